This is an optimization exercise on Yosys and OpenROAD, whose aim is small area, a short achievable clock period and few clock cycles, not a production implementation. At most, simulation tests tie the RTL to the original design; equivalence was not proved. The runs stand in the order in which they began. Some may have run side by side, so a run need not build on the results above it, and the first need not be the original design. The series may have gaps, and a smaller design here may also do less where the tests do not look. Function not checked in runs 3 to 12 and 24 to 28: the RTL went through the layout flow alone. Power and IR drop assume default switching activity.

===== flow/config.mk =====
export PLATFORM = sky130hd
export DESIGN_NAME = nmea_gga_position_parser
export DESIGN_NICKNAME = nmea_gga_position_parser
export VERILOG_FILES = /design/flow/design.v
export SDC_FILE = /design/flow/constraint.sdc
export NUM_CORES = 4
export LEC_CHECK = 0
export CAP_MARGIN = 20
export CORE_MARGIN = 2
export CORE_UTILIZATION = 40
export SLEW_MARGIN = 20

===== flow/constraint.sdc =====
create_clock -name core_clock -period 7.5 [get_ports {clk_i}]
set_input_delay 1.5000 -clock core_clock [delete_from_list [all_inputs] [get_ports {clk_i}]]
set_output_delay 1.5000 -clock core_clock [all_outputs]
set_load 0.01 [all_outputs]

===== flow/design.v =====
package ngp_pkg;
  localparam logic [7:0] CHAR_SPACE = 8'h20;
  localparam logic [7:0] CHAR_NL    = 8'h0A;
  localparam logic [7:0] CHAR_POINT = 8'h2E;
  localparam logic [7:0] CHAR_ZERO  = 8'h30;
  localparam logic [7:0] CHAR_NINE  = 8'h39;
  localparam logic [7:0] SEP_RESET  = 8'd44;
  localparam int unsigned DEG_W  = 11;   
  localparam int unsigned MINS_W = 7;    
  localparam int unsigned FRAC_W = 24;   
  localparam int unsigned CNT_W  = 3;    
  localparam int unsigned X_W    = 30;   
  localparam int unsigned Q_W    = 24;   
  localparam int unsigned SUM_W  = 35;   
  localparam logic [13:0] DEG_SAT = 14'd1310;
  localparam logic [6:0]  LO_SAT  = 7'd71;
  localparam logic [29:0] LAT_MAX = 30'd900000000;
  localparam logic [30:0] LON_MAX = 31'd1800000000;
  localparam logic [23:0] E7      = 24'd10000000;
  localparam logic [31:0] RECIP15 = 32'h1111_1112;
  typedef struct packed {
    logic fin_lat;   
    logic fin_lon;   
    logic ok;        
    logic eol;       
    logic emit;      
  } ctl_t;
  typedef struct packed {
    ctl_t                    ctl;
    logic [DEG_W-1:0]        deg;
    logic [MINS_W-1:0]       mins;
    logic [FRAC_W-1:0]       frac;
  } evt_t;
endpackage
import ngp_pkg::*;
module ngp_parse #(
  parameter int unsigned MAX_FRACTION_DIGITS = 5
) (
  input  logic         clk_i,
  input  logic         rst_ni,
  input  logic         in_valid_i,
  output logic         in_stall_o,
  input  logic [7:0]   rx_byte_i,
  input  logic [7:0]   sep_i,
  output logic         ev_valid_o,
  output ngp_pkg::evt_t ev_o,
  input  logic         ev_ready_i
);
  localparam logic [CNT_W:0]   FD_NUM  = (CNT_W+1)'(MAX_FRACTION_DIGITS);
  localparam logic [CNT_W-1:0] FD_LAST = CNT_W'(MAX_FRACTION_DIGITS - 1);
  logic [6:0]        pos_q, pos_d;
  logic              hdr_ok_q, hdr_ok_d;
  logic [3:0]        fld_q, fld_d;
  logic [DEG_W-1:0]  hi_q, hi_d;
  logic [3:0]        tens_q, tens_d;
  logic [3:0]        units_q, units_d;
  logic [FRAC_W-1:0] frac_q, frac_d;
  logic [CNT_W-1:0]  cnt_q, cnt_d;
  logic              pt_q, pt_d;
  logic              dig_q, dig_d;
  logic              bad_q, bad_d;
  logic              ev_valid_q, ev_valid_d;
  ngp_pkg::evt_t ev_q;
  ngp_pkg::evt_t ev_d;
  function automatic logic [7:0] hdr_char(input logic [2:0] pos);
    case (pos)
      3'd1:    hdr_char = 8'h47;   
      3'd2:    hdr_char = 8'h50;   
      3'd3:    hdr_char = 8'h47;   
      3'd4:    hdr_char = 8'h47;   
      3'd5:    hdr_char = 8'h41;   
      default: hdr_char = 8'h00;
    endcase
  endfunction
  function automatic logic [23:0] pow10(input logic [2:0] k);
    case (k)
      3'd0:    pow10 = 24'd1;
      3'd1:    pow10 = 24'd10;
      3'd2:    pow10 = 24'd100;
      3'd3:    pow10 = 24'd1000;
      3'd4:    pow10 = 24'd10000;
      3'd5:    pow10 = 24'd100000;
      3'd6:    pow10 = 24'd1000000;
      default: pow10 = 24'd10000000;
    endcase
  endfunction
  logic        accept;
  logic        is_space, is_nl, is_point, is_digit, is_sep;
  logic        in_hdr, in_body, emit;
  logic [3:0]  dgt;
  logic [13:0] hi_ext;
  logic [6:0]  lo_ext;
  logic        int_sat;
  logic        fld_ok, fld_lat, fld_lon;
  logic [FRAC_W-1:0] frac_add;
  assign in_stall_o = ev_valid_q && !ev_ready_i;
  assign accept     = in_valid_i && !in_stall_o;
  assign is_space = rx_byte_i == CHAR_SPACE;
  assign is_nl    = rx_byte_i == CHAR_NL;
  assign is_sep   = rx_byte_i == sep_i;
  assign is_point = rx_byte_i == CHAR_POINT;
  assign is_digit = (rx_byte_i >= CHAR_ZERO) && (rx_byte_i <= CHAR_NINE);
  assign dgt      = rx_byte_i[3:0];
  assign in_hdr  = (pos_q >= 7'd1) && (pos_q <= 7'd5);
  assign in_body = pos_q >= 7'd7;
  assign emit    = hdr_ok_q && (pos_q >= 7'd6);
  assign hi_ext  = 14'(hi_q) * 14'd10 + 14'(tens_q);
  assign lo_ext  = 7'(units_q) * 7'd10 + 7'(dgt);
  assign int_sat = (hi_ext > DEG_SAT) || ((hi_ext == DEG_SAT) && (lo_ext > LO_SAT));
  assign frac_add = FRAC_W'(dgt) * pow10(FD_LAST - cnt_q);
  assign fld_ok  = dig_q && pt_q && !bad_q;
  assign fld_lat = fld_q == 4'd1;
  assign fld_lon = fld_q == 4'd3;
  always_comb begin
    pos_d    = pos_q;
    hdr_ok_d = hdr_ok_q;
    fld_d    = fld_q;
    hi_d     = hi_q;
    tens_d   = tens_q;
    units_d  = units_q;
    frac_d   = frac_q;
    cnt_d    = cnt_q;
    pt_d     = pt_q;
    dig_d    = dig_q;
    bad_d    = bad_q;
    ev_d.ctl.fin_lat = emit && in_body && fld_lat;
    ev_d.ctl.fin_lon = emit && in_body && fld_lon;
    ev_d.ctl.ok      = fld_ok;
    ev_d.ctl.eol     = is_nl;
    ev_d.ctl.emit    = emit;
    ev_d.deg         = hi_q;
    ev_d.mins        = MINS_W'(tens_q) * MINS_W'(10) + MINS_W'(units_q);
    ev_d.frac        = frac_q;
    ev_valid_d       = ev_valid_q && !ev_ready_i;
    if (accept && !is_space) begin
      if (is_nl) begin
        ev_valid_d = 1'b1;
        pos_d      = '0;
        hdr_ok_d   = 1'b1;
        fld_d      = '0;
        hi_d       = '0;
        tens_d     = '0;
        units_d    = '0;
        frac_d     = '0;
        cnt_d      = '0;
        pt_d       = 1'b0;
        dig_d      = 1'b0;
        bad_d      = 1'b0;
      end else begin
        if (in_hdr && (rx_byte_i != hdr_char(pos_q[2:0]))) begin
          hdr_ok_d = 1'b0;
        end
        if (in_body) begin
          if (is_sep) begin
            ev_d.ctl.fin_lat = fld_lat;
            ev_d.ctl.fin_lon = fld_lon;
            ev_d.ctl.eol     = 1'b0;
            ev_d.ctl.emit    = 1'b0;
            if (fld_lat || fld_lon) begin
              ev_valid_d = 1'b1;
            end
            if (fld_q != 4'd15) begin
              fld_d = fld_q + 4'd1;
            end
            hi_d    = '0;
            tens_d  = '0;
            units_d = '0;
            frac_d  = '0;
            cnt_d   = '0;
            pt_d    = 1'b0;
            dig_d   = 1'b0;
            bad_d   = 1'b0;
          end else if (is_point) begin
            bad_d = bad_q || pt_q;
            pt_d  = 1'b1;
          end else if (is_digit) begin
            dig_d = 1'b1;
            if (!pt_q) begin
              if (int_sat) begin
                hi_d    = DEG_W'(DEG_SAT);
                tens_d  = 4'd7;
                units_d = 4'd1;
              end else begin
                hi_d    = hi_ext[DEG_W-1:0];
                tens_d  = units_q;
                units_d = dgt;
              end
            end else if ({1'b0, cnt_q} < FD_NUM) begin
              frac_d = frac_q + frac_add;
              cnt_d  = cnt_q + CNT_W'(1);
            end
          end else begin
            bad_d = 1'b1;
          end
        end
        if (pos_q != 7'd127) begin
          pos_d = pos_q + 7'd1;
        end
      end
    end
  end
  always_ff @(posedge clk_i or negedge rst_ni) begin
    if (!rst_ni) begin
      pos_q      <= '0;
      hdr_ok_q   <= 1'b1;
      fld_q      <= '0;
      hi_q       <= '0;
      tens_q     <= '0;
      units_q    <= '0;
      frac_q     <= '0;
      cnt_q      <= '0;
      pt_q       <= 1'b0;
      dig_q      <= 1'b0;
      bad_q      <= 1'b0;
      ev_valid_q <= 1'b0;
    end else begin
      pos_q      <= pos_d;
      hdr_ok_q   <= hdr_ok_d;
      fld_q      <= fld_d;
      hi_q       <= hi_d;
      tens_q     <= tens_d;
      units_q    <= units_d;
      frac_q     <= frac_d;
      cnt_q      <= cnt_d;
      pt_q       <= pt_d;
      dig_q      <= dig_d;
      bad_q      <= bad_d;
      ev_valid_q <= ev_valid_d;
    end
  end
  always_ff @(posedge clk_i) begin
    if (accept && !is_space) begin
      ev_q <= ev_d;
    end
  end
  assign ev_valid_o = ev_valid_q;
  assign ev_o       = ev_q;
endmodule
import ngp_pkg::*;
module ngp_conv #(
  parameter int unsigned MAX_FRACTION_DIGITS = 5
) (
  input  logic          clk_i,
  input  logic          rst_ni,
  input  logic          ev_valid_i,
  input  ngp_pkg::evt_t ev_i,
  output logic          ev_ready_o,
  output logic          out_valid_o,
  input  logic          out_stall_i,
  output logic [29:0]   lat_e7_o,
  output logic [30:0]   lon_e7_o,
  output logic          lat_ok_o,
  output logic          lon_ok_o
);
  localparam logic [X_W-1:0] FRAC_SCALE = X_W'(10 ** (7 - MAX_FRACTION_DIGITS));
  logic              c1_valid_q;
  ngp_pkg::ctl_t c1_ctl_q;
  logic [DEG_W-1:0]  c1_deg_q;
  logic [X_W-1:0]    c1_x_q;
  logic              c2_valid_q;
  ngp_pkg::ctl_t c2_ctl_q;
  logic [Q_W-1:0]    c2_quot_q;
  logic [SUM_W-1:0]  c2_deg_q;
  logic [29:0]       lat_q, lat_d;
  logic [30:0]       lon_q, lon_d;
  logic              lat_v_q, lat_v_d;
  logic              lon_v_q, lon_v_d;
  logic              out_valid_q, out_valid_d;
  logic [29:0]       out_lat_q;
  logic [30:0]       out_lon_q;
  logic              out_lat_ok_q, out_lon_ok_q;
  logic              out_free, fin_ready, fin_take, c2_load, c1_load;
  logic [X_W-1:0]    x_d;
  logic [63:0]       prod;
  logic [SUM_W-1:0]  sum;
  logic [29:0]       lat_sat, lat_cur;
  logic [30:0]       lon_sat, lon_cur;
  logic              lat_v_cur, lon_v_cur;
  assign out_free   = !out_valid_q || !out_stall_i;
  assign fin_ready  = !c2_ctl_q.emit || out_free;
  assign fin_take   = c2_valid_q && fin_ready;
  assign c2_load    = !c2_valid_q || fin_ready;
  assign c1_load    = !c1_valid_q || c2_load;
  assign ev_ready_o = c1_load;
  assign x_d  = X_W'(ev_i.mins) * X_W'(E7) + X_W'(ev_i.frac) * FRAC_SCALE;
  assign prod = 64'(c1_x_q[X_W-1:2]) * 64'(RECIP15);
  assign sum  = c2_deg_q + SUM_W'(c2_quot_q);
  assign lat_sat = (sum > SUM_W'(LAT_MAX)) ? LAT_MAX : sum[29:0];
  assign lon_sat = (sum > SUM_W'(LON_MAX)) ? LON_MAX : sum[30:0];
  always_comb begin
    lat_cur   = lat_q;
    lon_cur   = lon_q;
    lat_v_cur = lat_v_q;
    lon_v_cur = lon_v_q;
    if (c2_ctl_q.fin_lat) begin
      lat_cur   = c2_ctl_q.ok ? lat_sat : '0;
      lat_v_cur = c2_ctl_q.ok;
    end
    if (c2_ctl_q.fin_lon) begin
      lon_cur   = c2_ctl_q.ok ? lon_sat : '0;
      lon_v_cur = c2_ctl_q.ok;
    end
    lat_d       = lat_q;
    lon_d       = lon_q;
    lat_v_d     = lat_v_q;
    lon_v_d     = lon_v_q;
    out_valid_d = out_valid_q && out_stall_i;
    if (fin_take) begin
      if (c2_ctl_q.eol) begin
        lat_d       = '0;
        lon_d       = '0;
        lat_v_d     = 1'b0;
        lon_v_d     = 1'b0;
        out_valid_d = c2_ctl_q.emit || out_valid_d;
      end else begin
        lat_d   = lat_cur;
        lon_d   = lon_cur;
        lat_v_d = lat_v_cur;
        lon_v_d = lon_v_cur;
      end
    end
  end
  always_ff @(posedge clk_i or negedge rst_ni) begin
    if (!rst_ni) begin
      c1_valid_q  <= 1'b0;
      c2_valid_q  <= 1'b0;
      out_valid_q <= 1'b0;
      lat_q       <= '0;
      lon_q       <= '0;
      lat_v_q     <= 1'b0;
      lon_v_q     <= 1'b0;
    end else begin
      if (c1_load) begin
        c1_valid_q <= ev_valid_i;
      end
      if (c2_load) begin
        c2_valid_q <= c1_valid_q;
      end
      out_valid_q <= out_valid_d;
      lat_q       <= lat_d;
      lon_q       <= lon_d;
      lat_v_q     <= lat_v_d;
      lon_v_q     <= lon_v_d;
    end
  end
  always_ff @(posedge clk_i) begin
    if (c1_load && ev_valid_i) begin
      c1_ctl_q <= ev_i.ctl;
      c1_deg_q <= ev_i.deg;
      c1_x_q   <= x_d;
    end
    if (c2_load && c1_valid_q) begin
      c2_ctl_q  <= c1_ctl_q;
      c2_quot_q <= prod[32+Q_W-1:32];
      c2_deg_q  <= SUM_W'(c1_deg_q) * SUM_W'(E7);
    end
    if (fin_take && c2_ctl_q.emit) begin
      out_lat_q    <= lat_cur;
      out_lon_q    <= lon_cur;
      out_lat_ok_q <= lat_v_cur;
      out_lon_ok_q <= lon_v_cur;
    end
  end
  assign out_valid_o = out_valid_q;
  assign lat_e7_o    = out_lat_q;
  assign lon_e7_o    = out_lon_q;
  assign lat_ok_o    = out_lat_ok_q;
  assign lon_ok_o    = out_lon_ok_q;
endmodule
import ngp_pkg::*;
module nmea_gga_position_parser #(
  parameter int unsigned MAX_FRACTION_DIGITS = 5
) (
  input  logic        clk_i,
  input  logic        rst_ni,
  input  logic        in_valid_i,
  output logic        in_stall_o,
  input  logic [7:0]  rx_byte_i,
  output logic        out_valid_o,
  input  logic        out_stall_i,
  output logic [29:0] lat_e7_o,
  output logic [30:0] lon_e7_o,
  output logic        lat_ok_o,
  output logic        lon_ok_o,
  input  logic        cfg_valid_i,
  output logic        cfg_ready_o,
  input  logic [7:0]  cfg_field_separator_i
);
  logic [7:0] sep_q;
  logic       ev_valid;
  logic       ev_ready;
  ngp_pkg::evt_t ev;
  assign cfg_ready_o = 1'b1;
  always_ff @(posedge clk_i or negedge rst_ni) begin
    if (!rst_ni) begin
      sep_q <= SEP_RESET;
    end else if (cfg_valid_i && cfg_ready_o) begin
      sep_q <= cfg_field_separator_i;
    end
  end
  ngp_parse #(
    .MAX_FRACTION_DIGITS(MAX_FRACTION_DIGITS)
  ) u_parse (
    .clk_i      (clk_i),
    .rst_ni     (rst_ni),
    .in_valid_i (in_valid_i),
    .in_stall_o (in_stall_o),
    .rx_byte_i  (rx_byte_i),
    .sep_i      (sep_q),
    .ev_valid_o (ev_valid),
    .ev_o       (ev),
    .ev_ready_i (ev_ready)
  );
  ngp_conv #(
    .MAX_FRACTION_DIGITS(MAX_FRACTION_DIGITS)
  ) u_conv (
    .clk_i       (clk_i),
    .rst_ni      (rst_ni),
    .ev_valid_i  (ev_valid),
    .ev_i        (ev),
    .ev_ready_o  (ev_ready),
    .out_valid_o (out_valid_o),
    .out_stall_i (out_stall_i),
    .lat_e7_o    (lat_e7_o),
    .lon_e7_o    (lon_e7_o),
    .lat_ok_o    (lat_ok_o),
    .lon_ok_o    (lon_ok_o)
  );
endmodule

===== flow/run.sh =====
#!/bin/bash
# synth_recipe.tcl (not shown) runs the flow's synth.tcl, then flattens the netlist and writes it again
# the make line also repeats each setting of config.mk as NAME=value (left out here)
make -C /OpenROAD-flow-scripts/flow DESIGN_CONFIG=/design/flow/config.mk WORK_HOME=/design/flow/orfs CLKGATE_MAP_FILE= SYNTH_SCRIPT=/design/flow/synth_recipe.tcl finish

==> flow_summary.toml, run 1 <==
[clocking]
path_clk_slew_ps = 60
ctsHoldBuffers = 0
cts_tree = "done"
cts_setup_buffers = 0
cts_root_buffer = "clkbuf_16"
htree_levels = 2
clock-sinks = 347
clk_latency_ps = 610
cts_buffers = 42
cts_resized = 0
ctsLongestPathBuffers = 3

[global_route]
first_global_vias = 24200
grt_start_max_net_pins = 93
grtUsageTotal_pct = 16.9
antenna_found_initial = 0
grt_pass1_wl_um = 124000
grt_remaining_overflow = 0

[drt]
highest_layer = "met4"
wire_per_inst_um = 15.8
initialDrtViolationCount = 1186
routed_wl_um = 74900
wirelength_met1_um = 35700
route.met3.wl_um = 2600
first_pass_iters = 5
detailroute.wirelength.met2_um = 35200
vias = 24400
drc_errors = 0
vias_per_cell = 5.15
final_antenna_net_count = 0

[yosys]
ys_seq_elements = 347
ys_async_sr_fraction_pct = 39.2
syn_area_per_cell_um2 = 9.89
syn_inst = 3488
ys_types = 89
synth.most_common_cell = "inv_1"
synth-seq-area-share_pct = 28.2
synth-warning-count = 3
synth.area.top_cells = "ha_1 20%, edfxtp_1 18%, fa_1 14%, dfrtp_1 9.6%, inv_1 7.2%"
synth_commonest_cells = "664 x inv_1, 561 x ha_1, 249 x fa_1"
syn_nets = 4319
synth_ff_type = "edfxtp_1"
synth_area_um2 = 34500
synth_top_area_share_pct = 20.3
synth_top_cell_by_area = "ha_1"
synth-edff-count = 211

[worst_setup_path]
crit_arrival_ps = 7000
crit_type = "register to register"
required_ps = 7960
critPathCaptureType = "register"
r2r-start = "u_parse.cnt_q[1]$_DFFE_PN0P_"
path_cells = "inv_1 -> ha_1 -> xnor2_1 -> and2_1 -> nor3b_1 -> buf_4 -> nand2b_1 -> a21o_1 -> and2_1 -> fa_1 -> fa_1 -> inv_1 -> fa_1 -> inv_1 -> ha_1 -> a21oi_1 -> o21bai_1 -> a21oi_1 -> o211ai_1 -> a211oi_1 -> nor3_1 -> o31ai_1 -> nand3_1 -> a32o_1"
slowest_delay_ps = 540
worstRegToRegCells = 24
critPathSlowestCell = "fa_1"
rr_endpoint = "u_parse.frac_q[22]$_DFFE_PN0P_"
cp_max_fo = 11
cpLargestDelayFamily = "compound AO/OA/AOI/OAI gates"
crit_buf_inv = 4
start_kind = "register"
r2r_slack_ps = 960

[timing]
fin_hold_ws_ps = 387
finalWorstSetupSlack_ps = 956
worst_pin_slew_ps = 1110
maxSlewHeadroom_pct = 25.7
max_freq_mhz = 153
slew_viol_final = 0
fin_skew_ps = 48.8
tns_ps = 0
fin_crit_ps = 6540
setup_violations = 0
final-hold-violation-count = 0
grt_setup_unrepaired = "false"
fin_crit_sh_pct = 87.3

[cells_and_area]
nets = 4389
fillers = 8150
post-route-util_pct = 44.8
multiInputGateArea_um2 = 22000
antenna_cells = 0
drive_gt1_share_pct = 4.09
seq_area_um2 = 9740
syn2layout_area_growth_pct = 10.7

[placed_design]
post-place-ws_ps = 732
gp_congestion = 0.884
dp_hpwl_um = 59300
numPortBuffers = 85

[floorplan]
core_um2 = 85300
io_pins = 87
dieArea_um2 = 88600
start_util_pct = 40.5
rows = 107
dieWidth_um = 298
fp.dieH_um = 298

[power]
powerDensity_nw_per_um2 = 214
p_seq_share_pct = 28.6
ir_worst_vdd_uv = 191
clockPowerShare_pct = 27.5
cellLeakagePower_nw = 18.4
switching_power_mw = 2.96
p_int_mw = 5.22
p_comb_share_pct = 44.0
total_power_mw = 8.18
p_sw_share_pct = 36.2

[outcome]
status = "no timing/DRC/antenna violations"

[min_path]
min_to = "u_conv.c1_deg_q[2]$_DFFE_PP_"
min_path_cells = 0
holdCritStartpoint = "u_parse.ev_q[33]$_DFFE_PP_"
worstHoldPathType = "register to register"

[flow_run]
cap_violations = 0
## cells in the final DEF (no fill, tap or decap), types with 13 or more instances in the layout
cell type / synthesis / routed
nand2_1: 186 / 186
o21ai_0: 137 / 137
ha_1: 561 / 561
nand3_1: 81 / 81
o21bai_1: 14 / 14
xor2_1: 61 / 61
o31ai_1: 23 / 23
xnor2_1: 102 / 102
edfxtp_1: 211 / 211
nor4_1: 16 / 15
a22o_1: 52 / 52
clkbuf_16: 0 / 42
a211o_1: 13 / 13
dfrtp_1: 132 / 132
buf_4: 3 / 24
a21oi_1: 116 / 116
a21o_1: 64 / 64
nor3_1: 55 / 54
o22ai_1: 24 / 24
clkdlybuf4s50_1: 0 / 84
o21a_1: 30 / 30
o21ai_1: 13 / 13
and3_1: 32 / 31
and2_1: 58 / 57
a31oi_1: 18 / 18
o2bb2ai_1: 14 / 14
a211oi_1: 13 / 13
o211ai_1: 24 / 24
inv_1: 664 / 664
nand4_1: 18 / 18
nand2b_1: 30 / 30
nor2b_1: 28 / 27
nor2_1: 152 / 152
fa_1: 249 / 249
## routing by layer
layer  vias to the layer above  track usage [%]
met1                     11800             23.5
li1                      12100                -
met4                         0             3.63
met3                        75             1.84
met5                         -                0
met2                       390             28.4
## worst register-to-register path, cell delays in order, from the launching register on
cell,delay [ps]
dfrtp_1,440
inv_1,140
ha_1,230
xnor2_1,360
and2_1,240
nor3b_1,60
buf_4,160
nand2b_1,220
a21o_1,230
and2_1,180
fa_1,490
fa_1,540
inv_1,50
fa_1,490
inv_1,40
ha_1,340
a21oi_1,240
o21bai_1,90
a21oi_1,310
o211ai_1,270
a211oi_1,470
nor3_1,150
o31ai_1,330
nand3_1,120
a32o_1,250
## kinds of logic after synthesis
group                      Yosys count  share of synthesized area, %
AOI/OAI and AO/OA                  674                          13.5
xor gates and xnor gates           164                          4.18
adders and majority gates          810                          34.8
buffers and inverters              749                          8.23
DFF                                347                          28.2
muxes                               16                         0.508
other                                1                        0.0109
and+or+nand+nor                    727                          10.5
## power groups by stage
stage,Combinational (mW),Clock (mW),Sequential (mW)
after floorplan,2.95,0,2.34
after global placement,3.57,0,2.37
after detailed placement,3.59,0,2.38
after CTS,3.63,2.31,2.34
after global routing,4.13,2.38,2.35
final,3.59,2.25,2.34
## state kept, by name, indices dropped and copies added, names as in the netlist, 3 cells and up
register and cells:
u_conv.out_lon_q 31, u_parse.fld_q 4, u_parse.ev_q 47, u_conv.c1_deg_q 11, u_parse.units_q 4, u_conv.c1_x_q 28, u_conv.lon_q 31, sep_q 8
u_conv.c1_ctl_q 5, u_conv.c2_deg_q 28, u_conv.c2_ctl_q 5, u_conv.c2_quot_q 24, u_parse.cnt_q 3, u_parse.pos_q 7, u_conv.out_lat_q 30, u_parse.tens_q 4
u_parse.frac_q 24, u_conv.lat_q 30, u_parse.hi_q 11
## area by class of cell
type	instances	area share [%]
clock inverter	28	1.14
tap	1144	3.75
sequential	347	25.5
timing repair buffer	111	2.77
clock buffer	50	2.88
multi-input combinational	2392	57.4
inverter	664	6.52
## how the worst max path moves through the flow
| stage | start | end | slack, ps | cells after the start |
|---|---|---|---|---|
| after floorplan | u_conv.c1_x_q[3]$_DFFE_PP_ | u_conv.c2_quot_q[22]$_DFFE_PP_ | 1500 | 19 |
| after global placement | rx_byte_i[3] | u_parse.frac_q[22]$_DFFE_PN0P_ | 740 | 17 |
| after detailed placement | rx_byte_i[3] | u_parse.frac_q[22]$_DFFE_PN0P_ | 730 | 17 |
| after CTS | u_parse.cnt_q[1]$_DFFE_PN0P_ | u_parse.frac_q[22]$_DFFE_PN0P_ | 970 | 24 |
| after global routing | u_parse.cnt_q[1]$_DFFE_PN0P_ | u_parse.frac_q[22]$_DFFE_PN0P_ | 430 | 24 |
| final | u_parse.cnt_q[1]$_DFFE_PN0P_ | u_parse.frac_q[22]$_DFFE_PN0P_ | 960 | 24 |
## metrics by stage
stage          area, um2  std cells
2_1_floorplan      34500       3488
3_3_place_gp       36700       4657
3_5_place_dp       36700       4657
4_1_cts            38200       4735
5_1_grt            38200       4736
6_report           38200       4736
Testbench counts, summed over its fixed seeds: cycles 28,353.
==> run 2, diff against run 1 <==
==> flow/design.v (replaced) <==
package ngp_pkg;
  localparam logic [7:0] CHAR_SPACE = 8'h20;
  localparam logic [7:0] CHAR_NL    = 8'h0A;
  localparam logic [7:0] CHAR_POINT = 8'h2E;
  localparam logic [7:0] SEP_RESET  = 8'd44;
  localparam logic [29:0] LAT_MAX = 30'd900000000;
  localparam logic [30:0] LON_MAX = 31'd1800000000;
endpackage
import ngp_pkg::*;
module nmea_gga_position_parser (
  input  logic        clk_i,
  input  logic        rst_ni,
  input  logic        in_valid_i,
  output logic        in_stall_o,
  input  logic [7:0]  rx_byte_i,
  output logic        out_valid_o,
  input  logic        out_stall_i,
  output logic [29:0] lat_e7_o,
  output logic [30:0] lon_e7_o,
  output logic        lat_ok_o,
  output logic        lon_ok_o,
  input  logic        cfg_valid_i,
  output logic        cfg_ready_o,
  input  logic [7:0]  cfg_field_separator_i
);
  function automatic logic [6:0] step_tab(input logic [1:0] r, input logic [3:0] d);
    logic [5:0] s;
    s = 6'(r) * 6'd10 + 6'(d) * 6'd2;
    step_tab[6:2] = 5'(d) + 5'(s / 6'd3);
    step_tab[1:0] = 2'(s % 6'd3);
  endfunction
  function automatic logic [8:0] point_tab(input logic [3:0] t, input logic [3:0] u);
    logic [7:0] s;
    s = 8'(t) * 8'd20 + 8'(u) * 8'd2;
    point_tab[8:2] = 7'(s / 8'd3);
    point_tab[1:0] = 2'(s % 8'd3);
  endfunction
  function automatic logic [7:0] hdr_char(input logic [2:0] pos);
    case (pos)
      3'd1:    hdr_char = 8'h47;   
      3'd2:    hdr_char = 8'h50;   
      3'd3:    hdr_char = 8'h47;   
      3'd4:    hdr_char = 8'h47;   
      3'd5:    hdr_char = 8'h41;   
      default: hdr_char = 8'h00;
    endcase
  endfunction
  logic [7:0]  sep_q;
  logic        stall_q, stall_d;
  logic        vld_q;
  logic [7:0]  byte_q;
  logic [2:0]  pos_q, pos_d;      
  logic        hdr_q, hdr_d;
  logic [2:0]  fld_q, fld_d;      
  logic        pt_q, pt_d;
  logic        dig_q, dig_d;
  logic        bad_q, bad_d;
  logic [3:0]  t_q, t_d;
  logic [3:0]  u_q, u_d;
  logic [2:0]  n_q, n_d;          
  logic [1:0]  r_q, r_d;
  logic        big_q, big_d;
  logic        pad_q, pad_d;
  logic        ptgt_q, ptgt_d;
  logic [29:0] lat_q, lat_d;
  logic [30:0] lon_q, lon_d;
  logic        latok_q, latok_d;
  logic        lonok_q, lonok_d;
  logic        emit_q, emit_d;
  logic        ov_q, ov_d;
  assign cfg_ready_o = 1'b1;
  always_ff @(posedge clk_i or negedge rst_ni) begin
    if (!rst_ni) begin
      sep_q <= SEP_RESET;
    end else if (cfg_valid_i) begin
      sep_q <= cfg_field_separator_i;
    end
  end
  always_ff @(posedge clk_i or negedge rst_ni) begin
    if (!rst_ni) begin
      vld_q <= 1'b0;
    end else begin
      vld_q <= in_valid_i && !stall_q;
    end
  end
  always_ff @(posedge clk_i) begin
    byte_q <= rx_byte_i;
  end
  logic       ch, is_nl, is_sep, is_pt, is_dig;
  logic [3:0] dgt;
  assign ch     = vld_q && (byte_q != CHAR_SPACE);
  assign is_nl  = byte_q == CHAR_NL;
  assign is_sep = byte_q == sep_q;
  assign is_pt  = byte_q == CHAR_POINT;
  assign is_dig = (byte_q[7:4] == 4'h3) && (byte_q[3:0] <= 4'd9);
  assign dgt    = byte_q[3:0];
  logic body, tfld, ftgt;
  logic ev_nl, ev_c, ev_sep, ev_fc, ev_close, ev_clr;
  logic ok_close, match, emit_now;
  assign body  = pos_q == 3'd7;
  assign tfld  = (fld_q == 3'd1) || (fld_q == 3'd3);
  assign ftgt  = fld_q[1];
  assign ev_nl    = ch && is_nl;
  assign ev_c     = ch && !is_nl;
  assign ev_sep   = ev_c && body && is_sep;
  assign ev_fc    = ev_c && body && !is_sep && tfld;
  assign ev_close = ((ev_c && is_sep) || ev_nl) && body && tfld;
  assign ev_clr   = ev_c && (pos_q == 3'd2);
  assign ok_close = dig_q && pt_q && !bad_q;
  assign match    = hdr_q && (pos_q >= 3'd6);
  assign emit_now = ev_nl && match;
  logic        tsel;
  logic [30:0] vsel;
  logic [3:0]  dd;
  logic [6:0]  st;
  logic [4:0]  e;
  logic [30:0] hsum;
  logic [8:0]  pq;
  logic [14:0] psum;
  logic        int_dig, frac_dig, pt_step, big_det, pad_close, hwr;
  assign tsel = pad_q ? ptgt_q : ftgt;
  assign vsel = tsel ? lon_q : {1'b0, lat_q};
  assign int_dig   = ev_fc && is_dig && !pt_q && !big_q;
  assign frac_dig  = ev_fc && is_dig && pt_q && !big_q && (n_q != 3'd5);
  assign pt_step   = ev_fc && is_pt && !pt_q && !big_q;
  assign big_det   = int_dig && (tsel ? (vsel >= 31'd1800) : (vsel >= 31'd900));
  assign pad_close = ev_close && ok_close && !big_q && (n_q != 3'd5);
  assign hwr       = (int_dig && !big_det) || frac_dig || pad_close || pad_q;
  assign dd   = (ev_fc && is_dig) ? dgt : 4'd0;
  assign st   = step_tab(r_q, dd);
  assign e    = (pt_q || pad_q) ? st[6:2] : {1'b0, dgt};
  assign hsum = {vsel[27:0], 3'b000} + {vsel[29:0], 1'b0} + 31'(e);
  assign pq   = point_tab(t_q, u_q);
  assign psum = vsel[14:0] + 15'(pq[8:2]);
  logic go;
  always_comb begin
    pos_d   = pos_q;
    hdr_d   = hdr_q;
    fld_d   = fld_q;
    pt_d    = pt_q;
    dig_d   = dig_q;
    bad_d   = bad_q;
    t_d     = t_q;
    u_d     = u_q;
    n_d     = n_q;
    r_d     = r_q;
    big_d   = big_q;
    pad_d   = pad_q;
    ptgt_d  = ptgt_q;
    lat_d   = lat_q;
    lon_d   = lon_q;
    latok_d = latok_q;
    lonok_d = lonok_q;
    if (lat_q > LAT_MAX) lat_d = LAT_MAX;
    if (lon_q > LON_MAX) lon_d = LON_MAX;
    if (pad_q) begin
      n_d = n_q + 3'd1;
      if (n_q == 3'd4) begin
        pad_d = 1'b0;
        n_d   = '0;
        r_d   = '0;
      end
    end
    if (ev_nl) begin
      pos_d = '0;
      hdr_d = 1'b1;
      fld_d = '0;
    end
    if (ev_c) begin
      if (pos_q != 3'd7) pos_d = pos_q + 3'd1;
      if ((pos_q >= 3'd1) && (pos_q <= 3'd5) && (byte_q != hdr_char(pos_q))) hdr_d = 1'b0;
    end
    if (ev_fc) begin
      if (is_pt) begin
        bad_d = bad_q || pt_q;
        pt_d  = 1'b1;
        if (pt_step) r_d = pq[1:0];
      end else if (is_dig) begin
        dig_d = 1'b1;
        if (!pt_q) begin
          t_d = u_q;
          u_d = dgt;
          if (big_det) big_d = 1'b1;
        end else if (frac_dig) begin
          n_d = n_q + 3'd1;
          r_d = st[1:0];
        end
      end else begin
        bad_d = 1'b1;
      end
    end
    if (ev_close) begin
      if (pad_close) begin
        n_d    = n_q + 3'd1;
        pad_d  = n_q != 3'd4;
        ptgt_d = ftgt;
        if (n_q == 3'd4) begin
          n_d = '0;
          r_d = '0;
        end
      end else begin
        n_d   = '0;
        r_d   = '0;
        big_d = 1'b0;
      end
      if (ftgt) lonok_d = ok_close;
      else      latok_d = ok_close;
    end
    if (ev_sep) begin
      if (fld_q != 3'd4) fld_d = fld_q + 3'd1;
      pt_d  = 1'b0;
      dig_d = 1'b0;
      bad_d = 1'b0;
      t_d   = '0;
      u_d   = '0;
    end
    if (hwr) begin
      if (tsel) lon_d = hsum;
      else      lat_d = hsum[29:0];
    end
    if (pt_step) begin
      if (tsel) lon_d = 31'(psum);
      else      lat_d = 30'(psum);
    end
    if (big_det) begin
      if (tsel) lon_d = LON_MAX;
      else      lat_d = LAT_MAX;
    end
    if (ev_close && !ok_close) begin
      if (ftgt) lon_d = '0;
      else      lat_d = '0;
    end
    if (ev_clr) begin
      lat_d   = '0;
      lon_d   = '0;
      latok_d = 1'b0;
      lonok_d = 1'b0;
      pad_d   = 1'b0;
      n_d     = '0;
      r_d     = '0;
      big_d   = 1'b0;
    end
  end
  assign go     = (emit_now || emit_q) && !pad_q && !pad_close;
  assign ov_d   = (ov_q && out_stall_i) || go;
  assign emit_d = (emit_now || emit_q) && !go;
  assign stall_d = ((ov_d || emit_d) && (pos_d != 3'd0)) ||
                   (pad_d && (n_d <= 3'd3) && ((fld_d == 3'd2) || (fld_d == 3'd3)));
  always_ff @(posedge clk_i or negedge rst_ni) begin
    if (!rst_ni) begin
      stall_q <= 1'b0;
      pos_q   <= '0;
      hdr_q   <= 1'b1;
      fld_q   <= '0;
      pad_q   <= 1'b0;
      emit_q  <= 1'b0;
      ov_q    <= 1'b0;
    end else begin
      stall_q <= stall_d;
      pos_q   <= pos_d;
      hdr_q   <= hdr_d;
      fld_q   <= fld_d;
      pad_q   <= pad_d;
      emit_q  <= emit_d;
      ov_q    <= ov_d;
    end
  end
  always_ff @(posedge clk_i) begin
    pt_q    <= pt_d;
    dig_q   <= dig_d;
    bad_q   <= bad_d;
    t_q     <= t_d;
    u_q     <= u_d;
    n_q     <= n_d;
    r_q     <= r_d;
    big_q   <= big_d;
    ptgt_q  <= ptgt_d;
    lat_q   <= lat_d;
    lon_q   <= lon_d;
    latok_q <= latok_d;
    lonok_q <= lonok_d;
  end
  assign in_stall_o  = stall_q;
  assign out_valid_o = ov_q;
  assign lat_e7_o    = lat_q;
  assign lon_e7_o    = lon_q;
  assign lat_ok_o    = latok_q;
  assign lon_ok_o    = lonok_q;
endmodule
==> run 2 against run 1 <==
  * Cell area down 67%
  * Global-route usage up 9.1 points
  * Now fails the layout checks on negative setup slack
  * Cell count down 64%
  * Count of clock-buffer cells in the layout down 41
  * Via count down 59%
  * Non-clock buffer count up 97
  * Register-to-register slack worse by 2000 ps
  * Clock power down 78%
  * Die area down 72%
==> flow_summary.toml, run 2 <==
[outcome]
status = "failed layout checks"
violatedChecks = "negative setup slack"

[cells_and_area]
final_common_cell = "nand2_1"
drive_gt1_share_pct = 22.8
layout_common_cells = "168 x nand2_1, 114 x nor2_1, 110 x buf_4"
final_cells = 1721
reg_top3 = "lon_q (31), lat_q (30)"
largest_reg_flops = 31
syn2layout_area_growth_pct = 33.6
antenna_cells = 0
nets = 1514
largest-register = "lon_q"
post-route-util_pct = 54.3
fillers = 2233

[power]
p_comb_share_pct = 22.7
total_power_mw = 1.53
p_seq_share_pct = 44.3
powerDensity_nw_per_um2 = 121
switching_power_mw = 0.507
cellLeakagePower_nw = 5.69
ir_worst_vdd_uv = 106
p_sw_share_pct = 33.1
clockPowerShare_pct = 33.0
p_int_mw = 1.03

[drt]
first_pass_iters = 6
vias_per_cell = 5.85
vias = 10100
final_antenna_net_count = 0
drc_errors = 0
wire_per_inst_um = 18.8
initialDrtViolationCount = 884
routed_wl_um = 32400

[clocking]
cts_tree = "done"
clock-sinks = 109
cts_buffers = 9
ctsLongestPathBuffers = 2
path_clk_slew_ps = 90
clk_latency_ps = 380
cts_root_buffer = "clkbuf_16"
htree_levels = 3

[timing]
worst_pin_slew_ps = 932
fin_crit_ps = 8580
setup_violations = 47
slew_viol_final = 0
maxSlewHeadroom_pct = 37.8
fin_crit_sh_pct = 114
grt_setup_unrepaired = "true"
final-hold-violation-count = 0
max_freq_mhz = 117
fin_skew_ps = 18.9
finalWorstSetupSlack_ps = -1080

[floorplan]
dieWidth_um = 158
core_um2 = 23400
io_pins = 87
dieArea_um2 = 25000
rows = 56
start_util_pct = 40.6
fp.dieH_um = 158

[yosys]
synth_ff_type = "dfxtp_1"
synth-edff-count = 1
synth_commonest_cells = "173 x nand2_1, 128 x nor2_1, 96 x a21oi_1"
synth_area_um2 = 9510
syn_area_per_cell_um2 = 7.74
synth-seq-area-share_pct = 24.2
ys_types = 103
synth_top_area_share_pct = 18.5
syn_nets = 1345
syn_inst = 1228
synth-warning-count = 1
ys_async_sr_fraction_pct = 18.3
synth.area.top_cells = "dfxtp_1 19%, ha_1 12%, nand2_1 6.8%, a21oi_1 5.1%, nor2_1 5.1%"
synth.most_common_cell = "nand2_1"
synth_top_cell_by_area = "dfxtp_1"
ys_seq_elements = 109

[placed_design]
place_inst = 1694
numPortBuffers = 85
gp_congestion = 0.938
post-place-ws_ps = -1240
dp_hpwl_um = 24000

[worst_setup_path]
rr_endpoint = "lon_q[24]$_SDFF_PP0_"
required_ps = 7750
crit_arrival_ps = 8830
r2r_slack_ps = -1080
worstRegToRegCells = 44
cp-startpoint = "fld_q[0]$_DFF_PN0_"
crit_buf_inv = 4
start_kind = "register"
crit_type = "register to register"
cpLargestDelayFamily = "compound AO/OA/AOI/OAI gates"
cp_max_fo = 5
critPathSlowestCell = "fa_1"
path_depth = 44
slowest_delay_ps = 490
cpMostUsedCell = "ha_4"
worstSetupEndpoint = "lon_q[24]$_SDFF_PP0_"
critPathCaptureType = "register"
r2r-start = "fld_q[0]$_DFF_PN0_"

[global_route]
first_global_vias = 9786
grtUsageTotal_pct = 26.0
grt_pass1_wl_um = 51600
grt_start_max_net_pins = 39
antenna_found_initial = 0
grt_remaining_overflow = 0

[min_path]
worstHoldPathType = "register to register"

[flow_run]
cap_violations = 0
## run 2: cell count changes in the layout (fill, tap and decap cells not counted), moves of 86 or more
cell | before | now
inv_1 | 664 | 39
ha_1 | 561 | 80
fa_1 | 249 | 5
edfxtp_1 | 211 | 1
dfrtp_1 | 132 | 16
o21ai_0 | 137 | 33
dfxtp_1 | 0 | 87
buf_4 | 24 | 110
## run 2: kinds of logic after synthesis
family | count (synthesis) | synth area share [%]
xor gates and xnor gates | 63 | 5.80
muxes | 26 | 2.88
buffers and inverters | 92 | 3.97
other | 1 | 0.0394
DFF | 109 | 24.2
and+or+nand+nor | 494 | 24.3
AOI/OAI and AO/OA | 346 | 25.6
adders and majority gates | 97 | 13.2
## run 2: power by group through the flow
stage	combinational [mW]	clock, mW	sequential, mW
6_report	0.349	0.506	0.679
3_3_place_gp	0.324	0	0.687
3_5_place_dp	0.329	0	0.686
4_1_cts	0.338	0.511	0.674
5_1_grt	0.381	0.530	0.684
2_1_floorplan	0.174	0	0.680
## run 2: repair_timing
action | in CTS | in global routing
hold buffers | 0 | 0
resized for setup | 62 | 82
setup buffers | 22 | 12
pin swaps | 67 | 71
gates cloned | 0 | 0
endpoints found under the setup margin | 51 | 52
## run 2: worst reg2reg max path: cells and delay by family, from the launching register on
| family | cells | cell delay [ps] |
|---|---|---|
| simple gates | 12 | 1800 |
| fa+ha+maj | 10 | 2580 |
| buf+inv | 4 | 390 |
| compound gates | 18 | 3270 |
| flops | 1 | 420 |
## run 2: layout make-up
class / instances / area, um2 / share of cell area (%)
multi-input combinational: 1027 / 7720 / 60.8
sequential: 109 / 2300 / 18.1
timing repair buffer: 208 / 1820 / 14.3
tap: 319 / 399 / 3.14
clock buffer: 9 / 225 / 1.77
inverter: 42 / 165 / 1.30
clock inverter: 7 / 73.8 / 0.581
## run 2: metal layers
layer / track usage (%) / share of wire (%) / vias up
met3: 3.18 / 5.9 / 64
met5: 0 / 0 / -
met1: 35.5 / 45 / 4746
met2: 41.9 / 46 / 389
met4: 10.4 / 3.2 / 0
li1: - / - / 4861
## run 2: worst min-delay path by stage
stage          cells past startpoint                 end                from  slack (ps)
6_report                           1     vld_q$_DFF_PN0_   stall_q$_DFF_PN0_         480
3_5_place_dp                       2  dig_q$_SDFFE_PP0P_  dig_q$_SDFFE_PP0P_         460
2_1_floorplan                      2  dig_q$_SDFFE_PP0P_  dig_q$_SDFFE_PP0P_         430
5_1_grt                            2     hdr_q$_DFF_PN1_     hdr_q$_DFF_PN1_         510
4_1_cts                            2  dig_q$_SDFFE_PP0P_  dig_q$_SDFFE_PP0P_         480
3_3_place_gp                       2  dig_q$_SDFFE_PP0P_  dig_q$_SDFFE_PP0P_         450
## run 2: stage by stage
step                area, um2  hold WS, ps  setup TNS [ps]
floorplan                9700          432          -24320
global placement        11600          451          -25920
detailed placement      11600          459          -33920
CTS                     12300          480          -24680
global route            12700          512          -47950
finish                  12700          478          -31280
Testbench counts for the RTL of run 2, summed over its fixed seeds: cycles 28,337.
==> run 3, diff against run 2 <==
--- a/flow/design.v
+++ b/flow/design.v
@@ -25,13 +25,36 @@
 );
-  function automatic logic [6:0] step_tab(input logic [1:0] r, input logic [3:0] d);
-    logic [5:0] s;
-    s = 6'(r) * 6'd10 + 6'(d) * 6'd2;
-    step_tab[6:2] = 5'(d) + 5'(s / 6'd3);
-    step_tab[1:0] = 2'(s % 6'd3);
-  endfunction
-  function automatic logic [8:0] point_tab(input logic [3:0] t, input logic [3:0] u);
-    logic [7:0] s;
-    s = 8'(t) * 8'd20 + 8'(u) * 8'd2;
-    point_tab[8:2] = 7'(s / 8'd3);
-    point_tab[1:0] = 2'(s % 8'd3);
+  function automatic logic [5:0] qstep(input logic [1:0] r, input logic [3:0] t);
+    case ({r, t})
+      6'd0: qstep = {4'd0, 2'd0};
+      6'd1: qstep = {4'd0, 2'd2};
+      6'd2: qstep = {4'd1, 2'd1};
+      6'd3: qstep = {4'd2, 2'd0};
+      6'd4: qstep = {4'd2, 2'd2};
+      6'd5: qstep = {4'd3, 2'd1};
+      6'd6: qstep = {4'd4, 2'd0};
+      6'd7: qstep = {4'd4, 2'd2};
+      6'd8: qstep = {4'd5, 2'd1};
+      6'd9: qstep = {4'd6, 2'd0};
+      6'd16: qstep = {4'd3, 2'd1};
+      6'd17: qstep = {4'd4, 2'd0};
+      6'd18: qstep = {4'd4, 2'd2};
+      6'd19: qstep = {4'd5, 2'd1};
+      6'd20: qstep = {4'd6, 2'd0};
+      6'd21: qstep = {4'd6, 2'd2};
+      6'd22: qstep = {4'd7, 2'd1};
+      6'd23: qstep = {4'd8, 2'd0};
+      6'd24: qstep = {4'd8, 2'd2};
+      6'd25: qstep = {4'd9, 2'd1};
+      6'd32: qstep = {4'd6, 2'd2};
+      6'd33: qstep = {4'd7, 2'd1};
+      6'd34: qstep = {4'd8, 2'd0};
+      6'd35: qstep = {4'd8, 2'd2};
+      6'd36: qstep = {4'd9, 2'd1};
+      6'd37: qstep = {4'd10, 2'd0};
+      6'd38: qstep = {4'd10, 2'd2};
+      6'd39: qstep = {4'd11, 2'd1};
+      6'd40: qstep = {4'd12, 2'd0};
+      6'd41: qstep = {4'd12, 2'd2};
+      default: qstep = 6'd0;
+    endcase
   endfunction
@@ -111,25 +134,26 @@
   assign emit_now = ev_nl && match;
-  logic        tsel;
+  logic        tsel, qmode;
   logic [30:0] vsel;
-  logic [3:0]  dd;
-  logic [6:0]  st;
+  logic [5:0]  qs;
   logic [4:0]  e;
   logic [30:0] hsum;
-  logic [8:0]  pq;
-  logic [14:0] psum;
-  logic        int_dig, frac_dig, pt_step, big_det, pad_close, hwr;
+  logic        int_dig, frac_dig, pt_step, big_det, close_step, hwr;
   assign tsel = pad_q ? ptgt_q : ftgt;
   assign vsel = tsel ? lon_q : {1'b0, lat_q};
-  assign int_dig   = ev_fc && is_dig && !pt_q && !big_q;
-  assign frac_dig  = ev_fc && is_dig && pt_q && !big_q && (n_q != 3'd5);
-  assign pt_step   = ev_fc && is_pt && !pt_q && !big_q;
-  assign big_det   = int_dig && (tsel ? (vsel >= 31'd1800) : (vsel >= 31'd900));
-  assign pad_close = ev_close && ok_close && !big_q && (n_q != 3'd5);
-  assign hwr       = (int_dig && !big_det) || frac_dig || pad_close || pad_q;
-  assign dd   = (ev_fc && is_dig) ? dgt : 4'd0;
-  assign st   = step_tab(r_q, dd);
-  assign e    = (pt_q || pad_q) ? st[6:2] : {1'b0, dgt};
-  assign hsum = {vsel[27:0], 3'b000} + {vsel[29:0], 1'b0} + 31'(e);
-  assign pq   = point_tab(t_q, u_q);
-  assign psum = vsel[14:0] + 15'(pq[8:2]);
+  assign qmode = pt_q || pad_q || !byte_q[4];
+  assign qs    = qstep(r_q, t_q);
+  assign e     = 5'(t_q) + (qmode ? {1'b0, qs[5:2]} : 5'd0);
+  logic [30:0] ca, cb, cc, cs, ck;
+  assign ca = {vsel[27:0], 3'b000};
+  assign cb = {vsel[29:0], 1'b0};
+  assign cc = 31'(e);
+  assign cs = ca ^ cb ^ cc;
+  assign ck = (ca & cb) | (ca & cc) | (cb & cc);
+  assign hsum = cs + {ck[29:0], 1'b0};
+  assign int_dig    = ev_fc && is_dig && !pt_q && !big_q;
+  assign frac_dig   = ev_fc && is_dig && pt_q && !big_q && (n_q <= 3'd5);
+  assign pt_step    = ev_fc && is_pt && !pt_q && !big_q;
+  assign big_det    = int_dig && (tsel ? (vsel >= 31'd18) : (vsel >= 31'd9));
+  assign close_step = ev_close && ok_close && !big_q;
+  assign hwr        = (int_dig && !big_det) || frac_dig || pt_step || close_step || pad_q;
   logic go;
@@ -157,3 +181,4 @@
       n_d = n_q + 3'd1;
-      if (n_q == 3'd4) begin
+      r_d = qs[1:0];
+      if (n_q == 3'd6) begin
         pad_d = 1'b0;
@@ -176,3 +201,7 @@
         pt_d  = 1'b1;
-        if (pt_step) r_d = pq[1:0];
+        if (pt_step) begin
+          n_d = 3'd1;
+          r_d = qs[1:0];
+          t_d = u_q;
+        end
       end else if (is_dig) begin
@@ -185,3 +214,4 @@
           n_d = n_q + 3'd1;
-          r_d = st[1:0];
+          r_d = qs[1:0];
+          t_d = dgt;
         end
@@ -192,7 +222,9 @@
     if (ev_close) begin
-      if (pad_close) begin
+      if (close_step) begin
         n_d    = n_q + 3'd1;
-        pad_d  = n_q != 3'd4;
+        r_d    = qs[1:0];
+        t_d    = '0;
+        pad_d  = n_q != 3'd6;
         ptgt_d = ftgt;
-        if (n_q == 3'd4) begin
+        if (n_q == 3'd6) begin
           n_d = '0;
@@ -220,6 +252,2 @@
     end
-    if (pt_step) begin
-      if (tsel) lon_d = 31'(psum);
-      else      lat_d = 30'(psum);
-    end
     if (big_det) begin
@@ -243,3 +271,3 @@
   end
-  assign go     = (emit_now || emit_q) && !pad_q && !pad_close;
+  assign go     = (emit_now || emit_q) && !pad_q && !(close_step && (n_q != 3'd6));
   assign ov_d   = (ov_q && out_stall_i) || go;
@@ -247,3 +275,3 @@
   assign stall_d = ((ov_d || emit_d) && (pos_d != 3'd0)) ||
-                   (pad_d && (n_d <= 3'd3) && ((fld_d == 3'd2) || (fld_d == 3'd3)));
+                   (pad_d && (n_d <= 3'd5) && ((fld_d == 3'd2) || (fld_d == 3'd3)));
   always_ff @(posedge clk_i or negedge rst_ni) begin
==> run 3 against run 2 <==
  * Now clean on timing, DRC and antenna
  * Via count is 24% lower
  * Die area is 17% lower
  * Flip-flop and latch count stayed put
  * Critical path depth is 21 lower
  * Count of clock-buffer cells in the layout is 2 higher
  * Cell count is 23% lower
  * Critical path type unchanged
  * Critical endpoint is now lat_q[28]$_SDFF_PP0_
  * Largest cell class unchanged
==> flow_summary.toml, run 3 <==
[drt]
final_antenna_net_count = 0
wire_per_inst_um = 18.3
vias = 7638
drc_errors = 0
first_pass_iters = 6
vias_per_cell = 5.78
initialDrtViolationCount = 740
routed_wl_um = 24200

[worst_setup_path]
rr_endpoint = "lat_q[28]$_SDFF_PP0_"
required_ps = 7760
r2r-start = "t_q[1]$_SDFF_PP0_"
worstRegToRegCells = 23
cp_max_fo = 12
r2r_slack_ps = 1740
crit_type = "register to register"
critPathCaptureType = "register"
crit_arrival_ps = 6010
start_kind = "register"

[global_route]
antenna_found_initial = 0
grtUsageTotal_pct = 23.7
grt_pass1_wl_um = 38600
grt_remaining_overflow = 0
first_global_vias = 7052
grt_start_max_net_pins = 41

[power]
powerDensity_nw_per_um2 = 200
cellLeakagePower_nw = 4.06
ir_worst_vdd_uv = 115
total_power_mw = 1.84

[timing]
fin_crit_sh_pct = 76.7
fin_crit_ps = 5760
worst_pin_slew_ps = 1080
finalWorstSetupSlack_ps = 1740
slew_viol_final = 0
fin_skew_ps = 8.82
tns_ps = 0
final-hold-violation-count = 0
maxSlewHeadroom_pct = 28.3
setup_violations = 0
grt_setup_unrepaired = "false"
max_freq_mhz = 174

[flow_run]
cap_violations = 0

[clocking]
cts_resized = 0
ctsLongestPathBuffers = 2
cts_root_buffer = "clkbuf_16"
cts_tree = "done"
htree_levels = 3
cts_setup_buffers = 0
path_clk_slew_ps = 80
ctsHoldBuffers = 0
clock-sinks = 109
clk_latency_ps = 360
cts_buffers = 9

[min_path]
min_to = "vld_q$_DFF_PN0_"
holdCritStartpoint = "stall_q$_DFF_PN0_"
min_path_cells = 1
worstHoldPathType = "register to register"

[yosys]
synth-edff-count = 1
ys_types = 79
synth_commonest_cells = "147 x nand2_1, 109 x nor2_1, 88 x dfxtp_1"
synth.most_common_cell = "nand2_1"
syn_inst = 996
ys_seq_elements = 109
synth-warning-count = 1
synth_area_um2 = 7860
synth.area.top_cells = "dfxtp_1 22%, ha_1 13%, nand2_1 7.0%, nor2_1 5.2%, dfrtp_1 5.1%"
syn_nets = 1100
synth_ff_type = "dfxtp_1"
synth-seq-area-share_pct = 29.2
synth_top_area_share_pct = 22.4
synth_top_cell_by_area = "dfxtp_1"
syn_area_per_cell_um2 = 7.89
ys_async_sr_fraction_pct = 18.3

[floorplan]
dieArea_um2 = 20800
rows = 51
fp.dieH_um = 144
dieWidth_um = 144
start_util_pct = 40.5
io_pins = 87
core_um2 = 19400

[placed_design]
dp_hpwl_um = 18300
gp_congestion = 0.914
post-place-ws_ps = 1870
numPortBuffers = 85

[cells_and_area]
final_common_cell = "nand2_1"
largest_reg_flops = 31
largest-register = "lon_q"
nets = 1156
layout_common_cells = "147 x nand2_1, 109 x nor2_1, 88 x dfxtp_1"
drive_gt1_share_pct = 5.01
syn2layout_area_growth_pct = 16.6
reg_top3 = "lon_q (31), lat_q (30)"
fillers = 2017
antenna_cells = 0

[outcome]
status = "no timing/DRC/antenna violations"
==> run 3: changes by cell type in the layout (fill, tap and decap cells not counted), sizes merged, moves of 10 or more <==
cell    before  now
buf        123    3
nand2      174  149
xnor2       39   17
nor3        48   29
a21oi       96   78
nor2       129  111
inv         47   34
o221ai      14    1
ha          90   79
a211oi      19    9
==> run 3: report_power, final <==
| group | internal (mW) | switching [mW] | total [mW] | leakage, nW |
|---|---|---|---|---|
| Sequential | 0.643 | 0.112 | 0.755 | 0.972 |
| Combinational | 0.264 | 0.333 | 0.597 | 2.94 |
| Clock | 0.247 | 0.237 | 0.485 | 0.143 |
==> run 3: per-layer routing <==
layer | GRT usage [%] | vias to the layer above | part of all wire [%]
met5 | 0 | - | 0
met4 | 6.44 | 0 | 2.2
met3 | 4.07 | 38 | 5.3
met2 | 40.1 | 276 | 47
met1 | 31.3 | 3608 | 45
li1 | - | 3716 | -
==> run 3: critical path, cell delays in order (launching register included) <==
cell,delay (ps)
dfxtp_1,620
inv_1,220
ha_1,330
or2_2,100
a21oi_1,60
a31oi_1,210
a211oi_1,100
a21o_1,190
nor2b_1,130
ha_1,200
fa_1,410
a21o_1,170
a21o_1,180
fa_1,430
ha_1,340
nor2b_1,160
o31a_1,270
o31ai_1,440
nand3b_1,250
nand3_1,160
a21oi_1,90
or3_1,370
a21oi_1,160
nor2_1,50
==> run 3: how the worst max path moves through the flow <==
stage | startpoint | to | slack, ps | cells past startpoint
after floorplan | t_q[1]$_SDFF_PP0_ | lon_q[29]$_SDFF_PP0_ | 2520 | 23
after global placement | t_q[1]$_SDFF_PP0_ | lon_q[28]$_SDFF_PP0_ | 1990 | 23
after detailed placement | t_q[1]$_SDFF_PP0_ | lat_q[28]$_SDFF_PP0_ | 1870 | 23
after CTS | t_q[1]$_SDFF_PP0_ | lat_q[28]$_SDFF_PP0_ | 1860 | 23
after global routing | t_q[1]$_SDFF_PP0_ | lat_q[28]$_SDFF_PP0_ | 1490 | 23
final | t_q[1]$_SDFF_PP0_ | lat_q[28]$_SDFF_PP0_ | 1740 | 23
==> run 3: cell type report <==
| cell class | instances | area (um2) | share of cell area, % |
|---|---|---|---|
| clock buffer | 11 | 253 | 2.76 |
| timing repair buffer | 88 | 873 | 9.53 |
| clock inverter | 5 | 40.0 | 0.437 |
| multi-input combinational | 812 | 5250 | 57.3 |
| inverter | 32 | 120 | 1.31 |
| sequential | 109 | 2300 | 25.1 |
| tap | 265 | 332 | 3.62 |
==> run 3: stage by stage <==
stage,hold slack (ps),std cells,area (um2),utilization (%)
4_1_cts,465,1322,9170,47.2
5_1_grt,475,1322,9170,47.2
3_5_place_dp,446,1306,8870,45.7
3_3_place_gp,439,1306,8870,45.7
6_report,462,1322,9170,47.2
2_1_floorplan,432,996,7860,-
==> run 3: cells by family after synthesis <==
kind of cell	after synthesis	share of synthesized area, %
simple gates	404	24.0
compound gates	265	21.9
flops	109	29.2
fa+ha+maj	83	13.6
buf+inv	75	4.22
xor+xnor	39	4.34
mux	20	2.71
other cells	1	0.0477
==> run 4, diff against run 3 <==
--- a/flow/config.mk
+++ b/flow/config.mk
@@ -7,2 +7,3 @@
 export LEC_CHECK = 0
+export ABC_CLOCK_PERIOD_IN_PS = 3000
 export CAP_MARGIN = 20
==> run 4 against run 3 <==
  * Die area did not move
  * Maximum frequency did not move
  * Critical path depth did not move
  * Global-route usage did not move
  * Still clean
  * Routed wire length did not move
  * Total power did not move
  * Critical endpoint unchanged
  * Worst setup slack did not move
  * Register-to-register slack barely moved
  * Non-clock buffer count did not move
==> flow_summary.toml, run 4 <==
[floorplan]
core_um2 = 19400
start_util_pct = 40.5
dieWidth_um = 144
fp.dieH_um = 144
dieArea_um2 = 20800
rows = 51
io_pins = 87

[min_path]
worstHoldPathType = "register to register"
holdCritStartpoint = "stall_q$_DFF_PN0_"

[power]
powerDensity_nw_per_um2 = 200
ir_worst_vdd_uv = 115
total_power_mw = 1.84
cellLeakagePower_nw = 4.06

[drt]
wire_per_inst_um = 18.3
vias = 7638
drc_errors = 0
initialDrtViolationCount = 740
vias_per_cell = 5.78
routed_wl_um = 24200
final_antenna_net_count = 0
first_pass_iters = 6

[yosys]
synth.most_common_cell = "nand2_1"
ys_seq_elements = 109
synth-warning-count = 1
ys_types = 79
synth.area.top_cells = "dfxtp_1 22%, ha_1 13%, nand2_1 7.0%, nor2_1 5.2%, dfrtp_1 5.1%"
synth-seq-area-share_pct = 29.2
syn_nets = 1100
syn_area_per_cell_um2 = 7.89
synth_area_um2 = 7860
synth-edff-count = 1
synth_commonest_cells = "147 x nand2_1, 109 x nor2_1, 88 x dfxtp_1"
synth_top_cell_by_area = "dfxtp_1"
ys_async_sr_fraction_pct = 18.3
synth_top_area_share_pct = 22.4
synth_ff_type = "dfxtp_1"
syn_inst = 996

[cells_and_area]
final_common_cell = "nand2_1"
drive_gt1_share_pct = 5.01
layout_common_cells = "147 x nand2_1, 109 x nor2_1, 88 x dfxtp_1"
nets = 1156
syn2layout_area_growth_pct = 16.6
largest-register = "lon_q"
final_cells = 1322
reg_top3 = "lon_q (31), lat_q (30)"
largest_reg_flops = 31
post-route-util_pct = 47.2
antenna_cells = 0

[placed_design]
numPortBuffers = 85
gp_congestion = 0.914
dp_hpwl_um = 18300
place_inst = 1306

[clocking]
cts_buffers = 9
clk_latency_ps = 360
cts_tree = "done"
path_clk_slew_ps = 80
cts_resized = 0
cts_setup_buffers = 0
clock-sinks = 109
cts_root_buffer = "clkbuf_16"
ctsHoldBuffers = 0
ctsLongestPathBuffers = 2
htree_levels = 3

[timing]
tns_ps = 0
setup_violations = 0
fin_skew_ps = 8.82
grt_setup_unrepaired = "false"
fin_crit_sh_pct = 76.7
final-hold-violation-count = 0
slew_viol_final = 0
worst_pin_slew_ps = 1080
max_freq_mhz = 174
fin_crit_ps = 5760
maxSlewHeadroom_pct = 28.3

[worst_setup_path]
rr_endpoint = "lat_q[28]$_SDFF_PP0_"
slowest_delay_ps = 620
crit_buf_inv = 1
path_cells = "inv_1 -> ha_1 -> or2_2 -> a21oi_1 -> a31oi_1 -> a211oi_1 -> a21o_1 -> nor2b_1 -> ha_1 -> fa_1 -> a21o_1 -> a21o_1 -> fa_1 -> ha_1 -> nor2b_1 -> o31a_1 -> o31ai_1 -> nand3b_1 -> nand3_1 -> a21oi_1 -> or3_1 -> a21oi_1 -> nor2_1"
critPathSlowestCell = "dfxtp_1"
required_ps = 7760
r2r-start = "t_q[1]$_SDFF_PP0_"
path_depth = 23
crit_type = "register to register"
start_kind = "register"
cp_max_fo = 12
cpLargestDelayFamily = "compound AO/OA/AOI/OAI gates"
critPathCaptureType = "register"
cp-startpoint = "t_q[1]$_SDFF_PP0_"
worstRegToRegCells = 23
crit_arrival_ps = 6010
r2r_slack_ps = 1740
worstSetupEndpoint = "lat_q[28]$_SDFF_PP0_"

[global_route]
grt_start_max_net_pins = 41
antenna_found_initial = 0
first_global_vias = 7052
grt_remaining_overflow = 0
grt_pass1_wl_um = 38600
grtUsageTotal_pct = 23.7

[outcome]
status = "no timing/DRC/antenna violations"

[flow_run]
cap_violations = 0
-- run 4: cell counts after synthesis --
No cell type changed its count.
-- run 4: kinds of logic after synthesis --
group,count (synthesis),synth area share [%]
flops,109,29.2
simple gates,404,24.0
other cells,1,0.0477
compound gates,265,21.9
buf+inv,75,4.22
mux,20,2.71
fa+ha+maj,83,13.6
xor+xnor,39,4.34
-- run 4: report_power, final --
group	internal (mW)	switching (mW)
Combinational	0.264	0.333
Clock	0.247	0.237
Sequential	0.643	0.112
Total	1.15	0.682
-- run 4: worst min-delay path by stage --
stage                               endpoint  depth (start not counted)  slack, ps
after detailed placement  bad_q$_SDFFE_PP0P_                          1        450
after global routing      bad_q$_SDFFE_PP0P_                          1        480
after global placement    bad_q$_SDFFE_PP0P_                          1        440
final                        vld_q$_DFF_PN0_                          1        460
after CTS                 bad_q$_SDFFE_PP0P_                          1        460
after floorplan           bad_q$_SDFFE_PP0P_                          1        430
-- run 4: metal layers --
metal	vias up	GRT usage [%]	part of all wire (%)
met3	38	4.07	5.3
met1	3608	31.3	45
met2	276	40.1	47
li1	3716	-	-
met5	-	0	0
met4	0	6.44	2.2
-- run 4: metrics by stage --
| step | setup WS, ps | hold slack [ps] | instance area (um2) |
|---|---|---|---|
| finish | 1740 | 462 | 9170 |
| detailed placement | 1870 | 446 | 8870 |
| CTS | 1860 | 465 | 9170 |
| global placement | 1990 | 439 | 8870 |
| global route | 1490 | 475 | 9170 |
| floorplan | 2520 | 432 | 7860 |
-- run 4: area by class of cell --
type / count / area [um2]
timing repair buffer: 88 / 873
sequential: 109 / 2300
multi-input combinational: 812 / 5250
tap: 265 / 332
inverter: 32 / 120
clock inverter: 5 / 40.0
fill: 2017 / 10200
clock buffer: 11 / 253
==> run 5, diff against run 4 <==
--- a/flow/design.v
+++ b/flow/design.v
@@ -85,2 +85,3 @@
   logic        big_q, big_d;
+  logic [4:0]  eq_q, eq_d;        
   logic        pad_q, pad_d;
@@ -144,3 +145,3 @@
   assign qs    = qstep(r_q, t_q);
-  assign e     = 5'(t_q) + (qmode ? {1'b0, qs[5:2]} : 5'd0);
+  assign e     = qmode ? eq_q : {1'b0, t_q};
   logic [30:0] ca, cb, cc, cs, ck;
@@ -155,6 +156,10 @@
   assign pt_step    = ev_fc && is_pt && !pt_q && !big_q;
-  assign big_det    = int_dig && (tsel ? (vsel >= 31'd18) : (vsel >= 31'd9));
+  assign big_det    = (int_dig && (tsel ? (vsel[7:0] >= 8'd18) : (vsel[7:0] >= 8'd9))) ||
+                      (pt_step && (t_q >= 4'd6) && (tsel ? (vsel[7:0] == 8'd179) : (vsel[7:0] == 8'd89)));
   assign close_step = ev_close && ok_close && !big_q;
-  assign hwr        = (int_dig && !big_det) || frac_dig || pt_step || close_step || pad_q;
+  assign hwr        = ((int_dig || pt_step) && !big_det) || frac_dig || close_step || pad_q;
   logic go;
+  logic [5:0] qs_d;
+  assign qs_d = qstep(r_d, t_d);
+  assign eq_d = 5'(t_d) + 5'(qs_d[5:2]);
   always_comb begin
@@ -177,4 +182,2 @@
     lonok_d = lonok_q;
-    if (lat_q > LAT_MAX) lat_d = LAT_MAX;
-    if (lon_q > LON_MAX) lon_d = LON_MAX;
     if (pad_q) begin
@@ -201,2 +204,3 @@
         pt_d  = 1'b1;
+        if (big_det) big_d = 1'b1;
         if (pt_step) begin
@@ -304,2 +308,3 @@
     big_q   <= big_d;
+    eq_q    <= eq_d;
     ptgt_q  <= ptgt_d;
--- a/flow/config.mk
+++ b/flow/config.mk
@@ -7,3 +7,2 @@
 export LEC_CHECK = 0
-export ABC_CLOCK_PERIOD_IN_PS = 3000
 export CAP_MARGIN = 20
@@ -11,2 +10,3 @@
 export CORE_UTILIZATION = 40
+export SETUP_SLACK_MARGIN = 4
 export SLEW_MARGIN = 20
==> run 5 against run 4 <==
  * Still clean on timing, DRC and antenna
  * Cell area up 22%
  * Clock power up 67%
  * Combinational power down 66%
  * Via count down 1.8%
  * Critical path type unchanged
==> flow_summary.toml, run 5 <==
[outcome]
status = "no timing/DRC/antenna violations"

[yosys]
yosys.area_share.adder_pct = 12.6
syn_area_per_cell_um2 = 8.58
synthXorXnorAreaFrac_pct = 4.51
synth.most_common_cell = "nand2_1"
synth-seq-area-share_pct = 31.4
synth_comb_area_leader = "compound AO/OA/AOI/OAI gates"
ys_async_sr_fraction_pct = 17.2
synth-edff-count = 1
synth_top_cell_by_area = "dfxtp_1"
synth_simple_gate_area_share_pct = 21.2
synth_commonest_cells = "120 x nand2_1, 95 x dfxtp_1, 83 x nor2_1"
synthMuxAreaShare_pct = 3.46
synth_area_um2 = 7770
ys_seq_elements = 116
syn_nets = 1002
ys_types = 94
synth.area.top_cells = "dfxtp_1 24%, ha_1 12%, nand2_1 5.8%, dfrtp_1 5.2%, nor2_1 4.0%"
synth_top_area_share_pct = 24.5
synth_ff_type = "dfxtp_1"
synth_compound_area_share_pct = 21.9
synth-warning-count = 1
syn_inst = 905

[timing]
finalWorstSetupSlack_ps = 3540
fin_crit_ps = 3960
tns_ps = 0
fin_skew_ps = 9.19
final-hold-violation-count = 0
worst_pin_slew_ps = 1010
maxSlewHeadroom_pct = 32.8
setup_violations = 0
fin_crit_sh_pct = 52.7
slew_viol_final = 0
max_freq_mhz = 253
grt_setup_unrepaired = "true"

[floorplan]
dieArea_um2 = 20500
rows = 50
fp.dieH_um = 143
core_um2 = 18900
start_util_pct = 41.1
dieWidth_um = 143
io_pins = 87

[cells_and_area]
drive_gt1_share_pct = 31.9
nets = 1159
fillers = 1592
reg_top3 = "lon_q (31), lat_q (30)"
post-route-util_pct = 59.3
antenna_cells = 0
layout_common_cells = "101 x nand2_1, 86 x dfxtp_1, 85 x clkdlybuf4s50_1"
largest_reg_flops = 31
largest-register = "lon_q"
syn2layout_area_growth_pct = 44.2
final_common_cell = "nand2_1"

[worst_setup_path]
crit_arrival_ps = 4270
path_cells = "mux2_8 -> buf_12 -> buf_12 -> nand2_1 -> nand2_1 -> ha_1 -> ha_2 -> nand4_1 -> or2_2 -> o211ai_1 -> buf_4 -> a211oi_4 -> o41ai_2 -> xnor2_1 -> o221a_2"
r2r-start = "pad_q$_DFF_PN0_"
critPathCaptureType = "register"
start_kind = "register"
crit_type = "register to register"
cp_max_fo = 8
required_ps = 7810
critPathSlowestCell = "dfrtp_2"
cp-startpoint = "pad_q$_DFF_PN0_"
slowest_delay_ps = 500

[global_route]
grt_start_max_net_pins = 23
grt_remaining_overflow = 0
antenna_found_initial = 0
first_global_vias = 7318
grtUsageTotal_pct = 23.8
grt_pass1_wl_um = 38500

[drt]
wire_per_inst_um = 18.6
initialDrtViolationCount = 664
routed_wl_um = 24900
vias_per_cell = 5.62
vias = 7501
drc_errors = 0
first_pass_iters = 5
final_antenna_net_count = 0

[clocking]
path_clk_slew_ps = 60
htree_levels = 4
ctsHoldBuffers = 0
clk_latency_ps = 420
cts_root_buffer = "clkbuf_16"
clock-sinks = 116
ctsLongestPathBuffers = 2
cts_tree = "done"
cts_buffers = 17

[power]
ir_worst_vdd_uv = 147
cellLeakagePower_nw = 4.83
powerDensity_nw_per_um2 = 150

[placed_design]
gp_congestion = 0.858
post-place-ws_ps = 2910
dp_hpwl_um = 15700
numPortBuffers = 85

[flow_run]
cap_violations = 0

[min_path]
holdCritStartpoint = "stall_q$_DFF_PN0_"
worstHoldPathType = "register to register"
-- run 5: cell types whose count changed after synthesis, sizes merged, moves of 8 or more --
cell / previous run / this run
o221a: 1 / 19
a22oi: 5 / 33
nor2: 111 / 86
nand3: 34 / 25
o21ai: 46 / 33
a21oi: 78 / 47
o22ai: 14 / 1
nand2: 149 / 122
o21a: 13 / 5
a31oi: 30 / 10
-- run 5: final timing paths --
check | endpoint | slack [ps] | cells past startpoint
worst max-delay path | lon_q[30]$_SDFF_PP0_ | 3540 | 15
worst min-delay path | vld_q$_DFF_PN0_ | 430 | 1
worst max register to register | lon_q[30]$_SDFF_PP0_ | 3540 | 15
worst min register to register | vld_q$_DFF_PN0_ | 430 | 1
max in group asynchronous | pos_q[2]$_DFF_PN0_ | 5230 | 1
min in group asynchronous | sep_q[4]$_DFFE_PN0P_ | 1610 | 1
-- run 5: through the flow --
| step | hold slack (ps) | power, mW | instance area [um2] | std cells |
|---|---|---|---|---|
| 5_1_grt | 452 | 1.73 | 11200 | 1335 |
| 3_3_place_gp | 412 | 0.844 | 8910 | 1211 |
| 4_1_cts | 432 | 1.67 | 10700 | 1308 |
| 3_5_place_dp | 427 | 0.844 | 8910 | 1211 |
| 2_1_floorplan | 431 | 0.786 | 7980 | 905 |
| 6_report | 434 | 1.68 | 11200 | 1335 |
-- run 5: layout make-up --
type,instances,area (um2),share of cell area (%)
Multi-Input combinational cell,711,5970,53.3
Clock buffer,19,464,4.14
Clock inverter,13,125,1.12
Tap cell,260,325,2.90
Sequential cell,116,2460,22.0
Inverter,36,165,1.47
Timing Repair Buffer,180,1690,15.0
-- run 5: per-layer routing --
metal / GRT usage [%] / vias up / part of all wire [%]
li1: - / 3612 / -
met1: 31.6 / 3596 / 45
met2: 40.1 / 253 / 48
met3: 3.90 / 40 / 5.4
met4: 6.81 / 0 / 1.9
met5: 0 / - / 0
-- run 5: worst max-delay path, delay by kind of cell, from the launching register on --
| family | cells | cell delay (ps) |
|---|---|---|
| compound gates | 4 | 860 |
| fa+ha+maj | 2 | 750 |
| simple gates | 4 | 720 |
| flops | 1 | 500 |
| buf+inv | 3 | 450 |
| mux | 1 | 440 |
| xor+xnor | 1 | 120 |
-- run 5: power by group --
group | switching, mW | total, mW | internal (mW)
combinational | 0.118 | 0.205 | 0.0866
clock | 0.323 | 0.809 | 0.486
sequential | 0.0253 | 0.664 | 0.638
total | 0.467 | 1.68 | 1.21
-- run 5: timing repair --
| item | 4_1_cts | 5_1_grt |
|---|---|---|
| cloned | 2 | 0 |
| resized for setup | 130 | 67 |
| setup buffers | 63 | 27 |
| endpoints found under the setup margin | 59 | 46 |
| pin swaps | 67 | 57 |
-- run 5: kinds of logic (layout without fill, tap and decap cells) --
kind of cell,after synthesis,count (layout)
AOI/OAI and AO/OA,230,230
xor gates and xnor gates,40,40
adders and majority gates,76,76
buffers and inverters,79,248
DFF,116,116
muxes,24,25
other,1,1
and+or+nand+nor,339,339
==> run 6, diff against run 5 <==
--- a/flow/config.mk
+++ b/flow/config.mk
@@ -10,3 +10,2 @@
 export CORE_UTILIZATION = 40
-export SETUP_SLACK_MARGIN = 4
 export SLEW_MARGIN = 20
==> run 6 against run 5 <==
  * Still clean
  * Combinational power shrank 19%
  * Synthesized cell count is the same
  * Critical endpoint unchanged
  * Sequential share of layout area grew 4.3 points
  * Register-to-register slack lost 1100 ps
  * Routed wire length shrank 13%
  * Cell count shrank 6.9%
  * Flip-flop and latch count is the same
  * Sequential power is essentially flat
  * Highest routed layer unchanged
  * Count of clock-buffer cells in the layout grew 2
  * Clock power shrank 11%
==> flow_summary.toml, run 6 <==
[worst_setup_path]
r2r_slack_ps = 2440
required_ps = 7810
path_cells = "mux2_2 -> nand2_1 -> nand2_1 -> fa_1 -> inv_1 -> fa_1 -> nor2b_1 -> o211ai_1 -> a21boi_0 -> o221ai_1 -> o211ai_1 -> a211oi_1 -> o41ai_1 -> xnor2_1 -> o221a_2"
crit_type = "register to register"
cpLargestDelayFamily = "compound AO/OA/AOI/OAI gates"
crit_buf_inv = 1
cp_max_fo = 34
crit_arrival_ps = 5370
critPathCaptureType = "register"
start_kind = "register"
slowest_delay_ps = 650
critPathSlowestCell = "mux2_2"

[clocking]
ctsLongestPathBuffers = 2
cts_setup_buffers = 0
ctsHoldBuffers = 0
cts_resized = 0
clk_latency_ps = 430
path_clk_slew_ps = 50
cts_buffers = 17
cts_root_buffer = "clkbuf_16"
clock-sinks = 116
cts_tree = "done"
htree_levels = 4

[timing]
maxSlewHeadroom_pct = 33.0
final-hold-violation-count = 0
fin_crit_sh_pct = 67.4
finalWorstSetupSlack_ps = 2440
grt_setup_unrepaired = "false"
tns_ps = 0
setup_violations = 0
fin_crit_ps = 5060
slew_viol_final = 0
max_freq_mhz = 198
worst_pin_slew_ps = 1000
fin_skew_ps = 9.23

[floorplan]
start_util_pct = 41.1
fp.dieH_um = 143
io_pins = 87
core_um2 = 18900
dieWidth_um = 143
dieArea_um2 = 20500
rows = 50

[min_path]
worstHoldPathType = "register to register"

[yosys]
syn_inst = 905
synth-edff-count = 1
syn_area_per_cell_um2 = 8.58
synth.most_common_cell = "nand2_1"
synth-warning-count = 1
synth_top_cell_by_area = "dfxtp_1"
synth_top_area_share_pct = 24.5
ys_seq_elements = 116
synth_area_um2 = 7770
synth.area.top_cells = "dfxtp_1 24%, ha_1 12%, nand2_1 5.8%, dfrtp_1 5.2%, nor2_1 4.0%"
syn_nets = 1002
ys_async_sr_fraction_pct = 17.2
ys_types = 94
synth-seq-area-share_pct = 31.4
synth_commonest_cells = "120 x nand2_1, 95 x dfxtp_1, 83 x nor2_1"
synth_ff_type = "dfxtp_1"

[cells_and_area]
largest_reg_flops = 31
largest-register = "lon_q"
syn2layout_area_growth_pct = 19.3
nets = 1068
layout_common_cells = "120 x nand2_1, 95 x dfxtp_1, 85 x clkdlybuf4s50_1"
reg_top3 = "lon_q (31), lat_q (30)"
final_common_cell = "nand2_1"
post-route-util_pct = 49.1
fillers = 1878
antenna_cells = 0
drive_gt1_share_pct = 10.6

[global_route]
grtUsageTotal_pct = 21.7
grt_start_max_net_pins = 39
first_global_vias = 6749
antenna_found_initial = 0
grt_remaining_overflow = 0
grt_pass1_wl_um = 35000

[placed_design]
post-place-ws_ps = 2470
dp_hpwl_um = 15600
numPortBuffers = 85
gp_congestion = 0.907

[drt]
drc_errors = 0
vias = 6968
first_pass_iters = 5
vias_per_cell = 5.61
initialDrtViolationCount = 576
wire_per_inst_um = 17.5
routed_wl_um = 21700
final_antenna_net_count = 0

[power]
ir_worst_vdd_uv = 160
powerDensity_nw_per_um2 = 167
cellLeakagePower_nw = 4.14

[outcome]
status = "no timing/DRC/antenna violations"

[flow_run]
cap_violations = 0
==> run 6: changes by cell type in the layout (fill, tap and decap cells not counted), moves of 9 or more <==
cell,delta
nand2_4,-10
dfxtp_1,+9
ha_1,+22
buf_6,-13
a21oi_1,+13
nand2_2,-9
buf_4,-72
nand2_1,+19
a21oi_2,-9
o21ai_0,+10
ha_4,-19
==> run 6: final timing paths <==
kind | cells past startpoint | startpoint | end
worst max-delay path | 15 | pad_q$_DFF_PN0_ | lon_q[30]$_SDFF_PP0_
worst min-delay path | 1 | stall_q$_DFF_PN0_ | vld_q$_DFF_PN0_
worst max register to register | 15 | pad_q$_DFF_PN0_ | lon_q[30]$_SDFF_PP0_
worst min register to register | 1 | stall_q$_DFF_PN0_ | vld_q$_DFF_PN0_
max in group asynchronous | 1 | rst_ni | pos_q[2]$_DFF_PN0_
min in group asynchronous | 1 | rst_ni | pad_q$_DFF_PN0_
==> run 6: logic make-up after synthesis <==
logic type | Yosys count | share of synthesized area (%)
compound gates | 230 | 21.9
xor+xnor | 40 | 4.51
fa+ha+maj | 76 | 12.6
buf+inv | 79 | 4.90
flops | 116 | 31.4
mux | 24 | 3.46
other cells | 1 | 0.0483
simple gates | 339 | 21.2
==> run 6: power breakdown <==
group | internal [mW] | switching [mW]
clock network | 0.424 | 0.292
logic | 0.0637 | 0.103
registers | 0.638 | 0.0261
==> run 6: final cells by class <==
type | count | area, um2 | area share [%]
multi-input combinational | 710 | 4960 | 53.5
sequential | 116 | 2440 | 26.3
timing repair buffer | 90 | 896 | 9.66
clock buffer | 21 | 450 | 4.86
tap | 260 | 325 | 3.51
inverter | 36 | 139 | 1.50
clock inverter | 10 | 60.1 | 0.648
==> run 6: worst register-to-register path, delay by kind of cell (launching register included) <==
kind / cells / cell delay, ps
flip-flops: 1 / 570
multiplexers: 1 / 650
AND/OR/NAND/NOR: 3 / 500
buffers and inverters: 1 / 60
XOR/XNOR: 1 / 110
adder cells (fa/ha/maj): 2 / 990
AO/OA/AOI/OAI: 7 / 2080
==> run 6: through the flow <==
stage	hold slack (ps)	instances	total power [mW]	area, um2
2_1_floorplan	431	905	0.782	7770
3_3_place_gp	445	1211	0.838	8740
3_5_place_dp	430	1211	0.840	8740
4_1_cts	444	1242	1.56	9260
5_1_grt	462	1243	1.60	9270
6_report	435	1243	1.55	9270
==> run 6: routing by layer <==
layer  track usage (%)  wire length (um)  vias up
li1                  -                 -     3419
met3              3.50              1090       43
met1              29.5             10500     3288
met2              34.4              9650      218
met4              8.88               484        0
met5                 0                 0        -
==> run 7, diff against run 6 <==
--- a/flow/design.v
+++ b/flow/design.v
@@ -135,3 +135,3 @@
   assign emit_now = ev_nl && match;
-  logic        tsel, qmode;
+  logic        qmode;
   logic [30:0] vsel;
@@ -141,4 +141,3 @@
   logic        int_dig, frac_dig, pt_step, big_det, close_step, hwr;
-  assign tsel = pad_q ? ptgt_q : ftgt;
-  assign vsel = tsel ? lon_q : {1'b0, lat_q};
+  assign vsel = lon_q;
   assign qmode = pt_q || pad_q || !byte_q[4];
@@ -156,6 +155,8 @@
   assign pt_step    = ev_fc && is_pt && !pt_q && !big_q;
-  assign big_det    = (int_dig && (tsel ? (vsel[7:0] >= 8'd18) : (vsel[7:0] >= 8'd9))) ||
-                      (pt_step && (t_q >= 4'd6) && (tsel ? (vsel[7:0] == 8'd179) : (vsel[7:0] == 8'd89)));
+  assign big_det    = (int_dig && (ftgt ? (vsel[7:0] >= 8'd18) : (vsel[7:0] >= 8'd9))) ||
+                      (pt_step && (t_q >= 4'd6) && (ftgt ? (vsel[7:0] == 8'd179) : (vsel[7:0] == 8'd89)));
   assign close_step = ev_close && ok_close && !big_q;
   assign hwr        = ((int_dig || pt_step) && !big_det) || frac_dig || close_step || pad_q;
+  logic lat_last;
+  assign lat_last   = (n_q == 3'd6) && ((close_step && !ftgt) || (pad_q && !ptgt_q));
   logic go;
@@ -252,13 +253,14 @@
     end
-    if (hwr) begin
-      if (tsel) lon_d = hsum;
-      else      lat_d = hsum[29:0];
-    end
-    if (big_det) begin
-      if (tsel) lon_d = LON_MAX;
-      else      lat_d = LAT_MAX;
-    end
-    if (ev_close && !ok_close) begin
-      if (ftgt) lon_d = '0;
-      else      lat_d = '0;
+    if (hwr) lon_d = hsum;
+    if (ev_close && !close_step) begin
+      if (ftgt) begin
+        lon_d = ok_close ? LON_MAX : 31'd0;
+      end else begin
+        lat_d = ok_close ? LAT_MAX : 30'd0;
+        lon_d = '0;
+      end
+    end
+    if (lat_last) begin
+      lat_d = hsum[29:0];
+      lon_d = '0;
     end
--- a/flow/config.mk
+++ b/flow/config.mk
@@ -10,2 +10,3 @@
 export CORE_UTILIZATION = 40
+export SETUP_SLACK_MARGIN = 4.5
 export SLEW_MARGIN = 20
==> run 7 against run 6 <==
  * Routed wire length increased by 13%
  * Worst setup slack improved by 1200 ps
  * First-iteration DRC count increased by 5.6%
  * Clock skew about the same
  * Cell count increased by 1.9%
  * Worst hold slack got worse by 0.78 ps
  * Still clean on timing, DRC and antenna
  * Synthesized cell count decreased by 3.9%
  * Critical path type unchanged
  * Sequential power increased by 2%
  * Flip-flop and latch count unchanged
  * Register-to-register slack improved by 1200 ps
  * Count of clock-buffer cells in the layout increased by 2
==> flow_summary.toml, run 7 <==
[yosys]
synth_top_area_share_pct = 25.4
synth_simple_gate_area_share_pct = 18.8
synth_commonest_cells = "95 x dfxtp_1, 90 x nor2_1, 74 x ha_1"
synth.most_common_cell = "dfxtp_1"
ys_types = 88
synthXorXnorAreaFrac_pct = 3.39
synth_top_cell_by_area = "dfxtp_1"
ys_async_sr_fraction_pct = 17.2
synth_ff_type = "dfxtp_1"
synth_comb_area_leader = "compound AO/OA/AOI/OAI gates"
yosys.area_share.adder_pct = 13.4
synth-seq-area-share_pct = 32.5
syn_nets = 969
synth_area_um2 = 7500
syn_inst = 870
ys_seq_elements = 116
synth.area.top_cells = "dfxtp_1 25%, ha_1 12%, dfrtp_1 5.3%, a21oi_1 4.8%, nor2_1 4.5%"
synth-warning-count = 1
syn_area_per_cell_um2 = 8.62
synthMuxAreaShare_pct = 3.87
synth-edff-count = 1
synth_compound_area_share_pct = 24.0

[worst_setup_path]
r2r_slack_ps = 3690
required_ps = 7820
cp-startpoint = "pad_q$_DFF_PN0_"
crit_type = "register to register"
r2r-start = "pad_q$_DFF_PN0_"
critPathCaptureType = "register"
start_kind = "register"
worstSetupEndpoint = "lat_q[21]$_SDFFE_PP0P_"
cp_max_fo = 3
rr_endpoint = "lat_q[21]$_SDFFE_PP0P_"
crit_arrival_ps = 4130
worstRegToRegCells = 14

[flow_run]
cap_violations = 0

[drt]
routed_wl_um = 24500
first_pass_iters = 5
initialDrtViolationCount = 608
wire_per_inst_um = 19.3
vias_per_cell = 5.89
final_antenna_net_count = 0
vias = 7467
drc_errors = 0

[timing]
fin_skew_ps = 9.14
finalWorstSetupSlack_ps = 3690
maxSlewHeadroom_pct = 28.7
slew_viol_final = 0
fin_crit_sh_pct = 50.8
final-hold-violation-count = 0
fin_crit_ps = 3810
grt_setup_unrepaired = "true"
tns_ps = 0
setup_violations = 0
worst_pin_slew_ps = 1060
max_freq_mhz = 262

[clocking]
cts_tree = "done"
clk_latency_ps = 430
ctsLongestPathBuffers = 2
cts_buffers = 17
ctsHoldBuffers = 0
cts_root_buffer = "clkbuf_16"
clock-sinks = 116
htree_levels = 4
path_clk_slew_ps = 50

[cells_and_area]
post-route-util_pct = 58.0
final_common_cell = "nor2_1"
syn2layout_area_growth_pct = 43.2
reg_top3 = "lon_q (31), lat_q (30)"
nets = 1119
drive_gt1_share_pct = 27.7
layout_common_cells = "86 x nor2_1, 84 x clkdlybuf4s50_1, 80 x dfxtp_1"
seq_area_um2 = 2460
fillers = 1585
largest_reg_flops = 31
multiInputGateArea_um2 = 5620
largest-register = "lon_q"
antenna_cells = 0
finish.instance_area_um2 = 10700

[floorplan]
fp.dieH_um = 141
core_um2 = 18500
dieWidth_um = 141
io_pins = 87
dieArea_um2 = 19900
start_util_pct = 40.5
rows = 50

[power]
cellLeakagePower_nw = 4.49
powerDensity_nw_per_um2 = 162
ir_worst_vdd_uv = 164
total_power_mw = 1.74

[placed_design]
gp_congestion = 0.870
dp_hpwl_um = 15300
post-place-ws_ps = 3270
dpl_cell_area_um2 = 8630
numPortBuffers = 85

[global_route]
grt_pass1_wl_um = 36800
grt_remaining_overflow = 0
grt_start_max_net_pins = 50
grtUsageTotal_pct = 23.3
first_global_vias = 7084
antenna_found_initial = 0

[outcome]
status = "no timing/DRC/antenna violations"

[min_path]
worstHoldPathType = "register to register"
min_path_cells = 1
run 7: changes by cell type after synthesis, moves of 9 or more:
cell,delta
nand2_1,-59
a21oi_1,+26
o221a_2,-17
xor2_1,-10
o21ai_0,+9
or3_1,+9
run 7: how the worst min path moves through the flow:
stage,endpoint,slack (ps),start
after global placement,vld_q$_DFF_PN0_,420,stall_q$_DFF_PN0_
after global routing,vld_q$_DFF_PN0_,470,stall_q$_DFF_PN0_
after CTS,vld_q$_DFF_PN0_,440,stall_q$_DFF_PN0_
after floorplan,dig_q$_SDFFE_PP0P_,430,dig_q$_SDFFE_PP0P_
final,vld_q$_DFF_PN0_,430,stall_q$_DFF_PN0_
after detailed placement,vld_q$_DFF_PN0_,420,stall_q$_DFF_PN0_
run 7: worst max-delay path, cell delays in order, from the launching register on:
cell and delay, ps:
dfrtp_2 430, nor3b_4 260, mux2_4 330, fa_2 580, ha_4 220, a211oi_4 220, o21ai_2 80, and2_4 150
a221o_1 400, a31oi_4 230, o21ai_2 100, o41ai_2 230, buf_4 180, o22ai_1 60, a41o_1 210
run 7: cell type report:
| class | count | share of cell area (%) |
|---|---|---|
| Timing Repair Buffer | 170 | 15.5 |
| Sequential cell | 116 | 22.9 |
| Clock buffer | 23 | 4.45 |
| Tap cell | 234 | 2.73 |
| Multi-Input combinational cell | 686 | 52.3 |
| Clock inverter | 9 | 0.955 |
| Inverter | 29 | 1.14 |
run 7: power breakdown:
part | internal [mW] | switching (mW) | leakage (nW)
Clock | 0.513 | 0.292 | 0.291
Sequential | 0.644 | 0.0307 | 1.03
Combinational | 0.107 | 0.156 | 3.17
Total | 1.26 | 0.478 | 4.49
run 7: cells by family after synthesis:
family,after synthesis
buf+inv,69
other cells,1
xor+xnor,29
flops,116
mux,27
compound gates,263
fa+ha+maj,78
simple gates,287
run 7: through the flow:
| step | hold slack (ps) | instances |
|---|---|---|
| final | 434 | 1267 |
| after floorplan | 429 | 870 |
| after global placement | 417 | 1155 |
| after detailed placement | 424 | 1155 |
| after CTS | 438 | 1235 |
| after global routing | 474 | 1267 |
run 7: metal layers:
metal  wire (um)  track usage, %  vias up
met1       10200            28.0     3599
met4         677            9.00        0
met3        1360            4.28       53
met5           0               0        -
met2       12300            41.4      282
li1            -               -     3533
run 7: repair_timing:
item | in CTS | in global routing
setup buffers | 47 | 28
setup endpoints to repair | 81 | 69
gates cloned | 1 | 4
pin swaps | 49 | 51
resized for setup | 96 | 85
==> run 8, diff against run 7 <==
==> flow/flow/run.sh (new file) <==
#!/bin/bash
# Standard layout, but the port buffers are buf_2 cells instead of the
# default pick, which is a slow delay buffer.
set -euo pipefail
export BUFFER_PORTS_ARGS="-buffer_cell sky130_fd_sc_hd__buf_2"
bash standard.sh > standard.log 2>&1
==> flow/standard.sh (new file) <==
#!/bin/bash
# synth_recipe.tcl (not shown) runs the flow's synth.tcl, then flattens the netlist and writes it again
# the make line also repeats each setting of config.mk as NAME=value (left out here)
make -C /OpenROAD-flow-scripts/flow DESIGN_CONFIG=/design/flow/config.mk WORK_HOME=/design/flow/orfs CLKGATE_MAP_FILE= SYNTH_SCRIPT=/design/flow/synth_recipe.tcl "${@:-finish}"
--- a/flow/config.mk
+++ b/flow/config.mk
@@ -10,3 +10,3 @@
 export CORE_UTILIZATION = 40
-export SETUP_SLACK_MARGIN = 4.5
+export SETUP_SLACK_MARGIN = 3
 export SLEW_MARGIN = 20
removed: flow/run.sh
==> run 8 against run 7 <==
  * Maximum frequency decreased by 11%
  * Critical endpoint is now eq_q[4]$_DFF_P_
  * Highest routed layer unchanged
  * Count of clock-buffer cells in the layout is 6 lower
  * Non-clock buffer count fell by 69
  * Worst hold slack got worse by 6.3 ps
  * Core utilization shrank 10 points
  * Synthesized area is the same
  * Register-to-register slack lost 480 ps
  * Die area unchanged
==> flow_summary.toml, run 8 <==
[cells_and_area]
largest-register = "lon_q"
antenna_cells = 0
nets = 1049
layout_common_cells = "94 x dfxtp_1, 88 x nor2_1, 85 x buf_2"
syn2layout_area_growth_pct = 17.6
reg_top3 = "lon_q (31), lat_q (30)"
multiInputGateArea_um2 = 4850
final_common_cell = "dfxtp_1"
finish.instance_area_um2 = 8820
seq_area_um2 = 2440
largest_reg_flops = 31
post-route-util_pct = 47.6
drive_gt1_share_pct = 20.2
fillers = 1771

[flow_run]
cap_violations = 0

[global_route]
grt_pass1_wl_um = 34600
grtUsageTotal_pct = 22.0
antenna_found_initial = 0
grt_start_max_net_pins = 50
grt_remaining_overflow = 0
first_global_vias = 6514

[worst_setup_path]
critPathCaptureType = "register"
required_ps = 7820
start_kind = "register"
cp_max_fo = 22
crit_arrival_ps = 4610
critPathSlowestCell = "dfrtp_2"
crit_type = "register to register"
crit_buf_inv = 1
cpLargestDelayFamily = "compound AO/OA/AOI/OAI gates"
slowest_delay_ps = 500
path_cells = "inv_1 -> ha_1 -> nor2b_1 -> o21a_1 -> or2b_2 -> o31ai_1 -> o211a_4 -> nand3b_1 -> o41ai_2 -> or3_1 -> a31o_1 -> ha_1 -> fa_1 -> a21o_1 -> a21o_1"

[floorplan]
fp.dieH_um = 141
core_um2 = 18500
start_util_pct = 40.5
dieArea_um2 = 19900
io_pins = 87
rows = 50
dieWidth_um = 141

[yosys]
synth.area.top_cells = "dfxtp_1 25%, ha_1 12%, dfrtp_1 5.3%, a21oi_1 4.8%, nor2_1 4.5%"
synth-edff-count = 1
synth.most_common_cell = "dfxtp_1"
synth-warning-count = 1
syn_area_per_cell_um2 = 8.62
synth-seq-area-share_pct = 32.5
ys_seq_elements = 116
synth_top_cell_by_area = "dfxtp_1"
synth_ff_type = "dfxtp_1"
syn_inst = 870
syn_nets = 969
synth_area_um2 = 7500
ys_async_sr_fraction_pct = 17.2
ys_types = 88
synth_commonest_cells = "95 x dfxtp_1, 90 x nor2_1, 74 x ha_1"
synth_top_area_share_pct = 25.4

[drt]
first_pass_iters = 5
routed_wl_um = 21400
highest_layer = "met4"
initialDrtViolationCount = 661
vias_per_cell = 5.73
route.met3.wl_um = 1150
drc_errors = 0
vias = 6864
final_antenna_net_count = 0
wire_per_inst_um = 17.9
wirelength_met1_um = 10500
detailroute.wirelength.met2_um = 9300

[clocking]
htree_levels = 4
cts_buffers = 17
ctsLongestPathBuffers = 2
clk_latency_ps = 430
path_clk_slew_ps = 60
clock-sinks = 116
cts_tree = "done"
cts_root_buffer = "clkbuf_16"

[placed_design]
dpl_cell_area_um2 = 8110
numPortBuffers = 85
dp_hpwl_um = 15200
post-place-ws_ps = 2480
gp_congestion = 0.908

[timing]
setup_violations = 0
final-hold-violation-count = 0
grt_setup_unrepaired = "false"
max_freq_mhz = 233
fin_crit_ps = 4290
slew_viol_final = 0
maxSlewHeadroom_pct = 40.9
tns_ps = 0
worst_pin_slew_ps = 879
fin_crit_sh_pct = 57.2
fin_skew_ps = 10.4
finalWorstSetupSlack_ps = 3210

[power]
ir_worst_vdd_uv = 157
powerDensity_nw_per_um2 = 191
cellLeakagePower_nw = 4.09

[outcome]
status = "no timing/DRC/antenna violations"

[min_path]
worstHoldPathType = "register to register"
run 8: cell counts after synthesis:
Identical to the previous run, type by type.
run 8: timing repair:
item	CTS	global route
pin swaps	0	5
cloned	0	0
setup buffers	0	9
endpoints found under the setup margin	19	14
resized for setup	9	9
hold buffers	0	0
run 8: layout make-up:
class / count / share of cell area, %
clock inverters: 15 / 1.67
repair buffers: 101 / 6.19
well taps: 234 / 3.32
clock buffers: 17 / 4.82
multi-input cells: 685 / 55.0
inverters: 29 / 1.26
flip-flops and latches: 116 / 27.7
run 8: final timing paths:
path                                     from                   end  slack [ps]  cells after the start
setup reg to reg           fld_q[1]$_DFF_PN0_       eq_q[4]$_DFF_P_        3210                     15
min in group asynchronous              rst_ni  sep_q[0]$_DFFE_PN0P_        1030                      1
max in group asynchronous              rst_ni    fld_q[1]$_DFF_PN0_        6100                      1
hold / removal              stall_q$_DFF_PN0_       vld_q$_DFF_PN0_         430                      1
hold reg to reg             stall_q$_DFF_PN0_       vld_q$_DFF_PN0_         430                      1
setup / recovery           fld_q[1]$_DFF_PN0_       eq_q[4]$_DFF_P_        3210                     15
run 8: worst register-to-register path: stages, from the launching register on:
cell	delay, ps
dfrtp_2	500
inv_1	180
ha_1	170
nor2b_1	180
o21a_1	200
or2b_2	380
o31ai_1	380
o211a_4	380
nand3b_1	160
o41ai_2	80
or3_1	350
a31o_1	240
ha_1	210
fa_1	410
a21o_1	190
a21o_1	170
run 8: kinds of logic after synthesis:
| group | Yosys count | synth area share, % |
|---|---|---|
| compound gates | 263 | 24.0 |
| xor+xnor | 29 | 3.39 |
| fa+ha+maj | 78 | 13.4 |
| buf+inv | 69 | 3.91 |
| flops | 116 | 32.5 |
| mux | 27 | 3.87 |
| other cells | 1 | 0.0500 |
| simple gates | 287 | 18.8 |
run 8: metal layers:
layer | global-route usage, % | vias to the layer above
met3 | 4.62 | 38
li1 | - | 3390
met4 | 7.68 | 0
met1 | 31.2 | 3219
met2 | 33.2 | 217
met5 | 0 | -
run 8: through the flow:
step                power, mW  instances  hold WS [ps]
floorplan               0.835        870           429
global placement        0.894       1156           411
detailed placement      0.895       1156           412
CTS                      1.69       1188           431
global route             1.76       1197           431
finish                   1.68       1197           428
run 8: where the power goes:
| group | total (mW) | leakage (nW) | switching [mW] | internal (mW) |
|---|---|---|---|---|
| Sequential | 0.678 | 1.02 | 0.0347 | 0.644 |
| Combinational | 0.210 | 2.80 | 0.130 | 0.0807 |
| Clock | 0.793 | 0.268 | 0.331 | 0.463 |
==> run 9, diff against run 8 <==
--- a/flow/config.mk
+++ b/flow/config.mk
@@ -9,4 +9,4 @@
 export CORE_MARGIN = 2
-export CORE_UTILIZATION = 40
-export SETUP_SLACK_MARGIN = 3
+export CORE_UTILIZATION = 55
+export SETUP_SLACK_MARGIN = 3.5
 export SLEW_MARGIN = 20
==> run 9 against run 8 <==
  * Via count grew 5.4%
  * Total power grew 5.6%
  * Die area down 27%
  * Flip-flop and latch count is the same
  * Global-route usage rose by 8.0 points
  * Routed wire length grew 4.9%
  * Cell count fell by 2.8%
==> flow_summary.toml, run 9 <==
[outcome]
status = "no timing/DRC/antenna violations"

[worst_setup_path]
critPathCaptureType = "register"
start_kind = "register"
crit_type = "register to register"
crit_arrival_ps = 4310
required_ps = 7810
worstRegToRegCells = 15
cp_max_fo = 5
rr_endpoint = "eq_q[4]$_DFF_P_"
r2r_slack_ps = 3500
r2r-start = "byte_q[5]$_DFF_P_"

[global_route]
antenna_found_initial = 0
first_global_vias = 6715
grtUsageTotal_pct = 30.0
grt_pass1_wl_um = 34400
grt_start_max_net_pins = 50
grt_remaining_overflow = 0

[yosys]
syn_inst = 870
synth_top_area_share_pct = 25.4
ys_async_sr_fraction_pct = 17.2
synth.most_common_cell = "dfxtp_1"
synth-seq-area-share_pct = 32.5
ys_seq_elements = 116
synth_commonest_cells = "95 x dfxtp_1, 90 x nor2_1, 74 x ha_1"
ys_types = 88
syn_area_per_cell_um2 = 8.62
synth-edff-count = 1
synth.area.top_cells = "dfxtp_1 25%, ha_1 12%, dfrtp_1 5.3%, a21oi_1 4.8%, nor2_1 4.5%"
syn_nets = 969
synth_top_cell_by_area = "dfxtp_1"
synth_area_um2 = 7500
synth_ff_type = "dfxtp_1"
synth-warning-count = 1

[placed_design]
dp_hpwl_um = 15000
numPortBuffers = 85
place_inst = 1095
gp_congestion = 0.969

[timing]
final-hold-violation-count = 0
tns_ps = 0
worst_pin_slew_ps = 937
fin_crit_sh_pct = 53.3
grt_setup_unrepaired = "true"
fin_skew_ps = 9.05
setup_violations = 0
maxSlewHeadroom_pct = 37.1
max_freq_mhz = 250
slew_viol_final = 0
fin_crit_ps = 4000

[clocking]
path_clk_slew_ps = 60
cts_buffers = 17
ctsLongestPathBuffers = 2
clock-sinks = 116
cts_root_buffer = "clkbuf_16"
htree_levels = 4
cts_tree = "done"
clk_latency_ps = 420
ctsHoldBuffers = 0

[power]
powerDensity_nw_per_um2 = 194
cellLeakagePower_nw = 4.23
ir_worst_vdd_uv = 152
total_power_mw = 1.78

[cells_and_area]
reg_top3 = "lon_q (31), lat_q (30)"
drive_gt1_share_pct = 25.3
layout_common_cells = "89 x dfxtp_1, 87 x nor2_1, 85 x buf_2"
antenna_cells = 0
nets = 1073
syn2layout_area_growth_pct = 22.2
largest_reg_flops = 31
final_cells = 1163
largest-register = "lon_q"
fillers = 1092
final_common_cell = "dfxtp_1"
post-route-util_pct = 68.9

[min_path]
min_path_cells = 1
worstHoldPathType = "register to register"
min_to = "vld_q$_DFF_PN0_"
holdCritStartpoint = "stall_q$_DFF_PN0_"

[floorplan]
core_um2 = 13300
start_util_pct = 56.4
rows = 42
fp.dieH_um = 121
dieWidth_um = 121
dieArea_um2 = 14600
io_pins = 87

[drt]
routed_wl_um = 22400
drc_errors = 0
vias_per_cell = 6.22
final_antenna_net_count = 0
wire_per_inst_um = 19.3
first_pass_iters = 5
initialDrtViolationCount = 626
vias = 7234

[flow_run]
cap_violations = 0
[run 9: worst max-delay path by stage]
stage / startpoint / slack, ps / endpoint
after floorplan: pad_q$_DFF_PN0_ / 3490 / lat_q[21]$_SDFFE_PP0P_
after global placement: fld_q[1]$_DFF_PN0_ / 3240 / eq_q[4]$_DFF_P_
after detailed placement: byte_q[4]$_DFF_P_ / 3080 / lat_q[21]$_SDFFE_PP0P_
after CTS: byte_q[3]$_DFF_P_ / 3480 / eq_q[4]$_DFF_P_
after global routing: byte_q[5]$_DFF_P_ / 3370 / eq_q[4]$_DFF_P_
final: byte_q[5]$_DFF_P_ / 3500 / eq_q[4]$_DFF_P_
[run 9: cells by family (layout without fill, tap and decap cells)]
group / after synthesis / after routing / synth area share (%)
AOI/OAI and AO/OA: 263 / 264 / 24.0
DFF: 116 / 116 / 32.5
muxes: 27 / 27 / 3.87
other: 1 / 1 / 0.0500
and+or+nand+nor: 287 / 287 / 18.8
buffers and inverters: 69 / 185 / 3.91
xor gates and xnor gates: 29 / 29 / 3.39
adders and majority gates: 78 / 78 / 13.4
[run 9: metrics by stage]
stage          hold slack, ps  setup WS (ps)  area (um2)
2_1_floorplan             429           3490        7520
4_1_cts                   436           3480        8840
3_3_place_gp              416           3240        8040
5_1_grt                   457           3370        9160
3_5_place_dp              420           3080        8040
6_report                  432           3500        9160
[run 9: report_power, final]
| part | internal [mW] | total [mW] | switching [mW] |
|---|---|---|---|
| Combinational | 0.0863 | 0.227 | 0.141 |
| Sequential | 0.644 | 0.681 | 0.0366 |
| Clock | 0.558 | 0.868 | 0.310 |
[run 9: final cells by class]
class | instances | area, um2 | area share (%)
multi-input cells | 686 | 5010 | 54.7
flip-flops and latches | 116 | 2450 | 26.8
repair buffers | 124 | 731 | 7.98
clock buffers | 17 | 425 | 4.64
well taps | 176 | 220 | 2.40
clock inverters | 15 | 205 | 2.24
inverters | 29 | 120 | 1.31
[run 9: critical path, cell delays in order, from the launching register on]
cell and delay (ps):
dfxtp_1 460, or3b_4 460, o31ai_4 320, or2_2 200, o21ai_1 100, a21oi_4 240
a21boi_4 130, ha_4 190, nand3b_1 110, o41ai_2 110, or3_1 380, a31o_1 250
ha_1 220, fa_2 350, a21o_1 180, a21o_1 170
[run 9: routing by layer]
metal,up-vias,GRT usage [%],wire length (um)
li1,3440,-,-
met1,3431,35.1,9140
met2,309,54.6,11300
met3,54,5.66,1280
met4,0,10.5,721
met5,-,0,0
[run 9: repair_timing]
action | 4_1_cts | 5_1_grt
endpoints found under the setup margin | 28 | 29
gates cloned | 1 | 0
pin swaps | 7 | 13
setup buffers | 8 | 27
resized for setup | 27 | 29
==> run 10, diff against run 9 <==
--- a/flow/design.v
+++ b/flow/design.v
@@ -85,3 +85,4 @@
   logic        big_q, big_d;
-  logic [4:0]  eq_q, eq_d;        
+  logic [4:0]  eq_q, eq_d;
+  logic [4:0]  ea_q, ea_d;        
   logic        pad_q, pad_d;
@@ -144,3 +145,3 @@
   assign qs    = qstep(r_q, t_q);
-  assign e     = qmode ? eq_q : {1'b0, t_q};
+  assign e     = !byte_q[4] ? eq_q : ea_q;
   logic [30:0] ca, cb, cc, cs, ck;
@@ -165,2 +166,3 @@
   assign eq_d = 5'(t_d) + 5'(qs_d[5:2]);
+  assign ea_d = (pt_d || pad_d) ? eq_d : {1'b0, t_d};
   always_comb begin
@@ -311,2 +313,3 @@
     eq_q    <= eq_d;
+    ea_q    <= ea_d;
     ptgt_q  <= ptgt_d;
--- a/flow/config.mk
+++ b/flow/config.mk
@@ -9,4 +9,4 @@
 export CORE_MARGIN = 2
-export CORE_UTILIZATION = 55
-export SETUP_SLACK_MARGIN = 3.5
+export CORE_UTILIZATION = 40
+export SETUP_SLACK_MARGIN = 3
 export SLEW_MARGIN = 20
==> run 10 against run 9 <==
  * Still clean
  * Synthesized cell count fell by 0.69%
  * Count of clock-buffer cells in the layout up 5
  * Global-route usage down 9.0 points
  * Non-clock buffer count down 28
  * Synthesized area rose by 1.9%
  * First-iteration DRC count is 30% lower
  * Worst hold slack gained 7.1 ps
  * Maximum frequency is 7.8% lower
  * Core utilization fell by 21 points
  * Total power fell by 0.16%
  * Die area increased by 39%
  * Clock power up 5.3%
==> flow_summary.toml, run 10 <==
[outcome]
status = "no timing/DRC/antenna violations"

[timing]
fin_skew_ps = 7.92
fin_crit_sh_pct = 57.8
setup_violations = 0
tns_ps = 0
slew_viol_final = 0
final-hold-violation-count = 0
fin_crit_ps = 4340
max_freq_mhz = 231
grt_setup_unrepaired = "true"
maxSlewHeadroom_pct = 29.3
worst_pin_slew_ps = 1060

[worst_setup_path]
r2r_slack_ps = 3160
start_kind = "register"
crit_type = "register to register"
critPathSlowestCell = "dfxtp_1"
critPathCaptureType = "register"
cp_max_fo = 11
r2r-start = "byte_q[1]$_DFF_P_"
rr_endpoint = "ea_q[4]$_SDFF_PP0_"
path_cells = "xnor2_1 -> nand4_1 -> or2_1 -> a21oi_1 -> nor2_1 -> a211oi_2 -> inv_1 -> ha_1 -> inv_1 -> mux2_2 -> and2_1 -> a21oi_2 -> a211oi_2 -> ha_1 -> fa_1 -> a21o_1 -> a21o_1 -> o21a_1"
worstRegToRegCells = 18
crit_arrival_ps = 4660
required_ps = 7820
slowest_delay_ps = 540
cpLargestDelayFamily = "compound AO/OA/AOI/OAI gates"
crit_buf_inv = 2

[yosys]
synth_top_cell_by_area = "dfxtp_1"
synth-edff-count = 1
synth_area_um2 = 7640
synth.area.top_cells = "dfxtp_1 26%, ha_1 13%, dfrtp_1 5.2%, nor2_1 4.4%, a21oi_1 4.2%"
synth_ff_type = "dfxtp_1"
synth_commonest_cells = "100 x dfxtp_1, 89 x nor2_1, 78 x ha_1"
ys_types = 83
synth-warning-count = 1
synth.most_common_cell = "dfxtp_1"
synth_top_area_share_pct = 26.2
synth-seq-area-share_pct = 33.2
syn_area_per_cell_um2 = 8.84
syn_inst = 864
syn_nets = 967
ys_async_sr_fraction_pct = 16.5
ys_seq_elements = 121

[clocking]
cts_buffers = 17
ctsLongestPathBuffers = 2
cts_root_buffer = "clkbuf_16"
clock-sinks = 121
path_clk_slew_ps = 60
htree_levels = 4
cts_tree = "done"
ctsHoldBuffers = 0
clk_latency_ps = 420

[placed_design]
numPortBuffers = 85
dp_hpwl_um = 14800
dpl_cell_area_um2 = 8180
place_inst = 1145
gp_congestion = 0.892

[drt]
first_pass_iters = 5
routed_wl_um = 20600
drc_errors = 0
detailroute.wirelength.met2_um = 9510
vias_per_cell = 5.69
wire_per_inst_um = 17.4
vias = 6737
final_antenna_net_count = 0
route.met3.wl_um = 892
wirelength_met1_um = 9930
highest_layer = "met4"
initialDrtViolationCount = 440

[min_path]
min_path_cells = 1
min_to = "vld_q$_DFF_PN0_"
worstHoldPathType = "register to register"
holdCritStartpoint = "stall_q$_DFF_PN0_"

[global_route]
grt_remaining_overflow = 0
antenna_found_initial = 0
first_global_vias = 6515
grt_pass1_wl_um = 33600
grtUsageTotal_pct = 21.0
grt_start_max_net_pins = 39

[cells_and_area]
final_common_cell = "dfxtp_1"
antenna_cells = 0
drive_gt1_share_pct = 20.3
largest_reg_flops = 31
nets = 1039
largest-register = "lon_q"
final_cells = 1183
layout_common_cells = "94 x dfxtp_1, 88 x nor2_1, 85 x buf_2"
reg_top3 = "lon_q (31), lat_q (30)"
finish.instance_area_um2 = 8950
syn2layout_area_growth_pct = 17.3

[floorplan]
core_um2 = 18700
rows = 50
start_util_pct = 40.8
fp.dieH_um = 142
dieArea_um2 = 20200
io_pins = 87
dieWidth_um = 142

[power]
ir_worst_vdd_uv = 131
cellLeakagePower_nw = 4.15
powerDensity_nw_per_um2 = 198

[flow_run]
cap_violations = 0
[run 10: what timing repair did]
action	4_1_cts	5_1_grt
setup buffers	1	5
pin swaps	1	3
hold endpoints to repair	0	0
gates resized for setup	9	17
endpoints found under the setup margin	9	10
[run 10: routing by layer]
metal / vias to the layer above / GRT usage (%)
met4: 0 / 6.68
li1: 3328 / -
met2: 153 / 34.0
met3: 20 / 3.94
met5: - / 0
met1: 3236 / 28.4
[run 10: how the worst max path moves through the flow]
stage                             from            endpoint  slack (ps)  depth (start not counted)
finish               byte_q[1]$_DFF_P_  ea_q[4]$_SDFF_PP0_        3160                         18
global route         byte_q[1]$_DFF_P_  ea_q[4]$_SDFF_PP0_        2950                         18
global placement     byte_q[4]$_DFF_P_  ea_q[4]$_SDFF_PP0_        2390                         18
detailed placement   byte_q[4]$_DFF_P_  ea_q[4]$_SDFF_PP0_        2230                         18
floorplan            byte_q[2]$_DFF_P_  ea_q[4]$_SDFF_PP0_        3010                         20
CTS                 fld_q[1]$_DFF_PN0_  ea_q[4]$_SDFF_PP0_        3020                         20
[run 10: cell type report]
type | count | area (um2)
Tap cell | 234 | 293
Inverter | 31 | 119
Clock inverter | 10 | 161
Multi-Input combinational cell | 669 | 4830
Sequential cell | 121 | 2550
Fill cell | 1789 | 9750
Timing Repair Buffer | 96 | 508
Clock buffer | 22 | 497
[run 10: where the power goes]
part           total [mW]  internal (mW)  switching (mW)
clock               0.914          0.605           0.309
sequential          0.692          0.666          0.0265
combinational       0.166         0.0627           0.103
total                1.77           1.33           0.439
[run 10: cell families after synthesis]
kind of cell               count (synthesis)  share of synthesized area (%)
muxes                                     32                           4.51
adders and majority gates                 82                           13.8
xor gates and xnor gates                  38                           4.36
DFF                                      121                           33.2
and+or+nand+nor                          274                           17.8
AOI/OAI and AO/OA                        242                           21.8
other                                      1                         0.0491
buffers and inverters                     74                           4.47
[run 10: per-stage QoR]
stage                     hold WS (ps)  setup WS, ps  utilization, %  total power [mW]
final                              439          3160            47.9              1.77
after floorplan                    434          3010               -             0.816
after global placement             451          2390            43.7             0.863
after global routing               479          2950            47.9              1.84
after CTS                          461          3020            47.4              1.78
after detailed placement           447          2230            43.7             0.864
[run 10: worst register-to-register path, stage by stage (launching register included)]
cell	delay [ps]
dfxtp_1	540
xnor2_1	160
nand4_1	210
or2_1	440
a21oi_1	280
nor2_1	80
a211oi_2	320
inv_1	140
ha_1	290
inv_1	40
mux2_2	260
and2_1	170
a21oi_2	150
a211oi_2	60
ha_1	220
fa_1	400
a21o_1	190
a21o_1	180
o21a_1	100
==> run 11, diff against run 10 <==
--- a/flow/design.v
+++ b/flow/design.v
@@ -25,35 +25,77 @@
 );
-  function automatic logic [5:0] qstep(input logic [1:0] r, input logic [3:0] t);
+  function automatic logic [3:0] b_tab(input logic [1:0] r, input logic [3:0] t);
     case ({r, t})
-      6'd0: qstep = {4'd0, 2'd0};
-      6'd1: qstep = {4'd0, 2'd2};
-      6'd2: qstep = {4'd1, 2'd1};
-      6'd3: qstep = {4'd2, 2'd0};
-      6'd4: qstep = {4'd2, 2'd2};
-      6'd5: qstep = {4'd3, 2'd1};
-      6'd6: qstep = {4'd4, 2'd0};
-      6'd7: qstep = {4'd4, 2'd2};
-      6'd8: qstep = {4'd5, 2'd1};
-      6'd9: qstep = {4'd6, 2'd0};
-      6'd16: qstep = {4'd3, 2'd1};
-      6'd17: qstep = {4'd4, 2'd0};
-      6'd18: qstep = {4'd4, 2'd2};
-      6'd19: qstep = {4'd5, 2'd1};
-      6'd20: qstep = {4'd6, 2'd0};
-      6'd21: qstep = {4'd6, 2'd2};
-      6'd22: qstep = {4'd7, 2'd1};
-      6'd23: qstep = {4'd8, 2'd0};
-      6'd24: qstep = {4'd8, 2'd2};
-      6'd25: qstep = {4'd9, 2'd1};
-      6'd32: qstep = {4'd6, 2'd2};
-      6'd33: qstep = {4'd7, 2'd1};
-      6'd34: qstep = {4'd8, 2'd0};
-      6'd35: qstep = {4'd8, 2'd2};
-      6'd36: qstep = {4'd9, 2'd1};
-      6'd37: qstep = {4'd10, 2'd0};
-      6'd38: qstep = {4'd10, 2'd2};
-      6'd39: qstep = {4'd11, 2'd1};
-      6'd40: qstep = {4'd12, 2'd0};
-      6'd41: qstep = {4'd12, 2'd2};
-      default: qstep = 6'd0;
+      6'd0: b_tab = 4'd0;
+      6'd1: b_tab = 4'd1;
+      6'd2: b_tab = 4'd3;
+      6'd3: b_tab = 4'd5;
+      6'd4: b_tab = 4'd6;
+      6'd5: b_tab = 4'd8;
+      6'd6: b_tab = 4'd0;
+      6'd7: b_tab = 4'd1;
+      6'd8: b_tab = 4'd3;
+      6'd9: b_tab = 4'd5;
+      6'd16: b_tab = 4'd3;
+      6'd17: b_tab = 4'd5;
+      6'd18: b_tab = 4'd6;
+      6'd19: b_tab = 4'd8;
+      6'd20: b_tab = 4'd0;
+      6'd21: b_tab = 4'd1;
+      6'd22: b_tab = 4'd3;
+      6'd23: b_tab = 4'd5;
+      6'd24: b_tab = 4'd6;
+      6'd25: b_tab = 4'd8;
+      6'd32: b_tab = 4'd6;
+      6'd33: b_tab = 4'd8;
+      6'd34: b_tab = 4'd0;
+      6'd35: b_tab = 4'd1;
+      6'd36: b_tab = 4'd3;
+      6'd37: b_tab = 4'd5;
+      6'd38: b_tab = 4'd6;
+      6'd39: b_tab = 4'd8;
+      6'd40: b_tab = 4'd0;
+      6'd41: b_tab = 4'd1;
+      default: b_tab = 4'd0;
+    endcase
+  endfunction
+  function automatic logic [1:0] a_tab(input logic [1:0] r, input logic [3:0] t);
+    case (r)
+      2'd0:    a_tab = {1'b0, t >= 4'd6};
+      2'd1:    a_tab = {1'b0, t >= 4'd4};
+      default: a_tab = (t >= 4'd8) ? 2'd2 : {1'b0, t >= 4'd2};
+    endcase
+  endfunction
+  function automatic logic [1:0] rem_next(input logic [1:0] r, input logic [3:0] t);
+    case ({r, t})
+      6'd0: rem_next = 2'd0;
+      6'd1: rem_next = 2'd2;
+      6'd2: rem_next = 2'd1;
+      6'd3: rem_next = 2'd0;
+      6'd4: rem_next = 2'd2;
+      6'd5: rem_next = 2'd1;
+      6'd6: rem_next = 2'd0;
+      6'd7: rem_next = 2'd2;
+      6'd8: rem_next = 2'd1;
+      6'd9: rem_next = 2'd0;
+      6'd16: rem_next = 2'd1;
+      6'd17: rem_next = 2'd0;
+      6'd18: rem_next = 2'd2;
+      6'd19: rem_next = 2'd1;
+      6'd20: rem_next = 2'd0;
+      6'd21: rem_next = 2'd2;
+      6'd22: rem_next = 2'd1;
+      6'd23: rem_next = 2'd0;
+      6'd24: rem_next = 2'd2;
+      6'd25: rem_next = 2'd1;
+      6'd32: rem_next = 2'd2;
+      6'd33: rem_next = 2'd1;
+      6'd34: rem_next = 2'd0;
+      6'd35: rem_next = 2'd2;
+      6'd36: rem_next = 2'd1;
+      6'd37: rem_next = 2'd0;
+      6'd38: rem_next = 2'd2;
+      6'd39: rem_next = 2'd1;
+      6'd40: rem_next = 2'd0;
+      6'd41: rem_next = 2'd2;
+      default: rem_next = 2'd0;
     endcase
@@ -76,2 +118,3 @@
   logic        hdr_q, hdr_d;
+  logic        body_q, col2_q;     
   logic [2:0]  fld_q, fld_d;      
@@ -84,5 +127,6 @@
   logic [1:0]  r_q, r_d;
+  logic [1:0]  r1_q;             
   logic        big_q, big_d;
-  logic [4:0]  eq_q, eq_d;
-  logic [4:0]  ea_q, ea_d;        
+  logic [2:0]  ix_q;              
+  logic        iy_q, iz_q;
   logic        pad_q, pad_d;
@@ -103,2 +147,5 @@
   end
+  logic take;
+  assign take = in_valid_i && !stall_q;
+  logic c_nl_q, c_sep_q, c_pt_q, c_dig_q;
   always_ff @(posedge clk_i or negedge rst_ni) begin
@@ -107,3 +154,3 @@
     end else begin
-      vld_q <= in_valid_i && !stall_q;
+      vld_q <= take && (rx_byte_i != CHAR_SPACE);
     end
@@ -111,3 +158,7 @@
   always_ff @(posedge clk_i) begin
-    byte_q <= rx_byte_i;
+    byte_q  <= rx_byte_i;
+    c_nl_q  <= rx_byte_i == CHAR_NL;
+    c_sep_q <= rx_byte_i == sep_q;
+    c_pt_q  <= rx_byte_i == CHAR_POINT;
+    c_dig_q <= (rx_byte_i[7:4] == 4'h3) && (rx_byte_i[3:0] <= 4'd9);
   end
@@ -115,7 +166,7 @@
   logic [3:0] dgt;
-  assign ch     = vld_q && (byte_q != CHAR_SPACE);
-  assign is_nl  = byte_q == CHAR_NL;
-  assign is_sep = byte_q == sep_q;
-  assign is_pt  = byte_q == CHAR_POINT;
-  assign is_dig = (byte_q[7:4] == 4'h3) && (byte_q[3:0] <= 4'd9);
+  assign ch     = vld_q;
+  assign is_nl  = c_nl_q;
+  assign is_sep = c_sep_q;
+  assign is_pt  = c_pt_q;
+  assign is_dig = c_dig_q;
   assign dgt    = byte_q[3:0];
@@ -124,4 +175,4 @@
   logic ok_close, match, emit_now;
-  assign body  = pos_q == 3'd7;
-  assign tfld  = (fld_q == 3'd1) || (fld_q == 3'd3);
+  assign body  = body_q;
+  assign tfld  = fld_q[0];   
   assign ftgt  = fld_q[1];
@@ -132,3 +183,3 @@
   assign ev_close = ((ev_c && is_sep) || ev_nl) && body && tfld;
-  assign ev_clr   = ev_c && (pos_q == 3'd2);
+  assign ev_clr   = ev_c && col2_q;
   assign ok_close = dig_q && pt_q && !bad_q;
@@ -136,33 +187,17 @@
   assign emit_now = ev_nl && match;
-  logic        qmode;
-  logic [30:0] vsel;
-  logic [5:0]  qs;
-  logic [4:0]  e;
   logic [30:0] hsum;
-  logic        int_dig, frac_dig, pt_step, big_det, close_step, hwr;
-  assign vsel = lon_q;
-  assign qmode = pt_q || pad_q || !byte_q[4];
-  assign qs    = qstep(r_q, t_q);
-  assign e     = !byte_q[4] ? eq_q : ea_q;
-  logic [30:0] ca, cb, cc, cs, ck;
-  assign ca = {vsel[27:0], 3'b000};
-  assign cb = {vsel[29:0], 1'b0};
-  assign cc = 31'(e);
-  assign cs = ca ^ cb ^ cc;
-  assign ck = (ca & cb) | (ca & cc) | (cb & cc);
-  assign hsum = cs + {ck[29:0], 1'b0};
+  logic [7:0]  pinc;
+  logic        int_dig, frac_dig, pt_step, big_det, close_step, hwr, lat_last;
+  assign hsum = {lon_q[27:0], ix_q} + {lon_q[29:0], iy_q} + 31'(iz_q);
+  assign pinc = lon_q[7:0] + 8'(t_q >= 4'd6);
   assign int_dig    = ev_fc && is_dig && !pt_q && !big_q;
-  assign frac_dig   = ev_fc && is_dig && pt_q && !big_q && (n_q <= 3'd5);
+  assign frac_dig   = ev_fc && is_dig && pt_q && !big_q && (n_q <= 3'd4);
   assign pt_step    = ev_fc && is_pt && !pt_q && !big_q;
-  assign big_det    = (int_dig && (ftgt ? (vsel[7:0] >= 8'd18) : (vsel[7:0] >= 8'd9))) ||
-                      (pt_step && (t_q >= 4'd6) && (ftgt ? (vsel[7:0] == 8'd179) : (vsel[7:0] == 8'd89)));
+  assign big_det    = (int_dig && (ftgt ? (lon_q[7:0] >= 8'd18) : (lon_q[7:0] >= 8'd9))) ||
+                      (pt_step && (t_q >= 4'd6) &&
+                       (ftgt ? (lon_q[7:0] == 8'd179) : (lon_q[7:0] == 8'd89)));
   assign close_step = ev_close && ok_close && !big_q;
-  assign hwr        = ((int_dig || pt_step) && !big_det) || frac_dig || close_step || pad_q;
-  logic lat_last;
-  assign lat_last   = (n_q == 3'd6) && ((close_step && !ftgt) || (pad_q && !ptgt_q));
+  assign hwr        = (int_dig && !big_det) || frac_dig || close_step || pad_q;
+  assign lat_last   = pad_q && (n_q == 3'd6) && !ptgt_q;
   logic go;
-  logic [5:0] qs_d;
-  assign qs_d = qstep(r_d, t_d);
-  assign eq_d = 5'(t_d) + 5'(qs_d[5:2]);
-  assign ea_d = (pt_d || pad_d) ? eq_d : {1'b0, t_d};
   always_comb begin
@@ -187,3 +222,5 @@
       n_d = n_q + 3'd1;
-      r_d = qs[1:0];
+      r_d = r1_q;
+      t_d = u_q;
+      u_d = '0;
       if (n_q == 3'd6) begin
@@ -208,7 +245,2 @@
         if (big_det) big_d = 1'b1;
-        if (pt_step) begin
-          n_d = 3'd1;
-          r_d = qs[1:0];
-          t_d = u_q;
-        end
       end else if (is_dig) begin
@@ -221,4 +253,5 @@
           n_d = n_q + 3'd1;
-          r_d = qs[1:0];
-          t_d = dgt;
+          r_d = r1_q;
+          t_d = u_q;
+          u_d = dgt;
         end
@@ -231,10 +264,7 @@
         n_d    = n_q + 3'd1;
-        r_d    = qs[1:0];
-        t_d    = '0;
-        pad_d  = n_q != 3'd6;
+        r_d    = r1_q;
+        t_d    = u_q;
+        u_d    = '0;
+        pad_d  = 1'b1;
         ptgt_d = ftgt;
-        if (n_q == 3'd6) begin
-          n_d = '0;
-          r_d = '0;
-        end
       end else begin
@@ -252,6 +282,9 @@
       bad_d = 1'b0;
-      t_d   = '0;
-      u_d   = '0;
+      if (!close_step && !pad_q) begin
+        t_d = '0;
+        u_d = '0;
+      end
     end
     if (hwr) lon_d = hsum;
+    if (pt_step && !big_det) lon_d = 31'(pinc);
     if (ev_close && !close_step) begin
@@ -274,2 +307,4 @@
       pad_d   = 1'b0;
+      t_d     = '0;
+      u_d     = '0;
       n_d     = '0;
@@ -279,7 +314,33 @@
   end
-  assign go     = (emit_now || emit_q) && !pad_q && !(close_step && (n_q != 3'd6));
+  logic [1:0] r1, r2;
+  assign r1 = r1_q;
+  logic [3:0] bu, inj_dig, inj_zero, inj_pt, inj_cur, inj_d;
+  assign r2       = rem_next(r1, u_q);
+  assign bu       = b_tab(r1, u_q);
+  assign inj_dig  = bu + 4'(a_tab(r2, dgt));
+  assign inj_zero = bu;
+  assign inj_pt   = b_tab(2'd0, t_q) + 4'(a_tab(rem_next(2'd0, t_q), u_q));
+  assign inj_cur  = iy_q ? {3'b100, iz_q} : {1'b0, ix_q};
+  always_comb begin
+    if (!(pt_d || pad_d)) begin
+      inj_d = t_d;
+    end else if (ev_clr || (pad_q && (n_q == 3'd6))) begin
+      inj_d = 4'd0;
+    end else if (frac_dig) begin
+      inj_d = inj_dig;
+    end else if (close_step || pad_q) begin
+      inj_d = inj_zero;
+    end else if (pt_step) begin
+      inj_d = inj_pt;
+    end else begin
+      inj_d = inj_cur;
+    end
+  end
+  assign go     = (emit_now || emit_q) && !pad_q && !close_step;
   assign ov_d   = (ov_q && out_stall_i) || go;
   assign emit_d = (emit_now || emit_q) && !go;
-  assign stall_d = ((ov_d || emit_d) && (pos_d != 3'd0)) ||
-                   (pad_d && (n_d <= 3'd5) && ((fld_d == 3'd2) || (fld_d == 3'd3)));
+  logic next_sep;
+  assign next_sep = take && (rx_byte_i == sep_q) && (rx_byte_i != CHAR_SPACE);
+  assign stall_d  = ((ov_d || emit_d) && (pos_d != 3'd0)) ||
+                    (pad_d && (n_d <= 3'd5) && ((fld_d == 3'd3) || ((fld_d == 3'd2) && next_sep)));
   always_ff @(posedge clk_i or negedge rst_ni) begin
@@ -288,2 +349,4 @@
       pos_q   <= '0;
+      body_q  <= 1'b0;
+      col2_q  <= 1'b0;
       hdr_q   <= 1'b1;
@@ -296,2 +359,4 @@
       pos_q   <= pos_d;
+      body_q  <= pos_d == 3'd7;
+      col2_q  <= pos_d == 3'd2;
       hdr_q   <= hdr_d;
@@ -311,5 +376,7 @@
     r_q     <= r_d;
+    r1_q    <= rem_next(r_d, t_d);
     big_q   <= big_d;
-    eq_q    <= eq_d;
-    ea_q    <= ea_d;
+    ix_q    <= (inj_d >= 4'd8) ? 3'd7 : inj_d[2:0];
+    iy_q    <= inj_d >= 4'd8;
+    iz_q    <= inj_d == 4'd9;
     ptgt_q  <= ptgt_d;
--- a/flow/config.mk
+++ b/flow/config.mk
@@ -9,4 +9,4 @@
 export CORE_MARGIN = 2
-export CORE_UTILIZATION = 40
-export SETUP_SLACK_MARGIN = 3
+export CORE_UTILIZATION = 55
+export SETUP_SLACK_MARGIN = 4.5
 export SLEW_MARGIN = 20
==> run 11 against run 10 <==
  * Core utilization up 19 points
  * Via count up 8.0%
  * Count of clock-buffer cells in the layout down 2
  * Synthesized cell count up 6.8%
  * Sequential power up 8.7%
  * Worst setup slack better by 1300 ps
  * Combinational power up 140%
  * Global-route usage up 8.1 points
  * Non-clock buffer count up 9
  * Routed wire length up 6.6%
  * Synthesized area up 2.2%
  * Clock skew up 2.5 ps
  * Critical path type unchanged
  * Critical endpoint is now iz_q$_DFF_P_
  * Largest cell class unchanged
  * Highest routed layer unchanged
==> flow_summary.toml, run 11 <==
[outcome]
status = "no timing/DRC/antenna violations"

[cells_and_area]
antenna_cells = 0
largest-register = "lon_q"
layout_common_cells = "108 x nor2_1, 94 x dfxtp_1, 85 x buf_2"
finish.instance_area_um2 = 9300
seq_area_um2 = 2710
final_common_cell = "nor2_1"
drive_gt1_share_pct = 22.0
fillers = 1158
multiInputGateArea_um2 = 5030
reg_top3 = "lon_q (31), lat_q (30)"
syn2layout_area_growth_pct = 19.1
nets = 1093
largest_reg_flops = 31
post-route-util_pct = 67.0

[global_route]
first_global_vias = 6957
grtUsageTotal_pct = 29.1
grt_start_max_net_pins = 41
grt_remaining_overflow = 0
grt_pass1_wl_um = 34500
antenna_found_initial = 0

[min_path]
min_path_cells = 1
holdCritStartpoint = "stall_q$_DFF_PN0_"
worstHoldPathType = "register to register"
min_to = "vld_q$_DFF_PN0_"

[worst_setup_path]
worstRegToRegCells = 14
required_ps = 7820
r2r-start = "u_q[0]$_SDFF_PP0_"
crit_arrival_ps = 3320
critPathCaptureType = "register"
start_kind = "register"
crit_type = "register to register"
r2r_slack_ps = 4500
cp_max_fo = 4
rr_endpoint = "iz_q$_DFF_P_"

[clocking]
cts_buffers = 17
clock-sinks = 128
ctsHoldBuffers = 0
path_clk_slew_ps = 60
clk_latency_ps = 420
ctsLongestPathBuffers = 2
cts_root_buffer = "clkbuf_16"
cts_tree = "done"
htree_levels = 4

[power]
powerDensity_nw_per_um2 = 212
cellLeakagePower_nw = 4.18
ir_worst_vdd_uv = 200

[yosys]
synth.area.top_cells = "dfxtp_1 27%, ha_1 9.0%, dfrtp_1 5.8%, nor2_1 5.3%, a21oi_1 4.4%"
ys_async_sr_fraction_pct = 17.2
synth_top_cell_by_area = "dfxtp_1"
synth_area_um2 = 7810
synth-edff-count = 1
synth-warning-count = 1
synth_commonest_cells = "111 x nor2_1, 105 x dfxtp_1, 76 x nand2_1"
syn_nets = 1004
synth-seq-area-share_pct = 34.4
syn_area_per_cell_um2 = 8.46
synth.most_common_cell = "nor2_1"
syn_inst = 923
synth_ff_type = "dfxtp_1"
synth_top_area_share_pct = 26.9
ys_seq_elements = 128
ys_types = 80

[drt]
vias_per_cell = 6.04
wirelength_met1_um = 9480
highest_layer = "met4"
route.met3.wl_um = 1040
drc_errors = 0
initialDrtViolationCount = 544
wire_per_inst_um = 18.2
vias = 7274
routed_wl_um = 21900
final_antenna_net_count = 0
detailroute.wirelength.met2_um = 10800
first_pass_iters = 5

[floorplan]
fp.dieH_um = 123
start_util_pct = 56.3
core_um2 = 13900
dieArea_um2 = 15200
io_pins = 87
dieWidth_um = 123
rows = 43

[timing]
final-hold-violation-count = 0
fin_crit_sh_pct = 40.0
grt_setup_unrepaired = "true"
maxSlewHeadroom_pct = 37.1
tns_ps = 0
setup_violations = 0
slew_viol_final = 0
worst_pin_slew_ps = 939
max_freq_mhz = 333
fin_crit_ps = 3000
fin_skew_ps = 10.4

[placed_design]
dpl_cell_area_um2 = 8350
dp_hpwl_um = 15700
gp_congestion = 0.957
numPortBuffers = 85

[flow_run]
cap_violations = 0
==> run 11: cell types whose count changed after synthesis, moves of 8 or more <==
cell,before,now
nand2b_1,1,10
mux2_2,19,11
nor2b_1,7,15
ha_1,78,56
o21ai_0,27,60
nand2_1,57,76
nand3_1,33,24
nor2_1,89,111
nor3_1,23,15
==> run 11: layout make-up <==
| cell class | count | share of cell area (%) |
|---|---|---|
| clock buffers | 20 | 4.91 |
| clock inverters | 12 | 1.48 |
| inverters | 37 | 1.64 |
| multi-input cells | 723 | 54.1 |
| flip-flops and latches | 128 | 29.2 |
| well taps | 180 | 2.42 |
| repair buffers | 105 | 6.32 |
==> run 11: repair_timing <==
action	4_1_cts	5_1_grt
cloned	0	0
hold endpoints to repair	0	0
setup buffers	8	8
setup endpoints to repair	33	46
resized for setup	37	36
pin swaps	10	21
==> run 11: worst max-delay path by stage <==
stage                     cells past startpoint              start                  to
after floorplan                              18  u_q[3]$_SDFF_PP0_        iz_q$_DFF_P_
after global placement                       13  u_q[2]$_SDFF_PP0_        iz_q$_DFF_P_
after detailed placement                     12  u_q[2]$_SDFF_PP0_  ix_q[2]$_SDFF_PP1_
final                                        14  u_q[0]$_SDFF_PP0_        iz_q$_DFF_P_
after global routing                         14  u_q[0]$_SDFF_PP0_        iz_q$_DFF_P_
after CTS                                    15  u_q[0]$_SDFF_PP0_        iz_q$_DFF_P_
==> run 11: logic make-up after synthesis <==
kind of cell             share of synthesized area, %
AO/OA/AOI/OAI                                    24.5
XOR/XNOR                                         5.27
adder cells (fa/ha/maj)                          10.0
buffers and inverters                            3.91
flip-flops                                       34.4
multiplexers                                     3.25
other                                          0.0480
AND/OR/NAND/NOR                                  18.6
==> run 11: report_power, final <==
part | total (mW) | switching, mW | internal [mW]
combinational | 0.394 | 0.218 | 0.176
clock | 0.829 | 0.321 | 0.508
sequential | 0.752 | 0.0395 | 0.712
total | 1.97 | 0.578 | 1.40
==> run 11: worst max-delay path, stage by stage (launching register included) <==
cell	delay [ps]
dfxtp_4	380
inv_6	50
ha_4	250
a2111oi_4	320
a21oi_1	90
o22ai_2	230
a21oi_1	100
nor2_1	110
nor2_1	50
nor2_1	130
ha_2	220
fa_2	440
mux2i_2	190
o21ai_1	90
nor4_1	250
==> run 11: per-stage QoR <==
stage / total power, mW / cells / setup slack (ps) / hold WS (ps)
detailed placement: 1.06 / 1157 / 4110 / 460
finish: 1.97 / 1205 / 4500 / 477
CTS: 1.95 / 1197 / 4510 / 480
floorplan: 0.976 / 923 / 4510 / 445
global placement: 1.05 / 1157 / 4290 / 468
global route: 2.06 / 1205 / 4350 / 488
==> run 11: routing by layer <==
layer	vias up	GRT usage [%]
met3	48	5.54
met2	223	50.0
li1	3529	-
met4	0	11.2
met1	3474	36.1
met5	-	0
==> run 12, diff against run 11 <==
--- a/flow/config.mk
+++ b/flow/config.mk
@@ -10,3 +10,3 @@
 export CORE_UTILIZATION = 55
-export SETUP_SLACK_MARGIN = 4.5
+export SETUP_SLACK_MARGIN = 5
 export SLEW_MARGIN = 20
==> run 12 against run 11 <==
  * Still clean on timing, DRC and antenna
  * Die area is the same
  * First-iteration DRC count shrank 0.18%
  * Worst setup slack lost 22 ps
  * Synthesized area is the same
  * Total power shrank 1.6%
  * Synthesized cell count is the same
  * Sequential power is essentially flat
  * Cell area grew 6.3%
  * Critical endpoint is now lon_q[30]$_SDFFE_PP0P_
  * Largest power group unchanged
  * Highest routed layer unchanged
==> flow_summary.toml, run 12 <==
[global_route]
antenna_found_initial = 0
grt_remaining_overflow = 0
grt_start_max_net_pins = 42
first_global_vias = 7232
grtUsageTotal_pct = 29.7
grt_pass1_wl_um = 35200

[timing]
setup_violations = 0
worst_pin_slew_ps = 865
grt_setup_unrepaired = "true"
tns_ps = 0
finalWorstSetupSlack_ps = 4480
max_freq_mhz = 331
fin_crit_ps = 3020
final-hold-violation-count = 0
fin_hold_ws_ps = 481
fin_skew_ps = 14.3
maxSlewHeadroom_pct = 42.2
fin_crit_sh_pct = 40.3
slew_viol_final = 0

[cells_and_area]
reg_top3 = "lon_q (31), lat_q (30)"
drive_gt1_share_pct = 30.0
layout_common_cells = "102 x nor2_1, 85 x buf_2, 71 x nand2_1"
antenna_cells = 0
largest-register = "lon_q"
final_common_cell = "nor2_1"
fillers = 1083
largest_reg_flops = 31
final_cells = 1226
nets = 1114
syn2layout_area_growth_pct = 26.6

[worst_setup_path]
start_kind = "register"
cpLargestDelayFamily = "compound AO/OA/AOI/OAI gates"
crit_buf_inv = 1
critPathSlowestCell = "dfxtp_1"
crit_type = "register to register"
cp_max_fo = 3
critPathCaptureType = "register"
path_cells = "fa_2 -> inv_2 -> fa_2 -> nor2b_4 -> o31ai_4 -> a31o_2 -> a41o_4 -> o31a_1 -> o21ai_2 -> o31a_1 -> mux2_2 -> nand2_1"
crit_arrival_ps = 3380
required_ps = 7850
slowest_delay_ps = 370

[floorplan]
rows = 43
io_pins = 87
start_util_pct = 56.3
core_um2 = 13900
dieWidth_um = 123
fp.dieH_um = 123
dieArea_um2 = 15200

[drt]
final_antenna_net_count = 0
routed_wl_um = 22800
drc_errors = 0
wire_per_inst_um = 18.6
vias = 7525
vias_per_cell = 6.14
initialDrtViolationCount = 543
first_pass_iters = 5

[yosys]
synth_commonest_cells = "111 x nor2_1, 105 x dfxtp_1, 76 x nand2_1"
syn_nets = 1004
synth_top_area_share_pct = 26.9
ys_async_sr_fraction_pct = 17.2
synth.area.top_cells = "dfxtp_1 27%, ha_1 9.0%, dfrtp_1 5.8%, nor2_1 5.3%, a21oi_1 4.4%"
synth-edff-count = 1
synth_top_cell_by_area = "dfxtp_1"
ys_seq_elements = 128
synth_area_um2 = 7810
synth-warning-count = 1
synth_ff_type = "dfxtp_1"
syn_area_per_cell_um2 = 8.46
ys_types = 80
syn_inst = 923
synth-seq-area-share_pct = 34.4
synth.most_common_cell = "nor2_1"

[outcome]
status = "no timing/DRC/antenna violations"

[clocking]
path_clk_slew_ps = 60
cts_root_buffer = "clkbuf_16"
cts_tree = "done"
ctsLongestPathBuffers = 2
clk_latency_ps = 430
htree_levels = 4
cts_buffers = 17
clock-sinks = 128
ctsHoldBuffers = 0

[placed_design]
numPortBuffers = 85
post-place-ws_ps = 4160
place_inst = 1157
gp_congestion = 0.972
dp_hpwl_um = 15800

[power]
ir_worst_vdd_uv = 217
total_power_mw = 1.94
powerDensity_nw_per_um2 = 197
cellLeakagePower_nw = 4.44

[flow_run]
cap_violations = 0

[min_path]
worstHoldPathType = "register to register"
run 12: logic make-up (layout without fill, tap and decap cells):
| group | count (synthesis) | count (layout) | synth area share, % |
|---|---|---|---|
| adder cells (fa/ha/maj) | 60 | 60 | 10.0 |
| buffers and inverters | 72 | 195 | 3.91 |
| flip-flops | 128 | 128 | 34.4 |
| AND/OR/NAND/NOR | 304 | 304 | 18.6 |
| other | 1 | 1 | 0.0480 |
| AO/OA/AOI/OAI | 287 | 287 | 24.5 |
| multiplexers | 24 | 24 | 3.25 |
| XOR/XNOR | 47 | 47 | 5.27 |
run 12: final timing paths:
check,slack [ps],to,cells after the start,startpoint
hold reg to reg,480,hdr_q$_DFF_PN1_,3,byte_q[7]$_DFF_P_
setup / recovery,4480,lon_q[30]$_SDFFE_PP0P_,12,iz_q$_DFF_P_
hold / removal,480,hdr_q$_DFF_PN1_,3,byte_q[7]$_DFF_P_
max in group asynchronous,6100,vld_q$_DFF_PN0_,1,rst_ni
min in group asynchronous,1040,pos_q[2]$_DFF_PN0_,1,rst_ni
setup reg to reg,4480,lon_q[30]$_SDFFE_PP0P_,12,iz_q$_DFF_P_
run 12: cell type report:
class,instances,area (um2),share of cell area [%]
multi-input combinational,723,5390,54.5
sequential,128,2770,28.0
timing repair buffer,126,781,7.90
clock buffer,22,474,4.80
tap,180,225,2.28
inverter,37,160,1.62
clock inverter,10,85.1,0.861
run 12: layer usage:
layer  wire, um  track usage (%)  vias up
li1           -                -     3569
met1       9210             33.8     3632
met2      11700             53.2      271
met3       1160             5.67       53
met4        694             14.1        0
met5          0                0        -
run 12: repair_timing:
item | 4_1_cts | 5_1_grt
hold endpoints to repair | 0 | 0
pin swaps | 26 | 30
resized for setup | 84 | 69
setup endpoints to repair | 75 | 82
setup buffers | 23 | 14
run 12: worst min-delay path, stage by stage (launching register included):
cell and delay, ps:
dfxtp_1 300, nor3_1 40, nand3_1 70, a21oi_1 60
run 12: stage by stage:
stage	area [um2]	util (%)
global route	9890	71.2
floorplan	7940	-
CTS	9440	68.0
global placement	8430	60.8
finish	9890	71.2
detailed placement	8430	60.8
run 12: where the power goes:
| group | switching (mW) | internal, mW | leakage, nW |
|---|---|---|---|
| clock | 0.307 | 0.479 | 0.280 |
| combinational | 0.224 | 0.178 | 3.01 |
| sequential | 0.0454 | 0.709 | 1.15 |
==> run 13, diff against run 12 <==
--- a/flow/design.v
+++ b/flow/design.v
@@ -8,2 +8,107 @@
 endpackage
+module ngp_btab (
+  input  logic [1:0] r,
+  input  logic [3:0] t,
+  output logic [3:0] b
+);
+  always_comb begin
+    case ({r, t})
+      6'd0: b = 4'd0;
+      6'd1: b = 4'd1;
+      6'd2: b = 4'd3;
+      6'd3: b = 4'd5;
+      6'd4: b = 4'd6;
+      6'd5: b = 4'd8;
+      6'd6: b = 4'd0;
+      6'd7: b = 4'd1;
+      6'd8: b = 4'd3;
+      6'd9: b = 4'd5;
+      6'd16: b = 4'd3;
+      6'd17: b = 4'd5;
+      6'd18: b = 4'd6;
+      6'd19: b = 4'd8;
+      6'd20: b = 4'd0;
+      6'd21: b = 4'd1;
+      6'd22: b = 4'd3;
+      6'd23: b = 4'd5;
+      6'd24: b = 4'd6;
+      6'd25: b = 4'd8;
+      6'd32: b = 4'd6;
+      6'd33: b = 4'd8;
+      6'd34: b = 4'd0;
+      6'd35: b = 4'd1;
+      6'd36: b = 4'd3;
+      6'd37: b = 4'd5;
+      6'd38: b = 4'd6;
+      6'd39: b = 4'd8;
+      6'd40: b = 4'd0;
+      6'd41: b = 4'd1;
+      default: b = 4'd0;
+    endcase
+  end
+endmodule
+module ngp_atab (
+  input  logic [1:0] r,
+  input  logic [3:0] t,
+  output logic [1:0] a
+);
+  always_comb begin
+    case (r)
+      2'd0:    a = {1'b0, t >= 4'd6};
+      2'd1:    a = {1'b0, t >= 4'd4};
+      default: a = (t >= 4'd8) ? 2'd2 : {1'b0, t >= 4'd2};
+    endcase
+  end
+endmodule
+module ngp_rem (
+  input  logic [1:0] r,
+  input  logic [3:0] t,
+  output logic [1:0] rn
+);
+  always_comb begin
+    case ({r, t})
+      6'd0: rn = 2'd0;
+      6'd1: rn = 2'd2;
+      6'd2: rn = 2'd1;
+      6'd3: rn = 2'd0;
+      6'd4: rn = 2'd2;
+      6'd5: rn = 2'd1;
+      6'd6: rn = 2'd0;
+      6'd7: rn = 2'd2;
+      6'd8: rn = 2'd1;
+      6'd9: rn = 2'd0;
+      6'd16: rn = 2'd1;
+      6'd17: rn = 2'd0;
+      6'd18: rn = 2'd2;
+      6'd19: rn = 2'd1;
+      6'd20: rn = 2'd0;
+      6'd21: rn = 2'd2;
+      6'd22: rn = 2'd1;
+      6'd23: rn = 2'd0;
+      6'd24: rn = 2'd2;
+      6'd25: rn = 2'd1;
+      6'd32: rn = 2'd2;
+      6'd33: rn = 2'd1;
+      6'd34: rn = 2'd0;
+      6'd35: rn = 2'd2;
+      6'd36: rn = 2'd1;
+      6'd37: rn = 2'd0;
+      6'd38: rn = 2'd2;
+      6'd39: rn = 2'd1;
+      6'd40: rn = 2'd0;
+      6'd41: rn = 2'd2;
+      default: rn = 2'd0;
+    endcase
+  end
+endmodule
+module ngp_enc (
+  input  logic [3:0] b,
+  input  logic [1:0] a,
+  output logic [4:0] xyz
+);
+  always_comb begin
+    if (b <= 4'd7) xyz = {b[2:0], a != 2'd0, a == 2'd2};
+    else           xyz = {3'd7, 1'b1, (b == 4'd9) || (a != 2'd0)};
+  end
+endmodule
 import ngp_pkg::*;
@@ -25,89 +130,2 @@
 );
-  function automatic logic [3:0] b_tab(input logic [1:0] r, input logic [3:0] t);
-    case ({r, t})
-      6'd0: b_tab = 4'd0;
-      6'd1: b_tab = 4'd1;
-      6'd2: b_tab = 4'd3;
-      6'd3: b_tab = 4'd5;
-      6'd4: b_tab = 4'd6;
-      6'd5: b_tab = 4'd8;
-      6'd6: b_tab = 4'd0;
-      6'd7: b_tab = 4'd1;
-      6'd8: b_tab = 4'd3;
-      6'd9: b_tab = 4'd5;
-      6'd16: b_tab = 4'd3;
-      6'd17: b_tab = 4'd5;
-      6'd18: b_tab = 4'd6;
-      6'd19: b_tab = 4'd8;
-      6'd20: b_tab = 4'd0;
-      6'd21: b_tab = 4'd1;
-      6'd22: b_tab = 4'd3;
-      6'd23: b_tab = 4'd5;
-      6'd24: b_tab = 4'd6;
-      6'd25: b_tab = 4'd8;
-      6'd32: b_tab = 4'd6;
-      6'd33: b_tab = 4'd8;
-      6'd34: b_tab = 4'd0;
-      6'd35: b_tab = 4'd1;
-      6'd36: b_tab = 4'd3;
-      6'd37: b_tab = 4'd5;
-      6'd38: b_tab = 4'd6;
-      6'd39: b_tab = 4'd8;
-      6'd40: b_tab = 4'd0;
-      6'd41: b_tab = 4'd1;
-      default: b_tab = 4'd0;
-    endcase
-  endfunction
-  function automatic logic [1:0] a_tab(input logic [1:0] r, input logic [3:0] t);
-    case (r)
-      2'd0:    a_tab = {1'b0, t >= 4'd6};
-      2'd1:    a_tab = {1'b0, t >= 4'd4};
-      default: a_tab = (t >= 4'd8) ? 2'd2 : {1'b0, t >= 4'd2};
-    endcase
-  endfunction
-  function automatic logic [1:0] rem_next(input logic [1:0] r, input logic [3:0] t);
-    case ({r, t})
-      6'd0: rem_next = 2'd0;
-      6'd1: rem_next = 2'd2;
-      6'd2: rem_next = 2'd1;
-      6'd3: rem_next = 2'd0;
-      6'd4: rem_next = 2'd2;
-      6'd5: rem_next = 2'd1;
-      6'd6: rem_next = 2'd0;
-      6'd7: rem_next = 2'd2;
-      6'd8: rem_next = 2'd1;
-      6'd9: rem_next = 2'd0;
-      6'd16: rem_next = 2'd1;
-      6'd17: rem_next = 2'd0;
-      6'd18: rem_next = 2'd2;
-      6'd19: rem_next = 2'd1;
-      6'd20: rem_next = 2'd0;
-      6'd21: rem_next = 2'd2;
-      6'd22: rem_next = 2'd1;
-      6'd23: rem_next = 2'd0;
-      6'd24: rem_next = 2'd2;
-      6'd25: rem_next = 2'd1;
-      6'd32: rem_next = 2'd2;
-      6'd33: rem_next = 2'd1;
-      6'd34: rem_next = 2'd0;
-      6'd35: rem_next = 2'd2;
-      6'd36: rem_next = 2'd1;
-      6'd37: rem_next = 2'd0;
-      6'd38: rem_next = 2'd2;
-      6'd39: rem_next = 2'd1;
-      6'd40: rem_next = 2'd0;
-      6'd41: rem_next = 2'd2;
-      default: rem_next = 2'd0;
-    endcase
-  endfunction
-  function automatic logic [7:0] hdr_char(input logic [2:0] pos);
-    case (pos)
-      3'd1:    hdr_char = 8'h47;   
-      3'd2:    hdr_char = 8'h50;   
-      3'd3:    hdr_char = 8'h47;   
-      3'd4:    hdr_char = 8'h47;   
-      3'd5:    hdr_char = 8'h41;   
-      default: hdr_char = 8'h00;
-    endcase
-  endfunction
   logic [7:0]  sep_q;
@@ -202,2 +220,13 @@
   logic go;
+  logic [7:0] hdr_ch;
+  always_comb begin
+    case (pos_q)
+      3'd1:    hdr_ch = 8'h47;   
+      3'd2:    hdr_ch = 8'h50;   
+      3'd3:    hdr_ch = 8'h47;   
+      3'd4:    hdr_ch = 8'h47;   
+      3'd5:    hdr_ch = 8'h41;   
+      default: hdr_ch = 8'h00;
+    endcase
+  end
   always_comb begin
@@ -238,3 +267,3 @@
       if (pos_q != 3'd7) pos_d = pos_q + 3'd1;
-      if ((pos_q >= 3'd1) && (pos_q <= 3'd5) && (byte_q != hdr_char(pos_q))) hdr_d = 1'b0;
+      if ((pos_q >= 3'd1) && (pos_q <= 3'd5) && (byte_q != hdr_ch)) hdr_d = 1'b0;
     end
@@ -314,24 +343,29 @@
   end
-  logic [1:0] r1, r2;
-  assign r1 = r1_q;
-  logic [3:0] bu, inj_dig, inj_zero, inj_pt, inj_cur, inj_d;
-  assign r2       = rem_next(r1, u_q);
-  assign bu       = b_tab(r1, u_q);
-  assign inj_dig  = bu + 4'(a_tab(r2, dgt));
-  assign inj_zero = bu;
-  assign inj_pt   = b_tab(2'd0, t_q) + 4'(a_tab(rem_next(2'd0, t_q), u_q));
-  assign inj_cur  = iy_q ? {3'b100, iz_q} : {1'b0, ix_q};
+  logic [1:0] r2, rp, a_dig, a_pt, r1_d;
+  logic [3:0] bu, bp;
+  logic [4:0] x_plain, x_dig, x_zero, x_pt, inj_d;
+  ngp_rem  u_rem_u   (.r(r1_q),  .t(u_q),   .rn(r2));
+  ngp_btab u_b_u     (.r(r1_q),  .t(u_q),   .b(bu));
+  ngp_atab u_a_dig   (.r(r2),    .t(dgt),   .a(a_dig));
+  ngp_rem  u_rem_pt  (.r(2'd0),  .t(t_q),   .rn(rp));
+  ngp_btab u_b_pt    (.r(2'd0),  .t(t_q),   .b(bp));
+  ngp_atab u_a_pt    (.r(rp),    .t(u_q),   .a(a_pt));
+  ngp_enc  u_e_plain (.b(t_d),   .a(2'd0),  .xyz(x_plain));
+  ngp_enc  u_e_dig   (.b(bu),    .a(a_dig), .xyz(x_dig));
+  ngp_enc  u_e_zero  (.b(bu),    .a(2'd0),  .xyz(x_zero));
+  ngp_enc  u_e_pt    (.b(bp),    .a(a_pt),  .xyz(x_pt));
+  ngp_rem  u_rem_d   (.r(r_d),   .t(t_d),   .rn(r1_d));
   always_comb begin
     if (!(pt_d || pad_d)) begin
-      inj_d = t_d;
+      inj_d = x_plain;
     end else if (ev_clr || (pad_q && (n_q == 3'd6))) begin
-      inj_d = 4'd0;
+      inj_d = '0;
     end else if (frac_dig) begin
-      inj_d = inj_dig;
+      inj_d = x_dig;
     end else if (close_step || pad_q) begin
-      inj_d = inj_zero;
+      inj_d = x_zero;
     end else if (pt_step) begin
-      inj_d = inj_pt;
+      inj_d = x_pt;
     end else begin
-      inj_d = inj_cur;
+      inj_d = {ix_q, iy_q, iz_q};
     end
@@ -376,7 +410,5 @@
     r_q     <= r_d;
-    r1_q    <= rem_next(r_d, t_d);
+    r1_q    <= r1_d;
     big_q   <= big_d;
-    ix_q    <= (inj_d >= 4'd8) ? 3'd7 : inj_d[2:0];
-    iy_q    <= inj_d >= 4'd8;
-    iz_q    <= inj_d == 4'd9;
+    {ix_q, iy_q, iz_q} <= inj_d;
     ptgt_q  <= ptgt_d;
--- a/flow/config.mk
+++ b/flow/config.mk
@@ -10,3 +10,3 @@
 export CORE_UTILIZATION = 55
-export SETUP_SLACK_MARGIN = 5
+export SETUP_SLACK_MARGIN = 5.0
 export SLEW_MARGIN = 20
==> run 13 against run 12 <==
  * Still clean
  * Clock skew is 7.3 ps lower
  * Global-route usage grew 0.82 points
  * Sequential power is 2% lower
  * Cell count grew 3.0%
  * Die area grew 2.1%
  * Cell area grew 6.8%
  * First-iteration DRC count rose by 28%
  * Worst setup slack improved by 190 ps
  * Critical endpoint is now lon_q[28]$_SDFFE_PP0P_
==> flow_summary.toml, run 13 <==
[placed_design]
gp_congestion = 0.897
numPortBuffers = 85
dp_hpwl_um = 16500
post-place-ws_ps = 4590
dpl_cell_area_um2 = 8620

[timing]
grt_setup_unrepaired = "true"
tns_ps = 0
finalWorstSetupSlack_ps = 4670
slew_viol_final = 0
maxSlewHeadroom_pct = 21.3
max_freq_mhz = 353
fin_crit_sh_pct = 37.8
fin_crit_ps = 2830
setup_violations = 0
fin_skew_ps = 7.02
final-hold-violation-count = 0
worst_pin_slew_ps = 1180

[cells_and_area]
antenna_cells = 0
final_common_cell = "nor2_1"
drive_gt1_share_pct = 36.1
post-route-util_pct = 73.5
nets = 1141
largest_reg_flops = 31
syn2layout_area_growth_pct = 32.3
layout_common_cells = "101 x nor2_1, 83 x buf_2, 70 x nand2_1"
reg_top3 = "lon_q (31), lat_q (30)"
finish.instance_area_um2 = 10600
largest-register = "lon_q"

[yosys]
synth.area.top_cells = "dfxtp_1 25%, ha_1 8.2%, dfrtp_1 5.6%, nor2_1 5.2%, a21oi_1 4.4%"
yosys.area_share.adder_pct = 8.65
ys_seq_elements = 128
synth.most_common_cell = "nor2_1"
synth-seq-area-share_pct = 34.3
synth_simple_gate_area_share_pct = 20.2
synth_comb_area_leader = "compound AO/OA/AOI/OAI gates"
synth_top_cell_by_area = "dfxtp_1"
ys_async_sr_fraction_pct = 17.2
syn_nets = 1002
ys_types = 95
synth_ff_type = "dfxtp_1"
synth_compound_area_share_pct = 25.3
syn_area_per_cell_um2 = 8.61
synth-edff-count = 6
synth_area_um2 = 7980
syn_inst = 927
synth_top_area_share_pct = 25.1
synthXorXnorAreaFrac_pct = 4.39
synthMuxAreaShare_pct = 2.95
synth-warning-count = 5
synth_commonest_cells = "110 x nor2_1, 100 x dfxtp_1, 73 x nand2_1"

[flow_run]
cap_violations = 0

[worst_setup_path]
crit_arrival_ps = 3150
required_ps = 7820
critPathCaptureType = "register"
start_kind = "register"
crit_type = "register to register"
cp_max_fo = 6

[clocking]
clk_latency_ps = 430
ctsHoldBuffers = 0
clock-sinks = 128
htree_levels = 4
cts_buffers = 17
cts_tree = "done"
ctsLongestPathBuffers = 2
cts_root_buffer = "clkbuf_16"
path_clk_slew_ps = 60

[drt]
initialDrtViolationCount = 696
vias_per_cell = 6.40
routed_wl_um = 25500
drc_errors = 0
wire_per_inst_um = 20.2
first_pass_iters = 6
vias = 8077
final_antenna_net_count = 0

[floorplan]
rows = 44
dieWidth_um = 124
io_pins = 87
dieArea_um2 = 15500
fp.dieH_um = 124
core_um2 = 14400
start_util_pct = 55.5

[power]
ir_worst_vdd_uv = 157
powerDensity_nw_per_um2 = 181
cellLeakagePower_nw = 4.62
total_power_mw = 1.91

[global_route]
grt_remaining_overflow = 0
antenna_found_initial = 0
grtUsageTotal_pct = 30.5
grt_start_max_net_pins = 45
grt_pass1_wl_um = 38400
first_global_vias = 7503

[outcome]
status = "no timing/DRC/antenna violations"

[min_path]
worstHoldPathType = "register to register"
[run 13: worst max-delay path: stages (launching register included)]
cell and delay, ps:
dfxtp_2 340, ha_1 410, a211oi_2 260, o211ai_1 140, a31o_1 310, or4_4 590, nand2_4 120, o311ai_2 110
xor2_1 210, a22o_1 230
[run 13: cells by family (layout without fill, tap and decap cells)]
| kind of cell | count (synthesis) | in the layout |
|---|---|---|
| xor gates and xnor gates | 40 | 40 |
| AOI/OAI and AO/OA | 283 | 283 |
| adders and majority gates | 54 | 54 |
| muxes | 22 | 22 |
| buffers and inverters | 76 | 227 |
| other | 1 | 1 |
| and+or+nand+nor | 323 | 324 |
| DFF | 128 | 128 |
[run 13: layout make-up]
type | instances | area (um2)
clock buffer | 19 | 453
clock inverter | 13 | 135
fill | 1035 | 3810
inverter | 36 | 140
multi-input combinational | 724 | 5680
sequential | 128 | 2830
tap | 184 | 230
timing repair buffer | 159 | 1090
[run 13: final timing paths]
path / from / end / slack (ps) / cells past startpoint
worst max-delay path: lon_q[10]$_SDFFE_PP0P_ / lon_q[28]$_SDFFE_PP0P_ / 4670 / 9
worst min-delay path: hdr_q$_DFF_PN1_ / hdr_q$_DFF_PN1_ / 470 / 2
worst max register to register: lon_q[10]$_SDFFE_PP0P_ / lon_q[28]$_SDFFE_PP0P_ / 4670 / 9
worst min register to register: hdr_q$_DFF_PN1_ / hdr_q$_DFF_PN1_ / 470 / 2
max in group asynchronous: rst_ni / fld_q[1]$_DFF_PN0_ / 6100 / 1
min in group asynchronous: rst_ni / sep_q[1]$_DFFE_PN0P_ / 1030 / 1
[run 13: where the power goes]
part	total (mW)	switching, mW	internal [mW]
Combinational	0.339	0.207	0.132
Clock	0.835	0.329	0.506
Sequential	0.739	0.0324	0.707
[run 13: repair_timing]
item	4_1_cts	5_1_grt
resized for setup	107	86
setup endpoints to repair	85	82
pin swaps	33	56
gates cloned	1	1
setup buffers	34	35
[run 13: per-layer routing]
metal | GRT usage (%) | share of wire (%) | vias to the layer above
li1 | - | - | 3708
met1 | 36.2 | 39 | 3911
met2 | 53.8 | 50 | 363
met3 | 6.19 | 6.4 | 95
met4 | 12.6 | 4.0 | 0
met5 | 0 | 0 | -
[run 13: metrics by stage]
step	std cells	hold WS, ps
final	1263	473
after global routing	1263	499
after CTS	1227	469
after detailed placement	1160	461
after global placement	1160	450
after floorplan	927	439
Testbench counts for the RTL of run 13, summed over its fixed seeds: cycles 28,425.
==> run 14, diff against run 13 <==
--- a/flow/config.mk
+++ b/flow/config.mk
@@ -10,3 +10,3 @@
 export CORE_UTILIZATION = 55
-export SETUP_SLACK_MARGIN = 5.0
+export SETUP_SLACK_MARGIN = 4.5
 export SLEW_MARGIN = 20
==> run 14 against run 13 <==
  * Total power down 1.4%
  * Global-route usage fell by 1.8 points
  * Critical endpoint is now lat_q[27]$_SDFFE_PP0P_
  * Combinational power decreased by 16%
  * Highest routed layer unchanged
  * Via count decreased by 7.2%
  * Maximum frequency decreased by 3.0%
  * Cell count shrank 4.9%
  * Critical path type unchanged
  * Largest cell class unchanged
==> flow_summary.toml, run 14 <==
[drt]
routed_wl_um = 22600
first_pass_iters = 6
drc_errors = 0
vias_per_cell = 6.24
vias = 7495
initialDrtViolationCount = 499
wire_per_inst_um = 18.8
final_antenna_net_count = 0

[cells_and_area]
largest-register = "lon_q"
syn2layout_area_growth_pct = 16.5
reg_top3 = "lon_q (31), lat_q (30)"
largest_reg_flops = 31
layout_common_cells = "109 x nor2_1, 96 x dfxtp_1, 85 x buf_2"
final_cells = 1201
antenna_cells = 0
nets = 1079
drive_gt1_share_pct = 19.8
final_common_cell = "nor2_1"
post-route-util_pct = 64.7

[power]
powerDensity_nw_per_um2 = 203
clockPowerShare_pct = 45.5
p_comb_share_pct = 15.1
p_seq_share_pct = 39.4
p_int_mw = 1.34
cellLeakagePower_nw = 4.22
ir_worst_vdd_uv = 151
p_sw_share_pct = 28.9
switching_power_mw = 0.545

[worst_setup_path]
crit_type = "register to register"
required_ps = 7820
cp_max_fo = 4
r2r-start = "iz_q$_DFFE_PP_"
start_kind = "register"
cp-startpoint = "iz_q$_DFFE_PP_"
crit_arrival_ps = 3240
critPathCaptureType = "register"

[global_route]
grt_remaining_overflow = 0
grt_start_max_net_pins = 45
first_global_vias = 7332
antenna_found_initial = 0
grt_pass1_wl_um = 36600
grtUsageTotal_pct = 28.7

[clocking]
clock-sinks = 128
path_clk_slew_ps = 60
cts_buffers = 17
cts_root_buffer = "clkbuf_16"
ctsHoldBuffers = 0
htree_levels = 4
clk_latency_ps = 430
cts_tree = "done"
ctsLongestPathBuffers = 2

[placed_design]
gp_congestion = 0.921
place_inst = 1161
dp_hpwl_um = 16300
numPortBuffers = 85

[flow_run]
cap_violations = 0

[yosys]
synth.most_common_cell = "nor2_1"
synth_commonest_cells = "110 x nor2_1, 100 x dfxtp_1, 73 x nand2_1"
synth-seq-area-share_pct = 34.3
syn_area_per_cell_um2 = 8.61
synth_ff_type = "dfxtp_1"
synth_top_area_share_pct = 25.1
synth-edff-count = 6
synth_top_cell_by_area = "dfxtp_1"
ys_seq_elements = 128
syn_nets = 1002
synth.area.top_cells = "dfxtp_1 25%, ha_1 8.2%, dfrtp_1 5.6%, nor2_1 5.2%, a21oi_1 4.4%"
synth_area_um2 = 7980
syn_inst = 927
ys_async_sr_fraction_pct = 17.2
synth-warning-count = 5
ys_types = 95

[timing]
setup_violations = 0
fin_skew_ps = 10.3
fin_crit_ps = 2920
max_freq_mhz = 342
grt_setup_unrepaired = "true"
slew_viol_final = 0
maxSlewHeadroom_pct = 28.4
worst_pin_slew_ps = 1070
tns_ps = 0
final-hold-violation-count = 0
fin_crit_sh_pct = 38.9

[floorplan]
core_um2 = 14400
io_pins = 87
fp.dieH_um = 124
rows = 44
dieWidth_um = 124
start_util_pct = 55.5
dieArea_um2 = 15500

[min_path]
holdCritStartpoint = "hdr_q$_DFF_PN1_"
worstHoldPathType = "register to register"

[outcome]
status = "no timing/DRC/antenna violations"
==> run 14: cell counts after synthesis <==
Identical to the previous run, type by type.
==> run 14: critical path, cell delays in order, from the launching register on <==
cell      delay [ps]
edfxtp_1         400
fa_2             430
buf_4            150
a211oi_1         290
o21ai_0          250
nand3_1          170
a21oi_2          110
o221a_2          320
a311oi_2         300
xnor2_1          170
a32o_1           230
==> run 14: routing by layer <==
metal / wire, um / share of wire [%] / track usage [%]
met2: 11100 / 49 / 49.3
met3: 1160 / 5.1 / 4.81
met5: 0 / 0 / 0
met1: 9690 / 43 / 35.4
met4: 680 / 3.0 / 12.9
==> run 14: stage by stage <==
| step | area, um2 | total power [mW] | hold slack [ps] | setup slack, ps |
|---|---|---|---|---|
| after floorplan | 7980 | 0.957 | 439 | 4630 |
| after global placement | 8490 | 1.03 | 453 | 4360 |
| after detailed placement | 8490 | 1.03 | 449 | 4220 |
| after CTS | 9150 | 1.89 | 467 | 4510 |
| after global routing | 9300 | 1.97 | 491 | 4470 |
| final | 9300 | 1.89 | 468 | 4580 |
==> run 14: timing repair <==
| item | CTS | global route |
|---|---|---|
| pin swaps | 2 | 11 |
| setup endpoints to repair | 23 | 40 |
| hold endpoints to repair | 0 | 0 |
| resized for setup | 10 | 23 |
| setup buffers | 3 | 5 |
==> run 14: kinds of logic (layout without fill, tap and decap cells) <==
group / after synthesis / after routing / share of synthesized area, %
DFF: 128 / 128 / 34.3
buffers and inverters: 76 / 166 / 4.14
and+or+nand+nor: 323 / 323 / 20.2
other: 1 / 1 / 0.0470
adders and majority gates: 54 / 54 / 8.65
xor gates and xnor gates: 40 / 40 / 4.39
muxes: 22 / 22 / 2.95
AOI/OAI and AO/OA: 283 / 283 / 25.3
==> run 14: path summary, 6_finish.rpt <==
path | endpoint | slack [ps] | cells after the start
worst max-delay path | lat_q[27]$_SDFFE_PP0P_ | 4580 | 10
worst min-delay path | hdr_q$_DFF_PN1_ | 470 | 2
worst max register to register | lat_q[27]$_SDFFE_PP0P_ | 4580 | 10
worst min register to register | hdr_q$_DFF_PN1_ | 470 | 2
max in group asynchronous | sep_q[2]$_DFFE_PN1P_ | 6110 | 1
min in group asynchronous | pos_q[2]$_DFF_PN0_ | 1030 | 1
==> run 14: area by class of cell <==
cell class | count | area [um2]
clock buffers | 18 | 429
clock inverters | 14 | 179
fillers | 1243 | 5070
inverters | 36 | 135
multi-input cells | 723 | 5060
flip-flops and latches | 128 | 2740
well taps | 184 | 230
repair buffers | 98 | 527
==> run 14: power groups by stage <==
| stage | registers [mW] | clock network [mW] | logic, mW |
|---|---|---|---|
| floorplan | 0.744 | 0 | 0.213 |
| global placement | 0.756 | 0 | 0.272 |
| detailed placement | 0.757 | 0 | 0.277 |
| CTS | 0.744 | 0.866 | 0.279 |
| global route | 0.748 | 0.902 | 0.319 |
| finish | 0.744 | 0.858 | 0.285 |
==> run 15, diff against run 14 <==
--- a/flow/config.mk
+++ b/flow/config.mk
@@ -7,2 +7,3 @@
 export LEC_CHECK = 0
+export ABC_AREA = 1
 export CAP_MARGIN = 20
==> run 15 against run 14 <==
  * Still clean on timing, DRC and antenna
  * Critical path depth is 3 higher
  * Synthesized cell count is 33% higher
  * Via count is 12% higher
  * Flip-flop and latch count stayed put
  * Die area is 3.9% higher
  * Combinational power is 19% higher
==> flow_summary.toml, run 15 <==
[floorplan]
start_util_pct = 56.7
dieArea_um2 = 16100
fp.dieH_um = 127
rows = 44
io_pins = 87
core_um2 = 14600
dieWidth_um = 127

[yosys]
synth_area_um2 = 8300
syn_area_per_cell_um2 = 6.74
ys_async_sr_fraction_pct = 17.2
synth_ff_type = "dfxtp_1"
synth.area.top_cells = "dfxtp_1 24%, nand2_1 17%, ha_1 7.8%, inv_1 6.3%, a21oi_1 6.3%"
ys_seq_elements = 128
synth_top_cell_by_area = "dfxtp_1"
synth_commonest_cells = "374 x nand2_1, 139 x inv_1, 104 x a21oi_1"
ys_types = 54
syn_inst = 1231
synth-warning-count = 5
synth-seq-area-share_pct = 33.0
syn_nets = 1306
synth-edff-count = 6
synth_top_area_share_pct = 24.1
synth.most_common_cell = "nand2_1"

[drt]
first_pass_iters = 6
initialDrtViolationCount = 700
vias_per_cell = 5.55
drc_errors = 0
wire_per_inst_um = 15.5
vias = 8382
final_antenna_net_count = 0
routed_wl_um = 23400

[global_route]
grtUsageTotal_pct = 29.5
grt_remaining_overflow = 0
use_met3_pct = 5.99
grtUsageMet2_pct = 48.5
grt_pass1_wl_um = 38100
grt_start_max_net_pins = 32
antenna_found_initial = 0
gr-usage-met1_pct = 37.6
grt-busiest-layer = "met2"
first_global_vias = 7848

[cells_and_area]
nets = 1388
seq_area_um2 = 2740
fillers = 1371
layout_common_cells = "374 x nand2_1, 138 x inv_1, 103 x a21oi_1"
antenna_cells = 0
multiInputGateArea_um2 = 4910
largest-register = "lon_q"
drive_gt1_share_pct = 12.0
largest_reg_flops = 31
reg_top3 = "lon_q (31), lat_q (30)"
syn2layout_area_growth_pct = 14.0
final_common_cell = "nand2_1"

[timing]
tns_ps = 0
fin_crit_sh_pct = 36.4
fin_skew_ps = 12.0
final-hold-violation-count = 0
setup_violations = 0
maxSlewHeadroom_pct = 44.9
worst_pin_slew_ps = 823
grt_setup_unrepaired = "false"
slew_viol_final = 0
fin_crit_ps = 2730
finalWorstSetupSlack_ps = 4770
max_freq_mhz = 366

[clocking]
htree_levels = 4
cts_tree = "done"
ctsLongestPathBuffers = 2
clock-sinks = 128
clk_latency_ps = 430
path_clk_slew_ps = 60
ctsHoldBuffers = 0
cts_root_buffer = "clkbuf_16"
cts_buffers = 17

[min_path]
worstHoldPathType = "register to register"

[worst_setup_path]
crit_arrival_ps = 3070
start_kind = "register"
critPathCaptureType = "register"
cp_max_fo = 4
rr_endpoint = "lat_q[26]$_SDFFE_PP0P_"
r2r_slack_ps = 4770
worstSetupEndpoint = "lat_q[26]$_SDFFE_PP0P_"
cp-startpoint = "ix_q[0]$_DFFE_PP_"
required_ps = 7840
r2r-start = "ix_q[0]$_DFFE_PP_"
crit_type = "register to register"
worstRegToRegCells = 13

[power]
powerDensity_nw_per_um2 = 202
cellLeakagePower_nw = 4.70
ir_worst_vdd_uv = 156

[placed_design]
gp_congestion = 1.03
numPortBuffers = 85
post-place-ws_ps = 4540
dp_hpwl_um = 17800

[flow_run]
cap_violations = 0

[outcome]
status = "no timing/DRC/antenna violations"
[run 15: logic make-up (layout without fill, tap and decap cells)]
logic type | after synthesis | after routing | synth area share, %
AO/OA/AOI/OAI | 228 | 228 | 15.3
other | 1 | 1 | 0.0452
AND/OR/NAND/NOR | 626 | 626 | 32.8
adder cells (fa/ha/maj) | 54 | 54 | 8.32
flip-flops | 128 | 128 | 33.0
XOR/XNOR | 24 | 24 | 2.53
buffers and inverters | 170 | 265 | 8.05
[run 15: per-stage QoR]
step	instance area [um2]	hold WS, ps	power, mW	utilization, %	cells
after floorplan	8300	443	1.01	-	1231
after global placement	8850	450	1.10	60.5	1476
after detailed placement	8850	454	1.11	60.5	1476
after CTS	9430	463	1.91	64.4	1508
after global routing	9460	486	2.01	64.6	1510
final	9460	461	1.91	64.6	1510
[run 15: critical path: stages (launching register included)]
cell      delay, ps
edfxtp_1        370
fa_1            240
inv_1            70
fa_1            400
o21ai_0         390
nand2_1          90
nand2_1         160
a21boi_0        180
or2_2           330
nand2_1          70
nand2_1          50
nand2_1          90
nand2_1          60
a21oi_1         140
[run 15: worst min path at each step]
stage	startpoint	slack (ps)	end	cells after the start
6_report	lat_q[12]$_SDFFE_PP0P_	460	lat_q[12]$_SDFFE_PP0P_	2
4_1_cts	lat_q[2]$_SDFFE_PP0P_	460	lat_q[2]$_SDFFE_PP0P_	2
3_3_place_gp	lat_q[2]$_SDFFE_PP0P_	450	lat_q[2]$_SDFFE_PP0P_	2
5_1_grt	lat_q[0]$_SDFFE_PP0P_	490	lat_q[0]$_SDFFE_PP0P_	2
3_5_place_dp	lat_q[2]$_SDFFE_PP0P_	450	lat_q[2]$_SDFFE_PP0P_	2
2_1_floorplan	dig_q$_SDFFE_PP0P_	440	dig_q$_SDFFE_PP0P_	2
[run 15: repair_timing]
action,in CTS,in global routing
setup buffers,0,1
resized for setup,0,5
setup endpoints to repair,0,23
[run 15: layout make-up]
type                       instances  share of cell area, %
clock buffer                      17                   4.50
tap                              184                   2.43
inverter                         143                   5.75
sequential                       128                   28.9
clock inverter                    15                   1.61
multi-input combinational        933                   51.9
timing repair buffer              89                   4.81
timing repair inverter             1                 0.0793
[run 15: routing by layer]
layer,up-vias,wire (um)
li1,4230,-
met1,3806,10100
met2,297,11000
met3,49,1460
met4,0,794
met5,-,0
[run 15: power breakdown]
part	leakage [nW]	switching (mW)	internal (mW)	total, mW
combinational	3.27	0.234	0.106	0.340
sequential	1.14	0.0402	0.726	0.766
clock	0.283	0.341	0.466	0.808
total	4.70	0.616	1.30	1.91
==> run 16, diff against run 15 <==
--- a/flow/config.mk
+++ b/flow/config.mk
@@ -7,3 +7,2 @@
 export LEC_CHECK = 0
-export ABC_AREA = 1
 export CAP_MARGIN = 20
@@ -11,2 +10,4 @@
 export CORE_UTILIZATION = 55
+export CTS_CLUSTER_DIAMETER = 80
+export CTS_CLUSTER_SIZE = 40
 export SETUP_SLACK_MARGIN = 4.5
==> run 16 against run 15 <==
  * Still clean on timing, DRC and antenna
  * Clock power grew 6.2%
  * Sequential power shrank 2.9%
  * Non-clock buffer count grew 9
  * Cell count shrank 20%
  * Critical path type unchanged
  * Total power shrank 1.4%
  * Critical path depth shrank 3
  * First-iteration DRC count shrank 29%
  * Worst setup slack lost 190 ps
  * Synthesized area shrank 3.9%
  * Largest cell class unchanged
  * Cell area shrank 1.7%
  * Global-route usage shrank 0.80 points
  * Core utilization grew 0.11 points
==> flow_summary.toml, run 16 <==
[outcome]
status = "no timing/DRC/antenna violations"

[global_route]
antenna_found_initial = 0
grt_pass1_wl_um = 36600
grt_remaining_overflow = 0
first_global_vias = 7332
grtUsageTotal_pct = 28.7
grt_start_max_net_pins = 45

[cells_and_area]
drive_gt1_share_pct = 19.8
final_cells = 1201
post-route-util_pct = 64.7
antenna_cells = 0
layout_common_cells = "109 x nor2_1, 96 x dfxtp_1, 85 x buf_2"
reg_top3 = "lon_q (31), lat_q (30)"
final_common_cell = "nor2_1"
largest-register = "lon_q"
syn2layout_area_growth_pct = 16.5
nets = 1079
largest_reg_flops = 31

[yosys]
synth.most_common_cell = "nor2_1"
synth-seq-area-share_pct = 34.3
synth_ff_type = "dfxtp_1"
synth-warning-count = 5
syn_nets = 1002
synth_top_area_share_pct = 25.1
ys_async_sr_fraction_pct = 17.2
syn_area_per_cell_um2 = 8.61
syn_inst = 927
synth_top_cell_by_area = "dfxtp_1"
synth.area.top_cells = "dfxtp_1 25%, ha_1 8.2%, dfrtp_1 5.6%, nor2_1 5.2%, a21oi_1 4.4%"
ys_types = 95
synth-edff-count = 6
synth_area_um2 = 7980
synth_commonest_cells = "110 x nor2_1, 100 x dfxtp_1, 73 x nand2_1"
ys_seq_elements = 128

[drt]
final_antenna_net_count = 0
vias_per_cell = 6.24
vias = 7495
initialDrtViolationCount = 499
first_pass_iters = 6
drc_errors = 0
wire_per_inst_um = 18.8
routed_wl_um = 22600

[floorplan]
io_pins = 87
dieArea_um2 = 15500
rows = 44
fp.dieH_um = 124
dieWidth_um = 124
start_util_pct = 55.5
core_um2 = 14400

[worst_setup_path]
crit_type = "register to register"
start_kind = "register"
r2r_slack_ps = 4580
crit_arrival_ps = 3240
cp_max_fo = 4
r2r-start = "iz_q$_DFFE_PP_"
required_ps = 7820
worstRegToRegCells = 10
rr_endpoint = "lat_q[27]$_SDFFE_PP0P_"
critPathCaptureType = "register"

[placed_design]
numPortBuffers = 85
dp_hpwl_um = 16300
place_inst = 1161
gp_congestion = 0.921
post-place-ws_ps = 4220

[power]
powerDensity_nw_per_um2 = 203
ir_worst_vdd_uv = 151
cellLeakagePower_nw = 4.22

[clocking]
ctsHoldBuffers = 0
cts_buffers = 17
ctsLongestPathBuffers = 2
cts_tree = "done"
path_clk_slew_ps = 60
clock-sinks = 128
htree_levels = 4
cts_root_buffer = "clkbuf_16"
clk_latency_ps = 430

[timing]
grt_setup_unrepaired = "true"
fin_crit_ps = 2920
setup_violations = 0
fin_skew_ps = 10.3
max_freq_mhz = 342
slew_viol_final = 0
tns_ps = 0
finalWorstSetupSlack_ps = 4580
maxSlewHeadroom_pct = 28.4
fin_crit_sh_pct = 38.9
worst_pin_slew_ps = 1070
final-hold-violation-count = 0

[min_path]
min_path_cells = 2
holdCritStartpoint = "hdr_q$_DFF_PN1_"
min_to = "hdr_q$_DFF_PN1_"
worstHoldPathType = "register to register"

[flow_run]
cap_violations = 0
-- run 16: cell types whose count changed after synthesis, moves of 13 or more --
cell      change
a21oi_1      -34
xnor2_1      +20
a221oi_1     +16
nand2_1     -301
inv_1       -103
nand3_1      -61
nand4_1      -13
a22oi_1      +29
o21ai_0      -28
-- run 16: per-stage QoR --
stage	hold slack [ps]	power, mW	cell area (um2)
2_1_floorplan	439	0.957	7980
3_3_place_gp	453	1.03	8490
3_5_place_dp	449	1.03	8490
4_1_cts	467	1.89	9150
5_1_grt	491	1.97	9300
6_report	468	1.89	9300
-- run 16: critical path: stages, from the launching register on --
cell and delay (ps):
edfxtp_1 400, fa_2 430, buf_4 150, a211oi_1 290, o21ai_0 250, nand3_1 170, a21oi_2 110, o221a_2 320
a311oi_2 300, xnor2_1 170, a32o_1 230
-- run 16: repair_timing --
| item | in CTS | in global routing |
|---|---|---|
| gates cloned | 0 | 0 |
| setup buffers | 3 | 5 |
| pin swaps | 2 | 11 |
| gates resized for setup | 10 | 23 |
| setup endpoints to repair | 23 | 40 |
-- run 16: area by class of cell --
| class | count | area, um2 |
|---|---|---|
| Clock inverter | 14 | 179 |
| Tap cell | 184 | 230 |
| Timing Repair Buffer | 98 | 527 |
| Clock buffer | 18 | 429 |
| Inverter | 36 | 135 |
| Fill cell | 1243 | 5070 |
| Sequential cell | 128 | 2740 |
| Multi-Input combinational cell | 723 | 5060 |
-- run 16: logic make-up after synthesis --
family                   Yosys count  share of synthesized area [%]
AND/OR/NAND/NOR                  323                           20.2
AO/OA/AOI/OAI                    283                           25.3
flip-flops                       128                           34.3
buffers and inverters             76                           4.14
adder cells (fa/ha/maj)           54                           8.65
XOR/XNOR                          40                           4.39
multiplexers                      22                           2.95
other                              1                         0.0470
-- run 16: worst max-delay path by stage --
stage                                  end                from  slack (ps)  cells past startpoint
finish              lat_q[27]$_SDFFE_PP0P_      iz_q$_DFFE_PP_        4580                     10
global route         lon_q[4]$_SDFFE_PP0P_  fld_q[1]$_DFF_PN0_        4470                      8
CTS                         iz_q$_DFFE_PP_     vld_q$_DFF_PN0_        4510                     11
global placement    lat_q[22]$_SDFFE_PP0P_   ix_q[0]$_DFFE_PP_        4360                     11
detailed placement  lon_q[28]$_SDFFE_PP0P_   ix_q[0]$_DFFE_PP_        4220                     11
floorplan           lat_q[22]$_SDFFE_PP0P_   ix_q[0]$_DFFE_PP_        4630                     11
-- run 16: report_power, final --
group,internal [mW],switching (mW),leakage (nW)
Sequential,0.711,0.0327,1.16
Combinational,0.104,0.181,2.78
Clock,0.527,0.332,0.288
-- run 16: per-layer routing --
metal	track usage, %	vias up	routed length (um)
met5	0	-	0
met2	49.3	268	11100
met3	4.81	54	1160
met4	12.9	0	680
met1	35.4	3600	9690
li1	-	3573	-
==> run 17, diff against run 16 <==
--- a/flow/config.mk
+++ b/flow/config.mk
@@ -7,2 +7,3 @@
 export LEC_CHECK = 0
+export ABC_AREA = 1
 export CAP_MARGIN = 20
@@ -10,5 +11,3 @@
 export CORE_UTILIZATION = 55
-export CTS_CLUSTER_DIAMETER = 80
-export CTS_CLUSTER_SIZE = 40
-export SETUP_SLACK_MARGIN = 4.5
+export SETUP_SLACK_MARGIN = 4.0
 export SLEW_MARGIN = 20
==> run 17 against run 16 <==
  * Die area grew 3.9%
  * Critical path depth down 2
  * Clock skew is 1.8 ps higher
  * Critical endpoint is now lon_q[18]$_SDFFE_PP0P_
  * Cell area is 1.4% higher
  * Via count grew 11%
  * Global-route usage is 0.80 points higher
  * Largest power group unchanged
  * Still clean on timing, DRC and antenna
==> flow_summary.toml, run 17 <==
[placed_design]
place_inst = 1476
gp_congestion = 1.03
numPortBuffers = 85
dp_hpwl_um = 17800

[global_route]
antenna_found_initial = 0
grtUsageTotal_pct = 29.5
grt_pass1_wl_um = 38100
grt_remaining_overflow = 0
grt_start_max_net_pins = 32
first_global_vias = 7848

[timing]
fin_skew_ps = 12.1
max_freq_mhz = 335
grt_setup_unrepaired = "false"
final-hold-violation-count = 0
fin_crit_ps = 2990
fin_crit_sh_pct = 39.9
maxSlewHeadroom_pct = 46.6
setup_violations = 0
worst_pin_slew_ps = 798
tns_ps = 0
slew_viol_final = 0

[yosys]
synth.most_common_cell = "nand2_1"
synth-seq-area-share_pct = 33.0
ys_seq_elements = 128
synth_area_um2 = 8300
syn_area_per_cell_um2 = 6.74
synth-edff-count = 6
syn_inst = 1231
synth_ff_type = "dfxtp_1"
synth_commonest_cells = "374 x nand2_1, 139 x inv_1, 104 x a21oi_1"
ys_async_sr_fraction_pct = 17.2
syn_nets = 1306
synth_top_cell_by_area = "dfxtp_1"
synth-warning-count = 5
synth.area.top_cells = "dfxtp_1 24%, nand2_1 17%, ha_1 7.8%, inv_1 6.3%, a21oi_1 6.3%"
ys_types = 54
synth_top_area_share_pct = 24.1

[cells_and_area]
nets = 1386
reg_top3 = "lon_q (31), lat_q (30)"
layout_common_cells = "374 x nand2_1, 139 x inv_1, 103 x a21oi_1"
drive_gt1_share_pct = 11.6
syn2layout_area_growth_pct = 13.6
largest_reg_flops = 31
final_cells = 1508
final_common_cell = "nand2_1"
fillers = 1369
antenna_cells = 0
largest-register = "lon_q"

[clocking]
cts_setup_buffers = 0
path_clk_slew_ps = 60
ctsHoldBuffers = 0
cts_buffers = 17
clock-sinks = 128
htree_levels = 4
ctsLongestPathBuffers = 2
cts_tree = "done"
clk_latency_ps = 430
cts_root_buffer = "clkbuf_16"
cts_resized = 0

[worst_setup_path]
start_kind = "register"
crit_type = "register to register"
crit_buf_inv = 4
r2r_slack_ps = 4510
slowest_delay_ps = 500
path_cells = "nand2_1 -> inv_1 -> nand2_1 -> clkinv_1 -> buf_4 -> nor2_1 -> inv_1 -> a21oi_1"
crit_arrival_ps = 3330
cp-startpoint = "vld_q$_DFF_PN0_"
required_ps = 7840
cpLargestDelayFamily = "buffers and inverters"
critPathCaptureType = "register"
cp_max_fo = 23
rr_endpoint = "lon_q[18]$_SDFFE_PP0P_"
worstRegToRegCells = 8
critPathSlowestCell = "clkinv_1"
r2r-start = "vld_q$_DFF_PN0_"

[outcome]
status = "no timing/DRC/antenna violations"

[floorplan]
fp.dieH_um = 127
rows = 44
dieArea_um2 = 16100
dieWidth_um = 127
io_pins = 87
start_util_pct = 56.7
core_um2 = 14600

[drt]
wire_per_inst_um = 15.3
initialDrtViolationCount = 697
vias_per_cell = 5.53
final_antenna_net_count = 0
vias = 8337
drc_errors = 0
routed_wl_um = 23100
first_pass_iters = 7

[power]
ir_worst_vdd_uv = 158
cellLeakagePower_nw = 4.70
powerDensity_nw_per_um2 = 202

[min_path]
min_to = "lat_q[12]$_SDFFE_PP0P_"
worstHoldPathType = "register to register"
holdCritStartpoint = "lat_q[12]$_SDFFE_PP0P_"
min_path_cells = 2

[flow_run]
cap_violations = 0
run 17: cells by family (layout without fill, tap and decap cells):
group | after synthesis | count (layout) | synth area share (%)
and+or+nand+nor | 626 | 626 | 32.8
buffers and inverters | 170 | 263 | 8.05
xor gates and xnor gates | 24 | 24 | 2.53
AOI/OAI and AO/OA | 228 | 228 | 15.3
adders and majority gates | 54 | 54 | 8.32
DFF | 128 | 128 | 33.0
other | 1 | 1 | 0.0452
run 17: worst reg2reg max path, stage by stage (launching register included):
cell	delay, ps
dfrtp_1	410
nand2_1	100
inv_1	50
nand2_1	280
clkinv_1	500
buf_4	390
nor2_1	420
inv_1	480
a21oi_1	260
run 17: layer usage:
metal | track usage, % | part of all wire (%) | up-vias
met5 | 0 | 0 | -
met4 | 13.3 | 3.6 | 0
met3 | 5.99 | 6.3 | 50
met2 | 48.5 | 46 | 293
met1 | 37.6 | 44 | 3766
li1 | - | - | 4228
run 17: stage by stage:
step / hold slack, ps / setup WS (ps) / area [um2] / util (%) / power [mW]
floorplan: 443 / 5130 / 8300 / - / 1.01
global placement: 450 / 4620 / 8850 / 60.5 / 1.10
detailed placement: 454 / 4540 / 8850 / 60.5 / 1.11
CTS: 463 / 4520 / 9430 / 64.4 / 1.91
global route: 486 / 4200 / 9430 / 64.4 / 2.00
finish: 459 / 4510 / 9430 / 64.4 / 1.90
run 17: cell type report:
type                    count  area [um2]  area share [%]
multi-input cells         933        4900            52.0
flip-flops and latches    128        2740            29.0
inverters                 143         537            5.69
repair buffers             88         448            4.75
clock buffers              17         425            4.51
well taps                 184         230            2.44
clock inverters            15         153            1.62
run 17: report_power, final:
part / switching (mW) / leakage, nW / internal, mW
Clock: 0.342 / 0.283 / 0.466
Sequential: 0.0406 / 1.14 / 0.726
Combinational: 0.227 / 3.28 / 0.103
Total: 0.610 / 4.70 / 1.29
run 17: how the worst max path moves through the flow:
| stage | end | cells after the start |
|---|---|---|
| finish | lon_q[18]$_SDFFE_PP0P_ | 8 |
| global route | lon_q[20]$_SDFFE_PP0P_ | 8 |
| detailed placement | lon_q[16]$_SDFFE_PP0P_ | 8 |
| floorplan | stall_q$_DFF_PN0_ | 10 |
| CTS | lon_q[18]$_SDFFE_PP0P_ | 8 |
| global placement | lon_q[26]$_SDFFE_PP0P_ | 8 |
==> run 18, diff against run 17 <==
--- a/flow/config.mk
+++ b/flow/config.mk
@@ -10,4 +10,4 @@
 export CORE_MARGIN = 2
-export CORE_UTILIZATION = 55
-export SETUP_SLACK_MARGIN = 4.0
+export CORE_UTILIZATION = 68
+export SETUP_SLACK_MARGIN = 4.5
 export SLEW_MARGIN = 20
==> run 18 against run 17 <==
  * Flip-flop and latch count unchanged
  * Largest cell class unchanged
  * Still clean
  * Critical path type unchanged
  * Sequential power about the same
  * Synthesized area is the same
  * Worst setup slack better by 260 ps
  * Non-clock buffer count unchanged
  * Largest power group unchanged
  * Clock skew is 0.57 ps lower
  * Highest routed layer unchanged
  * Global-route usage is 7.6 points higher
==> flow_summary.toml, run 18 <==
[outcome]
status = "no timing/DRC/antenna violations"

[placed_design]
gp_congestion = 0.995
dp_hpwl_um = 17600
place_inst = 1439
numPortBuffers = 85

[worst_setup_path]
slowest_delay_ps = 470
crit_type = "register to register"
path_cells = "fa_1 -> inv_1 -> fa_1 -> o21ai_0 -> nand2_1 -> nand2_1 -> nand2_1 -> nand2_1 -> nand3_1 -> nand2_1 -> nand2_1 -> nand2_1 -> nor2_1 -> nor2_1 -> nor2_1"
critPathSlowestCell = "o21ai_0"
crit_arrival_ps = 3020
path_depth = 15
cpMostUsedCell = "nand2_1"
required_ps = 7790
rr_endpoint = "lon_q[24]$_SDFFE_PP0P_"
r2r-start = "ix_q[0]$_DFFE_PP_"
crit_buf_inv = 1
r2r_slack_ps = 4770
start_kind = "register"
critPathCaptureType = "register"
cpLargestDelayFamily = "simple AND/OR/NAND/NOR gates"
worstRegToRegCells = 15
cp_max_fo = 4

[drt]
vias_per_cell = 5.95
first_pass_iters = 8
initialDrtViolationCount = 853
final_antenna_net_count = 0
wire_per_inst_um = 16.3
vias = 8758
drc_errors = 0
routed_wl_um = 23900

[clocking]
cts_buffers = 17
clk_latency_ps = 430
path_clk_slew_ps = 60
cts_setup_buffers = 0
ctsHoldBuffers = 0
clock-sinks = 128
cts_resized = 0
ctsLongestPathBuffers = 2
cts_tree = "done"
htree_levels = 4
cts_root_buffer = "clkbuf_16"

[timing]
slew_viol_final = 0
setup_violations = 0
max_freq_mhz = 366
fin_crit_sh_pct = 36.4
fin_skew_ps = 11.6
grt_setup_unrepaired = "false"
worst_pin_slew_ps = 867
maxSlewHeadroom_pct = 42.1
tns_ps = 0
final-hold-violation-count = 0
fin_crit_ps = 2730

[power]
p_seq_share_pct = 39.3
p_comb_share_pct = 17.3
p_sw_share_pct = 31.4
ir_worst_vdd_uv = 193
powerDensity_nw_per_um2 = 208
p_int_mw = 1.34
cellLeakagePower_nw = 4.71
switching_power_mw = 0.613
clockPowerShare_pct = 43.4

[cells_and_area]
antenna_cells = 0
reg_top3 = "lon_q (31), lat_q (30)"
nets = 1386
largest_reg_flops = 31
largest-register = "lon_q"
drive_gt1_share_pct = 11.6
final_cells = 1471
multiInputGateArea_um2 = 4900
layout_common_cells = "374 x nand2_1, 139 x inv_1, 103 x a21oi_1"
fillers = 857
syn2layout_area_growth_pct = 13.4
seq_area_um2 = 2740
final_common_cell = "nand2_1"

[yosys]
syn_nets = 1306
synth_top_cell_by_area = "dfxtp_1"
synth.most_common_cell = "nand2_1"
synth_commonest_cells = "374 x nand2_1, 139 x inv_1, 104 x a21oi_1"
synth-edff-count = 6
syn_area_per_cell_um2 = 6.74
synth-warning-count = 5
synth.area.top_cells = "dfxtp_1 24%, nand2_1 17%, ha_1 7.8%, inv_1 6.3%, a21oi_1 6.3%"
synth_area_um2 = 8300
ys_seq_elements = 128
synth_top_area_share_pct = 24.1
syn_inst = 1231
synth_ff_type = "dfxtp_1"
synth-seq-area-share_pct = 33.0
ys_async_sr_fraction_pct = 17.2
ys_types = 54

[min_path]
holdCritStartpoint = "lat_q[4]$_SDFFE_PP0P_"
min_path_cells = 2
worstHoldPathType = "register to register"
min_to = "lat_q[4]$_SDFFE_PP0P_"

[floorplan]
dieArea_um2 = 13100
rows = 40
core_um2 = 12000
start_util_pct = 69.4
dieWidth_um = 114
fp.dieH_um = 114
io_pins = 87

[global_route]
grt_pass1_wl_um = 38400
grtUsageTotal_pct = 37.2
grt_remaining_overflow = 0
antenna_found_initial = 0
first_global_vias = 8123
grt_start_max_net_pins = 36

[flow_run]
cap_violations = 0
## run 18: logic make-up after synthesis
| logic type | count (synthesis) | share of synthesized area [%] |
|---|---|---|
| AOI/OAI and AO/OA | 228 | 15.3 |
| xor gates and xnor gates | 24 | 2.53 |
| adders and majority gates | 54 | 8.32 |
| buffers and inverters | 170 | 8.05 |
| DFF | 128 | 33.0 |
| other | 1 | 0.0452 |
| and+or+nand+nor | 626 | 32.8 |
## run 18: layer usage
metal	part of all wire, %	track usage (%)
met1	39	45.0
met2	48	63.6
met3	8.4	7.46
met4	4.1	17.1
met5	0	0
## run 18: power groups by stage
stage	sequential, mW	combinational [mW]	clock [mW]
6_report	0.767	0.338	0.849
5_1_grt	0.772	0.377	0.890
4_1_cts	0.766	0.332	0.850
3_5_place_dp	0.779	0.326	0
3_3_place_gp	0.778	0.324	0
2_1_floorplan	0.763	0.246	0
## run 18: layout make-up
type | count | share of cell area [%]
Inverter | 143 | 5.70
Clock buffer | 19 | 4.81
Clock inverter | 13 | 1.62
Multi-Input combinational cell | 933 | 52.1
Timing Repair Buffer | 88 | 4.76
Tap cell | 147 | 1.95
Sequential cell | 128 | 29.1
## run 18: worst max-delay path by stage
stage	startpoint	to	slack [ps]
floorplan	rx_byte_i[6]	stall_q$_DFF_PN0_	5130
global placement	rx_byte_i[3]	stall_q$_DFF_PN0_	4910
detailed placement	rx_byte_i[6]	stall_q$_DFF_PN0_	4740
CTS	lon_q[2]$_SDFFE_PP0P_	lon_e7_o[2]	4800
global route	pt_q$_DFF_P_	r1_q[0]$_DFF_P_	4520
finish	ix_q[0]$_DFFE_PP_	lon_q[24]$_SDFFE_PP0P_	4770
## run 18: through the flow
stage          total power [mW]  area, um2  utilization [%]  setup slack (ps)  hold slack (ps)
6_report                   1.95       9410             78.7              4770              458
3_5_place_dp               1.11       8810             73.6              4740              452
5_1_grt                    2.04       9410             78.7              4520              474
4_1_cts                    1.95       9410             78.7              4800              461
2_1_floorplan              1.01       8300                -              5130              443
3_3_place_gp               1.10       8810             73.6              4910              448
## run 18: worst reg2reg max path, cell delays in order, from the launching register on
cell and delay (ps):
edfxtp_1 370, fa_1 220, inv_1 60, fa_1 400
o21ai_0 470, nand2_1 120, nand2_1 160, nand2_1 80
nand2_1 150, nand3_1 140, nand2_1 90, nand2_1 70
nand2_1 60, nor2_1 40, nor2_1 110, nor2_1 50
==> run 19, diff against run 18 <==
--- a/flow/config.mk
+++ b/flow/config.mk
@@ -10,3 +10,4 @@
 export CORE_MARGIN = 2
-export CORE_UTILIZATION = 68
+export CORE_UTILIZATION = 55
+export CTS_BUF_LIST = sky130_fd_sc_hd__clkbuf_8
 export SETUP_SLACK_MARGIN = 4.5
==> run 19 against run 18 <==
  * Still clean
  * Clock power shrank 31%
  * Die area grew 23%
  * Non-clock buffer count grew 1
  * Worst hold slack gained 3.6 ps
  * Cell area shrank 1.5%
  * Core utilization shrank 15 points
  * Synthesized area is the same
  * Synthesized cell count is the same
  * Via count shrank 4.2%
  * Count of clock-buffer cells in the layout shrank 2
  * Critical path type unchanged
  * Largest cell class unchanged
==> flow_summary.toml, run 19 <==
[clocking]
clock-sinks = 128
cts_buffers = 17
clk_latency_ps = 460
htree_levels = 4
cts_root_buffer = "clkbuf_8"
ctsLongestPathBuffers = 2
path_clk_slew_ps = 90
ctsHoldBuffers = 0
cts_tree = "done"

[floorplan]
core_um2 = 14600
rows = 44
dieArea_um2 = 16100
io_pins = 87
fp.dieH_um = 127
start_util_pct = 56.7
dieWidth_um = 127

[yosys]
synth_top_area_share_pct = 24.1
syn_nets = 1306
synth-edff-count = 6
synth-warning-count = 5
synth_area_um2 = 8300
syn_area_per_cell_um2 = 6.74
synth-seq-area-share_pct = 33.0
syn_inst = 1231
synth_top_cell_by_area = "dfxtp_1"
synth.most_common_cell = "nand2_1"
ys_async_sr_fraction_pct = 17.2
synth_commonest_cells = "374 x nand2_1, 139 x inv_1, 104 x a21oi_1"
ys_types = 54
synth_ff_type = "dfxtp_1"
ys_seq_elements = 128
synth.area.top_cells = "dfxtp_1 24%, nand2_1 17%, ha_1 7.8%, inv_1 6.3%, a21oi_1 6.3%"

[timing]
max_freq_mhz = 360
fin_skew_ps = 11.8
fin_crit_sh_pct = 37.1
tns_ps = 0
slew_viol_final = 0
fin_crit_ps = 2780
maxSlewHeadroom_pct = 43.9
grt_setup_unrepaired = "false"
fin_hold_ws_ps = 461
finalWorstSetupSlack_ps = 4720
final-hold-violation-count = 0
setup_violations = 0
worst_pin_slew_ps = 839

[worst_setup_path]
cp_max_fo = 4
crit_type = "register to register"
required_ps = 7890
r2r-start = "ix_q[0]$_DFFE_PP_"
critPathCaptureType = "register"
start_kind = "register"
cpMostUsedCell = "nand2_1"
path_cells = "fa_1 -> inv_1 -> fa_1 -> o21ai_0 -> nand2_1 -> nand2_1 -> a21boi_0 -> or2_2 -> nand2_1 -> nand2_1 -> nand2_1 -> nand2_1 -> a21oi_1"
cpLargestDelayFamily = "simple AND/OR/NAND/NOR gates"
crit_arrival_ps = 3170
crit_buf_inv = 1
critPathSlowestCell = "fa_1"
cp-startpoint = "ix_q[0]$_DFFE_PP_"
slowest_delay_ps = 400

[cells_and_area]
drive_gt1_share_pct = 12.0
final_common_cell = "nand2_1"
antenna_cells = 0
fillers = 1387
reg_top3 = "lon_q (31), lat_q (30)"
largest-register = "lon_q"
syn2layout_area_growth_pct = 11.7
largest_reg_flops = 31
nets = 1388
finish.instance_area_um2 = 9270
layout_common_cells = "374 x nand2_1, 138 x inv_1, 103 x a21oi_1"

[drt]
vias = 8387
wire_per_inst_um = 15.4
initialDrtViolationCount = 715
vias_per_cell = 5.55
first_pass_iters = 5
routed_wl_um = 23200
drc_errors = 0
final_antenna_net_count = 0

[placed_design]
numPortBuffers = 85
gp_congestion = 1.03
dpl_cell_area_um2 = 8850
post-place-ws_ps = 4540
dp_hpwl_um = 17800

[global_route]
grt_remaining_overflow = 0
grt_start_max_net_pins = 32
grtUsageTotal_pct = 29.5
first_global_vias = 7865
grt_pass1_wl_um = 38000
antenna_found_initial = 0

[power]
ir_worst_vdd_uv = 125
cellLeakagePower_nw = 4.61
powerDensity_nw_per_um2 = 182

[min_path]
worstHoldPathType = "register to register"
holdCritStartpoint = "lat_q[12]$_SDFFE_PP0P_"

[outcome]
status = "no timing/DRC/antenna violations"

[flow_run]
cap_violations = 0
[run 19: through the flow]
stage	power (mW)	instances	utilization, %
final	1.69	1510	63.3
after global routing	1.79	1510	63.3
after CTS	1.68	1508	63.1
after detailed placement	1.11	1476	60.5
after global placement	1.10	1476	60.5
after floorplan	1.01	1231	-
[run 19: final timing paths]
| kind | slack, ps | to | depth (start not counted) |
|---|---|---|---|
| max reg2reg | 4720 | lat_q[26]$_SDFFE_PP0P_ | 13 |
| max in group asynchronous | 6120 | sep_q[3]$_DFFE_PN1P_ | 1 |
| min | 460 | lat_q[12]$_SDFFE_PP0P_ | 2 |
| max | 4720 | lat_q[26]$_SDFFE_PP0P_ | 13 |
| min in group asynchronous | 1010 | sep_q[4]$_DFFE_PN0P_ | 1 |
| min reg2reg | 460 | lat_q[12]$_SDFFE_PP0P_ | 2 |
[run 19: worst min-delay path: stages (launching register included)]
cell     delay (ps)
dfxtp_1         310
nand2_1          60
a21oi_1          50
[run 19: report_power, final]
part / switching, mW / internal (mW) / total, mW
Sequential: 0.0399 / 0.725 / 0.765
Combinational: 0.234 / 0.106 / 0.341
Clock: 0.313 / 0.272 / 0.585
Total: 0.587 / 1.10 / 1.69
[run 19: kinds of logic after synthesis]
group | synth area share, %
AO/OA/AOI/OAI | 15.3
flip-flops | 33.0
XOR/XNOR | 2.53
adder cells (fa/ha/maj) | 8.32
AND/OR/NAND/NOR | 32.8
other | 0.0452
buffers and inverters | 8.05
[run 19: layout make-up]
class / instances / area [um2] / area share [%]
timing repair buffer: 89 / 455 / 4.91
timing repair inverter: 1 / 7.51 / 0.0810
tap: 184 / 230 / 2.48
sequential: 128 / 2740 / 29.5
clock buffer: 17 / 234 / 2.52
inverter: 143 / 544 / 5.87
multi-input combinational: 933 / 4910 / 53.0
clock inverter: 15 / 153 / 1.65
[run 19: what timing repair did]
| item | 4_1_cts | 5_1_grt |
|---|---|---|
| resized for setup | 0 | 5 |
| setup buffers | 0 | 1 |
| setup endpoints to repair | 0 | 23 |
[run 19: layer usage]
layer / GRT usage, % / vias to the layer above / part of all wire [%] / wire, um
met1: 37.9 / 3802 / 44 / 10100
met4: 14.6 / 0 / 3.6 / 838
li1: - / 4231 / - / -
met2: 48.4 / 305 / 47 / 10900
met5: 0 / - / 0 / 0
met3: 4.81 / 49 / 5.9 / 1360
==> run 20, diff against run 19 <==
--- a/flow/config.mk
+++ b/flow/config.mk
@@ -11,4 +11,3 @@
 export CORE_UTILIZATION = 55
-export CTS_BUF_LIST = sky130_fd_sc_hd__clkbuf_8
-export SETUP_SLACK_MARGIN = 4.5
+export SETUP_SLACK_MARGIN = 5.0
 export SLEW_MARGIN = 20
==> run 20 against run 19 <==
  * Core utilization rose by 3.2 points
  * Sequential power barely moved
  * Cell count rose by 1.3%
  * Worst hold slack got worse by 3.6 ps
  * Highest routed layer unchanged
  * Critical endpoint is now in_stall_o
  * Maximum frequency rose by 12%
  * Clock skew fell by 1.6 ps
==> flow_summary.toml, run 20 <==
[clocking]
cts_tree = "done"
cts_root_buffer = "clkbuf_16"
cts_buffers = 17
ctsHoldBuffers = 0
ctsLongestPathBuffers = 2
clock-sinks = 128
clk_latency_ps = 430
htree_levels = 4
path_clk_slew_ps = 60

[floorplan]
rows = 44
dieWidth_um = 127
io_pins = 87
core_um2 = 14600
fp.dieH_um = 127
dieArea_um2 = 16100
start_util_pct = 56.7

[flow_run]
cap_violations = 0

[power]
powerDensity_nw_per_um2 = 198
cellLeakagePower_nw = 4.85
ir_worst_vdd_uv = 158

[min_path]
min_path_cells = 1
holdCritStartpoint = "n_q[0]$_DFF_P_"
worstHoldPathType = "register to register"
min_to = "n_q[0]$_DFF_P_"

[worst_setup_path]
r2r-start = "lon_q[2]$_SDFFE_PP0P_"
r2r_slack_ps = 5060
worstRegToRegCells = 12
slowest_delay_ps = 400
required_ps = 6000
crit_buf_inv = 1
critPathCaptureType = "primary output"
critPathSlowestCell = "dfrtp_1"
crit_arrival_ps = 980
cp_max_fo = 2
rr_endpoint = "lat_q[26]$_SDFFE_PP0P_"
path_cells = "buf_2"
start_kind = "register"
crit_type = "register to primary output"
cpLargestDelayFamily = "flip-flops"

[placed_design]
gp_congestion = 1.03
numPortBuffers = 85
place_inst = 1476
dpl_cell_area_um2 = 8850
dp_hpwl_um = 17800

[cells_and_area]
syn2layout_area_growth_pct = 17.4
layout_common_cells = "368 x nand2_1, 134 x inv_1, 102 x a21oi_1"
finish.instance_area_um2 = 9750
largest-register = "lon_q"
drive_gt1_share_pct = 17.2
fillers = 1332
antenna_cells = 0
seq_area_um2 = 2800
largest_reg_flops = 31
nets = 1408
post-route-util_pct = 66.6
multiInputGateArea_um2 = 4980
final_common_cell = "nand2_1"
reg_top3 = "lon_q (31), lat_q (30)"
final_cells = 1530

[timing]
grt_setup_unrepaired = "true"
fin_skew_ps = 10.2
setup_violations = 0
fin_crit_sh_pct = 33.1
tns_ps = 0
final-hold-violation-count = 0
maxSlewHeadroom_pct = 65.1
fin_crit_ps = 2480
worst_pin_slew_ps = 523
fin_hold_ws_ps = 458
slew_viol_final = 0
max_freq_mhz = 403

[yosys]
syn_inst = 1231
ys_types = 54
synth.most_common_cell = "nand2_1"
synth-edff-count = 6
syn_area_per_cell_um2 = 6.74
synth_ff_type = "dfxtp_1"
synth.area.top_cells = "dfxtp_1 24%, nand2_1 17%, ha_1 7.8%, inv_1 6.3%, a21oi_1 6.3%"
synth_commonest_cells = "374 x nand2_1, 139 x inv_1, 104 x a21oi_1"
synth_area_um2 = 8300
synth-seq-area-share_pct = 33.0
ys_seq_elements = 128
synth-warning-count = 5
synth_top_area_share_pct = 24.1
syn_nets = 1306
synth_top_cell_by_area = "dfxtp_1"
ys_async_sr_fraction_pct = 17.2

[drt]
initialDrtViolationCount = 844
wire_per_inst_um = 15.8
vias = 8601
routed_wl_um = 24100
first_pass_iters = 8
final_antenna_net_count = 0
vias_per_cell = 5.62
drc_errors = 0

[global_route]
grt_start_max_net_pins = 32
grt_pass1_wl_um = 38600
antenna_found_initial = 0
grt_remaining_overflow = 0
first_global_vias = 7926
grtUsageTotal_pct = 29.9

[outcome]
status = "no timing/DRC/antenna violations"
==> run 20: metal layers <==
layer	part of all wire, %	GRT usage (%)	wire, um
met5	0	0	0
met4	3.9	11.8	940
met3	7.0	5.57	1690
met2	47	50.7	11400
met1	42	37.8	10100
==> run 20: cells by family after synthesis <==
group                      after synthesis  synth area share [%]
AOI/OAI and AO/OA                      228                  15.3
xor gates and xnor gates                24                  2.53
adders and majority gates               54                  8.32
buffers and inverters                  170                  8.05
DFF                                    128                  33.0
other                                    1                0.0452
and+or+nand+nor                        626                  32.8
==> run 20: worst max-delay path by stage <==
stage / end / slack (ps) / from / depth (start not counted)
final: in_stall_o / 5020 / stall_q$_DFF_PN0_ / 1
after global placement: lon_q[26]$_SDFFE_PP0P_ / 4620 / vld_q$_DFF_PN0_ / 8
after global routing: lon_q[20]$_SDFFE_PP0P_ / 4960 / lon_q[2]$_SDFFE_PP0P_ / 12
after detailed placement: lon_q[16]$_SDFFE_PP0P_ / 4540 / vld_q$_DFF_PN0_ / 8
after CTS: lon_e7_o[20] / 5000 / lon_q[20]$_SDFFE_PP0P_ / 1
after floorplan: stall_q$_DFF_PN0_ / 5130 / rx_byte_i[6] / 10
==> run 20: stage by stage <==
step / setup WS (ps) / total power [mW]
floorplan: 5130 / 1.01
global placement: 4620 / 1.10
detailed placement: 4540 / 1.11
CTS: 5000 / 1.91
global route: 4960 / 2.02
finish: 5020 / 1.93
==> run 20: cell type report <==
type / instances / area share [%]
clock buffer: 17 / 4.36
clock inverter: 15 / 1.57
inverter: 143 / 5.65
multi-input combinational: 934 / 51.1
sequential: 128 / 28.7
tap: 184 / 2.36
timing repair buffer: 108 / 6.14
timing repair inverter: 1 / 0.0770
==> run 20: worst register-to-register path, stage by stage, from the launching register on <==
cell and delay, ps:
dfxtp_4 360, buf_4 160, ha_1 350, a21oi_1 340
nor2_1 80, nor2_1 150, nand2_2 120, a21boi_1 240
or2_2 170, nand3_1 70, nand2_1 120, nand2_1 60
a21oi_1 140
==> run 20: where the power goes <==
group	internal, mW	leakage [nW]	total (mW)	switching [mW]
registers	0.724	1.16	0.765	0.0413
clock network	0.466	0.283	0.810	0.344
logic	0.112	3.41	0.351	0.239
==> run 20: timing repair <==
action | CTS | global route
pin swaps | 2 | 4
cloned | 1 | 1
setup buffers | 2 | 18
resized for setup | 38 | 40
setup endpoints to repair | 64 | 70
==> run 21, diff against run 20 <==
--- a/flow/config.mk
+++ b/flow/config.mk
@@ -11,3 +11,4 @@
 export CORE_UTILIZATION = 55
-export SETUP_SLACK_MARGIN = 5.0
+export CTS_BUF_LIST = sky130_fd_sc_hd__clkbuf_8
+export SETUP_SLACK_MARGIN = 5
 export SLEW_MARGIN = 20
==> run 21 against run 20 <==
  * Die area is the same
  * Highest routed layer unchanged
  * Largest cell class unchanged
  * Register-to-register slack gained 90 ps
  * Worst setup slack lost 39 ps
  * Critical endpoint unchanged
==> flow_summary.toml, run 21 <==
[timing]
grt_setup_unrepaired = "true"
slew_viol_final = 0
max_freq_mhz = 397
setup_violations = 0
fin_crit_sh_pct = 33.6
tns_ps = 0
worst_pin_slew_ps = 521
maxSlewHeadroom_pct = 65.3
fin_skew_ps = 11.3
final-hold-violation-count = 0
fin_crit_ps = 2520

[cells_and_area]
syn2layout_area_growth_pct = 17.7
antenna_cells = 0
layout_common_cells = "366 x nand2_1, 134 x inv_1, 98 x a21oi_1"
drive_gt1_share_pct = 19.2
largest_reg_flops = 31
final_common_cell = "nand2_1"
finish.instance_area_um2 = 9770
reg_top3 = "lon_q (31), lat_q (30)"
final_cells = 1541
nets = 1419
largest-register = "lon_q"

[power]
total_power_mw = 1.69
ir_worst_vdd_uv = 128
powerDensity_nw_per_um2 = 173
cellLeakagePower_nw = 4.84

[worst_setup_path]
crit_type = "register to primary output"
start_kind = "register"
crit_buf_inv = 1
cpLargestDelayFamily = "flip-flops"
required_ps = 6000
cp-startpoint = "stall_q$_DFF_PN0_"
path_cells = "buf_2"
path_depth = 1
cp_max_fo = 2
r2r-start = "ix_q[0]$_DFFE_PP_"
worstRegToRegCells = 13
crit_arrival_ps = 1020
slowest_delay_ps = 420
critPathSlowestCell = "dfrtp_1"
critPathCaptureType = "primary output"

[min_path]
worstHoldPathType = "register to register"
holdCritStartpoint = "n_q[0]$_DFF_P_"
min_path_cells = 1

[yosys]
synth-warning-count = 5
synth.area.top_cells = "dfxtp_1 24%, nand2_1 17%, ha_1 7.8%, inv_1 6.3%, a21oi_1 6.3%"
synth_area_um2 = 8300
ys_seq_elements = 128
synth.most_common_cell = "nand2_1"
synth-seq-area-share_pct = 33.0
syn_nets = 1306
ys_types = 54
synth-edff-count = 6
synth_top_cell_by_area = "dfxtp_1"
syn_area_per_cell_um2 = 6.74
synth_ff_type = "dfxtp_1"
syn_inst = 1231
synth_commonest_cells = "374 x nand2_1, 139 x inv_1, 104 x a21oi_1"
synth_top_area_share_pct = 24.1
ys_async_sr_fraction_pct = 17.2

[drt]
wire_per_inst_um = 15.6
first_pass_iters = 5
final_antenna_net_count = 0
routed_wl_um = 24000
vias = 8614
initialDrtViolationCount = 777
vias_per_cell = 5.59
drc_errors = 0

[global_route]
antenna_found_initial = 0
grt_pass1_wl_um = 38900
first_global_vias = 7981
grtUsageTotal_pct = 30.2
grt_remaining_overflow = 0
grt_start_max_net_pins = 32

[outcome]
status = "no timing/DRC/antenna violations"

[placed_design]
place_inst = 1476
gp_congestion = 1.03
dp_hpwl_um = 17800
numPortBuffers = 85
dpl_cell_area_um2 = 8850

[clocking]
htree_levels = 4
clock-sinks = 128
cts_buffers = 17
cts_tree = "done"
clk_latency_ps = 450
ctsLongestPathBuffers = 2
ctsHoldBuffers = 0
path_clk_slew_ps = 80
cts_root_buffer = "clkbuf_8"

[floorplan]
dieArea_um2 = 16100
start_util_pct = 56.7
fp.dieH_um = 127
rows = 44
io_pins = 87
core_um2 = 14600
dieWidth_um = 127

[flow_run]
cap_violations = 0
[run 21: cell types whose count changed in the layout (fill, tap and decap cells not counted), sizes merged]
| cell | previous run | this run |
|---|---|---|
| buf | 108 | 119 |
[run 21: where the power goes]
part	total, mW	leakage (nW)	internal, mW	switching, mW
Combinational	0.348	3.47	0.112	0.236
Clock	0.584	0.195	0.272	0.312
Sequential	0.759	1.17	0.718	0.0412
[run 21: cell type report]
| class | count | area [um2] |
|---|---|---|
| multi-input combinational | 934 | 5030 |
| fill | 1316 | 4880 |
| sequential | 128 | 2850 |
| timing repair buffer | 119 | 706 |
| inverter | 143 | 553 |
| clock buffer | 17 | 234 |
| tap | 184 | 230 |
| clock inverter | 15 | 153 |
| timing repair inverter | 1 | 7.51 |
[run 21: stage by stage]
stage | worst slack (ps) | hold WS (ps) | util (%)
2_1_floorplan | 5130 | 443 | -
3_3_place_gp | 4620 | 450 | 60.5
3_5_place_dp | 4540 | 454 | 60.5
4_1_cts | 4970 | 466 | 64.5
5_1_grt | 4930 | 465 | 66.7
6_report | 4980 | 457 | 66.7
[run 21: cell families (layout without fill, tap and decap cells)]
kind of cell	Yosys count	after routing	share of synthesized area (%)
simple gates	626	627	32.8
compound gates	228	228	15.3
buf+inv	170	295	8.05
flops	128	128	33.0
fa+ha+maj	54	54	8.32
xor+xnor	24	24	2.53
other cells	1	1	0.0452
[run 21: path summary, 6_finish.rpt]
kind                                               end  slack, ps
worst max-delay path                        in_stall_o       4980
worst min-delay path                    n_q[0]$_DFF_P_        460
worst max register to register  lat_q[26]$_SDFFE_PP0P_       5150
worst min register to register          n_q[0]$_DFF_P_        460
max in group asynchronous           fld_q[0]$_DFF_PN0_       6100
min in group asynchronous             emit_q$_DFF_PN0_       1020
[run 21: routing by layer]
layer	track usage [%]	up-vias	part of all wire, %
met4	12.7	0	3.2
met3	4.85	63	6.4
met2	50.7	335	48
li1	-	4294	-
met5	0	-	0
met1	38.9	3922	43
[run 21: what timing repair did]
item | 4_1_cts | 5_1_grt
endpoints found under the setup margin | 79 | 85
setup buffers | 13 | 18
gates resized for setup | 56 | 64
cloned | 1 | 1
pin swaps | 2 | 4
==> run 22, diff against run 21 <==
--- a/flow/config.mk
+++ b/flow/config.mk
@@ -11,3 +11,3 @@
 export CORE_UTILIZATION = 55
-export CTS_BUF_LIST = sky130_fd_sc_hd__clkbuf_8
+export GPL_TIMING_DRIVEN = 1
 export SETUP_SLACK_MARGIN = 5
==> run 22 against run 21 <==
  * Still clean on timing, DRC and antenna
  * Routed wire length is 0.32% higher
  * Worst hold slack hardly changed
  * Cell count is 0.71% lower
  * Synthesized area stayed put
  * Register-to-register slack worse by 90 ps
  * Die area stayed put
  * First-iteration DRC count is 8.6% higher
  * Clock skew is 1.1 ps lower
  * Largest cell class unchanged
  * Largest power group is now the clock network
==> flow_summary.toml, run 22 <==
[timing]
maxSlewHeadroom_pct = 65.1
fin_crit_sh_pct = 33.1
final-hold-violation-count = 0
fin_hold_ws_ps = 458
max_freq_mhz = 403
fin_crit_ps = 2480
finalWorstSetupSlack_ps = 5020
slew_viol_final = 0
setup_violations = 0
fin_skew_ps = 10.2
worst_pin_slew_ps = 523
tns_ps = 0
grt_setup_unrepaired = "true"

[global_route]
grtUsageTotal_pct = 29.9
grt_remaining_overflow = 0
grt_start_max_net_pins = 32
first_global_vias = 7926
antenna_found_initial = 0
grt_pass1_wl_um = 38600

[cells_and_area]
reg_top3 = "lon_q (31), lat_q (30)"
final_common_cell = "nand2_1"
layout_common_cells = "368 x nand2_1, 134 x inv_1, 102 x a21oi_1"
largest-register = "lon_q"
multiInputGateArea_um2 = 4980
fillers = 1332
drive_gt1_share_pct = 17.2
antenna_cells = 0
seq_area_um2 = 2800
largest_reg_flops = 31
nets = 1408
syn2layout_area_growth_pct = 17.4
final_cells = 1530

[floorplan]
core_um2 = 14600
dieWidth_um = 127
fp.dieH_um = 127
io_pins = 87
start_util_pct = 56.7
rows = 44
dieArea_um2 = 16100

[clocking]
htree_levels = 4
clock-sinks = 128
cts_tree = "done"
clk_latency_ps = 430
cts_buffers = 17
ctsLongestPathBuffers = 2
ctsHoldBuffers = 0
path_clk_slew_ps = 60
cts_root_buffer = "clkbuf_16"

[yosys]
synth_area_um2 = 8300
syn_nets = 1306
synth.area.top_cells = "dfxtp_1 24%, nand2_1 17%, ha_1 7.8%, inv_1 6.3%, a21oi_1 6.3%"
synth-seq-area-share_pct = 33.0
ys_seq_elements = 128
syn_inst = 1231
synth_top_cell_by_area = "dfxtp_1"
synth-warning-count = 5
synth_commonest_cells = "374 x nand2_1, 139 x inv_1, 104 x a21oi_1"
syn_area_per_cell_um2 = 6.74
synth_top_area_share_pct = 24.1
synth-edff-count = 6
synth.most_common_cell = "nand2_1"
synth_ff_type = "dfxtp_1"
ys_types = 54
ys_async_sr_fraction_pct = 17.2

[drt]
initialDrtViolationCount = 844
vias_per_cell = 5.62
drc_errors = 0
vias = 8601
final_antenna_net_count = 0
routed_wl_um = 24100
wire_per_inst_um = 15.8
first_pass_iters = 8

[min_path]
min_to = "n_q[0]$_DFF_P_"
worstHoldPathType = "register to register"
min_path_cells = 1
holdCritStartpoint = "n_q[0]$_DFF_P_"

[flow_run]
cap_violations = 0

[worst_setup_path]
crit_buf_inv = 1
r2r_slack_ps = 5060
cp_max_fo = 2
required_ps = 6000
crit_type = "register to primary output"
path_cells = "buf_2"
crit_arrival_ps = 980
worstRegToRegCells = 12
slowest_delay_ps = 400
r2r-start = "lon_q[2]$_SDFFE_PP0P_"
rr_endpoint = "lat_q[26]$_SDFFE_PP0P_"
critPathSlowestCell = "dfrtp_1"
cpLargestDelayFamily = "flip-flops"
start_kind = "register"
critPathCaptureType = "primary output"

[placed_design]
gp_congestion = 1.03
dp_hpwl_um = 17800
post-place-ws_ps = 4540
numPortBuffers = 85
place_inst = 1476

[power]
powerDensity_nw_per_um2 = 198
ir_worst_vdd_uv = 158
cellLeakagePower_nw = 4.85

[outcome]
status = "no timing/DRC/antenna violations"
run 22: changes by cell type in the layout (fill, tap and decap cells not counted), sizes merged:
cell  change
buf      -11
run 22: stage by stage:
step                total power, mW  cell area (um2)  utilization (%)
finish                         1.93             9750             66.6
global route                   2.02             9750             66.6
CTS                            1.91             9520             65.0
detailed placement             1.11             8850             60.5
global placement               1.10             8850             60.5
floorplan                      1.01             8300                -
run 22: routing by layer:
layer	up-vias	track usage, %	part of all wire, %
li1	4270	-	-
met1	3912	37.8	42
met2	342	50.7	47
met3	77	5.57	7.0
met4	0	11.8	3.9
met5	-	0	0
run 22: what timing repair did:
item,in CTS,in global routing
cloned,1,1
setup endpoints to repair,64,70
resized for setup,38,40
pin swaps,2,4
setup buffers,2,18
run 22: cell families after synthesis:
kind of cell | synth area share, %
xor gates and xnor gates | 2.53
DFF | 33.0
AOI/OAI and AO/OA | 15.3
other | 0.0452
adders and majority gates | 8.32
and+or+nand+nor | 32.8
buffers and inverters | 8.05
run 22: how the worst max path moves through the flow:
stage / start / end / slack (ps) / cells after the start
floorplan: rx_byte_i[6] / stall_q$_DFF_PN0_ / 5130 / 10
global route: lon_q[2]$_SDFFE_PP0P_ / lon_q[20]$_SDFFE_PP0P_ / 4960 / 12
finish: stall_q$_DFF_PN0_ / in_stall_o / 5020 / 1
CTS: lon_q[20]$_SDFFE_PP0P_ / lon_e7_o[20] / 5000 / 1
detailed placement: vld_q$_DFF_PN0_ / lon_q[16]$_SDFFE_PP0P_ / 4540 / 8
global placement: vld_q$_DFF_PN0_ / lon_q[26]$_SDFFE_PP0P_ / 4620 / 8
run 22: report_power, final:
part | total [mW] | switching, mW | internal [mW]
sequential | 0.765 | 0.0413 | 0.724
clock | 0.810 | 0.344 | 0.466
combinational | 0.351 | 0.239 | 0.112
total | 1.93 | 0.624 | 1.30
run 22: area by class of cell:
cell class | instances | area share, %
timing repair buffer | 108 | 6.14
tap | 184 | 2.36
inverter | 143 | 5.65
sequential | 128 | 28.7
clock inverter | 15 | 1.57
clock buffer | 17 | 4.36
multi-input combinational | 934 | 51.1
timing repair inverter | 1 | 0.0770
==> run 23, diff against run 22 <==
--- a/flow/config.mk
+++ b/flow/config.mk
@@ -8,7 +8,6 @@
 export ABC_AREA = 1
-export CAP_MARGIN = 20
+export CAP_MARGIN = 0
 export CORE_MARGIN = 2
 export CORE_UTILIZATION = 55
-export GPL_TIMING_DRIVEN = 1
 export SETUP_SLACK_MARGIN = 5
-export SLEW_MARGIN = 20
+export SLEW_MARGIN = 0
==> run 23 against run 22 <==
  * Register-to-register slack hardly changed
  * Die area is the same
  * Flip-flop and latch count is the same
  * Critical endpoint unchanged
  * Cell area stayed put
  * Largest power group unchanged
==> flow_summary.toml, run 23 <==
[flow_run]
cap_violations = 0

[yosys]
synth_top_area_share_pct = 24.1
synth.most_common_cell = "nand2_1"
synth-edff-count = 6
synth-warning-count = 5
synth_commonest_cells = "374 x nand2_1, 139 x inv_1, 104 x a21oi_1"
syn_area_per_cell_um2 = 6.74
ys_async_sr_fraction_pct = 17.2
ys_seq_elements = 128
synth_ff_type = "dfxtp_1"
synth-seq-area-share_pct = 33.0
ys_types = 54
syn_nets = 1306
synth_top_cell_by_area = "dfxtp_1"
syn_inst = 1231
synth.area.top_cells = "dfxtp_1 24%, nand2_1 17%, ha_1 7.8%, inv_1 6.3%, a21oi_1 6.3%"
synth_area_um2 = 8300

[power]
p_sw_share_pct = 32.4
cellLeakagePower_nw = 4.85
ir_worst_vdd_uv = 158
clockPowerShare_pct = 42.1
powerDensity_nw_per_um2 = 198
p_comb_share_pct = 18.2
p_seq_share_pct = 39.7
switching_power_mw = 0.624
p_int_mw = 1.30
total_power_mw = 1.93

[drt]
vias_per_cell = 5.62
final_antenna_net_count = 0
drc_errors = 0
routed_wl_um = 24100
initialDrtViolationCount = 844
vias = 8601
wire_per_inst_um = 15.8
first_pass_iters = 8

[timing]
grt_setup_unrepaired = "true"
final-hold-violation-count = 0
setup_violations = 0
maxSlewHeadroom_pct = 65.1
fin_hold_ws_ps = 458
tns_ps = 0
fin_crit_ps = 2480
finalWorstSetupSlack_ps = 5020
max_freq_mhz = 403
fin_crit_sh_pct = 33.1
fin_skew_ps = 10.2
worst_pin_slew_ps = 523
slew_viol_final = 0

[placed_design]
dp_hpwl_um = 17800
post-place-ws_ps = 4540
gp_congestion = 1.03
numPortBuffers = 85

[global_route]
grt_pass1_wl_um = 38600
grt_remaining_overflow = 0
first_global_vias = 7926
grt_start_max_net_pins = 32
antenna_found_initial = 0
grtUsageTotal_pct = 29.9

[worst_setup_path]
required_ps = 6000
path_depth = 1
cp-startpoint = "stall_q$_DFF_PN0_"
crit_arrival_ps = 980
r2r_slack_ps = 5060
crit_type = "register to primary output"
rr_endpoint = "lat_q[26]$_SDFFE_PP0P_"
critPathSlowestCell = "dfrtp_1"
worstSetupEndpoint = "in_stall_o"
slowest_delay_ps = 400
path_cells = "buf_2"
cp_max_fo = 2
r2r-start = "lon_q[2]$_SDFFE_PP0P_"
cpLargestDelayFamily = "flip-flops"
start_kind = "register"
crit_buf_inv = 1
worstRegToRegCells = 12
critPathCaptureType = "primary output"

[cells_and_area]
drive_gt1_share_pct = 17.2
fillers = 1332
reg_top3 = "lon_q (31), lat_q (30)"
nets = 1408
largest-register = "lon_q"
layout_common_cells = "368 x nand2_1, 134 x inv_1, 102 x a21oi_1"
antenna_cells = 0
largest_reg_flops = 31
final_common_cell = "nand2_1"
syn2layout_area_growth_pct = 17.4

[clocking]
clock-sinks = 128
path_clk_slew_ps = 60
cts_root_buffer = "clkbuf_16"
clk_latency_ps = 430
cts_tree = "done"
cts_buffers = 17
htree_levels = 4
ctsLongestPathBuffers = 2

[min_path]
worstHoldPathType = "register to register"

[floorplan]
fp.dieH_um = 127
start_util_pct = 56.7
dieWidth_um = 127
core_um2 = 14600
io_pins = 87
rows = 44
dieArea_um2 = 16100

[outcome]
status = "no timing/DRC/antenna violations"
-- run 23: cell counts after synthesis --
Identical to the previous run, type by type.
-- run 23: kinds of logic (layout without fill, tap and decap cells) --
logic type                 Yosys count  in the layout  synth area share (%)
and+or+nand+nor                    626            627                  32.8
AOI/OAI and AO/OA                  228            228                  15.3
buffers and inverters              170            284                  8.05
DFF                                128            128                  33.0
adders and majority gates           54             54                  8.32
xor gates and xnor gates            24             24                  2.53
other                                1              1                0.0452
-- run 23: repair_timing --
action / in CTS / in global routing
hold buffers: 0 / 0
resized for setup: 38 / 40
gates cloned: 1 / 1
pin swaps: 2 / 4
setup endpoints to repair: 64 / 70
setup buffers: 2 / 18
-- run 23: cell type report --
cell class                      count  area [um2]  area share, %
Multi-Input combinational cell    934        4980           51.1
Sequential cell                   128        2800           28.7
Timing Repair Buffer              108         598           6.14
Inverter                          143         551           5.65
Clock buffer                       17         425           4.36
Tap cell                          184         230           2.36
Clock inverter                     15         153           1.57
Timing Repair inverter              1        7.51         0.0770
-- run 23: worst min path at each step --
stage / startpoint / end / slack (ps) / cells past startpoint
after global placement: lat_q[2]$_SDFFE_PP0P_ / lat_q[2]$_SDFFE_PP0P_ / 450 / 2
after global routing: n_q[0]$_DFF_P_ / n_q[0]$_DFF_P_ / 460 / 1
after floorplan: dig_q$_SDFFE_PP0P_ / dig_q$_SDFFE_PP0P_ / 440 / 2
after CTS: lat_q[2]$_SDFFE_PP0P_ / lat_q[2]$_SDFFE_PP0P_ / 460 / 2
after detailed placement: lat_q[2]$_SDFFE_PP0P_ / lat_q[2]$_SDFFE_PP0P_ / 450 / 2
final: n_q[0]$_DFF_P_ / n_q[0]$_DFF_P_ / 460 / 1
-- run 23: power by group through the flow --
stage               Clock [mW]  Combinational, mW  Sequential (mW)
finish                   0.810              0.351            0.765
global placement             0              0.326            0.779
detailed placement           0              0.325            0.780
CTS                      0.815              0.335            0.763
global route             0.849              0.399            0.771
floorplan                    0              0.246            0.763
-- run 23: routing by layer --
layer / up-vias / routed length (um) / GRT usage (%)
met5: - / 0 / 0
met4: 0 / 940 / 11.8
li1: 4270 / - / -
met3: 77 / 1690 / 5.57
met2: 342 / 11400 / 50.7
met1: 3912 / 10100 / 37.8
-- run 23: stage by stage --
| step | std cells | cell area [um2] | utilization, % |
|---|---|---|---|
| final | 1530 | 9750 | 66.6 |
| after global routing | 1530 | 9750 | 66.6 |
| after detailed placement | 1476 | 8850 | 60.5 |
| after CTS | 1511 | 9520 | 65.0 |
| after floorplan | 1231 | 8300 | - |
| after global placement | 1476 | 8850 | 60.5 |
==> run 24, diff against run 23 <==
--- a/flow/design.v
+++ b/flow/design.v
@@ -213,5 +213,6 @@
   assign pt_step    = ev_fc && is_pt && !pt_q && !big_q;
-  assign big_det    = (int_dig && (ftgt ? (lon_q[7:0] >= 8'd18) : (lon_q[7:0] >= 8'd9))) ||
-                      (pt_step && (t_q >= 4'd6) &&
-                       (ftgt ? (lon_q[7:0] == 8'd179) : (lon_q[7:0] == 8'd89)));
+  assign big_det    = !pad_q &&
+                      ((int_dig && (ftgt ? (lon_q[7:0] >= 8'd18) : (lon_q[7:0] >= 8'd9))) ||
+                       (pt_step && (t_q >= 4'd6) &&
+                        (ftgt ? (lon_q[7:0] == 8'd179) : (lon_q[7:0] == 8'd89))));
   assign close_step = ev_close && ok_close && !big_q;
@@ -378,3 +379,3 @@
   assign stall_d  = ((ov_d || emit_d) && (pos_d != 3'd0)) ||
-                    (pad_d && (n_d <= 3'd5) && ((fld_d == 3'd3) || ((fld_d == 3'd2) && next_sep)));
+                    (pad_d && (n_d <= 3'd4) && ((fld_d == 3'd3) || ((fld_d == 3'd2) && next_sep)));
   always_ff @(posedge clk_i or negedge rst_ni) begin
--- a/flow/config.mk
+++ b/flow/config.mk
@@ -8,3 +8,3 @@
 export ABC_AREA = 1
-export CAP_MARGIN = 0
+export CAP_MARGIN = 20
 export CORE_MARGIN = 2
@@ -12,2 +12,2 @@
 export SETUP_SLACK_MARGIN = 5
-export SLEW_MARGIN = 0
+export SLEW_MARGIN = 20
==> run 24 against run 23 <==
  * Sequential power fell by 0.7%
  * Worst hold slack about the same
  * Largest cell class unchanged
  * Cell count increased by 6.1%
  * Still clean on timing, DRC and antenna
  * Synthesized area grew 3.2%
  * Count of clock-buffer cells in the layout rose by 5
  * Total power up 1.0%
  * Critical path depth unchanged
  * Routed wire length increased by 14%
  * Sequential share of layout area decreased by 1.7 points
  * First-iteration DRC count decreased by 10%
  * Non-clock buffer count increased by 11
  * Worst setup slack better by 7.3 ps
==> flow_summary.toml, run 24 <==
[floorplan]
dieArea_um2 = 16600
start_util_pct = 56.4
core_um2 = 15200
rows = 45
fp.dieH_um = 129
dieWidth_um = 129
io_pins = 87

[yosys]
ys_async_sr_fraction_pct = 17.2
synth_area_um2 = 8570
synth-edff-count = 6
syn_inst = 1307
ys_types = 48
synth_top_area_share_pct = 23.4
synth_ff_type = "dfxtp_1"
syn_area_per_cell_um2 = 6.56
ys_seq_elements = 128
synth-warning-count = 5
syn_nets = 1382
synth.most_common_cell = "nand2_1"
synth.area.top_cells = "dfxtp_1 23%, nand2_1 16%, ha_1 7.6%, inv_1 7.0%, nand3_1 6.5%"
synth_top_cell_by_area = "dfxtp_1"
synth_commonest_cells = "371 x nand2_1, 160 x inv_1, 133 x nor2_1"
synth-seq-area-share_pct = 31.9

[cells_and_area]
drive_gt1_share_pct = 18.3
layout_common_cells = "361 x nand2_1, 154 x inv_1, 124 x nor2_1"
seq_area_um2 = 2800
syn2layout_area_growth_pct = 20.7
finish.instance_area_um2 = 10300
largest-register = "lon_q"
fillers = 1381
post-route-util_pct = 68.0
antenna_cells = 0
multiInputGateArea_um2 = 5320
reg_top3 = "lon_q (31), lat_q (30)"
largest_reg_flops = 31
final_common_cell = "nand2_1"
nets = 1498

[clocking]
cts_buffers = 17
clock-sinks = 128
cts_tree = "done"
path_clk_slew_ps = 60
ctsLongestPathBuffers = 2
clk_latency_ps = 430
cts_root_buffer = "clkbuf_16"
htree_levels = 4

[drt]
drc_errors = 0
initialDrtViolationCount = 757
vias_per_cell = 5.65
vias = 9173
routed_wl_um = 27400
first_pass_iters = 5
final_antenna_net_count = 0
wire_per_inst_um = 16.9

[global_route]
antenna_found_initial = 0
grt_remaining_overflow = 0
first_global_vias = 8648
grt_start_max_net_pins = 37
grtUsageTotal_pct = 33.0
grt_pass1_wl_um = 42500

[power]
cellLeakagePower_nw = 5.28
switching_power_mw = 0.606
p_int_mw = 1.34
powerDensity_nw_per_um2 = 188
clockPowerShare_pct = 43.0
total_power_mw = 1.95
p_seq_share_pct = 39.1
p_comb_share_pct = 17.9
ir_worst_vdd_uv = 163
p_sw_share_pct = 31.1

[timing]
fin_hold_ws_ps = 458
slew_viol_final = 0
fin_crit_ps = 2480
fin_crit_sh_pct = 33.0
worst_pin_slew_ps = 551
fin_skew_ps = 7.46
setup_violations = 0
final-hold-violation-count = 0
maxSlewHeadroom_pct = 63.1
grt_setup_unrepaired = "false"
max_freq_mhz = 404
tns_ps = 0

[flow_run]
cap_violations = 0

[worst_setup_path]
crit_arrival_ps = 980
slowest_delay_ps = 400
path_depth = 1
cp-startpoint = "lon_q[2]$_SDFFE_PP0P_"
critPathCaptureType = "primary output"
worstSetupEndpoint = "lon_e7_o[2]"
cp_max_fo = 8
start_kind = "register"
crit_type = "register to primary output"
r2r-start = "lon_q[3]$_SDFFE_PP0P_"
cpLargestDelayFamily = "flip-flops"
crit_buf_inv = 1
required_ps = 6000
worstRegToRegCells = 14
rr_endpoint = "lon_q[27]$_SDFFE_PP0P_"
r2r_slack_ps = 5080
path_cells = "buf_2"
critPathSlowestCell = "dfxtp_4"

[placed_design]
dp_hpwl_um = 19100
gp_congestion = 0.958
numPortBuffers = 85
dpl_cell_area_um2 = 9120

[outcome]
status = "no timing/DRC/antenna violations"

[min_path]
worstHoldPathType = "register to register"
min_path_cells = 2
==> run 24: cell types whose count changed in the layout (fill, tap and decap cells not counted), moves of 8 or more <==
cell     before  now
nand2_2       8   16
nor2_1       96  124
nand4_1      20   31
inv_1       134  154
nand3_1      80  106
a21oi_1     102   92
==> run 24: metal layers <==
layer	vias to the layer above	part of all wire [%]	track usage (%)	wire, um
met5	-	0	0	0
met4	0	5.3	18.6	1450
met3	94	5.3	5.95	1450
met2	354	49	58.2	13500
met1	4213	40	37.5	11000
li1	4512	-	-	-
==> run 24: area by class of cell <==
class	instances	area share [%]
multi-input combinational	990	51.4
sequential	128	27.1
timing repair buffer	119	7.06
inverter	166	6.31
clock buffer	22	4.80
tap	188	2.27
clock inverter	10	0.968
timing repair inverter	1	0.0726
==> run 24: what timing repair did <==
action,4_1_cts,5_1_grt
hold buffers,0,0
pin swaps,3,9
setup buffers,9,23
gates cloned,3,2
gates resized for setup,45,64
setup endpoints to repair,94,90
==> run 24: cell families (layout without fill, tap and decap cells) <==
kind of cell	after synthesis	in the layout	synth area share [%]
AOI/OAI and AO/OA	208	208	13.4
DFF	128	128	31.9
and+or+nand+nor	694	698	34.8
adders and majority gates	54	54	8.06
buffers and inverters	193	318	8.85
other	1	1	0.0438
xor gates and xnor gates	29	29	2.96
==> run 24: how the worst min path moves through the flow <==
stage	from	end	slack, ps
floorplan	dig_q$_SDFFE_PP0P_	dig_q$_SDFFE_PP0P_	430
global route	lat_q[0]$_SDFFE_PP0P_	lat_q[0]$_SDFFE_PP0P_	480
detailed placement	dig_q$_SDFFE_PP0P_	dig_q$_SDFFE_PP0P_	450
CTS	dig_q$_SDFFE_PP0P_	dig_q$_SDFFE_PP0P_	460
global placement	lat_q[3]$_SDFFE_PP0P_	lat_q[3]$_SDFFE_PP0P_	440
finish	lat_q[0]$_SDFFE_PP0P_	lat_q[0]$_SDFFE_PP0P_	460
==> run 24: power by group through the flow <==
stage	Combinational (mW)	Sequential, mW	Clock (mW)
after CTS	0.330	0.758	0.837
after detailed placement	0.318	0.773	0
after floorplan	0.242	0.760	0
after global routing	0.390	0.764	0.879
final	0.348	0.760	0.837
after global placement	0.317	0.773	0
==> run 24: through the flow <==
stage          setup WS (ps)  instances
4_1_cts                 4910       1599
5_1_grt                 4980       1624
3_3_place_gp            4320       1555
6_report                5020       1624
2_1_floorplan           5100       1307
3_5_place_dp            4200       1555
==> run 25, diff against run 24 <==
--- a/flow/config.mk
+++ b/flow/config.mk
@@ -11,3 +11,3 @@
 export CORE_UTILIZATION = 55
-export SETUP_SLACK_MARGIN = 5
+export SETUP_SLACK_MARGIN = 4.5
 export SLEW_MARGIN = 20
==> run 25 against run 24 <==
  * Via count fell by 3.1%
  * First-iteration DRC count is 7.3% lower
  * Core utilization fell by 3.8 points
  * Sequential share of layout area rose by 0.93 points
  * Worst hold slack is essentially flat
  * Total power is 1.2% lower
  * Routed wire length is 5.5% lower
  * Clock power fell by 0.5%
  * Non-clock buffer count fell by 32
  * Global-route usage is 1.5 points lower
  * Combinational power decreased by 5%
  * Register-to-register slack got worse by 390 ps
  * Critical endpoint is now lat_q[8]$_SDFFE_PP0P_
  * Largest power group unchanged
  * Highest routed layer unchanged
==> flow_summary.toml, run 25 <==
[drt]
initialDrtViolationCount = 702
vias = 8890
first_pass_iters = 5
routed_wl_um = 25900
vias_per_cell = 5.59
drc_errors = 0
wire_per_inst_um = 16.3
final_antenna_net_count = 0

[worst_setup_path]
crit_type = "register to register"
critPathCaptureType = "register"
critPathSlowestCell = "nor2_4"
cp-startpoint = "pad_q$_DFF_PN0_"
start_kind = "register"
crit_arrival_ps = 3120
crit_buf_inv = 5
cpLargestDelayFamily = "buffers and inverters"
required_ps = 7820
r2r-start = "pad_q$_DFF_PN0_"
cp_max_fo = 20
path_cells = "inv_1 -> nor2_1 -> inv_1 -> nor2_4 -> buf_4 -> a21oi_2 -> buf_4 -> nand2_1 -> nand3_1 -> nand2_1 -> inv_1"
cpMostUsedCell = "inv_1"
slowest_delay_ps = 470

[yosys]
ys_seq_elements = 128
synth-edff-count = 6
synth-seq-area-share_pct = 31.9
synth.most_common_cell = "nand2_1"
ys_types = 48
syn_inst = 1307
syn_area_per_cell_um2 = 6.56
synth_top_area_share_pct = 23.4
synth.area.top_cells = "dfxtp_1 23%, nand2_1 16%, ha_1 7.6%, inv_1 7.0%, nand3_1 6.5%"
ys_async_sr_fraction_pct = 17.2
synth-warning-count = 5
synth_ff_type = "dfxtp_1"
synth_area_um2 = 8570
synth_commonest_cells = "371 x nand2_1, 160 x inv_1, 133 x nor2_1"
synth_top_cell_by_area = "dfxtp_1"
syn_nets = 1382

[power]
p_comb_share_pct = 17.2
ir_worst_vdd_uv = 153
powerDensity_nw_per_um2 = 197
p_sw_share_pct = 30.7
clockPowerShare_pct = 43.3
total_power_mw = 1.92
p_seq_share_pct = 39.5
cellLeakagePower_nw = 5.04
switching_power_mw = 0.591
p_int_mw = 1.33

[global_route]
grt_pass1_wl_um = 40900
grt_remaining_overflow = 0
grtUsageTotal_pct = 31.4
first_global_vias = 8509
antenna_found_initial = 0
grt_start_max_net_pins = 37

[cells_and_area]
final_cells = 1589
nets = 1463
reg_top3 = "lon_q (31), lat_q (30)"
multiInputGateArea_um2 = 5120
final_common_cell = "nand2_1"
seq_area_um2 = 2740
largest_reg_flops = 31
post-route-util_pct = 64.3
layout_common_cells = "370 x nand2_1, 159 x inv_1, 130 x nor2_1"
fillers = 1457
drive_gt1_share_pct = 11.5
antenna_cells = 0
finish.instance_area_um2 = 9770
syn2layout_area_growth_pct = 14.0
largest-register = "lon_q"

[floorplan]
dieArea_um2 = 16600
fp.dieH_um = 129
io_pins = 87
dieWidth_um = 129
core_um2 = 15200
rows = 45
start_util_pct = 56.4

[clocking]
clk_latency_ps = 420
clock-sinks = 128
cts_buffers = 17
ctsHoldBuffers = 0
cts_tree = "done"
cts_root_buffer = "clkbuf_16"
ctsLongestPathBuffers = 2
cts_setup_buffers = 0
htree_levels = 4
path_clk_slew_ps = 60

[timing]
finalWorstSetupSlack_ps = 4690
final-hold-violation-count = 0
fin_crit_sh_pct = 37.5
setup_violations = 0
fin_hold_ws_ps = 458
max_freq_mhz = 356
tns_ps = 0
grt_setup_unrepaired = "false"
fin_skew_ps = 7.56
fin_crit_ps = 2810
maxSlewHeadroom_pct = 46.1
worst_pin_slew_ps = 808
slew_viol_final = 0

[placed_design]
post-place-ws_ps = 4200
gp_congestion = 0.958
dpl_cell_area_um2 = 9120
numPortBuffers = 85
place_inst = 1555
dp_hpwl_um = 19100

[min_path]
worstHoldPathType = "register to register"
holdCritStartpoint = "lat_q[0]$_SDFFE_PP0P_"

[flow_run]
cap_violations = 0

[outcome]
status = "no timing/DRC/antenna violations"
run 25: area by class of cell:
class / instances / share of cell area, %
Multi-Input combinational cell: 987 / 52.4
Sequential cell: 128 / 28.0
Inverter: 166 / 6.44
Clock buffer: 22 / 5.08
Timing Repair Buffer: 87 / 4.51
Tap cell: 188 / 2.41
Clock inverter: 10 / 1.02
Timing Repair inverter: 1 / 0.0768
run 25: cells by family after synthesis:
| group | after synthesis | synth area share, % |
|---|---|---|
| AO/OA/AOI/OAI | 208 | 13.4 |
| XOR/XNOR | 29 | 2.96 |
| adder cells (fa/ha/maj) | 54 | 8.06 |
| buffers and inverters | 193 | 8.85 |
| flip-flops | 128 | 31.9 |
| other | 1 | 0.0438 |
| AND/OR/NAND/NOR | 694 | 34.8 |
run 25: power by group through the flow:
stage	sequential [mW]	clock [mW]	combinational, mW
final	0.760	0.833	0.330
after global routing	0.764	0.877	0.372
after CTS	0.759	0.837	0.321
after detailed placement	0.773	0	0.318
after global placement	0.773	0	0.317
after floorplan	0.760	0	0.242
run 25: final timing paths:
check,slack (ps),cells after the start,to
setup / recovery,4690,11,lat_q[8]$_SDFFE_PP0P_
hold / removal,460,2,lat_q[0]$_SDFFE_PP0P_
setup reg to reg,4690,11,lat_q[8]$_SDFFE_PP0P_
hold reg to reg,460,2,lat_q[0]$_SDFFE_PP0P_
max in group asynchronous,6100,1,hdr_q$_DFF_PN1_
min in group asynchronous,1040,1,sep_q[4]$_DFFE_PN0P_
run 25: repair_timing:
| item | in CTS | in global routing |
|---|---|---|
| pin swaps | 0 | 1 |
| cloned | 0 | 2 |
| endpoints found under the setup margin | 36 | 46 |
| resized for setup | 2 | 9 |
run 25: metal layers:
metal / share of wire [%] / GRT usage [%]
met5: 0 / 0
met4: 3.6 / 15.2
met2: 50 / 56.9
met3: 4.8 / 4.86
met1: 41 / 36.1
run 25: tightest hold or removal path: stages, from the launching register on:
cell,delay (ps)
dfxtp_1,300
nand2_1,60
a21oi_1,50
==> run 26, diff against run 25 <==
--- a/flow/config.mk
+++ b/flow/config.mk
@@ -10,4 +10,4 @@
 export CORE_MARGIN = 2
-export CORE_UTILIZATION = 55
-export SETUP_SLACK_MARGIN = 4.5
+export CORE_UTILIZATION = 45
+export SETUP_SLACK_MARGIN = 5
 export SLEW_MARGIN = 20
==> run 26 against run 25 <==
  * Routed wire length rose by 4.9%
  * Cell area rose by 5.8%
  * Clock skew grew 3.5 ps
  * Combinational power up 4%
  * Largest cell class unchanged
  * Highest routed layer unchanged
==> flow_summary.toml, run 26 <==
[floorplan]
fp.dieH_um = 142
start_util_pct = 45.8
dieArea_um2 = 20200
io_pins = 87
dieWidth_um = 142
rows = 50
core_um2 = 18700

[clocking]
path_clk_slew_ps = 50
ctsHoldBuffers = 0
ctsLongestPathBuffers = 2
cts_root_buffer = "clkbuf_16"
clk_latency_ps = 420
clock-sinks = 128
cts_buffers = 17
cts_tree = "done"
htree_levels = 4

[drt]
initialDrtViolationCount = 591
first_pass_iters = 6
drc_errors = 0
routed_wl_um = 27200
vias = 8909
vias_per_cell = 5.38
wire_per_inst_um = 16.4
final_antenna_net_count = 0

[global_route]
grt_start_max_net_pins = 37
first_global_vias = 8402
antenna_found_initial = 0
grt_remaining_overflow = 0
grtUsageTotal_pct = 27.0
grt_pass1_wl_um = 43000

[placed_design]
gp_congestion = 0.893
place_inst = 1601
numPortBuffers = 85
dp_hpwl_um = 20800
dpl_cell_area_um2 = 9170
post-place-ws_ps = 4540

[yosys]
synth_top_area_share_pct = 23.4
synth_top_cell_by_area = "dfxtp_1"
ys_seq_elements = 128
synth-edff-count = 6
syn_area_per_cell_um2 = 6.56
synth.area.top_cells = "dfxtp_1 23%, nand2_1 16%, ha_1 7.6%, inv_1 7.0%, nand3_1 6.5%"
ys_async_sr_fraction_pct = 17.2
synth.most_common_cell = "nand2_1"
ys_types = 48
synth_commonest_cells = "371 x nand2_1, 160 x inv_1, 133 x nor2_1"
syn_nets = 1382
synth-warning-count = 5
syn_inst = 1307
synth_area_um2 = 8570
synth_ff_type = "dfxtp_1"
synth-seq-area-share_pct = 31.9

[timing]
fin_crit_sh_pct = 33.0
slew_viol_final = 0
tns_ps = 0
fin_skew_ps = 11.1
setup_violations = 0
worst_pin_slew_ps = 582
max_freq_mhz = 404
grt_setup_unrepaired = "true"
maxSlewHeadroom_pct = 60.8
fin_crit_ps = 2470
final-hold-violation-count = 0
fin_hold_ws_ps = 462
finalWorstSetupSlack_ps = 5030

[worst_setup_path]
critPathSlowestCell = "dfxtp_4"
start_kind = "register"
critPathCaptureType = "primary output"
cp_max_fo = 9
worstRegToRegCells = 12
crit_type = "register to primary output"
crit_arrival_ps = 970
r2r_slack_ps = 5120
crit_buf_inv = 1
rr_endpoint = "lon_q[25]$_SDFFE_PP0P_"
path_cells = "buf_2"
slowest_delay_ps = 410
required_ps = 6000
cpLargestDelayFamily = "flip-flops"
r2r-start = "lon_q[11]$_SDFFE_PP0P_"

[min_path]
min_path_cells = 2
worstHoldPathType = "register to register"
min_to = "lat_q[25]$_SDFFE_PP0P_"
holdCritStartpoint = "lat_q[25]$_SDFFE_PP0P_"

[power]
powerDensity_nw_per_um2 = 195
cellLeakagePower_nw = 5.23
total_power_mw = 2.02
ir_worst_vdd_uv = 156

[cells_and_area]
largest_reg_flops = 31
final_common_cell = "nand2_1"
final_cells = 1656
syn2layout_area_growth_pct = 20.7
post-route-util_pct = 55.3
finish.instance_area_um2 = 10300
nets = 1484
fillers = 1891
antenna_cells = 0
layout_common_cells = "357 x nand2_1, 154 x inv_1, 124 x nor2_1"
largest-register = "lon_q"
reg_top3 = "lon_q (31), lat_q (30)"
drive_gt1_share_pct = 18.4

[outcome]
status = "no timing/DRC/antenna violations"

[flow_run]
cap_violations = 0
-- run 26: routing by layer --
metal | GRT usage (%) | part of all wire [%]
met1 | 33.5 | 44
met5 | 0 | 0
met2 | 48.3 | 50
met4 | 8.37 | 1.9
met3 | 4.07 | 4.1
-- run 26: what timing repair did --
action / 4_1_cts / 5_1_grt
setup endpoints to repair: 84 / 68
gates resized for setup: 53 / 64
pin swaps: 3 / 9
setup buffers: 3 / 17
endpoints found under the hold margin: 0 / 0
gates cloned: 2 / 1
-- run 26: logic make-up (layout without fill, tap and decap cells) --
| logic type | count (synthesis) | in the layout | share of synthesized area (%) |
|---|---|---|---|
| AOI/OAI and AO/OA | 208 | 208 | 13.4 |
| adders and majority gates | 54 | 54 | 8.06 |
| other | 1 | 1 | 0.0438 |
| and+or+nand+nor | 694 | 696 | 34.8 |
| xor gates and xnor gates | 29 | 29 | 2.96 |
| buffers and inverters | 193 | 306 | 8.85 |
| DFF | 128 | 128 | 31.9 |
-- run 26: worst max-delay path by stage --
stage,start,end,cells after the start,slack [ps]
after detailed placement,fld_q[0]$_DFF_PN0_,lon_q[9]$_SDFFE_PP0P_,12,4540
after global routing,ix_q[0]$_DFFE_PP_,lon_q[28]$_SDFFE_PP0P_,15,4940
final,lon_q[1]$_SDFFE_PP0P_,lon_e7_o[1],1,5030
after floorplan,rx_byte_i[6],stall_q$_DFF_PN0_,12,5100
after CTS,vld_q$_DFF_PN0_,stall_q$_DFF_PN0_,12,4880
after global placement,fld_q[0]$_DFF_PN0_,lon_q[14]$_SDFFE_PP0P_,12,4570
-- run 26: worst reg2reg max path, stage by stage, from the launching register on --
cell and delay [ps]:
dfxtp_2 340, ha_1 400, a21oi_1 240, o21ai_0 200, a21oi_2 300, nand3_2 220, nand2_1 130, nand2_1 60
nand2_1 90, nand2_1 70, nor2_1 120, nor2_1 50, nor2_1 80
-- run 26: cell type report --
type	count	area, um2	share of cell area, %
flip-flops and latches	128	2800	27.1
clock inverters	11	175	1.69
repair inverters	1	7.51	0.0726
repair buffers	107	591	5.71
well taps	234	293	2.83
clock buffers	21	482	4.66
inverters	166	648	6.27
multi-input cells	988	5350	51.7
-- run 26: where the power goes --
part           leakage, nW  internal, mW  switching [mW]  total (mW)
clock network        0.315         0.597           0.318       0.915
registers             1.16         0.722          0.0388       0.761
logic                 3.75         0.109           0.234       0.343
==> run 27, diff against run 26 <==
--- a/flow/design.v
+++ b/flow/design.v
@@ -133,3 +133,3 @@
   logic        vld_q;
-  logic [7:0]  byte_q;
+  logic [3:0]  byte_q;            
   logic [2:0]  pos_q, pos_d;      
@@ -167,3 +167,3 @@
   assign take = in_valid_i && !stall_q;
-  logic c_nl_q, c_sep_q, c_pt_q, c_dig_q;
+  logic c_nl_q, c_sep_q, c_pt_q, c_dig_q, c_g_q, c_p_q, c_a_q;
   always_ff @(posedge clk_i or negedge rst_ni) begin
@@ -176,3 +176,6 @@
   always_ff @(posedge clk_i) begin
-    byte_q  <= rx_byte_i;
+    byte_q  <= rx_byte_i[3:0];
+    c_g_q   <= rx_byte_i == 8'h47;
+    c_p_q   <= rx_byte_i == 8'h50;
+    c_a_q   <= rx_byte_i == 8'h41;
     c_nl_q  <= rx_byte_i == CHAR_NL;
@@ -221,11 +224,8 @@
   logic go;
-  logic [7:0] hdr_ch;
+  logic hdr_ch;
   always_comb begin
     case (pos_q)
-      3'd1:    hdr_ch = 8'h47;   
-      3'd2:    hdr_ch = 8'h50;   
-      3'd3:    hdr_ch = 8'h47;   
-      3'd4:    hdr_ch = 8'h47;   
-      3'd5:    hdr_ch = 8'h41;   
-      default: hdr_ch = 8'h00;
+      3'd2:    hdr_ch = c_p_q;   
+      3'd5:    hdr_ch = c_a_q;   
+      default: hdr_ch = c_g_q;   
     endcase
@@ -268,3 +268,3 @@
       if (pos_q != 3'd7) pos_d = pos_q + 3'd1;
-      if ((pos_q >= 3'd1) && (pos_q <= 3'd5) && (byte_q != hdr_ch)) hdr_d = 1'b0;
+      if ((pos_q >= 3'd1) && (pos_q <= 3'd5) && !hdr_ch) hdr_d = 1'b0;
     end
--- a/flow/config.mk
+++ b/flow/config.mk
@@ -10,3 +10,3 @@
 export CORE_MARGIN = 2
-export CORE_UTILIZATION = 45
+export CORE_UTILIZATION = 55
 export SETUP_SLACK_MARGIN = 5
==> run 27 against run 26 <==
  * First-iteration DRC count grew 2.9%
  * Cell area shrank 0.51%
  * Sequential share of layout area grew 0.065 points
  * Synthesized area shrank 1.3%
  * Worst setup slack lost 1.5 ps
  * Total power shrank 3.6%
  * Largest cell class unchanged
  * Highest routed layer unchanged
==> flow_summary.toml, run 27 <==
[worst_setup_path]
crit_type = "register to primary output"
cpLargestDelayFamily = "flip-flops"
crit_arrival_ps = 970
slowest_delay_ps = 400
cp_max_fo = 4
start_kind = "register"
crit_buf_inv = 1
required_ps = 6000
critPathSlowestCell = "dfxtp_2"
r2r_slack_ps = 5060
critPathCaptureType = "primary output"
path_cells = "buf_2"

[placed_design]
dpl_cell_area_um2 = 8990
gp_congestion = 0.936
numPortBuffers = 85
place_inst = 1488
dp_hpwl_um = 19100

[cells_and_area]
layout_common_cells = "286 x nand2_1, 131 x inv_1, 118 x nor2_1"
largest-register = "lon_q"
post-route-util_pct = 68.2
largest_reg_flops = 31
antenna_cells = 0
nets = 1428
final_common_cell = "nand2_1"
reg_top3 = "lon_q (31), lat_q (30), sep_q (8)"
fillers = 1362
drive_gt1_share_pct = 22.4
syn2layout_area_growth_pct = 21.6
final_cells = 1556
finish.instance_area_um2 = 10300

[yosys]
synth_top_area_share_pct = 23.4
syn_area_per_cell_um2 = 6.79
ys_async_sr_fraction_pct = 17.3
synth-seq-area-share_pct = 32.1
synth_top_cell_by_area = "dfxtp_1"
synth-edff-count = 6
syn_nets = 1320
synth_area_um2 = 8460
synth.area.top_cells = "dfxtp_1 23%, nand2_1 13%, ha_1 7.4%, inv_1 6.3%, nand3_1 6.0%"
syn_inst = 1247
synth-warning-count = 5
synth_ff_type = "dfxtp_1"
synth_commonest_cells = "299 x nand2_1, 141 x inv_1, 130 x nor2_1"
synth.most_common_cell = "nand2_1"
ys_types = 52
ys_seq_elements = 127

[outcome]
status = "no timing/DRC/antenna violations"

[clocking]
cts_buffers = 17
path_clk_slew_ps = 60
ctsLongestPathBuffers = 2
cts_tree = "done"
clock-sinks = 127
cts_root_buffer = "clkbuf_16"
htree_levels = 4
clk_latency_ps = 420

[power]
p_seq_share_pct = 39.3
cellLeakagePower_nw = 5.03
switching_power_mw = 0.582
clockPowerShare_pct = 42.7
ir_worst_vdd_uv = 142
total_power_mw = 1.94
powerDensity_nw_per_um2 = 189
p_int_mw = 1.36
p_comb_share_pct = 18.0
p_sw_share_pct = 29.9

[min_path]
worstHoldPathType = "register to register"

[timing]
maxSlewHeadroom_pct = 66.0
final-hold-violation-count = 0
setup_violations = 0
max_freq_mhz = 404
slew_viol_final = 0
worst_pin_slew_ps = 508
fin_crit_sh_pct = 33.0
fin_crit_ps = 2470
grt_setup_unrepaired = "true"
fin_skew_ps = 8.80
tns_ps = 0

[floorplan]
rows = 45
dieArea_um2 = 16400
fp.dieH_um = 128
start_util_pct = 56.1
core_um2 = 15100
dieWidth_um = 128
io_pins = 87

[drt]
highest_layer = "met4"
routed_wl_um = 25800
final_antenna_net_count = 0
wirelength_met1_um = 10800
wire_per_inst_um = 16.6
vias = 8847
drc_errors = 0
route.met3.wl_um = 1410
initialDrtViolationCount = 608
vias_per_cell = 5.69
first_pass_iters = 5
detailroute.wirelength.met2_um = 12500

[global_route]
antenna_found_initial = 0
first_global_vias = 8285
grt_start_max_net_pins = 31
grt_pass1_wl_um = 41000
grt_remaining_overflow = 0
grtUsageTotal_pct = 31.6

[flow_run]
cap_violations = 0
==> run 27: cell count changes after synthesis, sizes merged, moves of 5 or more <==
| cell | before | now |
|---|---|---|
| nand2 | 380 | 313 |
| inv | 164 | 141 |
| nand3 | 116 | 103 |
| xnor2 | 5 | 18 |
| nor2 | 139 | 131 |
| a21oi | 95 | 101 |
| clkbuf | 16 | 22 |
| nor3 | 18 | 24 |
| nand4 | 31 | 36 |
| o21a | 2 | 7 |
| o21ai | 67 | 62 |
| or2 | 3 | 8 |
==> run 27: power groups by stage <==
stage               logic, mW  clock network (mW)  registers, mW
detailed placement      0.316                   0          0.776
global route            0.395               0.872          0.769
CTS                     0.331               0.838          0.761
global placement        0.315                   0          0.776
finish                  0.350               0.830          0.765
floorplan               0.240                   0          0.760
==> run 27: final timing paths <==
path	start	endpoint	cells past startpoint
worst max-delay path	lon_q[22]$_SDFFE_PP0P_	lon_e7_o[22]	1
worst min-delay path	lat_q[5]$_SDFFE_PP0P_	lat_q[5]$_SDFFE_PP0P_	2
worst max register to register	ix_q[2]$_DFFE_PP_	lon_q[25]$_SDFFE_PP0P_	14
worst min register to register	lat_q[5]$_SDFFE_PP0P_	lat_q[5]$_SDFFE_PP0P_	2
max in group asynchronous	rst_ni	fld_q[1]$_DFF_PN0_	1
min in group asynchronous	rst_ni	pad_q$_DFF_PN0_	1
==> run 27: what timing repair did <==
item | 4_1_cts | 5_1_grt
gates cloned | 2 | 1
pin swaps | 7 | 24
endpoints found under the setup margin | 93 | 74
hold buffers | 0 | 0
resized for setup | 69 | 71
setup buffers | 18 | 15
==> run 27: per-layer routing <==
layer  global-route usage, %  up-vias
met3                    5.26       76
met5                       0        -
met1                    38.5     4055
met2                    54.5      343
met4                    15.1        0
li1                        -     4373
==> run 27: logic make-up after synthesis <==
kind of cell             count (synthesis)  synth area share, %
other                                    1               0.0443
AO/OA/AOI/OAI                          222                 15.2
multiplexers                             5                0.651
adder cells (fa/ha/maj)                 52                 7.87
buffers and inverters                  179                 8.40
AND/OR/NAND/NOR                        623                 31.8
flip-flops                             127                 32.1
XOR/XNOR                                38                 3.93
==> run 27: final cells by class <==
cell class	instances	area, um2	share of cell area, %
tap	188	235	2.29
timing repair inverter	1	7.51	0.0730
timing repair buffer	122	732	7.12
clock buffer	20	468	4.55
inverter	143	553	5.38
multi-input combinational	943	5370	52.2
clock inverter	12	133	1.29
sequential	127	2790	27.1
==> run 27: through the flow <==
stage                     setup slack (ps)  hold slack [ps]
after detailed placement              4200              453
after global placement                4350              447
after CTS                             5000              463
after floorplan                       5010              431
final                                 5030              460
after global routing                  4950              474
==> run 28, diff against run 27 <==
--- a/flow/design.v
+++ b/flow/design.v
@@ -216,6 +216,5 @@
   assign pt_step    = ev_fc && is_pt && !pt_q && !big_q;
-  assign big_det    = !pad_q &&
-                      ((int_dig && (ftgt ? (lon_q[7:0] >= 8'd18) : (lon_q[7:0] >= 8'd9))) ||
-                       (pt_step && (t_q >= 4'd6) &&
-                        (ftgt ? (lon_q[7:0] == 8'd179) : (lon_q[7:0] == 8'd89))));
+  assign big_det    = (int_dig && (ftgt ? (lon_q[7:0] >= 8'd18) : (lon_q[7:0] >= 8'd9))) ||
+                      (pt_step && (t_q >= 4'd6) &&
+                       (ftgt ? (lon_q[7:0] == 8'd179) : (lon_q[7:0] == 8'd89)));
   assign close_step = ev_close && ok_close && !big_q;
@@ -379,3 +378,3 @@
   assign stall_d  = ((ov_d || emit_d) && (pos_d != 3'd0)) ||
-                    (pad_d && (n_d <= 3'd4) && ((fld_d == 3'd3) || ((fld_d == 3'd2) && next_sep)));
+                    (pad_d && (n_d <= 3'd5) && ((fld_d == 3'd3) || ((fld_d == 3'd2) && next_sep)));
   always_ff @(posedge clk_i or negedge rst_ni) begin
==> run 28 against run 27 <==
  * Via count decreased by 2.2%
  * Global-route usage is 0.81 points lower
  * Cell count is 0.58% lower
  * Synthesized cell count fell by 0.72%
  * Sequential share of layout area grew 0.53 points
  * Flip-flop and latch count is the same
  * Synthesized area fell by 0.89%
  * Core utilization down 1.3 points
  * Worst hold slack about the same
  * Sequential power is 4.3% higher
  * Clock skew up 2.8 ps
  * Critical path type unchanged
  * Critical endpoint is now lon_e7_o[28]
  * Largest cell class unchanged
==> flow_summary.toml, run 28 <==
[floorplan]
dieArea_um2 = 16300
io_pins = 87
rows = 45
start_util_pct = 55.8
fp.dieH_um = 127
dieWidth_um = 127
core_um2 = 15000

[power]
p_comb_share_pct = 23.3
cellLeakagePower_nw = 4.80
powerDensity_nw_per_um2 = 210
switching_power_mw = 0.712
ir_worst_vdd_uv = 151
p_int_mw = 1.40
p_sw_share_pct = 33.8
clockPowerShare_pct = 38.8
p_seq_share_pct = 37.9

[timing]
grt_setup_unrepaired = "true"
fin_skew_ps = 11.6
worst_pin_slew_ps = 559
fin_crit_sh_pct = 33.0
slew_viol_final = 0
setup_violations = 0
fin_crit_ps = 2470
maxSlewHeadroom_pct = 62.6
tns_ps = 0
max_freq_mhz = 404
final-hold-violation-count = 0

[yosys]
synth-warning-count = 5
syn_nets = 1311
ys_types = 52
ys_async_sr_fraction_pct = 17.3
synth_top_cell_by_area = "dfxtp_1"
ys_seq_elements = 127
synth_ff_type = "dfxtp_1"
synth.most_common_cell = "nand2_1"
syn_inst = 1238
synth-seq-area-share_pct = 32.4
synth.area.top_cells = "dfxtp_1 24%, nand2_1 13%, ha_1 7.5%, inv_1 7.1%, a21oi_1 6.0%"
synth_top_area_share_pct = 23.6
synth-edff-count = 6
syn_area_per_cell_um2 = 6.77
synth_area_um2 = 8390
synth_commonest_cells = "281 x nand2_1, 159 x inv_1, 113 x nor2_1"

[cells_and_area]
largest_reg_flops = 31
drive_gt1_share_pct = 20.8
nets = 1419
layout_common_cells = "274 x nand2_1, 152 x inv_1, 106 x nor2_1"
antenna_cells = 0
reg_top3 = "lon_q (31), lat_q (30), sep_q (8)"
syn2layout_area_growth_pct = 19.9
final_common_cell = "nand2_1"
post-route-util_pct = 66.9
largest-register = "lon_q"

[drt]
final_antenna_net_count = 0
routed_wl_um = 25200
wire_per_inst_um = 16.3
vias = 8655
initialDrtViolationCount = 721
vias_per_cell = 5.59
drc_errors = 0
first_pass_iters = 5

[global_route]
grt_remaining_overflow = 0
grtUsageTotal_pct = 30.8
first_global_vias = 7992
grt_start_max_net_pins = 30
grt_pass1_wl_um = 39800
antenna_found_initial = 1

[worst_setup_path]
slowest_delay_ps = 390
critPathSlowestCell = "dfxtp_1"
cpLargestDelayFamily = "flip-flops"
cp_max_fo = 3
start_kind = "register"
required_ps = 6000
path_cells = "buf_2"
crit_type = "register to primary output"
crit_arrival_ps = 970
crit_buf_inv = 1
critPathCaptureType = "primary output"

[clocking]
clk_latency_ps = 430
cts_tree = "done"
ctsHoldBuffers = 0
ctsLongestPathBuffers = 2
path_clk_slew_ps = 60
cts_buffers = 17
cts_root_buffer = "clkbuf_16"
htree_levels = 4
clock-sinks = 127

[flow_run]
cap_violations = 0

[min_path]
worstHoldPathType = "register to register"

[placed_design]
numPortBuffers = 85
gp_congestion = 0.936
dp_hpwl_um = 18900

[outcome]
status = "no timing/DRC/antenna violations"
-- run 28: changes by cell type after synthesis, sizes merged, moves of 3 or more --
cell | previous run | this run
o21ai | 62 | 105
inv | 141 | 166
nand2 | 313 | 288
nand3 | 103 | 88
nor2 | 131 | 120
clkbuf | 22 | 15
xnor2 | 18 | 11
a21o | 7 | 1
mux2 | 4 | 0
a32oi | 3 | 0
nand3b | 2 | 5
o211ai | 9 | 6
or2 | 8 | 11
-- run 28: path summary, 6_finish.rpt --
kind	to	slack, ps	cells past startpoint	from
worst min register to register	lat_q[12]$_SDFFE_PP0P_	460	2	lat_q[12]$_SDFFE_PP0P_
worst max register to register	lat_q[22]$_SDFFE_PP0P_	5070	12	ix_q[0]$_DFFE_PP_
max in group asynchronous	fld_q[1]$_DFF_PN0_	6100	1	rst_ni
worst max-delay path	lon_e7_o[28]	5030	1	lon_q[28]$_SDFFE_PP0P_
min in group asynchronous	sep_q[6]$_DFFE_PN0P_	1030	1	rst_ni
worst min-delay path	lat_q[12]$_SDFFE_PP0P_	460	2	lat_q[12]$_SDFFE_PP0P_
-- run 28: final cells by class --
type                    count  area (um2)
clock inverters            14         155
repair inverters            1        7.51
inverters                 168         638
clock buffers              18         429
well taps                 188         235
multi-input cells         914        5140
fillers                  1395        4980
flip-flops and latches    127        2780
repair buffers            117         666
-- run 28: timing repair --
action                                  in CTS  in global routing
gates cloned                                 2                  1
resized for setup                           57                 59
setup buffers                               11                 18
endpoints found under the setup margin      73                 62
pin swaps                                    3                 13
-- run 28: metal layers --
| layer | vias up | global-route usage, % | wire length (um) |
|---|---|---|---|
| met5 | - | 0 | 13 |
| met4 | 2 | 12.0 | 715 |
| met3 | 56 | 4.44 | 1210 |
| met2 | 242 | 52.8 | 12500 |
| met1 | 4016 | 39.3 | 10800 |
| li1 | 4339 | - | - |
-- run 28: logic make-up after synthesis --
group           after synthesis  share of synthesized area (%)
compound gates              247                           15.9
xor+xnor                     33                           3.45
fa+ha+maj                    52                           7.94
buf+inv                     199                           9.38
flops                       127                           32.4
other cells                   1                         0.0447
simple gates                579                           30.9
-- run 28: power groups by stage --
stage	logic (mW)	registers, mW	clock network, mW
floorplan	0.337	0.794	0
global placement	0.463	0.807	0
detailed placement	0.464	0.808	0
CTS	0.478	0.794	0.832
global route	0.556	0.805	0.860
finish	0.491	0.798	0.819
-- run 28: metrics by stage --
| stage | area [um2] | setup WS (ps) | cells | total power [mW] | hold WS (ps) |
|---|---|---|---|---|---|
| final | 10100 | 5030 | 1547 | 2.11 | 460 |
| after global placement | 8920 | 4460 | 1483 | 1.27 | 447 |
| after global routing | 10100 | 4930 | 1547 | 2.22 | 479 |
| after floorplan | 8390 | 5110 | 1238 | 1.13 | 452 |
| after detailed placement | 8920 | 4400 | 1483 | 1.27 | 454 |
| after CTS | 9740 | 5000 | 1528 | 2.10 | 463 |
==> run 29, diff against run 28 <==
--- a/flow/design.v
+++ b/flow/design.v
@@ -133,3 +133,3 @@
   logic        vld_q;
-  logic [3:0]  byte_q;            
+  logic [7:0]  byte_q;
   logic [2:0]  pos_q, pos_d;      
@@ -167,3 +167,3 @@
   assign take = in_valid_i && !stall_q;
-  logic c_nl_q, c_sep_q, c_pt_q, c_dig_q, c_g_q, c_p_q, c_a_q;
+  logic c_nl_q, c_sep_q, c_pt_q, c_dig_q;
   always_ff @(posedge clk_i or negedge rst_ni) begin
@@ -176,6 +176,3 @@
   always_ff @(posedge clk_i) begin
-    byte_q  <= rx_byte_i[3:0];
-    c_g_q   <= rx_byte_i == 8'h47;
-    c_p_q   <= rx_byte_i == 8'h50;
-    c_a_q   <= rx_byte_i == 8'h41;
+    byte_q  <= rx_byte_i;
     c_nl_q  <= rx_byte_i == CHAR_NL;
@@ -223,8 +220,11 @@
   logic go;
-  logic hdr_ch;
+  logic [7:0] hdr_ch;
   always_comb begin
     case (pos_q)
-      3'd2:    hdr_ch = c_p_q;   
-      3'd5:    hdr_ch = c_a_q;   
-      default: hdr_ch = c_g_q;   
+      3'd1:    hdr_ch = 8'h47;   
+      3'd2:    hdr_ch = 8'h50;   
+      3'd3:    hdr_ch = 8'h47;   
+      3'd4:    hdr_ch = 8'h47;   
+      3'd5:    hdr_ch = 8'h41;   
+      default: hdr_ch = 8'h00;
     endcase
@@ -267,3 +267,3 @@
       if (pos_q != 3'd7) pos_d = pos_q + 3'd1;
-      if ((pos_q >= 3'd1) && (pos_q <= 3'd5) && !hdr_ch) hdr_d = 1'b0;
+      if ((pos_q >= 3'd1) && (pos_q <= 3'd5) && (byte_q != hdr_ch)) hdr_d = 1'b0;
     end
--- a/flow/config.mk
+++ b/flow/config.mk
@@ -10,3 +10,3 @@
 export CORE_MARGIN = 2
-export CORE_UTILIZATION = 55
+export CORE_UTILIZATION = 62
 export SETUP_SLACK_MARGIN = 5
==> run 29 against run 28 <==
  * Worst setup slack got worse by 14 ps
  * Synthesized area decreased by 1.0%
  * Clock skew is 1.2 ps lower
  * Register-to-register slack about the same
  * Combinational power decreased by 28%
  * Critical endpoint is now lon_e7_o[7]
  * Largest power group unchanged
  * Highest routed layer is now met4
==> flow_summary.toml, run 29 <==
[drt]
route.met3.wl_um = 2030
highest_layer = "met4"
vias = 8912
wirelength_met1_um = 9630
vias_per_cell = 5.86
first_pass_iters = 7
drc_errors = 0
detailroute.wirelength.met2_um = 12300
wire_per_inst_um = 16.3
routed_wl_um = 24900
final_antenna_net_count = 0
initialDrtViolationCount = 870

[cells_and_area]
nets = 1408
layout_common_cells = "368 x nand2_1, 134 x inv_1, 101 x a21oi_1"
drive_gt1_share_pct = 17.5
reg_top3 = "lon_q (31), lat_q (30)"
final_common_cell = "nand2_1"
syn2layout_area_growth_pct = 17.9
final_cells = 1522
antenna_cells = 0
finish.instance_area_um2 = 9790
largest-register = "lon_q"
largest_reg_flops = 31

[timing]
final-hold-violation-count = 0
slew_viol_final = 0
worst_pin_slew_ps = 554
fin_skew_ps = 10.5
finalWorstSetupSlack_ps = 5010
maxSlewHeadroom_pct = 62.8
fin_crit_sh_pct = 33.2
tns_ps = 0
fin_crit_ps = 2490
setup_violations = 0
max_freq_mhz = 402
grt_setup_unrepaired = "true"

[worst_setup_path]
rr_endpoint = "lon_q[3]$_SDFFE_PP0P_"
crit_arrival_ps = 990
critPathSlowestCell = "dfxtp_4"
start_kind = "register"
cpLargestDelayFamily = "flip-flops"
r2r-start = "fld_q[0]$_DFF_PN0_"
required_ps = 6000
crit_type = "register to primary output"
critPathCaptureType = "primary output"
cp_max_fo = 7
slowest_delay_ps = 410
crit_buf_inv = 1
worstRegToRegCells = 10
r2r_slack_ps = 5080
path_cells = "buf_2"

[global_route]
grt_remaining_overflow = 0
grt_start_max_net_pins = 32
grt_pass1_wl_um = 39300
antenna_found_initial = 0
grtUsageTotal_pct = 34.1
first_global_vias = 8274

[placed_design]
place_inst = 1468
numPortBuffers = 85
dpl_cell_area_um2 = 8840
post-place-ws_ps = 4650
gp_congestion = 0.916
dp_hpwl_um = 17500

[power]
total_power_mw = 1.93
ir_worst_vdd_uv = 190
powerDensity_nw_per_um2 = 197
cellLeakagePower_nw = 4.85

[yosys]
synth-warning-count = 5
ys_types = 54
synth.most_common_cell = "nand2_1"
synth_top_cell_by_area = "dfxtp_1"
syn_nets = 1306
synth-seq-area-share_pct = 33.0
synth_area_um2 = 8300
synth-edff-count = 6
syn_area_per_cell_um2 = 6.74
ys_async_sr_fraction_pct = 17.2
syn_inst = 1231
synth_commonest_cells = "374 x nand2_1, 139 x inv_1, 104 x a21oi_1"
synth_top_area_share_pct = 24.1
synth.area.top_cells = "dfxtp_1 24%, nand2_1 17%, ha_1 7.8%, inv_1 6.3%, a21oi_1 6.3%"
synth_ff_type = "dfxtp_1"
ys_seq_elements = 128

[floorplan]
core_um2 = 13100
fp.dieH_um = 120
io_pins = 87
dieWidth_um = 120
dieArea_um2 = 14300
rows = 42
start_util_pct = 63.2

[outcome]
status = "no timing/DRC/antenna violations"

[min_path]
min_path_cells = 2
holdCritStartpoint = "lat_q[12]$_SDFFE_PP0P_"
worstHoldPathType = "register to register"
min_to = "lat_q[12]$_SDFFE_PP0P_"

[clocking]
clock-sinks = 128
ctsLongestPathBuffers = 2
cts_buffers = 17
cts_root_buffer = "clkbuf_16"
cts_tree = "done"
path_clk_slew_ps = 60
htree_levels = 4
clk_latency_ps = 430

[flow_run]
cap_violations = 0
==> run 29: how the worst max path moves through the flow <==
| stage | startpoint | end | slack, ps | cells after the start |
|---|---|---|---|---|
| after detailed placement | vld_q$_DFF_PN0_ | ix_q[2]$_DFFE_PP_ | 4650 | 11 |
| after CTS | vld_q$_DFF_PN0_ | iz_q$_DFFE_PP_ | 4920 | 11 |
| after floorplan | rx_byte_i[6] | stall_q$_DFF_PN0_ | 5130 | 10 |
| final | lon_q[7]$_SDFFE_PP0P_ | lon_e7_o[7] | 5010 | 1 |
| after global placement | vld_q$_DFF_PN0_ | ix_q[0]$_DFFE_PP_ | 4730 | 11 |
| after global routing | ix_q[0]$_DFFE_PP_ | lon_q[14]$_SDFFE_PP0P_ | 4950 | 13 |
==> run 29: cells by family (layout without fill, tap and decap cells) <==
family,Yosys count,count (layout),share of synthesized area [%]
other,1,1,0.0452
adder cells (fa/ha/maj),54,54,8.32
XOR/XNOR,24,24,2.53
flip-flops,128,128,33.0
AO/OA/AOI/OAI,228,228,15.3
buffers and inverters,170,284,8.05
AND/OR/NAND/NOR,626,627,32.8
==> run 29: layout make-up <==
cell class                      count  area (um2)
Fill cell                        1078        3350
Timing Repair Buffer              108         612
Clock inverter                     12         109
Multi-Input combinational cell    934        5030
Inverter                          143         553
Clock buffer                       20         467
Tap cell                          176         220
Sequential cell                   128        2790
Timing Repair inverter              1        7.51
==> run 29: power breakdown <==
part           leakage [nW]  total, mW  internal (mW)  switching [mW]
Combinational          3.41      0.354          0.109           0.245
Sequential             1.16      0.767          0.725          0.0418
Clock                 0.283      0.811          0.483           0.329
==> run 29: timing repair <==
item,in CTS,in global routing
setup endpoints to repair,54,86
resized for setup,28,59
setup buffers,4,16
pin swaps,3,4
hold buffers,0,0
gates cloned,0,2
endpoints found under the hold margin,0,0
==> run 29: per-layer routing <==
layer  GRT usage (%)  vias up
met5               0        -
met4            14.6        0
met3            5.89       76
met2            59.5      439
met1            41.3     4139
li1                -     4258
==> run 29: stage by stage <==
stage	util (%)	hold WS, ps
floorplan	-	443
global placement	67.3	452
detailed placement	67.3	453
CTS	72.3	462
global route	74.5	474
finish	74.5	464
Testbench counts for the RTL of run 29, summed over its fixed seeds: cycles 28,425.
==> run 30, diff against run 29 <==
--- a/flow/config.mk
+++ b/flow/config.mk
@@ -10,3 +10,3 @@
 export CORE_MARGIN = 2
-export CORE_UTILIZATION = 62
+export CORE_UTILIZATION = 50
 export SETUP_SLACK_MARGIN = 5
==> run 30 against run 29 <==
  * Cell count increased by 2.6%
  * Non-clock buffer count decreased by 5
  * Total power shrank 0.19%
  * Core utilization down 15 points
  * Register-to-register slack better by 20 ps
  * Clock skew about the same
  * Sequential share of layout area is essentially flat
  * Sequential power about the same
  * Synthesized cell count is the same
  * Largest cell class unchanged
  * Largest power group unchanged
==> flow_summary.toml, run 30 <==
[yosys]
syn_inst = 1231
synth-edff-count = 6
ys_types = 54
synth.most_common_cell = "nand2_1"
syn_nets = 1306
synth_commonest_cells = "374 x nand2_1, 139 x inv_1, 104 x a21oi_1"
synth_area_um2 = 8300
synth-seq-area-share_pct = 33.0
synth.area.top_cells = "dfxtp_1 24%, nand2_1 17%, ha_1 7.8%, inv_1 6.3%, a21oi_1 6.3%"
synth_ff_type = "dfxtp_1"
synth_top_cell_by_area = "dfxtp_1"
ys_async_sr_fraction_pct = 17.2
synth-warning-count = 5
ys_seq_elements = 128
synth_top_area_share_pct = 24.1
syn_area_per_cell_um2 = 6.74

[clocking]
cts_tree = "done"
path_clk_slew_ps = 60
clk_latency_ps = 430
htree_levels = 4
ctsLongestPathBuffers = 2
clock-sinks = 128
cts_root_buffer = "clkbuf_16"
ctsHoldBuffers = 0
cts_buffers = 17

[power]
p_seq_share_pct = 39.6
p_sw_share_pct = 32.4
ir_worst_vdd_uv = 153
cellLeakagePower_nw = 4.84
switching_power_mw = 0.625
clockPowerShare_pct = 42.4
p_comb_share_pct = 18.0
p_int_mw = 1.30
powerDensity_nw_per_um2 = 197

[timing]
max_freq_mhz = 401
finalWorstSetupSlack_ps = 5010
slew_viol_final = 0
setup_violations = 0
fin_skew_ps = 9.98
fin_hold_ws_ps = 458
worst_pin_slew_ps = 525
maxSlewHeadroom_pct = 65.0
grt_setup_unrepaired = "true"
fin_crit_ps = 2490
final-hold-violation-count = 0
tns_ps = 0
fin_crit_sh_pct = 33.2

[drt]
final_antenna_net_count = 0
vias = 8452
wire_per_inst_um = 16.1
initialDrtViolationCount = 596
vias_per_cell = 5.41
first_pass_iters = 5
drc_errors = 0
routed_wl_um = 25100

[floorplan]
io_pins = 87
core_um2 = 16400
rows = 47
dieArea_um2 = 17700
start_util_pct = 50.6
dieWidth_um = 133
fp.dieH_um = 133

[cells_and_area]
drive_gt1_share_pct = 16.9
reg_top3 = "lon_q (31), lat_q (30)"
syn2layout_area_growth_pct = 18.1
nets = 1403
largest_reg_flops = 31
layout_common_cells = "370 x nand2_1, 135 x inv_1, 99 x a21oi_1"
fillers = 1586
antenna_cells = 0
finish.instance_area_um2 = 9800
largest-register = "lon_q"
final_common_cell = "nand2_1"

[outcome]
status = "no timing/DRC/antenna violations"

[worst_setup_path]
r2r_slack_ps = 5100
rr_endpoint = "lon_q[20]$_SDFFE_PP0P_"
required_ps = 6000
path_depth = 1
crit_buf_inv = 1
critPathSlowestCell = "dfrtp_1"
worstRegToRegCells = 11
crit_type = "register to primary output"
r2r-start = "vld_q$_DFF_PN0_"
cp_max_fo = 2
crit_arrival_ps = 990
slowest_delay_ps = 410
start_kind = "register"
critPathCaptureType = "primary output"
cpLargestDelayFamily = "flip-flops"
path_cells = "buf_2"

[global_route]
antenna_found_initial = 0
grt_start_max_net_pins = 32
grt_pass1_wl_um = 39500
grtUsageTotal_pct = 28.3
first_global_vias = 7869
grt_remaining_overflow = 0

[min_path]
min_path_cells = 1
worstHoldPathType = "register to register"
min_to = "n_q[0]$_DFF_P_"
holdCritStartpoint = "n_q[0]$_DFF_P_"

[placed_design]
numPortBuffers = 85
dpl_cell_area_um2 = 8900
post-place-ws_ps = 4560
gp_congestion = 0.998
dp_hpwl_um = 18700

[flow_run]
cap_violations = 0
==> run 30: area by class of cell <==
class / count / area (um2) / share of cell area (%)
Sequential cell: 128 / 2800 / 28.6
Timing Repair Buffer: 103 / 598 / 6.10
Multi-Input combinational cell: 934 / 5000 / 51.0
Clock inverter: 13 / 126 / 1.29
Clock buffer: 19 / 443 / 4.52
Timing Repair inverter: 1 / 7.51 / 0.0766
Tap cell: 220 / 275 / 2.81
Inverter: 143 / 548 / 5.59
==> run 30: power groups by stage <==
| stage | Clock (mW) | Sequential, mW | Combinational, mW |
|---|---|---|---|
| after global placement | 0 | 0.779 | 0.329 |
| final | 0.817 | 0.764 | 0.347 |
| after floorplan | 0 | 0.763 | 0.246 |
| after global routing | 0.857 | 0.769 | 0.396 |
| after detailed placement | 0 | 0.780 | 0.331 |
| after CTS | 0.826 | 0.763 | 0.343 |
==> run 30: timing repair <==
action / 4_1_cts / 5_1_grt
setup buffers: 2 / 13
resized for setup: 44 / 34
cloned: 1 / 1
setup endpoints to repair: 66 / 76
pin swaps: 1 / 3
==> run 30: how the worst max path moves through the flow <==
stage	startpoint	endpoint	slack (ps)
final	stall_q$_DFF_PN0_	in_stall_o	5010
after global routing	n_q[0]$_DFF_P_	r1_q[0]$_DFF_P_	4950
after CTS	stall_q$_DFF_PN0_	in_stall_o	4990
after detailed placement	vld_q$_DFF_PN0_	lon_q[18]$_SDFFE_PP0P_	4560
after global placement	vld_q$_DFF_PN0_	lon_q[26]$_SDFFE_PP0P_	4700
after floorplan	rx_byte_i[6]	stall_q$_DFF_PN0_	5130
==> run 30: through the flow <==
step	power, mW	instances	utilization (%)
after floorplan	1.01	1231	-
after global placement	1.11	1512	54.2
after detailed placement	1.11	1512	54.2
after CTS	1.93	1547	58.3
after global routing	2.02	1561	59.7
final	1.93	1561	59.7
==> run 30: cell families after synthesis <==
group                      synth area share, %
xor gates and xnor gates                  2.53
other                                   0.0452
AOI/OAI and AO/OA                         15.3
DFF                                       33.0
and+or+nand+nor                           32.8
buffers and inverters                     8.05
adders and majority gates                 8.32
==> run 30: layer usage <==
layer  up-vias  global-route usage, %  share of wire (%)
li1       4245                      -                  -
met1      3925                   34.9                 44
met2       234                   49.3                 49
met3        48                   5.36                4.6
met4         0                   9.98                2.6
met5         -                      0                  0

-- static timing again, ports no longer ideal --
The flow's constraints put no driver on any port. The routed layouts listed below were extracted and timed again, unchanged, in two steps.
Step 1 assumes that a clkbuf_16 drives the clock port and a buf_2 every other input.
Step 2, shift: input delay + t, output delay - t, t = (earliest + latest rising clock arrival at the registers) / 2. This alone moves slack from input paths to output paths.
Three values: ideal ports, drivers, drivers and shift; two values: the first two.
| run | t, ns | setup slack, ns | hold WS [ns] | worst setup path at the end |
|---|---|---|---|---|
| run 1 | 0.653 | 0.956 / 0.956 / 0.657 | 0.387 / 0.387 / 0.387 | input to register |
| run 2 | 0.413 | -1.079 / -1.079 / -1.079 | 0.478 / 0.478 / 0.478 | register to register |
| run 3 | 0.403 | 1.745 / 1.745 / 1.745 | 0.462 / 0.462 / 0.462 | register to register |
| run 4 | 0.403 | 1.745 / 1.745 / 1.745 | 0.462 / 0.462 / 0.462 | register to register |
| run 5 | 0.463 | 3.544 / 3.544 / 3.544 | 0.434 / 0.434 / 0.434 | register to register |
| run 6 | 0.465 | 2.443 / 2.443 / 2.443 | 0.435 / 0.435 / 0.435 | register to register |
| run 7 | 0.466 | 3.688 / 3.688 / 3.688 | 0.434 / 0.434 / 0.434 | register to register |
| run 8 | 0.465 | 3.210 / 3.210 / 3.210 | 0.428 / 0.428 / 0.428 | register to register |
| run 9 | 0.462 | 3.501 / 3.501 / 3.501 | 0.432 / 0.432 / 0.432 | register to register |
| run 10 | 0.466 | 3.162 / 3.162 / 3.162 | 0.439 / 0.439 / 0.439 | register to register |
| run 11 | 0.464 | 4.500 / 4.500 / 4.500 | 0.477 / 0.477 / 0.477 | register to register |
| run 12 | 0.463 | 4.478 / 4.478 / 4.478 | 0.481 / 0.481 / 0.481 | register to register |
| run 13 | 0.470 | 4.668 / 4.668 / 4.668 | 0.473 / 0.473 / 0.473 | register to register |
| run 14 | 0.466 | 4.580 / 4.580 / 4.580 | 0.468 / 0.468 / 0.468 | register to register |
| run 15 | 0.464 | 4.770 / 4.755 / 4.745 | 0.461 / 0.461 / 0.461 | input to register |
| run 16 | 0.466 | 4.580 / 4.580 / 4.580 | 0.468 / 0.468 / 0.468 | register to register |
| run 17 | 0.467 | 4.511 / 4.511 / 4.511 | 0.459 / 0.459 / 0.459 | register to register |
| run 18 | 0.470 | 4.768 / 4.744 / 4.684 | 0.458 / 0.458 / 0.458 | input to register |
| run 19 | 0.494 | 4.719 / 4.710 / 4.701 | 0.461 / 0.461 / 0.461 | input to register |
| run 20 | 0.464 | 5.017 / 4.976 / 4.742 | 0.458 / 0.458 / 0.458 | input to register |
| run 21 | 0.486 | 4.978 / 4.938 / 4.695 | 0.457 / 0.457 / 0.457 | input to register |
| run 22 | 0.464 | 5.017 / 4.976 / 4.742 | 0.458 / 0.458 / 0.458 | input to register |
| run 23 | 0.464 | 5.017 / 4.976 / 4.742 | 0.458 / 0.458 / 0.458 | input to register |
| run 24 | 0.474 | 5.025 / 4.978 / 4.704 | 0.458 / 0.458 / 0.458 | input to register |
| run 25 | 0.467 | 4.691 / 4.691 / 4.620 | 0.458 / 0.458 / 0.458 | input to register |
| run 26 | 0.460 | 5.027 / 4.984 / 4.779 | 0.462 / 0.462 / 0.462 | input to register |
| run 27 | 0.457 | 5.025 / 4.982 / 4.716 | 0.460 / 0.460 / 0.460 | input to register |
| run 28 | 0.467 | 5.026 / 4.982 / 4.665 | 0.460 / 0.460 / 0.460 | input to register |
| run 29 | 0.469 | 5.012 / 4.970 / 4.777 | 0.464 / 0.464 / 0.464 | input to register |
| run 30 | 0.470 | 5.007 / 4.962 / 4.760 | 0.458 / 0.458 / 0.458 | input to register |
For run 28, which loses most, drivers alone change the setup slack by -0.044 ns; drivers and shift together by -0.361 ns.
